Background: an optimization exercise with open tools, aiming at a short achievable clock period and few clock cycles per item. Do not read the settings as production practice.
Function was checked by simulation only, so behaviour that the tests miss may differ from the original.
The runs stand in the order in which they began. Some may have run side by side, so a run need not build on the results above it, and the first need not be the original design.
Some runs may be left out. An edit can pass the tests and still lose a function that they never use.
Power figures rest on the tool's default switching activity, not on a simulated workload.

### run.sh
#!/bin/bash
# synth_recipe.tcl (not shown) runs the flow's synth.tcl, then flattens the netlist and writes it again
# the make line also repeats each setting of config.mk as NAME=value (left out here)
make -C /OpenROAD-flow-scripts/flow DESIGN_CONFIG=/design/flow/config.mk WORK_HOME=/design/flow/orfs CLKGATE_MAP_FILE= SYNTH_SCRIPT=/design/flow/synth_recipe.tcl finish
### config.mk
export PLATFORM = sky130hd
export DESIGN_NAME = stack_cpu
export DESIGN_NICKNAME = stack_cpu
export VERILOG_FILES = /design/flow/design.v
export SDC_FILE = /design/flow/constraint.sdc
export NUM_CORES = 4
export LEC_CHECK = 0
export CAP_MARGIN = 20
export CORE_MARGIN = 2
export CORE_UTILIZATION = 45
export PLACE_DENSITY = 0.6
export SLEW_MARGIN = 20
### constraint.sdc
create_clock -name core_clock -period 5.0 [get_ports {clk}]
set_input_delay 1.0000 -clock core_clock [delete_from_list [all_inputs] [get_ports {clk}]]
set_output_delay 1.0000 -clock core_clock [all_outputs]
set_load 0.01 [all_outputs]
### design.v
`timescale 1ns/1ps
package stack_cpu_pkg;
    parameter int data_len = 8;
    parameter int addr_len = 8;
    typedef logic [data_len-1:0] data_word_t;
    typedef logic [addr_len-1:0] mem_addr_t;
    typedef logic [3:0]          opcode_t;
    localparam opcode_t OP_PUSH  = 4'd0;
    localparam opcode_t OP_LOAD  = 4'd1;
    localparam opcode_t OP_STORE = 4'd2;
    localparam opcode_t OP_ADD = 4'd8;
    localparam opcode_t OP_SUB = 4'd9;
    localparam opcode_t OP_AND = 4'd10;
    localparam opcode_t OP_XOR = 4'd11;
    typedef enum logic [2:0] {
        XFER_IDLE,
        XFER_PUSH,
        XFER_POP,
        XFER_LOAD,
        XFER_WAIT,
        XFER_STORE
    } xfer_state_t;
    typedef enum logic [1:0] {
        ALU_IDLE,
        ALU_POP_B,
        ALU_POP_A,
        ALU_PUSH
    } alu_state_t;
endpackage
`timescale 1ns/1ps
module stack_memory #(
    parameter int DATA_LEN    = stack_cpu_pkg::data_len,
    parameter int STACK_DEPTH = 8
) (
    input  logic                      clk,
    input  logic                      rstn,
    input  logic                      push,       
    input  logic                      pop,        
    input  stack_cpu_pkg::data_word_t top,
    output stack_cpu_pkg::data_word_t second
);
    logic [DATA_LEN-1:0] s [1:STACK_DEPTH-1];
    assign second = s[1];
    always_ff @(posedge clk or negedge rstn) begin
        if (!rstn) begin
            for (int i = 1; i < STACK_DEPTH; i++) s[i] <= '0;
        end else if (push) begin
            s[1] <= top;
            for (int i = 2; i < STACK_DEPTH; i++) s[i] <= s[i-1];
        end else if (pop) begin
            for (int i = 1; i < STACK_DEPTH-1; i++) s[i] <= s[i+1];
            s[STACK_DEPTH-1] <= '0;
        end
    end
endmodule
`timescale 1ns/1ps
`timescale 1ns/1ps
module data_ram #(
    parameter int DATA_LEN = stack_cpu_pkg::data_len,
    parameter int ADDR_LEN = stack_cpu_pkg::addr_len,
    parameter int HB       = 2
) (
    input  logic                      clk,
    input  logic                      wr_en,
    input  stack_cpu_pkg::mem_addr_t  wr_addr,
    input  stack_cpu_pkg::data_word_t wr_data,
    input  logic [ADDR_LEN-HB-1:0]    rd_lo,
    output logic [(2**HB)*DATA_LEN-1:0] rd_part
);
    localparam int NB = 2 ** HB;
    localparam int LO = ADDR_LEN - HB;
    for (genvar b = 0; b < NB; b++) begin : g_bank
        logic [DATA_LEN-1:0] mem [2**LO];
        always_ff @(posedge clk) begin
            if (wr_en && wr_addr[ADDR_LEN-1:LO] == HB'(b)) begin
                mem[wr_addr[LO-1:0]] <= wr_data;
            end
        end
        assign rd_part[b*DATA_LEN +: DATA_LEN] = mem[rd_lo];
    end
endmodule
`timescale 1ns/1ps
`timescale 1ns/1ps
`timescale 1ns/1ps
module stack_cpu #(
    parameter int DATA_LEN    = stack_cpu_pkg::data_len,
    parameter int ADDR_LEN    = stack_cpu_pkg::addr_len,
    parameter int STACK_DEPTH = 8
) (
    input  logic                             clk,
    input  logic                             rstn,
    input  logic                             start,
    input  stack_cpu_pkg::opcode_t           opcode,
    input  stack_cpu_pkg::data_word_t        operand,
    output logic                             done,
    output stack_cpu_pkg::data_word_t        stack_top,
    output logic [$clog2(STACK_DEPTH+1)-1:0] stack_count,
    output logic                             fault
);
    localparam int HB = 2;
    localparam int NB = 2 ** HB;
    localparam int LO = ADDR_LEN - HB;
    localparam int CNT_W = $clog2(STACK_DEPTH + 1);
    logic is_push, is_load, is_store, is_alu;
    logic full, empty, lt2;
    logic push_ok, load_ok, pop_op;
    logic [DATA_LEN-1:0] cand [NB];
    logic [NB-1:0]       sel;
    logic [DATA_LEN-1:0] top, second, alu_r;
    logic [NB*DATA_LEN-1:0] rd_part;
    logic [CNT_W-1:0]    count;
    assign done = start;
    assign is_push  = start && opcode == stack_cpu_pkg::OP_PUSH;
    assign is_load  = start && opcode == stack_cpu_pkg::OP_LOAD;
    assign is_store = start && opcode == stack_cpu_pkg::OP_STORE;
    assign is_alu   = start && opcode[3:2] == 2'b10;
    assign full  = (count == CNT_W'(STACK_DEPTH));
    assign empty = (count == '0);
    assign lt2   = (count < CNT_W'(2));
    assign push_ok = (is_push || is_load) && !full;
    assign load_ok = is_load && !full;
    assign pop_op  = is_store || is_alu;
    always_comb begin
        top = '0;
        for (int b = 0; b < NB; b++) top = top | (cand[b] & {DATA_LEN{sel[b]}});
    end
    always_comb begin
        case (opcode[1:0])
            2'd0: alu_r = second + top;
            2'd1: alu_r = second - top;
            2'd2: alu_r = second & top;
            default: alu_r = second ^ top;
        endcase
    end
    assign stack_top   = top;
    assign stack_count = count;
    stack_memory #(.DATA_LEN(DATA_LEN), .STACK_DEPTH(STACK_DEPTH)) u_stack (
        .clk(clk), .rstn(rstn), .push(push_ok), .pop(pop_op),
        .top(top), .second(second)
    );
    data_ram #(.DATA_LEN(DATA_LEN), .ADDR_LEN(ADDR_LEN), .HB(HB)) u_ram (
        .clk(clk), .wr_en(is_store), .wr_addr(operand), .wr_data(top),
        .rd_lo(operand[LO-1:0]), .rd_part(rd_part)
    );
    always_ff @(posedge clk) begin
        if (load_ok) begin
            for (int b = 0; b < NB; b++) cand[b] <= rd_part[b*DATA_LEN +: DATA_LEN];
        end else if (is_push && !full) begin
            cand[0] <= operand;
        end else if (is_store) begin
            cand[0] <= second;
        end else if (is_alu) begin
            cand[0] <= alu_r;
        end
    end
    always_ff @(posedge clk or negedge rstn) begin
        if (!rstn) begin
            sel   <= '0;
            count <= '0;
            fault <= 1'b0;
        end else begin
            if (load_ok) begin
                sel <= NB'(1) << operand[ADDR_LEN-1:LO];
            end else if ((is_push && !full) || pop_op) begin
                sel <= NB'(1);
            end
            if (push_ok) begin
                count <= count + 1'b1;
            end else if (is_store) begin
                if (!empty) count <= count - 1'b1;
            end else if (is_alu) begin
                if (!lt2) count <= count - 1'b1;
                else      count <= CNT_W'(1);
            end
            if (((is_push || is_load) && full) || (is_store && empty) || (is_alu && lt2)) begin
                fault <= 1'b1;
            end
        end
    end
endmodule
==> notes.md, run 1 <==
status finished clean; post-synthesis cell area ~85000 µm²; Peak supply drop slightly below 0.0004 V; power per cell area 406 nW/µm²; HPWL after DPL 184000 µm; Yosys cell types 87; hold buffer count at CTS 0; syn nets 5080; Reg clk slew, reported paths roughly 70 ps; count leader, synth edfxtp_1; CP Data Required Time ~4000 ps; WL/cell 35.9 µm; vias in the first global route 49.8k; Core Util, Final 52.3%; Synthesis Warnings 5; Synth top area share 73.9%; # nets final between 5k and 6k; Synth area leaders edfxtp_1 (74%), a221oi_1 (2.9%), mux2i_1 (2.7%); remaining global-route overflow 0; CTS buffer count between 200 and 250; Seq/Total Area, Yosys between 70% and 80%; PortBufs 28; H-Tree Depth 4; # fillers 15.1k; Sink Count 2145; Critical R2R Launch sel[2]$_DFFE_PN0P_; critical path peak fanout 10; final hold vios 0; Syn Inst Count 5044; #FFs+latches synth 2145; area of the multi-input gates 18700 µm²; CTS tree done; Post-synth EDFFs 2080; ys flop type edfxtp_1; Arrival @ worst endpoint 3580 ps; gr usage total 30.1%; Via-to-Cell Ratio 6.51; initial antenna violation count 18; part of the cycle the worst path needs 91.7%; Die X-Extent between 400 and 500 µm; Ports 29; r2r worst-path depth 13; pin count of the biggest net entering global routing 210; GPL Wtd Cong between 0.9 and 1; post-CTS resize count 0; Initial Utilization a little under half; Final Skew 58.5 ps; synthesized area per cell between 15 and 20 µm²; layout cell share with drive strength beyond 1 19.8%; Final Power 39.7 mW; P&R area growth vs syn 15.7%; num rows 159; type of the most critical hold path primary input to async pin; CP startpoint kind flip-flop; Initial DRT Pass Iterations 6; DR iter-0 viols 9688; CP Class flip-flop to output pin; first-pass GRT wire length 403000 µm; Die H 437 µm; DRC viols 0; core area 187000 µm²; relative slew slack around a fifth; Root Buffer clkbuf_16; DR vias 53.1k; unrepaired setup endpoints after global routing false; hold_ws between 200 and 250 ps; Post-CTS Setup Inserts 0; reg-to-reg slack, setup slightly above 800 ps; worst-skew pair later-pin latency 880 ps; reg2reg end cand[0][5]$_DFFE_PP_; Max-Cap Viols 0; total area of sequential cells roughly 64000 µm²; Clock Path Buffers 3; DIE AREA 191000 µm²; Leak Pwr between 30 and 40 nW; Peak Freq 0.218 GHz; Synth async-reset ratio 3.03%; largest area contributor in the netlist edfxtp_1; most instantiated cells after synthesis edfxtp_1 (2080), nor2_1 (455), nand2_1 (306); crit end category output pin; Worst-Margin Slew 1220 ps; final wirelength 293000 µm; fin crit period about 4600 ps; Detail Route Antenna Nets 0; Setup violations, final 0; max-slew violations 0
-- layout make-up --
class	instances	share of cell area, %
clock buffers	272	5.75
flip-flops and latches	2145	65.5
well taps	2495	3.19
inverters	17	0.0895
clock inverters	118	1.12
diodes	12	0.0307
multi-input cells	2519	19.1
repair buffers	582	5.20
-- cell families after synthesis --
logic type               after synthesis  synth area share, %
adder cells (fa/ha/maj)               21                0.320
multiplexers                         458                 7.13
AND/OR/NAND/NOR                      908                 4.50
flip-flops                          2145                 75.8
buffers and inverters                380                 2.33
XOR/XNOR                               7               0.0725
AO/OA/AOI/OAI                       1125                 9.83
-- through the flow --
step | worst slack [ps] | instances | TNS, ps | area [µm²]
after floorplan | -300 | 5044 | -444 | 84600
after global placement | 528 | 7758 | 0 | 91100
after detailed placement | 509 | 7758 | 0 | 91100
after CTS | 355 | 8148 | 0 | 97800
after global routing | 248 | 8152 | 0 | 97800
final | 417 | 8160 | 0 | 97800
-- report_power, final --
| group | internal [mW] | switching, mW |
|---|---|---|
| clock | 8.50 | 6.98 |
| sequential | 20.5 | 0.147 |
| combinational | 0.963 | 2.64 |
| total | 30.0 | 9.76 |
-- sequential cells by signal, summed over array words and instances (netlist names) --
name / cells
cand: 32
count: 4
fault: 1
u_stack.s: 56
u_ram.g_bank.mem: 2048
sel: 4
-- how the worst max path moves through the flow --
stage | startpoint | end | slack, ps | cells after the start
after global routing | sel[1]$_DFFE_PN0P_ | stack_top[1] | 250 | 5
after CTS | sel[1]$_DFFE_PN0P_ | stack_top[1] | 350 | 5
after detailed placement | start | u_ram.g_bank[1].mem[8][0]$_DFFE_PP_ | 510 | 7
final | sel[2]$_DFFE_PN0P_ | stack_top[6] | 420 | 5
after floorplan | sel[2]$_DFFE_PN0P_ | cand[0][6]$_DFFE_PP_ | -300 | 12
after global placement | start | u_ram.g_bank[1].mem[8][0]$_DFFE_PP_ | 530 | 7
-- cells in the final DEF (no fill, tap or decap), types with 15 or more instances in the layout --
master | synthesis | final
edfxtp_1 | 2080 | 2080
buf_4 | 45 | 503
nor2_1 | 455 | 445
nand2_1 | 306 | 301
a221oi_1 | 276 | 275
mux2i_1 | 232 | 232
clkbuf_16 | 0 | 214
a22oi_1 | 185 | 185
o21ai_0 | 132 | 132
a21oi_1 | 129 | 129
mux2_2 | 117 | 117
mux4_2 | 101 | 101
o22ai_1 | 77 | 77
a31oi_1 | 73 | 73
dfrtp_1 | 65 | 65
clkinv_1 | 1 | 61
a22o_1 | 60 | 60
clkbuf_1 | 119 | 53
buf_12 | 1 | 51
a221o_1 | 30 | 30
o221ai_1 | 30 | 30
clkinv_2 | 0 | 29
o2bb2ai_1 | 26 | 26
clkdlybuf4s50_1 | 0 | 24
ha_1 | 20 | 20
nand4_1 | 19 | 19
nand2b_1 | 17 | 17
o22a_1 | 17 | 17
nand3_1 | 18 | 16
nor3_1 | 18 | 15
o211ai_1 | 15 | 15
-- worst max-delay path: stages, from the launching register on --
cell	delay (ps)
dfrtp_1	620
a22o_1	360
a221oi_1	620
buf_4	280
clkinvlp_4	270
clkdlybuf4s50_1	570
-- routing by layer --
metal	vias to the layer above	track usage [%]	wire length (µm)
li1	21200	-	-
met4	12	14.0	15600
met2	3805	44.9	130000
met3	702	7.85	36300
met5	-	0	81
met1	27400	41.5	111000
Testbench counts, summed over its fixed seeds: cycles 16,008, instrs 16,000.
==> run 2: changes to the inputs <==
--- a/design.v
+++ b/design.v
@@ -59,4 +59,3 @@
     parameter int DATA_LEN = stack_cpu_pkg::data_len,
-    parameter int ADDR_LEN = stack_cpu_pkg::addr_len,
-    parameter int HB       = 2
+    parameter int ADDR_LEN = stack_cpu_pkg::addr_len
 ) (
@@ -64,18 +63,13 @@
     input  logic                      wr_en,
-    input  stack_cpu_pkg::mem_addr_t  wr_addr,
+    input  stack_cpu_pkg::mem_addr_t  addr,
     input  stack_cpu_pkg::data_word_t wr_data,
-    input  logic [ADDR_LEN-HB-1:0]    rd_lo,
-    output logic [(2**HB)*DATA_LEN-1:0] rd_part
+    output stack_cpu_pkg::data_word_t rd_data
 );
-    localparam int NB = 2 ** HB;
-    localparam int LO = ADDR_LEN - HB;
-    for (genvar b = 0; b < NB; b++) begin : g_bank
-        logic [DATA_LEN-1:0] mem [2**LO];
-        always_ff @(posedge clk) begin
-            if (wr_en && wr_addr[ADDR_LEN-1:LO] == HB'(b)) begin
-                mem[wr_addr[LO-1:0]] <= wr_data;
-            end
+    logic [DATA_LEN-1:0] mem [2**ADDR_LEN];
+    always_ff @(posedge clk) begin
+        if (wr_en) begin
+            mem[addr] <= wr_data;
         end
-        assign rd_part[b*DATA_LEN +: DATA_LEN] = mem[rd_lo];
     end
+    assign rd_data = mem[addr];
 endmodule
@@ -99,5 +93,2 @@
 );
-    localparam int HB = 2;
-    localparam int NB = 2 ** HB;
-    localparam int LO = ADDR_LEN - HB;
     localparam int CNT_W = $clog2(STACK_DEPTH + 1);
@@ -105,7 +96,4 @@
     logic full, empty, lt2;
-    logic push_ok, load_ok, pop_op;
-    logic [DATA_LEN-1:0] cand [NB];
-    logic [NB-1:0]       sel;
-    logic [DATA_LEN-1:0] top, second, alu_r;
-    logic [NB*DATA_LEN-1:0] rd_part;
+    logic push_ok, pop_op;
+    logic [DATA_LEN-1:0] top_q, second, alu_r, rd_data;
     logic [CNT_W-1:0]    count;
@@ -120,17 +108,12 @@
     assign push_ok = (is_push || is_load) && !full;
-    assign load_ok = is_load && !full;
     assign pop_op  = is_store || is_alu;
     always_comb begin
-        top = '0;
-        for (int b = 0; b < NB; b++) top = top | (cand[b] & {DATA_LEN{sel[b]}});
-    end
-    always_comb begin
         case (opcode[1:0])
-            2'd0: alu_r = second + top;
-            2'd1: alu_r = second - top;
-            2'd2: alu_r = second & top;
-            default: alu_r = second ^ top;
+            2'd0: alu_r = second + top_q;
+            2'd1: alu_r = second - top_q;
+            2'd2: alu_r = second & top_q;
+            default: alu_r = second ^ top_q;
         endcase
     end
-    assign stack_top   = top;
+    assign stack_top   = top_q;
     assign stack_count = count;
@@ -138,22 +121,11 @@
         .clk(clk), .rstn(rstn), .push(push_ok), .pop(pop_op),
-        .top(top), .second(second)
+        .top(top_q), .second(second)
     );
-    data_ram #(.DATA_LEN(DATA_LEN), .ADDR_LEN(ADDR_LEN), .HB(HB)) u_ram (
-        .clk(clk), .wr_en(is_store), .wr_addr(operand), .wr_data(top),
-        .rd_lo(operand[LO-1:0]), .rd_part(rd_part)
+    data_ram #(.DATA_LEN(DATA_LEN), .ADDR_LEN(ADDR_LEN)) u_ram (
+        .clk(clk), .wr_en(is_store), .addr(operand), .wr_data(top_q),
+        .rd_data(rd_data)
     );
-    always_ff @(posedge clk) begin
-        if (load_ok) begin
-            for (int b = 0; b < NB; b++) cand[b] <= rd_part[b*DATA_LEN +: DATA_LEN];
-        end else if (is_push && !full) begin
-            cand[0] <= operand;
-        end else if (is_store) begin
-            cand[0] <= second;
-        end else if (is_alu) begin
-            cand[0] <= alu_r;
-        end
-    end
     always_ff @(posedge clk or negedge rstn) begin
         if (!rstn) begin
-            sel   <= '0;
+            top_q <= '0;
             count <= '0;
@@ -161,6 +133,8 @@
         end else begin
-            if (load_ok) begin
-                sel <= NB'(1) << operand[ADDR_LEN-1:LO];
-            end else if ((is_push && !full) || pop_op) begin
-                sel <= NB'(1);
+            if (push_ok) begin
+                top_q <= is_load ? rd_data : operand;
+            end else if (is_store) begin
+                top_q <= second;
+            end else if (is_alu) begin
+                top_q <= alu_r;
             end
--- a/config.mk
+++ b/config.mk
@@ -9,4 +9,4 @@
 export CORE_MARGIN = 2
-export CORE_UTILIZATION = 45
-export PLACE_DENSITY = 0.6
+export CORE_UTILIZATION = 60
+export PLACE_DENSITY = 0.7
 export SLEW_MARGIN = 20
==> notes.md, run 2 <==
core area 138000 µm² (was 187000 µm²); CP Data Required Time 5740 ps (was 4000 ps); relative slew slack 23.6% (was 18.7%); # nets final 4505 (was 5514); Yosys cell types 64 (was 87); reg-to-reg slack, setup 1510 ps (was 820 ps); type of the most critical hold path primary input to async pin (unchanged); Synth top area share 73.7% (was 73.9%); max-slew violations 0 (unchanged); first-pass GRT wire length 312000 µm (was 403000 µm); synthesized area per cell 20.1 µm² (was 16.8 µm²); max FFs per register 2048 (unchanged); layout cell share with drive strength beyond 1 25.4% (was 19.8%); DR vias 44.1k (was 53.1k); Final Skew 32.6 ps (was 58.5 ps); P&R area growth vs syn 12.7% (was 15.7%); critical path peak fanout 50 (was 10); post-synthesis mux area share 15.5% (was 7.13%); H-Tree Depth 4 (unchanged); Die X-Extent 377 µm (was 437 µm); DR iter-0 viols 7026 (was 9688); ys flop type edfxtp_1 (unchanged); Synth async-reset ratio 3.26% (was 3.03%); Leak Pwr 30.3 nW (was 32.0 nW); Peak supply drop 0.000464 V (was 0.000393 V); CTS tree done (unchanged); unrepaired setup endpoints after global routing false (unchanged); final wirelength 219000 µm (was 293000 µm); Sink Count 2117 (was 2145); crit end category flip-flop (was output pin); Via-to-Cell Ratio 6.86 (was 6.51); fin cells 6428 (was 8160); post-synthesis xor/xnor area fraction 0.126% (was 0.0725%); Synth area leaders edfxtp_1 (74%), mux4_2 (14%), dfrtp_1 (2.1%) (was edfxtp_1 (74%), a221oi_1 (2.9%), mux2i_1 (2.7%)); DIE AREA 142000 µm² (was 191000 µm²); most instantiated cells after synthesis edfxtp_1 (2048), mux4_2 (501), nor2_1 (357) (was edfxtp_1 (2080), nor2_1 (455), nand2_1 (306)); pin count of the biggest net entering global routing 210 (unchanged); num rows 136 (was 159); #FFs+latches synth 2117 (was 2145); post-synthesis cell area 83500 µm² (was 84500 µm²); WL/cell 34.1 µm (was 35.9 µm); final setup TNS 0 ps (unchanged); post-synthesis simple-gate area fraction 3.53% (was 4.50%); CP startpoint kind primary input (was flip-flop); status finished clean (unchanged); hold buffer count at CTS 0 (unchanged); Core Util, Final 68.2% (was 52.3%); vias in the first global route 42.7k (was 49.8k); initial antenna violation count 7 (was 18); # fillers 8555 (was 15.1k); Seq/Total Area, Yosys 75.8% (about the same); fin crit period 3890 ps (was 4580 ps); CP Class primary input to flip-flop (was flip-flop to output pin); Initial DRT Pass Iterations 7 (was 6); Peak Freq 0.257 GHz (was 0.218 GHz); Post-synth EDFFs 2048 (was 2080); Worst-Margin Slew 1140 ps (was 1220 ps); CTS buffer count 202 (was 213); Adder-Cell Fraction of Synth Area 0.309% (was 0.320%); Initial Utilization 60.5% (was 45.2%); most frequent cells in the layout edfxtp_1 (2048), mux4_2 (501), nor2_1 (355) (was edfxtp_1 (2080), buf_4 (503), nor2_1 (445)); HPWL after DPL 137000 µm (was 184000 µm); Ports 29 (unchanged); most common cell after layout, fill and taps aside edfxtp_1 (unchanged); part of the cycle the worst path needs 77.8% (was 91.7%); Root Buffer clkbuf_16 (unchanged); GPL Wtd Cong 0.920 (was 0.942); count leader, synth edfxtp_1 (unchanged); gr usage total 31.3% (was 30.1%); worst-skew pair later-pin latency 830 ps (was 880 ps); Post-CTS Setup Inserts 0 (unchanged); Setup violations, final 0 (unchanged); Arrival @ worst endpoint 4630 ps (was 3580 ps); final hold vios 0 (unchanged); r2r worst-path depth 14 (was 13); Detail Route Antenna Nets 0 (unchanged); Syn Inst Count 4147 (was 5044); Max-Cap Viols 0 (unchanged); largest family of logic cells by synthesized area multiplexers (was compound AO/OA/AOI/OAI gates); Placed Instances 6060 (was 7758); largest area contributor in the netlist edfxtp_1 (unchanged); Clock Path Buffers 3 (unchanged); power per cell area 453 nW/µm² (was 406 nW/µm²); Die H 377 µm (was 437 µm); post-CTS resize count 0 (unchanged); Synthesis Warnings 4 (was 5); remaining global-route overflow 0 (unchanged); PortBufs 28 (unchanged); syn nets 4182 (was 5080); Compound-Gate Fraction of Synth Area 3.09% (was 9.83%); Final Power 42.6 mW (was 39.7 mW); DRC viols 0 (unchanged); Reg clk slew, reported paths 70 ps (about the same)
==> run 2: logic make-up after synthesis <==
kind of cell / count (synthesis)
AOI/OAI and AO/OA: 370
xor gates and xnor gates: 12
adders and majority gates: 20
buffers and inverters: 272
DFF: 2117
muxes: 661
and+or+nand+nor: 695
==> run 2: cell type report <==
type / count / area [µm²] / area share, %
multi-input combinational: 1758 / 18900 / 20.1
inverter: 15 / 56.3 / 0.0599
clock buffer: 251 / 5350 / 5.69
antenna: 4 / 10.0 / 0.0106
timing repair buffer: 376 / 3300 / 3.51
clock inverter: 113 / 947 / 1.01
tap: 1794 / 2240 / 2.39
sequential: 2117 / 63300 / 67.3
==> run 2: power by group <==
part	switching, mW	internal, mW	leakage, nW	total [mW]
Sequential	0.535	22.2	19.3	22.7
Combinational	3.98	1.28	7.96	5.25
Clock	6.51	8.15	3.07	14.7
==> run 2: per-layer routing <==
layer,vias up,part of all wire (%),GRT usage (%)
li1,17700,-,-
met1,23000,38,45.5
met2,2918,46,46.1
met3,449,12,8.51
met4,4,3.9,11.6
met5,-,0.010,0
==> run 2: path summary, 6_finish.rpt <==
path	startpoint	to
min reg2reg	fault$_DFFE_PN0P_	fault$_DFFE_PN0P_
max reg2reg	top_q[0]$_DFFE_PN0P_	top_q[7]$_DFFE_PN0P_
max	operand[0]	top_q[7]$_DFFE_PN0P_
min	rstn	u_stack.s[1][6]$_DFFE_PN0P_
min in group core_clock	fault$_DFFE_PN0P_	fault$_DFFE_PN0P_
max in group asynchronous	rstn	top_q[4]$_DFFE_PN0P_
==> run 2: metrics by stage <==
| stage | cell area [µm²] | setup slack [ps] | hold slack [ps] |
|---|---|---|---|
| after floorplan | 83500 | 28.2 | 466 |
| after global placement | 87700 | 257 | 468 |
| after global routing | 94000 | 991 | 365 |
| final | 94000 | 1110 | 312 |
| after detailed placement | 87700 | 334 | 481 |
| after CTS | 94000 | 1190 | 307 |
==> run 2: critical path, stage by stage <==
cell	delay, ps
buf_8	500
buf_12	280
buf_12	200
buf_4	260
mux4_2	260
mux2i_1	70
a2111oi_0	790
o21ai_0	540
nand4_1	240
a211oi_1	80
buf_4	180
nor3_1	160
Testbench counts for the RTL of run 2, summed over its fixed seeds: cycles 16,008, instrs 16,000.
==> run 3: changes to the inputs <==
--- a/config.mk
+++ b/config.mk
@@ -11,2 +11,3 @@
 export PLACE_DENSITY = 0.7
+export SETUP_SLACK_MARGIN = 2.4
 export SLEW_MARGIN = 20
==> notes.md, run 3 <==
CP top delay family compound AO/OA/AOI/OAI gates (was buffers and inverters); ys flop type edfxtp_1 (unchanged); Root Buffer clkbuf_16 (unchanged); P&R area growth vs syn 18.7% (was 12.7%); max-slew violations 0 (unchanged); remaining global-route overflow 0 (unchanged); CP Class primary input to flip-flop (unchanged); max FFs per register 2048 (unchanged); status finished clean (unchanged); Arrival @ worst endpoint 3710 ps (was 4630 ps); hold buffer count at CTS 0 (unchanged); Die X-Extent 377 µm (unchanged); Peak supply drop 0.000751 V (was 0.000464 V); Crit path buffers/inverters 5 (unchanged); part of the cycle the worst path needs 58.9% (was 77.8%); largest area contributor in the netlist edfxtp_1 (unchanged); Final Skew 47.9 ps (was 32.6 ps); Via-to-Cell Ratio 6.94 (was 6.86); Most Frequent Cell on Critical Path buf_4; DIE AREA 142000 µm² (unchanged); # nets final 4650 (was 4505); gr usage total 33.4% (was 31.3%); syn nets 4182 (unchanged); DR vias 45.7k (was 44.1k); Synth area leaders edfxtp_1 (74%), mux4_2 (14%), dfrtp_1 (2.1%) (unchanged); layout cell share with drive strength beyond 1 34.7% (was 25.4%); synthesized area per cell 20.1 µm² (unchanged); WL/cell 35.7 µm (was 34.1 µm); unrepaired setup endpoints after global routing true (was false); critical path peak fanout 13 (was 50); DRC viols 0 (unchanged); CP startpoint kind primary input (unchanged); fin crit period 2950 ps (was 3890 ps); Synth top area share 73.7% (unchanged); Initial Utilization 60.5% (unchanged); Die H 377 µm (unchanged); Peak Freq 0.339 GHz (was 0.257 GHz); crit end category flip-flop (unchanged); GPL Wtd Cong 0.917 (was 0.920); CTS tree done (unchanged); most instantiated cells after synthesis edfxtp_1 (2048), mux4_2 (501), nor2_1 (357) (unchanged); CP Cell Sequence buf_16, buf_16, buf_4, and2_1, buf_4, a221oi_1, o21ai_0, o221ai_1, nor2_1, nor4_1, a211oi_2, buf_4, nor3_2 (was buf_8, buf_12, buf_12, buf_4, mux4_2, mux2i_1, a2111oi_0, o21ai_0, nand4_1, a211oi_1, buf_4, nor3_1); Syn Inst Count 4147 (unchanged); most frequent cells in the layout edfxtp_1 (2048), mux4_2 (501), buf_4 (340) (was edfxtp_1 (2048), mux4_2 (501), nor2_1 (355)); Detail Route Antenna Nets 0 (unchanged); Post-synth EDFFs 2048 (unchanged); final wirelength 235000 µm (was 219000 µm); area of the multi-input gates 21200 µm² (was 18900 µm²); CTS buffer count 202 (unchanged); num rows 136 (unchanged); CP Data Required Time 5770 ps (was 5740 ps); Leak Pwr 31.9 nW (was 30.3 nW); final hold vios 0 (unchanged); Sink Count 2117 (unchanged); Yosys cell types 64 (unchanged); Clock Path Buffers 3 (unchanged); final setup TNS 0 ps (unchanged); DR iter-0 viols 6977 (was 7026); # fillers 7906 (was 8555); H-Tree Depth 4 (unchanged); post-synthesis cell area 83500 µm² (unchanged); Initial DRT Pass Iterations 14 (was 7); Final Power 44.3 mW (was 42.6 mW); Reg clk slew, reported paths 60 ps (was 70 ps); CP max-delay cell a221oi_1 (was a2111oi_0); first-pass GRT wire length 331000 µm (was 312000 µm); Synthesis Warnings 4 (unchanged); Ports 29 (unchanged); Setup violations, final 0 (unchanged); vias in the first global route 44.2k (was 42.7k); power per cell area 447 nW/µm² (was 453 nW/µm²); Worst-Margin Slew 1210 ps (was 1140 ps); Synth async-reset ratio 3.26% (unchanged); Seq/Total Area, Yosys 75.8% (unchanged); total area of sequential cells 63300 µm² (about the same); CP max stage delay 500 ps (was 790 ps); HPWL after DPL 138000 µm (was 137000 µm); initial antenna violation count 9 (was 7); worst-skew pair later-pin latency 860 ps (was 830 ps); #FFs+latches synth 2117 (unchanged); count leader, synth edfxtp_1 (unchanged); most common cell after layout, fill and taps aside edfxtp_1 (unchanged); core area 138000 µm² (unchanged); PortBufs 28 (unchanged); type of the most critical hold path primary input to async pin (unchanged); Max-Cap Viols 0 (unchanged); relative slew slack 19.1% (was 23.6%); pin count of the biggest net entering global routing 241 (was 210)
==> run 3: changes by cell type in the layout (fill, tap and decap cells not counted), moves of 18 or more <==
cell	before	now
clkdlybuf4s50_1	19	0
buf_4	315	340
buf_12	33	68
nand2_1	176	158
buf_16	0	26
buf_6	2	40
clkbuf_1	39	57
nor2_2	1	37
nor2_1	355	152
nor2_4	2	170
==> run 3: logic make-up after synthesis <==
logic type / after synthesis / synth area share, %
compound gates: 370 / 3.09
buf+inv: 272 / 1.73
flops: 2117 / 75.8
fa+ha+maj: 20 / 0.309
xor+xnor: 12 / 0.126
simple gates: 695 / 3.53
mux: 661 / 15.5
==> run 3: final timing paths <==
| kind | startpoint | to | slack (ps) | cells after the start |
|---|---|---|---|---|
| setup / recovery | operand[0] | top_q[7]$_DFFE_PN0P_ | 2050 | 13 |
| max in group asynchronous | rstn | top_q[6]$_DFFE_PN0P_ | 3980 | 1 |
| hold / removal | rstn | top_q[3]$_DFFE_PN0P_ | 320 | 1 |
| setup reg to reg | top_q[1]$_DFFE_PN0P_ | top_q[7]$_DFFE_PN0P_ | 2140 | 12 |
| min in group core_clock | fault$_DFFE_PN0P_ | fault$_DFFE_PN0P_ | 460 | 1 |
| hold reg to reg | fault$_DFFE_PN0P_ | fault$_DFFE_PN0P_ | 460 | 1 |
==> run 3: layout make-up <==
type | instances | area share [%]
sequential | 2117 | 63.8
multi-input combinational | 1759 | 21.4
timing repair buffer | 520 | 5.93
clock buffer | 264 | 5.44
tap | 1794 | 2.27
clock inverter | 107 | 1.05
inverter | 15 | 0.0707
antenna | 4 | 0.0101
==> run 3: per-stage QoR <==
stage / instances / setup slack (ps) / hold slack, ps / area (µm²) / util (%)
6_report: 6580 / 2050 / 318 / 99100 / 71.9
4_1_cts: 6530 / 2160 / 317 / 98200 / 71.2
3_5_place_dp: 6005 / 238 / 456 / 88000 / 63.8
3_3_place_gp: 6005 / 277 / 452 / 88000 / 63.8
5_1_grt: 6577 / 2060 / 381 / 99100 / 71.9
2_1_floorplan: 4147 / 1600 / 466 / 84400 / -
==> run 3: repair_timing <==
item,CTS,global route
endpoints found under the hold margin,0,0
pin swaps,84,44
gates cloned,17,4
gates resized for setup,481,89
setup buffers,137,41
setup endpoints to repair,2055,1474
==> run 3: report_power, final <==
group          internal, mW  total (mW)  switching (mW)  leakage [nW]
Combinational          1.94        6.77            4.83          9.48
Sequential             22.2        22.4           0.242          19.3
Clock                  8.48        15.1            6.60          3.13
==> run 3: layer usage <==
metal	track usage, %	share of wire (%)
met5	0	0.066
met3	9.25	12
met2	50.4	46
met1	47.0	37
met4	13.3	4.4
==> run 4: changes to the inputs <==
--- a/design.v
+++ b/design.v
@@ -68,8 +68,16 @@
     logic [DATA_LEN-1:0] mem [2**ADDR_LEN];
+    logic                wb_valid;
+    logic [ADDR_LEN-1:0] wb_addr;
+    logic [DATA_LEN-1:0] wb_data;
     always_ff @(posedge clk) begin
+        wb_valid <= wr_en;
         if (wr_en) begin
-            mem[addr] <= wr_data;
+            wb_addr <= addr;
+            wb_data <= wr_data;
+        end
+        if (wb_valid) begin
+            mem[wb_addr] <= wb_data;
         end
     end
-    assign rd_data = mem[addr];
+    assign rd_data = (wb_valid && wb_addr == addr) ? wb_data : mem[addr];
 endmodule
==> notes.md, run 4 <==
# fillers 8347 (was 7906); final setup TNS 0 ps (unchanged); num rows 138 (was 136); CP top delay family multiplexers (was compound AO/OA/AOI/OAI gates); Worst-Margin Slew 1090 ps (was 1210 ps); Critical R2R Launch u_ram.wb_addr[4]$_DFFE_PP_ (was top_q[1]$_DFFE_PN0P_); Peak supply drop 0.000351 V (was 0.000751 V); Root Buffer clkbuf_16 (unchanged); max FFs per register 2048 (unchanged); vias in the first global route 43.6k (was 44.2k); DR vias 44.8k (was 45.7k); final hold vios 0 (unchanged); CP max-delay cell mux4_2 (was a221oi_1); #FFs+latches synth 2134 (was 2117); core area 141000 µm² (was 138000 µm²); Via-to-Cell Ratio 6.87 (was 6.94); DIE AREA 145000 µm² (was 142000 µm²); relative slew slack 26.9% (was 19.1%); Peak Freq 0.326 GHz (was 0.339 GHz); Synth area leaders edfxtp_1 (73%), mux4_2 (12%), dfrtp_1 (2.0%) (was edfxtp_1 (74%), mux4_2 (14%), dfrtp_1 (2.1%)); Detail Route Antenna Nets 0 (unchanged); initial antenna violation count 3 (was 9); Max-Cap Viols 0 (unchanged); Clock Path Buffers 3 (unchanged); power per cell area 378 nW/µm² (was 447 nW/µm²); clock power share 41.4% (was 34.1%); Seq/Total Area, Yosys 75.0% (was 75.8%); CP startpoint kind primary input (unchanged); Die X-Extent 380 µm (was 377 µm); internal power 29.4 mW (was 32.6 mW); NetSw 8.10 mW (was 11.7 mW); Worst setup endpoint top_q[3]$_DFFE_PN0P_ (was top_q[7]$_DFFE_PN0P_); gr usage total 31.6% (was 33.4%); remaining global-route overflow 0 (unchanged); hold buffer count at CTS 0 (unchanged); final wirelength 228000 µm (was 235000 µm); Leak Pwr 31.2 nW (was 31.9 nW); CP Data Required Time 5690 ps (was 5770 ps); reg2reg end top_q[3]$_DFFE_PN0P_ (was top_q[7]$_DFFE_PN0P_); most frequent cells in the layout edfxtp_1 (2064), mux4_2 (468), buf_4 (242) (was edfxtp_1 (2048), mux4_2 (501), buf_4 (340)); ys flop type edfxtp_1 (unchanged); DR iter-0 viols 6305 (was 6977); Final Power 37.5 mW (was 44.3 mW); critical path peak fanout 8 (was 13); Ant. Diodes 0 (was 4); hold_ws 286 ps (was 318 ps); layout cell share with drive strength beyond 1 34.6% (was 34.7%); Core Util, Final 70.3% (was 71.9%); type of the most critical hold path primary input to async pin (unchanged); WL/cell 35.0 µm (was 35.7 µm); crit end category flip-flop (unchanged); fin cells 6523 (was 6580); H-Tree Depth 4 (unchanged); CTS buffer count 207 (was 202); Initial Utilization 60.2% (was 60.5%); unrepaired setup endpoints after global routing true (unchanged); Ports 29 (unchanged); Setup violations, final 0 (unchanged); largest area contributor in the netlist edfxtp_1 (unchanged); PortBufs 28 (unchanged); P&R area growth vs syn 16.7% (was 18.7%); reg-to-reg slack, setup 2060 ps (was 2140 ps); Switching Fraction 21.6% (was 26.4%); r2r worst-path depth 8 (was 12); Post-synth EDFFs 2064 (was 2048); fin crit period 3070 ps (was 2950 ps); crit path from operand[0] (unchanged); Syn Inst Count 4116 (was 4147); most instantiated cells after synthesis edfxtp_1 (2064), mux4_2 (466), nor2_1 (315) (was edfxtp_1 (2048), mux4_2 (501), nor2_1 (357)); Die H 380 µm (was 377 µm); count leader, synth edfxtp_1 (unchanged); Most Frequent Cell on Critical Path buf_16 (was buf_4); status finished clean (unchanged); Comb power frac 6.6% (was 15.3%); Yosys cell types 87 (was 64); Final Skew 24.2 ps (was 47.9 ps); CP max stage delay 540 ps (was 500 ps); Sink Count 2134 (was 2117); most common cell after layout, fill and taps aside edfxtp_1 (unchanged); Crit path depth 12 (was 13); Synthesis Warnings 4 (unchanged); Initial DRT Pass Iterations 14 (unchanged); max-slew violations 0 (unchanged); Synth async-reset ratio 3.23% (was 3.26%); CTS tree done (unchanged); CP Class primary input to flip-flop (unchanged); DRC viols 0 (unchanged); # nets final 4490 (was 4650); first-pass GRT wire length 323000 µm (was 331000 µm); syn nets 4151 (was 4182); worst-skew pair later-pin latency 840 ps (was 860 ps); post-synthesis cell area 85000 µm² (was 83500 µm²); GPL Wtd Cong 0.901 (was 0.917); synthesized area per cell 20.6 µm² (was 20.1 µm²); pin count of the biggest net entering global routing 258 (was 241); Placed Instances 5977 (was 6005); Synth top area share 73.0% (was 73.7%); CP Cell Sequence buf_16, buf_16, buf_16, buf_12, mux4_2, mux4_2, nor4_4, buf_6, nor4_2, nand4_1, a2111o_1, a22oi_2 (was buf_16, buf_16, buf_4, and2_1, buf_4, a221oi_1, o21ai_0, o221ai_1, nor2_1, nor4_1, a211oi_2, buf_4, nor3_2); Crit path buffers/inverters 5 (unchanged); Reg power frac 52.0% (was 50.6%); Reg clk slew, reported paths 70 ps (was 60 ps); Arrival @ worst endpoint 3760 ps (was 3710 ps); part of the cycle the worst path needs 61.4% (was 58.9%); HPWL after DPL 135000 µm (was 138000 µm)
==> run 4: area by class of cell <==
class | count | area (µm²) | area share (%)
tap | 1890 | 2360 | 2.38
clock inverter | 131 | 1280 | 1.29
multi-input combinational | 1711 | 21900 | 22.0
inverter | 16 | 65.1 | 0.0656
clock buffer | 256 | 5440 | 5.48
timing repair buffer | 385 | 4420 | 4.46
sequential | 2134 | 63700 | 64.3
==> run 4: cell families after synthesis <==
group | share of synthesized area [%]
flip-flops | 75.0
buffers and inverters | 2.31
AND/OR/NAND/NOR | 3.16
adder cells (fa/ha/maj) | 0.303
multiplexers | 15.8
XOR/XNOR | 0.206
AO/OA/AOI/OAI | 3.21
==> run 4: timing repair <==
action	CTS	global route
gates resized for setup	568	213
pin swaps	45	34
gates cloned	14	1
setup buffers	104	36
endpoints found under the setup margin	1984	2028
==> run 4: layer usage <==
layer | track usage [%] | routed length, µm | part of all wire [%] | vias up
met3 | 7.51 | 25700 | 11 | 508
met1 | 44.8 | 85000 | 37 | 23500
met2 | 48.0 | 107000 | 47 | 2916
li1 | - | - | - | 17800
met5 | 0 | 34 | 0.015 | -
met4 | 12.8 | 10600 | 4.6 | 6
==> run 4: worst min-delay path by stage <==
stage                                      startpoint                           to  slack [ps]  cells after the start
after floorplan           u_stack.s[7][0]$_DFFE_PN0P_  u_stack.s[7][0]$_DFFE_PN0P_         470                      1
after global placement              fault$_DFFE_PN0P_            fault$_DFFE_PN0P_         470                      2
after detailed placement            fault$_DFFE_PN0P_            fault$_DFFE_PN0P_         480                      2
after CTS                                        rstn  u_stack.s[7][1]$_DFFE_PN0P_         300                      1
after global routing                             rstn  u_stack.s[7][1]$_DFFE_PN0P_         360                      1
final                                            rstn  u_stack.s[7][1]$_DFFE_PN0P_         290                      1
==> run 4: power by group through the flow <==
| stage | Sequential, mW | Combinational, mW | Clock, mW |
|---|---|---|---|
| after floorplan | 19.9 | 1.23 | 0 |
| after global placement | 19.9 | 1.94 | 0 |
| final | 19.5 | 2.47 | 15.5 |
| after detailed placement | 19.9 | 1.96 | 0 |
| after global routing | 19.5 | 2.56 | 16.3 |
| after CTS | 19.5 | 2.33 | 15.6 |
==> run 4: stage by stage <==
stage          setup WS (ps)  instance area [µm²]
2_1_floorplan            921                85000
3_3_place_gp             237                87600
3_5_place_dp             113                87700
4_1_cts                 2030                97800
5_1_grt                 1990                99200
6_report                1930                99200
Testbench counts for the RTL of run 4, summed over its fixed seeds: cycles 16,008, instrs 16,000.
==> run 5: changes to the inputs <==
--- a/design.v
+++ b/design.v
@@ -85,2 +85,51 @@
 `timescale 1ns/1ps
+module stack_alu_unit #(
+    parameter int DATA_LEN = stack_cpu_pkg::data_len
+) (
+    input  logic [DATA_LEN-1:0] a,
+    input  logic [DATA_LEN-1:0] b,
+    input  logic [1:0]          op,
+    output logic [DATA_LEN-1:0] r
+);
+    logic [DATA_LEN-1:0] sum, diff;
+    stack_alu_adder #(.N(DATA_LEN)) u_add (.a(a), .b(b),  .cin(1'b0), .s(sum));
+    stack_alu_adder #(.N(DATA_LEN)) u_sub (.a(a), .b(~b), .cin(1'b1), .s(diff));
+    always_comb begin
+        case (op)
+            2'd0: r = sum;
+            2'd1: r = diff;
+            2'd2: r = a & b;
+            default: r = a ^ b;
+        endcase
+    end
+endmodule
+module stack_alu_adder #(
+    parameter int N = 8
+) (
+    input  logic [N-1:0] a,
+    input  logic [N-1:0] b,
+    input  logic         cin,
+    output logic [N-1:0] s
+);
+    logic [N-1:0] p, g, gg, pp, gn, pn;
+    always_comb begin
+        p = a ^ b;
+        g = a & b;
+        gg = g;
+        pp = p;
+        gg[0] = g[0] | (p[0] & cin);
+        for (int d = 1; d < N; d = d * 2) begin
+            gn = gg;
+            pn = pp;
+            for (int i = d; i < N; i++) begin
+                gn[i] = gg[i] | (pp[i] & gg[i-d]);
+                pn[i] = pp[i] & pp[i-d];
+            end
+            gg = gn;
+            pp = pn;
+        end
+        s[0] = p[0] ^ cin;
+        for (int i = 1; i < N; i++) s[i] = p[i] ^ gg[i-1];
+    end
+endmodule
 `timescale 1ns/1ps
@@ -117,10 +166,5 @@
     assign pop_op  = is_store || is_alu;
-    always_comb begin
-        case (opcode[1:0])
-            2'd0: alu_r = second + top_q;
-            2'd1: alu_r = second - top_q;
-            2'd2: alu_r = second & top_q;
-            default: alu_r = second ^ top_q;
-        endcase
-    end
+    stack_alu_unit #(.DATA_LEN(DATA_LEN)) u_alu (
+        .a(second), .b(top_q), .op(opcode[1:0]), .r(alu_r)
+    );
     assign stack_top   = top_q;
==> notes.md, run 5 <==
max FFs per register 2048 (unchanged); CP startpoint kind primary input (unchanged); Synth area leaders edfxtp_1 (73%), mux4_2 (12%), dfrtp_1 (2.0%) (unchanged); Final Instance Area 98400 µm² (was 99200 µm²); P&R area growth vs syn 16.7% (about the same); Max-Cap Viols 0 (unchanged); Via-to-Cell Ratio 7.02 (was 6.87); pin count of the biggest net entering global routing 226 (was 258); Root Buffer clkbuf_16 (unchanged); Clock Path Buffers 3 (unchanged); power per cell area 383 nW/µm² (was 378 nW/µm²); DR vias 46.7k (was 44.8k); # fillers 8300 (was 8347); most frequent cells in the layout edfxtp_1 (2064), mux4_2 (449), buf_4 (277) (was edfxtp_1 (2064), mux4_2 (468), buf_4 (242)); max-slew violations 0 (unchanged); num rows 137 (was 138); unrepaired setup endpoints after global routing true (unchanged); worst-skew pair later-pin latency 850 ps (was 840 ps); relative slew slack 20.7% (was 26.9%); Syn Inst Count 4244 (was 4116); most instantiated cells after synthesis edfxtp_1 (2064), mux4_2 (448), nor2_1 (307) (was edfxtp_1 (2064), mux4_2 (466), nor2_1 (315)); Crit path depth 9 (was 12); DR iter-0 viols 7385 (was 6305); Sink Count 2134 (unchanged); Synthesis Warnings 6 (was 4); Initial Utilization 60.5% (was 60.2%); Yosys cell types 80 (was 87); Leak Pwr 31.6 nW (was 31.2 nW); Crit path buffers/inverters 2 (was 5); critical path peak fanout 27 (was 8); WL/cell 35.6 µm (was 35.0 µm); type of the most critical hold path primary input to async pin (unchanged); syn nets 4280 (was 4151); DIE AREA 144000 µm² (was 145000 µm²); Detail Route Antenna Nets 0 (unchanged); fin cells 6656 (was 6523); H-Tree Depth 4 (unchanged); Post-synth EDFFs 2064 (unchanged); Seq/Total Area, Yosys 75.5% (was 75.0%); layout cell share with drive strength beyond 1 31.7% (was 34.6%); hold_ws 198 ps (was 286 ps); core area 140000 µm² (was 141000 µm²); synthesized area per cell 19.9 µm² (was 20.6 µm²); fin crit period 2930 ps (was 3070 ps); status finished clean (unchanged); Arrival @ worst endpoint 3650 ps (was 3760 ps); CP Cell Sequence buf_8, buf_6, nand2_1, nor2_4, a32o_1, a31oi_1, a311oi_2, o21ai_1, a311oi_1 (was buf_16, buf_16, buf_16, buf_12, mux4_2, mux4_2, nor4_4, buf_6, nor4_2, nand4_1, a2111o_1, a22oi_2); DRC viols 0 (unchanged); Worst-Margin Slew 1190 ps (was 1090 ps); # nets final 4638 (was 4490); CP max-delay cell a311oi_2 (was mux4_2); Initial DRT Pass Iterations 8 (was 14); Placed Instances 6122 (was 5977); CTS tree done (unchanged); first-pass GRT wire length 331000 µm (was 323000 µm); CP Class primary input to flip-flop (unchanged); Die X-Extent 379 µm (was 380 µm); initial antenna violation count 3 (unchanged); part of the cycle the worst path needs 58.6% (was 61.4%); CP max stage delay 470 ps (was 540 ps); CTS buffer count 204 (was 207); largest area contributor in the netlist edfxtp_1 (unchanged); remaining global-route overflow 0 (unchanged); final setup TNS 0 ps (unchanged); HPWL after DPL 139000 µm (was 135000 µm); hold buffer count at CTS 0 (unchanged); CP Data Required Time 5720 ps (was 5690 ps); Peak supply drop 0.000339 V (was 0.000351 V); final wirelength 237000 µm (was 228000 µm); Synth async-reset ratio 3.23% (unchanged); Final Power 37.7 mW (was 37.5 mW); Peak Freq 0.342 GHz (was 0.326 GHz); final hold vios 0 (unchanged); crit end category flip-flop (unchanged); placed inst area 87600 µm² (was 87700 µm²); Reg clk slew, reported paths 60 ps (was 70 ps); CP top delay family compound AO/OA/AOI/OAI gates (was multiplexers); Synth top area share 73.4% (was 73.0%); Setup violations, final 0 (unchanged); ys flop type edfxtp_1 (unchanged); count leader, synth edfxtp_1 (unchanged); vias in the first global route 44.9k (was 43.6k); r2r worst-path depth 12 (was 8); Final Skew 57.7 ps (was 24.2 ps); most common cell after layout, fill and taps aside edfxtp_1 (unchanged); post-synthesis cell area 84400 µm² (was 85000 µm²); #FFs+latches synth 2134 (unchanged); Ports 29 (unchanged); PortBufs 28 (unchanged); gr usage total 33.1% (was 31.6%); GPL Wtd Cong 0.952 (was 0.901); Die H 379 µm (was 380 µm)
-- run 5: cell count changes after synthesis, sizes merged, moves of 12 or more --
cell	change
nand2	+92
mux2i	-36
o21ai	-30
xnor2	-17
a21oi	+14
a22oi	+124
nand3	+28
a31oi	+12
mux4	-34
mux2	-25
-- run 5: final cells by class --
type                            instances  area [µm²]  area share (%)
Multi-Input combinational cell       1818       21000            21.4
Inverter                               26         110           0.112
Sequential cell                      2134       63700            64.8
Clock buffer                          256        5340            5.43
Timing Repair Buffer                  418        4720            4.80
Antenna cell                            4        10.0          0.0102
Clock inverter                        124        1120            1.14
Tap cell                             1876        2350            2.38
-- run 5: per-stage QoR --
stage / util, % / setup WS [ps]
after global routing: 70.5 / 2130
final: 70.6 / 2070
after CTS: 69.7 / 2030
after detailed placement: 62.8 / 420
after global placement: 62.8 / 463
after floorplan: - / 936
-- run 5: final timing paths --
check,start,to,slack (ps)
setup / recovery,operand[2],top_q[5]$_DFFE_PN0P_,2070
hold / removal,rstn,count[1]$_DFFE_PN0P_,200
setup reg to reg,top_q[0]$_DFFE_PN0P_,top_q[6]$_DFFE_PN0P_,2150
hold reg to reg,fault$_DFFE_PN0P_,fault$_DFFE_PN0P_,480
max in group asynchronous,rstn,u_stack.s[2][2]$_DFFE_PN0P_,3940
min in group core_clock,fault$_DFFE_PN0P_,fault$_DFFE_PN0P_,480
-- run 5: layer usage --
| layer | vias up | global-route usage (%) | routed length (µm) |
|---|---|---|---|
| met1 | 24400 | 46.9 | 87800 |
| li1 | 18300 | - | - |
| met2 | 3393 | 49.5 | 110000 |
| met3 | 610 | 9.08 | 29400 |
| met4 | 2 | 13.1 | 9730 |
| met5 | - | 0 | 13 |
-- run 5: what timing repair did --
item | in CTS | in global routing
resized for setup | 486 | 167
endpoints found under the setup margin | 1554 | 887
pin swaps | 42 | 41
setup buffers | 87 | 35
cloned | 23 | 5
-- run 5: cell families after synthesis --
kind of cell	count (synthesis)	share of synthesized area, %
adder cells (fa/ha/maj)	21	0.329
flip-flops	2134	75.5
AND/OR/NAND/NOR	703	3.59
AO/OA/AOI/OAI	495	4.22
buffers and inverters	294	2.08
XOR/XNOR	9	0.0934
multiplexers	588	14.2
-- run 5: power breakdown --
part / switching (mW) / internal, mW
Clock: 6.66 / 8.31
Combinational: 1.78 / 1.23
Sequential: 0.150 / 19.5
Testbench counts for the RTL of run 5, summed over its fixed seeds: cycles 16,008, instrs 16,000.
==> run 6: changes to the inputs <==
--- a/design.v
+++ b/design.v
@@ -59,11 +59,13 @@
     parameter int DATA_LEN = stack_cpu_pkg::data_len,
-    parameter int ADDR_LEN = stack_cpu_pkg::addr_len
-) (
-    input  logic                      clk,
-    input  logic                      wr_en,
-    input  stack_cpu_pkg::mem_addr_t  addr,
-    input  stack_cpu_pkg::data_word_t wr_data,
-    output stack_cpu_pkg::data_word_t rd_data
-);
-    logic [DATA_LEN-1:0] mem [2**ADDR_LEN];
+    parameter int ADDR_LEN = stack_cpu_pkg::addr_len,
+    parameter int HB       = 1
+) (
+    input  logic                        clk,
+    input  logic                        wr_en,
+    input  stack_cpu_pkg::mem_addr_t    addr,
+    input  stack_cpu_pkg::data_word_t   wr_data,
+    output logic [(2**HB)*DATA_LEN-1:0] rd_part
+);
+    localparam int NB = 2 ** HB;
+    localparam int LO = ADDR_LEN - HB;
     logic                wb_valid;
@@ -71,2 +73,3 @@
     logic [DATA_LEN-1:0] wb_data;
+    logic                lo_hit;
     always_ff @(posedge clk) begin
@@ -77,7 +80,14 @@
         end
-        if (wb_valid) begin
-            mem[wb_addr] <= wb_data;
-        end
-    end
-    assign rd_data = (wb_valid && wb_addr == addr) ? wb_data : mem[addr];
+    end
+    assign lo_hit = wb_valid && wb_addr[LO-1:0] == addr[LO-1:0];
+    for (genvar b = 0; b < NB; b++) begin : g_bank
+        logic [DATA_LEN-1:0] mem [2**LO];
+        always_ff @(posedge clk) begin
+            if (wb_valid && wb_addr[ADDR_LEN-1:LO] == HB'(b)) begin
+                mem[wb_addr[LO-1:0]] <= wb_data;
+            end
+        end
+        assign rd_part[b*DATA_LEN +: DATA_LEN] =
+            (lo_hit && wb_addr[ADDR_LEN-1:LO] == HB'(b)) ? wb_data : mem[addr[LO-1:0]];
+    end
 endmodule
@@ -150,2 +160,5 @@
 );
+    localparam int HB = 1;
+    localparam int NB = 2 ** HB;
+    localparam int LO = ADDR_LEN - HB;
     localparam int CNT_W = $clog2(STACK_DEPTH + 1);
@@ -153,4 +166,8 @@
     logic full, empty, lt2;
-    logic push_ok, pop_op;
-    logic [DATA_LEN-1:0] top_q, second, alu_r, rd_data;
+    logic push_ok, load_ok, pop_op;
+    logic [DATA_LEN-1:0] cand [NB];
+    logic [NB-1:0]       sel_oh;
+    logic [HB-1:0]       sel_b;
+    logic [DATA_LEN-1:0] top, top_o, second, alu_r;
+    logic [NB*DATA_LEN-1:0] rd_part;
     logic [CNT_W-1:0]    count;
@@ -165,28 +182,51 @@
     assign push_ok = (is_push || is_load) && !full;
+    assign load_ok = is_load && !full;
     assign pop_op  = is_store || is_alu;
+    assign top = cand[sel_b];
+    always_comb begin
+        top_o = '0;
+        for (int b = 0; b < NB; b++) top_o = top_o | (cand[b] & {DATA_LEN{sel_oh[b]}});
+    end
+    assign stack_top   = top_o;
+    assign stack_count = count;
     stack_alu_unit #(.DATA_LEN(DATA_LEN)) u_alu (
-        .a(second), .b(top_q), .op(opcode[1:0]), .r(alu_r)
+        .a(second), .b(top), .op(opcode[1:0]), .r(alu_r)
     );
-    assign stack_top   = top_q;
-    assign stack_count = count;
     stack_memory #(.DATA_LEN(DATA_LEN), .STACK_DEPTH(STACK_DEPTH)) u_stack (
         .clk(clk), .rstn(rstn), .push(push_ok), .pop(pop_op),
-        .top(top_q), .second(second)
+        .top(top), .second(second)
     );
-    data_ram #(.DATA_LEN(DATA_LEN), .ADDR_LEN(ADDR_LEN)) u_ram (
-        .clk(clk), .wr_en(is_store), .addr(operand), .wr_data(top_q),
-        .rd_data(rd_data)
+    data_ram #(.DATA_LEN(DATA_LEN), .ADDR_LEN(ADDR_LEN), .HB(HB)) u_ram (
+        .clk(clk), .wr_en(is_store), .addr(operand), .wr_data(top),
+        .rd_part(rd_part)
     );
+    for (genvar b = 1; b < NB; b++) begin : g_cand
+        always_ff @(posedge clk) begin
+            if (load_ok) cand[b] <= rd_part[b*DATA_LEN +: DATA_LEN];
+        end
+    end
     always_ff @(posedge clk or negedge rstn) begin
         if (!rstn) begin
-            top_q <= '0;
-            count <= '0;
-            fault <= 1'b0;
+            cand[0] <= '0;
+            sel_oh  <= '0;
+            sel_b   <= '0;
+            count   <= '0;
+            fault   <= 1'b0;
         end else begin
-            if (push_ok) begin
-                top_q <= is_load ? rd_data : operand;
+            if (load_ok) begin
+                cand[0] <= rd_part[DATA_LEN-1:0];
+                sel_oh  <= NB'(1) << operand[ADDR_LEN-1:LO];
+                sel_b   <= operand[ADDR_LEN-1:LO];
+            end else if (push_ok) begin
+                cand[0] <= operand;
+                sel_oh  <= NB'(1);
+                sel_b   <= '0;
             end else if (is_store) begin
-                top_q <= second;
+                cand[0] <= second;
+                sel_oh  <= NB'(1);
+                sel_b   <= '0;
             end else if (is_alu) begin
-                top_q <= alu_r;
+                cand[0] <= alu_r;
+                sel_oh  <= NB'(1);
+                sel_b   <= '0;
             end
==> notes.md, run 6 <==
status finished clean (unchanged); relative slew slack 15.5% (was 20.7%); worst-skew pair later-pin latency 830 ps (was 850 ps); Synthesis Warnings 7 (was 6); initial antenna violation count 4 (was 3); Seq/Total Area, Yosys 75.7% (was 75.5%); GPL Wtd Cong 0.890 (was 0.952); type of the most critical hold path primary input to async pin (unchanged); count leader, synth edfxtp_1 (unchanged); largest area contributor in the netlist edfxtp_1 (unchanged); ys flop type edfxtp_1 (unchanged); fin crit period 3000 ps (was 2930 ps); core area 140000 µm² (about the same); first-pass GRT wire length 297000 µm (was 331000 µm); final setup TNS 0 ps (unchanged); final wirelength 211000 µm (was 237000 µm); Synth top area share 73.6% (was 73.4%); final hold vios 0 (unchanged); CP Class flip-flop to flip-flop (was primary input to flip-flop); crit end category flip-flop (unchanged); # fillers 8280 (was 8300); Ports 29 (unchanged); Sink Count 2144 (was 2134); hold buffer count at CTS 0 (unchanged); Worst-Margin Slew 1270 ps (was 1190 ps); wire length on met3 20200 µm (was 29400 µm); P&R area growth vs syn 15.3% (was 16.7%); Peak supply drop 0.000346 V (was 0.000339 V); pin count of the biggest net entering global routing 203 (was 226); synthesized area per cell 20.7 µm² (was 19.9 µm²); top layer in use met5 (unchanged); Root Buffer clkbuf_16 (unchanged); syn nets 4116 (was 4280); CP startpoint kind flip-flop (was primary input); Synth async-reset ratio 3.31% (was 3.23%); Reg clk slew, reported paths 60 ps (about the same); DR vias 43.2k (was 46.7k); max-slew violations 0 (unchanged); H-Tree Depth 4 (unchanged); CTS buffer count 205 (was 204); Max-Cap Viols 0 (unchanged); Synth area leaders edfxtp_1 (74%), mux4_2 (15%), dfrtp_1 (2.1%) (was edfxtp_1 (73%), mux4_2 (12%), dfrtp_1 (2.0%)); Final Skew 34.3 ps (was 57.7 ps); Core Util, Final 69.8% (was 70.6%); CTS tree done (unchanged); PnR worst setup slack 2000 ps (was 2070 ps); Post-synth EDFFs 2072 (was 2064); Metal-1 WL 81300 µm (was 87800 µm); Die X-Extent 379 µm (about the same); critical path peak fanout 16 (was 27); Peak Freq 0.334 GHz (was 0.342 GHz); vias in the first global route 41.7k (was 44.9k); max FFs per register 2048 (unchanged); Setup violations, final 0 (unchanged); DR iter-0 viols 5574 (was 7385); DRC viols 0 (unchanged); remaining global-route overflow 0 (unchanged); PortBufs 28 (unchanged); CP Cell Sequence nor2b_1, nand3_2, nor2_2 (was buf_8, buf_6, nand2_1, nor2_4, a32o_1, a31oi_1, a311oi_2, o21ai_1, a311oi_1); most instantiated cells after synthesis edfxtp_1 (2072), mux4_2 (555), nor2_1 (303) (was edfxtp_1 (2064), mux4_2 (448), nor2_1 (307)); Syn Inst Count 4079 (was 4244); layout cell share with drive strength beyond 1 33.8% (was 31.7%); #FFs+latches synth 2144 (was 2134); Initial DRT Pass Iterations 6 (was 8); CP Data Required Time 5470 ps (was 5720 ps); part of the cycle the worst path needs 59.9% (was 58.6%); Yosys cell types 63 (was 80); pre-CTS setup slack 457 ps (was 420 ps); HPWL after DPL 120000 µm (was 139000 µm); Leak Pwr 30.4 nW (was 31.6 nW); gr usage total 29.3% (was 33.1%); power per cell area 373 nW/µm² (was 383 nW/µm²); unrepaired setup endpoints after global routing true (unchanged); Arrival @ worst endpoint 3460 ps (was 3650 ps); most frequent cells in the layout edfxtp_1 (2072), mux4_2 (555), clkbuf_16 (214) (was edfxtp_1 (2064), mux4_2 (449), buf_4 (277)); CP max stage delay 720 ps (was 470 ps); wire length on met2 101000 µm (was 110000 µm); num rows 137 (unchanged); Via-to-Cell Ratio 6.79 (was 7.02); DIE AREA 144000 µm² (about the same); most common cell after layout, fill and taps aside edfxtp_1 (unchanged); # nets final 4360 (was 4638); Clock Path Buffers 3 (unchanged); Die H 379 µm (about the same); Detail Route Antenna Nets 0 (unchanged); CP max-delay cell nor2_2 (was a311oi_2); WL/cell 33.1 µm (was 35.6 µm); Initial Utilization 60.5% (about the same); post-synthesis cell area 84600 µm² (was 84400 µm²)
==> run 6: timing repair <==
action	4_1_cts	5_1_grt
gates cloned	12	8
pin swaps	23	39
resized for setup	411	281
setup endpoints to repair	1959	1702
setup buffers	47	59
==> run 6: worst max-delay path: cells and delay by family, from the launching register on <==
family	cells	cell delay, ps
DFF	1	660
and+or+nand+nor	3	1950
==> run 6: cell families after synthesis <==
group,after synthesis,synth area share [%]
AO/OA/AOI/OAI,343,2.76
AND/OR/NAND/NOR,593,3.01
adder cells (fa/ha/maj),22,0.343
buffers and inverters,275,1.65
multiplexers,691,16.4
flip-flops,2144,75.7
XOR/XNOR,11,0.114
==> run 6: routing by layer <==
layer	vias to the layer above	track usage, %
li1	17500	-
met1	22800	42.7
met2	2477	45.6
met3	440	5.17
met4	8	9.99
met5	-	0
==> run 6: final cells by class <==
| type | count | area (µm²) | area share, % |
|---|---|---|---|
| Antenna cell | 1 | 2.50 | 0.00257 |
| Clock buffer | 253 | 5370 | 5.51 |
| Clock inverter | 114 | 807 | 0.827 |
| Inverter | 21 | 85.1 | 0.0872 |
| Multi-Input combinational cell | 1662 | 21400 | 22.0 |
| Sequential cell | 2144 | 64000 | 65.6 |
| Tap cell | 1876 | 2350 | 2.41 |
| Timing Repair Buffer | 289 | 3480 | 3.57 |
==> run 6: final timing paths <==
kind	from	end	slack, ps	cells after the start
setup / recovery	u_ram.wb_addr[3]$_DFFE_PP_	u_ram.g_bank[0].mem[105][6]$_DFFE_PP_	2000	3
max in group asynchronous	rstn	sel_b$_DFFE_PN0P_	4000	1
min in group core_clock	fault$_DFFE_PN0P_	fault$_DFFE_PN0P_	480	1
hold reg to reg	fault$_DFFE_PN0P_	fault$_DFFE_PN0P_	480	1
setup reg to reg	u_ram.wb_addr[3]$_DFFE_PP_	u_ram.g_bank[0].mem[105][6]$_DFFE_PP_	2000	3
hold / removal	rstn	count[3]$_DFFE_PN0P_	320	1
==> run 6: through the flow <==
stage / cells / total power [mW] / hold WS [ps] / instance area (µm²)
after global routing: 6359 / 37.3 / 362 / 97500
after floorplan: 4079 / 21.2 / 465 / 84600
after global placement: 5865 / 21.9 / 480 / 87300
after detailed placement: 5865 / 21.9 / 482 / 87300
final: 6360 / 36.3 / 317 / 97500
after CTS: 6291 / 36.3 / 303 / 95600
==> run 6: report_power, final <==
part / switching (mW) / internal (mW) / total (mW)
clock network: 6.52 / 7.95 / 14.5
registers: 0.0583 / 19.5 / 19.6
logic: 1.26 / 1.01 / 2.27
Testbench counts for the RTL of run 6, summed over its fixed seeds: cycles 16,008, instrs 16,000.
==> run 7: changes to the inputs <==
==> design.v: back to that of run 5 <==
--- a/config.mk
+++ b/config.mk
@@ -9,4 +9,4 @@
 export CORE_MARGIN = 2
-export CORE_UTILIZATION = 60
-export PLACE_DENSITY = 0.7
+export CORE_UTILIZATION = 75
+export PLACE_DENSITY = 0.85
 export SETUP_SLACK_MARGIN = 2.4
==> notes.md, run 7 <==
Ports 29 (unchanged); GR repair worst EP top_q[7]$_DFFE_PN0P_/D; largest area contributor in the netlist edfxtp_1 (unchanged); Synth async-reset ratio 3.23% (was 3.31%); Die X-Extent 339 µm (was 379 µm); Synth top area share 73.4% (was 73.6%); Synth area leaders edfxtp_1 (73%), mux4_2 (12%), dfrtp_1 (2.0%) (was edfxtp_1 (74%), mux4_2 (15%), dfrtp_1 (2.1%)); ys flop type edfxtp_1 (unchanged); pin count of the biggest net entering global routing roughly 260; Yosys cell types 80 (was 63); H-Tree Depth 4 (unchanged); count leader, synth edfxtp_1 (unchanged); Root Buffer clkbuf_16 (unchanged); Run Error [ERROR GRT-0232] Routing congestion too high. Check the congestion heatmap in the GUI.; PortBufs 28 (unchanged); Seq/Total Area, Yosys 75.5% (was 75.7%); Clock Path Buffers 3 (unchanged); syn nets 4280 (was 4116); Die H 339 µm (was 379 µm); gr usage total 68.5%; #FFs+latches synth 2134 (was 2144); Synthesis Warnings 6 (was 7); CTS buffer count 197 (was 205); Sink Count 2134 (was 2144); worst endpoint type register data pin; hold buffer count at CTS 0 (unchanged); Post-synth EDFFs 2064 (was 2072); remaining global-route overflow 40; HPWL after DPL 140000 µm (was 120000 µm); pre-CTS setup slack 356 ps (was 457 ps); status aborted with a tool error (was finished clean); GPL Wtd Cong 0.972 (was 0.890); stage reached 5_1_grt; Initial Utilization 75.3% (was 60.5%); num rows 123 (was 137); most instantiated cells after synthesis edfxtp_1 (2064), mux4_2 (448), nor2_1 (307) (was edfxtp_1 (2072), mux4_2 (555), nor2_1 (303)); Syn Inst Count 4244 (was 4079); synthesized area per cell 19.9 µm² (was 20.7 µm²); post-synthesis cell area 84400 µm² (was 84600 µm²)
-- run 7: cell types whose count changed after synthesis, sizes merged, moves of 12 or more --
cell / previous run / this run
a22oi: 36 / 196
mux4: 555 / 476
o21ai: 109 / 41
nand2: 144 / 205
nand3: 37 / 70
a21oi: 38 / 65
buf: 138 / 157
mux2i: 124 / 109
o22ai: 7 / 20
a31oi: 10 / 22
nand4: 12 / 24
-- run 7: logic make-up after synthesis --
logic type	count (synthesis)	share of synthesized area, %
compound gates	495	4.22
xor+xnor	9	0.0934
fa+ha+maj	21	0.329
buf+inv	294	2.08
flops	2134	75.5
mux	588	14.2
simple gates	703	3.59
-- run 7: repair_timing --
| item | CTS |
|---|---|
| pin swaps | 56 |
| endpoints found under the setup margin | 1937 |
| cloned | 21 |
| gates resized for setup | 441 |
| setup buffers | 95 |
-- run 7: power groups by stage --
stage                     Sequential, mW  Combinational [mW]  Clock (mW)
after floorplan                     20.1                1.39           0
after global placement              20.1                2.16           0
after detailed placement            20.1                2.23           0
after CTS                           19.7                2.80        15.2
-- run 7: metrics by stage --
| stage | std cells | hold WS (ps) | area (µm²) | util (%) |
|---|---|---|---|---|
| 4_1_cts | 6256 | 214 | 96700 | 86.3 |
| 3_3_place_gp | 5778 | 472 | 87300 | 78.0 |
| 3_5_place_dp | 5778 | 477 | 87300 | 78.0 |
| 2_1_floorplan | 4244 | 468 | 84400 | - |
-- run 7: worst min-delay path by stage --
stage / startpoint / to / slack, ps / cells past startpoint
4_1_cts: rstn / u_stack.s[6][4]$_DFFE_PN0P_ / 210 / 1
3_5_place_dp: fault$_DFFE_PN0P_ / fault$_DFFE_PN0P_ / 480 / 2
3_3_place_gp: fault$_DFFE_PN0P_ / fault$_DFFE_PN0P_ / 470 / 2
2_1_floorplan: u_stack.s[6][0]$_DFFE_PN0P_ / u_stack.s[6][0]$_DFFE_PN0P_ / 470 / 2
-- run 7: layer usage --
layer | global-route usage, % | overflow
met5 | 32.4 | 0
met2 | 86.0 | 17
met1 | 69.4 | 0
met3 | 51.3 | 0
met4 | 65.3 | 23
Testbench counts for the RTL of run 7, summed over its fixed seeds: cycles 16,008, instrs 16,000.
==> run 8: changes to the inputs <==
--- a/design.v
+++ b/design.v
@@ -58,4 +58,3 @@
 module data_ram #(
-    parameter int DATA_LEN = stack_cpu_pkg::data_len,
-    parameter int ADDR_LEN = stack_cpu_pkg::addr_len
+    parameter int DATA_LEN = stack_cpu_pkg::data_len
 ) (
@@ -67,15 +66,22 @@
 );
-    logic [DATA_LEN-1:0] mem [2**ADDR_LEN];
+    logic [DATA_LEN-1:0] mem [256];    
     logic                wb_valid;
-    logic [ADDR_LEN-1:0] wb_addr;
+    logic [7:0]          wb_addr;
     logic [DATA_LEN-1:0] wb_data;
+    logic [15:0]         wb_hi, wb_lo;    
     always_ff @(posedge clk) begin
         wb_valid <= wr_en;
-        if (wr_en) begin
-            wb_addr <= addr;
-            wb_data <= wr_data;
-        end
-        if (wb_valid) begin
-            mem[wb_addr] <= wb_data;
-        end
+        wb_addr  <= addr;
+        wb_data  <= wr_data;
+        wb_hi    <= wr_en ? (16'd1 << addr[7:4]) : 16'd0;
+        wb_lo    <= wr_en ? (16'd1 << addr[3:0]) : 16'd0;
+    end
+    for (genvar w = 0; w < 256; w++) begin : g_word
+        logic [DATA_LEN-1:0] q;
+        always_ff @(posedge clk) begin
+            if (wb_hi[w / 16] && wb_lo[w % 16]) begin
+                q <= wb_data;
+            end
+        end
+        assign mem[w] = q;
     end
@@ -154,3 +160,3 @@
     logic push_ok, pop_op;
-    logic [DATA_LEN-1:0] top_q, second, alu_r, rd_data;
+    logic [DATA_LEN-1:0] top_q, top_n_q, top_d, second, alu_r, rd_data;
     logic [CNT_W-1:0]    count;
@@ -167,3 +173,3 @@
     stack_alu_unit #(.DATA_LEN(DATA_LEN)) u_alu (
-        .a(second), .b(top_q), .op(opcode[1:0]), .r(alu_r)
+        .a(second), .b(~top_n_q), .op(opcode[1:0]), .r(alu_r)
     );
@@ -175,3 +181,3 @@
     );
-    data_ram #(.DATA_LEN(DATA_LEN), .ADDR_LEN(ADDR_LEN)) u_ram (
+    data_ram #(.DATA_LEN(DATA_LEN)) u_ram (
         .clk(clk), .wr_en(is_store), .addr(operand), .wr_data(top_q),
@@ -179,2 +185,19 @@
     );
+    always_comb begin
+        top_d = top_q;
+        if (push_ok) begin
+            top_d = is_load ? rd_data : operand;
+        end else if (is_store) begin
+            top_d = second;
+        end else if (is_alu) begin
+            top_d = alu_r;
+        end
+    end
+    always_ff @(posedge clk or negedge rstn) begin
+        if (!rstn) begin
+            top_n_q <= '1;
+        end else begin
+            top_n_q <= ~top_d;
+        end
+    end
     always_ff @(posedge clk or negedge rstn) begin
@@ -185,9 +208,3 @@
         end else begin
-            if (push_ok) begin
-                top_q <= is_load ? rd_data : operand;
-            end else if (is_store) begin
-                top_q <= second;
-            end else if (is_alu) begin
-                top_q <= alu_r;
-            end
+            top_q <= top_d;
             if (push_ok) begin
--- a/config.mk
+++ b/config.mk
@@ -9,5 +9,6 @@
 export CORE_MARGIN = 2
-export CORE_UTILIZATION = 75
-export PLACE_DENSITY = 0.85
+export CORE_UTILIZATION = 60
+export PLACE_DENSITY = 0.7
 export SETUP_SLACK_MARGIN = 2.4
 export SLEW_MARGIN = 20
+export TNS_END_PERCENT = 10
==> notes.md, run 8 <==
status aborted with a tool error (unchanged); stage reached 5_1_grt (unchanged); Run Error [ERROR GRT-0232] Routing congestion too high. Check the congestion heatmap in the GUI. (unchanged); Yosys cell types 88 (was 80); hold buffer count at CTS 0 (unchanged); Synth async-reset ratio 3.54% (was 3.23%); #FFs+latches synth 2174 (was 2134); Synthesis Warnings 7 (was 6); PortBufs 28 (unchanged); Initial Utilization 60.4% (was 75.3%); remaining global-route overflow 1; largest area contributor in the netlist edfxtp_1 (unchanged); pin count of the biggest net entering global routing 176; post-synthesis cell area 84300 µm² (was 84400 µm²); gr usage total about three quarters; Placed Instances 7491 (was 5778); Seq/Total Area, Yosys 76.4% (was 75.5%); Die H 379 µm (was 339 µm); CTS buffer count 209 (was 197); Post-synth EDFFs 2048 (was 2064); GPL Wtd Cong 1.25 (was 0.972); syn nets 5354 (was 4280); Sink Count 2174 (was 2134); Synth area leaders edfxtp_1 (73%), a22oi_1 (4.0%), dfrtp_1 (2.0%) (was edfxtp_1 (73%), mux4_2 (12%), dfrtp_1 (2.0%)); ys flop type edfxtp_1 (unchanged); Synth top area share 73.0% (was 73.4%); most instantiated cells after synthesis edfxtp_1 (2048), a22oi_1 (446), and2_1 (259) (was edfxtp_1 (2064), mux4_2 (448), nor2_1 (307)); synthesized area per cell 15.8 µm² (was 19.9 µm²); Die X-Extent 379 µm (was 339 µm); Clock Path Buffers 3 (unchanged); Syn Inst Count 5319 (was 4244); Root Buffer clkbuf_16 (unchanged); num rows 137 (was 123); Ports 29 (unchanged); count leader, synth edfxtp_1 (unchanged); HPWL after DPL 341000 µm (was 140000 µm); H-Tree Depth 4 (unchanged)
==> run 8: layer usage <==
layer	GRT overflow	track usage [%]
met5	0	52.3
met2	0	85.0
met3	0	66.2
met4	1	69.5
met1	0	76.2
==> run 8: worst max path at each step <==
stage / to / startpoint
after CTS: top_q[6]$_DFF_PN0_ / operand[3]
after detailed placement: top_q[6]$_DFF_PN0_ / operand[2]
after global placement: top_q[6]$_DFF_PN0_ / operand[2]
after floorplan: u_ram.g_word[0].q[7]$_DFFE_PP_ / u_ram.wb_data[7]$_DFF_P_
==> run 8: metrics by stage <==
| step | cell area (µm²) | util, % | total power [mW] | TNS, ps | worst slack, ps |
|---|---|---|---|---|---|
| after detailed placement | 91800 | 65.8 | 27.2 | -2610 | -632 |
| after global placement | 91700 | 65.7 | 27.0 | -2580 | -536 |
| after CTS | 102000 | 73.1 | 42.6 | 0 | 1670 |
| after floorplan | 84700 | - | 24.8 | 0 | 747 |
==> run 8: logic make-up after synthesis <==
family                     count (synthesis)  synth area share [%]
AOI/OAI and AO/OA                       1304                  11.8
adders and majority gates                 20                 0.315
buffers and inverters                    429                  2.27
muxes                                     16                 0.196
DFF                                     2174                  76.4
and+or+nand+nor                         1361                  8.84
xor gates and xnor gates                  15                 0.156
==> run 8: power groups by stage <==
stage / clock network (mW) / logic [mW] / registers [mW]
floorplan: 0 / 1.11 / 23.7
global placement: 0 / 3.88 / 23.1
detailed placement: 0 / 3.98 / 23.2
CTS: 15.6 / 4.20 / 22.8
==> run 8: repair_timing <==
action,4_1_cts
pin swaps,99
gates cloned,21
setup buffers,132
setup endpoints to repair,91
gates resized for setup,346
Testbench counts for the RTL of run 8, summed over its fixed seeds: cycles 16,008, instrs 16,000.
==> run 9: changes to the inputs <==
--- a/design.v
+++ b/design.v
@@ -66,3 +66,3 @@
 );
-    logic [DATA_LEN-1:0] mem [256];    
+    logic [DATA_LEN-1:0] lvl [9][256];    
     logic                wb_valid;
@@ -85,5 +85,10 @@
         end
-        assign mem[w] = q;
-    end
-    assign rd_data = (wb_valid && wb_addr == addr) ? wb_data : mem[addr];
+        assign lvl[0][w] = q;
+    end
+    for (genvar l = 0; l < 8; l++) begin : g_lvl
+        for (genvar i = 0; i < (256 >> (l + 1)); i++) begin : g_mux
+            assign lvl[l+1][i] = addr[l] ? lvl[l][2*i+1] : lvl[l][2*i];
+        end
+    end
+    assign rd_data = (wb_valid && wb_addr == addr) ? wb_data : lvl[8][0];
 endmodule
--- a/config.mk
+++ b/config.mk
@@ -13,2 +13 @@
 export SLEW_MARGIN = 20
-export TNS_END_PERCENT = 10
==> notes.md, run 9 <==
status finished clean (was aborted with a tool error); Placed Instances 6130 (was 7491); unrepaired setup endpoints after global routing true; relative slew slack 20.7%; Detail Route Antenna Nets 0; post-synthesis simple-gate area fraction 4.41% (was 8.84%); Seq/Total Area, Yosys 75.2% (was 76.4%); H-Tree Depth 4 (unchanged); CP Class flip-flop to flip-flop; # nets final 4638; Arrival @ worst endpoint between 3000 and 4000 ps; core area 142000 µm²; PortBufs 28 (unchanged); ys flop type edfxtp_1 (unchanged); post-synthesis xor/xnor area fraction 0.113% (was 0.156%); gr usage total 33.0%; final wirelength 239000 µm; Setup violations, final 0; Die X-Extent 382 µm (was 379 µm); Clock Path Buffers 3 (unchanged); WL/cell 35.6 µm; Leak Pwr about 32 nW; layout cell share with drive strength beyond 1 between 20% and 30%; remaining global-route overflow 0; fin cells 6713; CP Data Required Time between 5000 and 6000 ps; CP top delay family compound AO/OA/AOI/OAI gates; Peak supply drop 0.000362 V; worst-skew pair later-pin latency 860 ps; pin count of the biggest net entering global routing 205; Worst-Margin Slew 1190 ps; crit end category flip-flop; final setup TNS 0 ps; Root Buffer clkbuf_16 (unchanged); count leader, synth edfxtp_1 (unchanged); Die H 382 µm (was 379 µm); CP startpoint kind flip-flop; Core Util, Final 69.8%; Syn Inst Count 4301 (was 5319); DR iter-0 viols approximately 7.3k; Synthesis Warnings 7 (unchanged); Final Power 42.1 mW; Compound-Gate Fraction of Synth Area 3.86% (was 11.8%); Via-to-Cell Ratio 6.96; critical path peak fanout 3; Synth async-reset ratio 3.54% (unchanged); fin crit period 3030 ps; CTS buffer count 209 (unchanged); largest family of logic cells by synthesized area multiplexers (was compound AO/OA/AOI/OAI gates); post-synthesis mux area share 14.3% (was 0.196%); #FFs+latches synth 2174 (unchanged); CP Cell Sequence inv_4, ha_4, fa_2, or3_4, nand3_2, mux2_4, a221o_1, a31oi_4, o32ai_4, a31o_1; part of the cycle the worst path needs 60.6%; Max-Cap Viols 0; CTS tree done; num rows 138 (was 137); hold buffer count at CTS 0 (unchanged); most frequent cells in the layout edfxtp_1 (2048), mux4_2 (492), and2_1 (260); most instantiated cells after synthesis edfxtp_1 (2048), mux4_2 (492), and2_1 (262) (was edfxtp_1 (2048), a22oi_1 (446), and2_1 (259)); Initial Utilization 60.5% (was 60.4%); Ports 29 (unchanged); max FFs per register 2048; P&R area growth vs syn 15.4%; DIE AREA 146000 µm²; CP max stage delay roughly 600 ps; final hold vios 0; post-synthesis cell area 85600 µm² (was 84300 µm²); DRC viols 0; max-slew violations 0; Sink Count 2174 (unchanged); Peak Freq between 0.3 and 0.4 GHz; GPL Wtd Cong 0.920 (was 1.25); reg-to-reg slack, setup roughly 2000 ps; first-pass GRT wire length 337000 µm; Initial DRT Pass Iterations 6; Adder-Cell Fraction of Synth Area 0.324% (was 0.315%); DR vias around 47k; syn nets 4337 (was 5354); Final Skew 32.1 ps; CP max-delay cell dfstp_2; vias in the first global route 45.1k; Post-synth EDFFs 2048 (unchanged); most common cell after layout, fill and taps aside edfxtp_1; Yosys cell types 81 (was 88); type of the most critical hold path primary input to async pin; Reg clk slew, reported paths 60 ps; power per cell area 426 nW/µm²; HPWL after DPL 139000 µm (was 341000 µm); Crit path buffers/inverters 1; largest area contributor in the netlist edfxtp_1 (unchanged); synthesized area per cell 19.9 µm² (was 15.8 µm²); Synth area leaders edfxtp_1 (72%), mux4_2 (13%), dfrtp_1 (2.0%) (was edfxtp_1 (73%), a22oi_1 (4.0%), dfrtp_1 (2.0%)); Synth top area share 71.8% (was 73.0%); initial antenna violation count 21
-- run 9: cell count changes after synthesis, sizes merged, moves of 97 or more --
cell and change:
nor2 -138, nand3 -229, a32oi -190, a22oi -333, clkbuf -97, mux4 +492, o22ai -124
-- run 9: worst register-to-register path, stage by stage (launching register included) --
cell and delay, ps:
dfstp_2 600, inv_4 60, ha_4 160, fa_2 360, or3_4 390, nand3_2 100
mux2_4 300, a221o_1 390, a31oi_4 210, o32ai_4 150, a31o_1 220
-- run 9: logic make-up after synthesis --
| family | Yosys count |
|---|---|
| AOI/OAI and AO/OA | 471 |
| and+or+nand+nor | 721 |
| DFF | 2174 |
| xor gates and xnor gates | 11 |
| adders and majority gates | 21 |
| buffers and inverters | 296 |
| muxes | 607 |
-- run 9: layer usage --
layer | vias to the layer above | part of all wire (%) | GRT usage [%]
li1 | 18300 | - | -
met1 | 24300 | 37 | 47.2
met2 | 3413 | 45 | 47.9
met3 | 628 | 13 | 9.92
met4 | 12 | 4.5 | 14.1
met5 | - | 0.055 | 0.364
-- run 9: path summary, 6_finish.rpt --
kind	start	endpoint	cells past startpoint
hold / removal	rstn	u_stack.s[1][2]$_DFFE_PN0P_	1
max in group asynchronous	rstn	count[3]$_DFFE_PN0P_	1
hold reg to reg	flip-flop	u_ram.wb_data[6]$_DFF_P_	0
setup reg to reg	top_n_q[0]$_DFF_PN1_	top_q[4]$_DFF_PN0_	10
min in group core_clock	operand[2]	u_ram.wb_addr[2]$_DFF_P_	1
setup / recovery	top_n_q[0]$_DFF_PN1_	top_q[4]$_DFF_PN0_	10
-- run 9: power breakdown --
part / internal, mW / switching, mW / leakage [nW] / total (mW)
logic: 1.41 / 2.99 / 9.14 / 4.40
clock network: 8.41 / 6.75 / 3.20 / 15.2
registers: 21.8 / 0.725 / 19.7 / 22.6
-- run 9: layout make-up --
class | count | area (µm²)
inverters | 27 | 116
clock inverters | 113 | 873
multi-input cells | 1833 | 20900
clock buffers | 276 | 5620
fillers | 8544 | 42800
well taps | 1890 | 2360
flip-flops and latches | 2174 | 64500
repair buffers | 357 | 4430
diodes | 43 | 108
-- run 9: through the flow --
stage / hold WS (ps) / setup WS (ps) / area [µm²]
after floorplan: 441 / 1840 / 86200
after global placement: 490 / 442 / 88800
after detailed placement: 518 / 425 / 88800
after CTS: 324 / 2010 / 98400
after global routing: 381 / 1970 / 98700
final: 328 / 1970 / 98800
-- run 9: what timing repair did --
action,in CTS,in global routing
resized for setup,300,48
setup buffers,106,14
pin swaps,54,35
gates cloned,31,0
setup endpoints to repair,96,74
Testbench counts for the RTL of run 9, summed over its fixed seeds: cycles 16,008, instrs 16,000.
==> run 10: changes to the inputs <==
--- a/design.v
+++ b/design.v
@@ -164,4 +164,6 @@
     logic full, empty, lt2;
-    logic push_ok, pop_op;
-    logic [DATA_LEN-1:0] top_q, top_n_q, top_d, second, alu_r, rd_data;
+    logic push_ok, load_ok, pop_op;
+    logic [DATA_LEN-1:0] top_q, top_n_q, ld_q, ld_n_q, top_i, top_d, second, rd_data;
+    logic [DATA_LEN-1:0] alu_top, alu_ld;
+    logic                src_ld, src_n;
     logic [CNT_W-1:0]    count;
@@ -176,14 +178,19 @@
     assign push_ok = (is_push || is_load) && !full;
+    assign load_ok = is_load && !full;
     assign pop_op  = is_store || is_alu;
-    stack_alu_unit #(.DATA_LEN(DATA_LEN)) u_alu (
-        .a(second), .b(~top_n_q), .op(opcode[1:0]), .r(alu_r)
-    );
-    assign stack_top   = top_q;
+    assign stack_top   = src_ld ? ld_q : top_q;
     assign stack_count = count;
+    assign top_i = src_n ? ~top_n_q : ~ld_n_q;
+    stack_alu_unit #(.DATA_LEN(DATA_LEN)) u_alu_top (
+        .a(second), .b(~top_n_q), .op(opcode[1:0]), .r(alu_top)
+    );
+    stack_alu_unit #(.DATA_LEN(DATA_LEN)) u_alu_ld (
+        .a(second), .b(~ld_n_q), .op(opcode[1:0]), .r(alu_ld)
+    );
     stack_memory #(.DATA_LEN(DATA_LEN), .STACK_DEPTH(STACK_DEPTH)) u_stack (
         .clk(clk), .rstn(rstn), .push(push_ok), .pop(pop_op),
-        .top(top_q), .second(second)
+        .top(top_i), .second(second)
     );
     data_ram #(.DATA_LEN(DATA_LEN)) u_ram (
-        .clk(clk), .wr_en(is_store), .addr(operand), .wr_data(top_q),
+        .clk(clk), .wr_en(is_store), .addr(operand), .wr_data(top_i),
         .rd_data(rd_data)
@@ -191,5 +198,5 @@
     always_comb begin
-        top_d = top_q;
-        if (push_ok) begin
-            top_d = is_load ? rd_data : operand;
+        top_d = top_i;
+        if (is_push && !full) begin
+            top_d = operand;
         end else if (is_store) begin
@@ -197,4 +204,8 @@
         end else if (is_alu) begin
-            top_d = alu_r;
-        end
+            top_d = src_n ? alu_top : alu_ld;
+        end
+    end
+    always_ff @(posedge clk) begin
+        ld_q   <= rd_data;
+        ld_n_q <= ~rd_data;
     end
@@ -203,4 +214,6 @@
             top_n_q <= '1;
+            src_n   <= 1'b1;
         end else begin
             top_n_q <= ~top_d;
+            src_n   <= !load_ok;
         end
@@ -209,7 +222,9 @@
         if (!rstn) begin
-            top_q <= '0;
-            count <= '0;
-            fault <= 1'b0;
+            top_q  <= '0;
+            src_ld <= 1'b0;
+            count  <= '0;
+            fault  <= 1'b0;
         end else begin
-            top_q <= top_d;
+            top_q  <= top_d;
+            src_ld <= load_ok;
             if (push_ok) begin
==> notes.md, run 10 <==
Die X-Extent 385 µm (was 382 µm); # fillers 8874 (was 8544); critical path peak fanout 8 (was 3); post-synthesis cell area 86900 µm² (was 85600 µm²); reg2reg end ld_q[3]$_DFF_P_ (was top_q[4]$_DFF_PN0_); initial antenna violation count 19 (was 21); Clock Path Buffers 3 (unchanged); Ports 29 (unchanged); P&R area growth vs syn 15.4% (about the same); PnR worst setup slack 2050 ps (was 1970 ps); NetSw 11.8 mW (was 10.5 mW); status finished clean (unchanged); first-pass GRT wire length 337000 µm (about the same); Detail Route Antenna Nets 0 (unchanged); HPWL after DPL 143000 µm (was 139000 µm); unrepaired setup endpoints after global routing true (unchanged); most frequent cells in the layout edfxtp_1 (2048), mux4_2 (459), and2_1 (260) (was edfxtp_1 (2048), mux4_2 (492), and2_1 (260)); part of the cycle the worst path needs 59.0% (was 60.6%); GPL Wtd Cong 0.965 (was 0.920); placed inst area 90000 µm² (was 88800 µm²); Final Instance Area 100000 µm² (was 98800 µm²); Max-Cap Viols 0 (unchanged); syn nets 4539 (was 4337); CTS tree done (unchanged); Setup violations, final 0 (unchanged); CP max stage delay 520 ps (was 600 ps); CP Data Required Time 5720 ps (was 5730 ps); type of the most critical hold path primary input to async pin (unchanged); power per cell area 451 nW/µm² (was 426 nW/µm²); Synth async-reset ratio 3.60% (was 3.54%); final hold vios 0 (unchanged); num rows 139 (was 138); relative slew slack 20.0% (was 20.7%); Via-to-Cell Ratio 6.87 (was 6.96); fin cells 6887 (was 6713); CP top delay family buffers and inverters (was compound AO/OA/AOI/OAI gates); vias in the first global route 45.4k (was 45.1k); reg-to-reg slack, setup 2340 ps (was 1970 ps); Die H 385 µm (was 382 µm); Peak supply drop 0.000430 V (was 0.000362 V); pre-CTS setup slack 289 ps (was 425 ps); Final Skew 22.4 ps (was 32.1 ps); CP Cell Sequence buf_16, buf_16, buf_12, buf_16, buf_12, buf_16, buf_12, mux4_2, a32oi_4, o21ai_2, nor4_4, o211ai_1, o211a_1 (was inv_4, ha_4, fa_2, or3_4, nand3_2, mux2_4, a221o_1, a31oi_4, o32ai_4, a31o_1); Crit path depth 13 (was 10); largest area contributor in the netlist edfxtp_1 (unchanged); worst-skew pair later-pin latency 840 ps (was 860 ps); final wirelength 240000 µm (was 239000 µm); DRC viols 0 (unchanged); core area 144000 µm² (was 142000 µm²); CP Class primary input to flip-flop (was flip-flop to flip-flop); Root Buffer clkbuf_16 (unchanged); CTS buffer count 210 (was 209); Reg power frac 52.2% (was 53.6%); DIE AREA 148000 µm² (was 146000 µm²); Worst-Margin Slew 1200 ps (was 1190 ps); WL/cell 34.8 µm (was 35.6 µm); layout cell share with drive strength beyond 1 27.0% (was 28.4%); CP max-delay cell mux4_2 (was dfstp_2); global routing usage on met1 47.0% (was 47.2%); Peak Freq 0.339 GHz (was 0.330 GHz); remaining global-route overflow 0 (unchanged); Syn Inst Count 4485 (was 4301); fin crit period 2950 ps (was 3030 ps); hold_ws 194 ps (was 328 ps); DR iter-0 viols 7137 (was 7277); synthesized area per cell 19.4 µm² (was 19.9 µm²); crit end category flip-flop (unchanged); max FFs per register 2048 (unchanged); clock power share 34.1% (was 36.0%); r2r worst-path depth 8 (was 10); Post-synth EDFFs 2048 (unchanged); most instantiated cells after synthesis edfxtp_1 (2048), mux4_2 (459), and2_1 (263) (was edfxtp_1 (2048), mux4_2 (492), and2_1 (262)); internal power 33.4 mW (was 31.7 mW); Initial Utilization 60.5% (about the same); Sink Count 2192 (was 2174); Critical R2R Launch u_ram.g_word[187].q[3]$_DFFE_PP_ (was top_n_q[0]$_DFF_PN1_); pin count of the biggest net entering global routing 223 (was 205); # nets final 4817 (was 4638); CP startpoint kind primary input (was flip-flop); GRT busiest layer met2 (unchanged); Synth top area share 70.7% (was 71.8%); GR Util met2 48.9% (was 47.9%); Synth area leaders edfxtp_1 (71%), mux4_2 (12%), mux2i_1 (2.2%) (was edfxtp_1 (72%), mux4_2 (13%), dfrtp_1 (2.0%)); Reg clk slew, reported paths 60 ps (about the same); Switching Fraction 26.0% (was 24.8%); crit path from operand[0] (was top_n_q[0]$_DFF_PN1_); count leader, synth edfxtp_1 (unchanged); gr usage total 32.6% (was 33.0%); Initial DRT Pass Iterations 17 (was 6); Synthesis Warnings 7 (unchanged); Comb power frac 13.6% (was 10.4%); Arrival @ worst endpoint 3670 ps (was 3760 ps); Placed Instances 6308 (was 6130); PortBufs 28 (unchanged); Crit path buffers/inverters 7 (was 1); most common cell after layout, fill and taps aside edfxtp_1 (unchanged); final setup TNS 0 ps (unchanged); Seq/Total Area, Yosys 74.5% (was 75.2%); ys flop type edfxtp_1 (unchanged); Leak Pwr 32.9 nW (was 32.1 nW); #FFs+latches synth 2192 (was 2174); max-slew violations 0 (unchanged); Worst setup endpoint ld_q[6]$_DFF_P_ (was top_q[4]$_DFF_PN0_); Most Frequent Cell on Critical Path buf_16; Yosys cell types 78 (was 81); H-Tree Depth 4 (unchanged); DR vias 47.3k (was 46.7k); met3 Usage GRT 7.18% (was 9.92%)
## run 10: cell count changes after synthesis, sizes merged, moves of 14 or more
cell    before  now
mux4       492  459
dfxtp       49   65
ha          19   35
clkbuf     111  134
buf        158  136
a21oi       77   52
nor2       116  144
a22oi      113  152
inv         26   40
o22ai       31   12
mux2i       93  193
nand2      174  160
nand3       28   52
## run 10: layout make-up
cell class	instances	area, µm²	area share [%]
Antenna cell	42	105	0.105
Sequential cell	2192	64800	64.6
Inverter	43	173	0.172
Clock buffer	292	5810	5.79
Timing Repair Buffer	335	4110	4.09
Multi-Input combinational cell	1981	22100	22.0
Tap cell	1903	2380	2.37
Clock inverter	99	821	0.818
## run 10: cells by family after synthesis
group	count (synthesis)	synth area share [%]
buf+inv	313	1.75
compound gates	498	4.12
xor+xnor	14	0.141
fa+ha+maj	39	0.596
simple gates	759	4.52
flops	2192	74.5
mux	670	14.3
## run 10: metrics by stage
step | total power [mW] | utilization [%]
2_1_floorplan | 27.0 | -
3_3_place_gp | 29.2 | 62.7
3_5_place_dp | 29.4 | 62.7
4_1_cts | 44.9 | 69.0
5_1_grt | 46.4 | 69.7
6_report | 45.2 | 69.8
## run 10: what timing repair did
item	4_1_cts	5_1_grt
gates cloned	14	5
pin swaps	45	80
resized for setup	314	115
setup buffers	88	37
hold buffers	0	0
endpoints found under the setup margin	105	82
## run 10: power groups by stage
stage	logic [mW]	clock network, mW	registers, mW
6_report	6.16	15.4	23.6
4_1_cts	5.83	15.5	23.6
5_1_grt	6.55	16.2	23.6
2_1_floorplan	2.19	0	24.8
3_5_place_dp	5.44	0	24.0
3_3_place_gp	5.26	0	23.9
## run 10: worst min path at each step
stage | start | endpoint | slack [ps] | cells after the start
5_1_grt | rstn | fault$_DFFE_PN0P_ | 240 | 1
4_1_cts | rstn | fault$_DFFE_PN0P_ | 340 | 1
3_3_place_gp | fault$_DFFE_PN0P_ | fault$_DFFE_PN0P_ | 450 | 1
2_1_floorplan | ld_n_q[7]$_DFF_P_ | u_ram.wb_data[7]$_DFF_P_ | 440 | 1
3_5_place_dp | fault$_DFFE_PN0P_ | fault$_DFFE_PN0P_ | 470 | 1
6_report | rstn | top_q[1]$_DFF_PN0_ | 190 | 1
## run 10: layer usage
| layer | part of all wire [%] | vias to the layer above |
|---|---|---|
| li1 | - | 18900 |
| met1 | 38 | 24900 |
| met2 | 47 | 3013 |
| met3 | 11 | 514 |
| met4 | 4.4 | 10 |
| met5 | 0.030 | - |
Testbench counts for the RTL of run 10, summed over its fixed seeds: cycles 16,008, instrs 16,000.
==> run 11: changes to the inputs <==
--- a/design.v
+++ b/design.v
@@ -165,6 +165,6 @@
     logic push_ok, load_ok, pop_op;
-    logic [DATA_LEN-1:0] top_q, top_n_q, ld_q, ld_n_q, top_i, top_d, second, rd_data;
-    logic [DATA_LEN-1:0] alu_top, alu_ld;
-    logic                src_ld, src_n;
-    logic [CNT_W-1:0]    count;
+    logic [DATA_LEN-1:0] top_q, top_n_q, ld_q, ld_n_q, alu_q, alu_n_q;
+    logic [DATA_LEN-1:0] top_i, top_d, second, rd_data, alu_r;
+    logic [DATA_LEN-1:0] ld_d, alu_d, keep_d;
+    logic [CNT_W-1:0]    count_q, count_n_q, count, count_d;
     assign done = start;
@@ -180,10 +180,19 @@
     assign pop_op  = is_store || is_alu;
-    assign stack_top   = src_ld ? ld_q : top_q;
-    assign stack_count = count;
-    assign top_i = src_n ? ~top_n_q : ~ld_n_q;
-    stack_alu_unit #(.DATA_LEN(DATA_LEN)) u_alu_top (
-        .a(second), .b(~top_n_q), .op(opcode[1:0]), .r(alu_top)
-    );
-    stack_alu_unit #(.DATA_LEN(DATA_LEN)) u_alu_ld (
-        .a(second), .b(~ld_n_q), .op(opcode[1:0]), .r(alu_ld)
+    assign stack_top   = ld_q | alu_q | top_q;
+    assign stack_count = count_q;
+    assign count       = ~count_n_q;
+    always_comb begin
+        count_d = count;
+        if (push_ok) begin
+            count_d = count + 1'b1;
+        end else if (is_store) begin
+            if (!empty) count_d = count - 1'b1;
+        end else if (is_alu) begin
+            if (!lt2) count_d = count - 1'b1;
+            else      count_d = CNT_W'(1);
+        end
+    end
+    assign top_i = ~(ld_n_q & alu_n_q & top_n_q);
+    stack_alu_unit #(.DATA_LEN(DATA_LEN)) u_alu (
+        .a(second), .b(top_i), .op(opcode[1:0]), .r(alu_r)
     );
@@ -203,17 +212,16 @@
             top_d = second;
-        end else if (is_alu) begin
-            top_d = src_n ? alu_top : alu_ld;
-        end
-    end
-    always_ff @(posedge clk) begin
-        ld_q   <= rd_data;
-        ld_n_q <= ~rd_data;
-    end
+        end
+    end
+    assign ld_d   = load_ok ? rd_data : '0;
+    assign alu_d  = is_alu ? alu_r : '0;
+    assign keep_d = (load_ok || is_alu) ? '0 : top_d;
     always_ff @(posedge clk or negedge rstn) begin
         if (!rstn) begin
+            ld_n_q  <= '1;
+            alu_n_q <= '1;
             top_n_q <= '1;
-            src_n   <= 1'b1;
         end else begin
-            top_n_q <= ~top_d;
-            src_n   <= !load_ok;
+            ld_n_q  <= ~ld_d;
+            alu_n_q <= ~alu_d;
+            top_n_q <= ~keep_d;
         end
@@ -223,16 +231,13 @@
             top_q  <= '0;
-            src_ld <= 1'b0;
-            count  <= '0;
+            ld_q   <= '0;
+            alu_q  <= '0;
+            count_q   <= '0;
+            count_n_q <= '1;
             fault  <= 1'b0;
         end else begin
-            top_q  <= top_d;
-            src_ld <= load_ok;
-            if (push_ok) begin
-                count <= count + 1'b1;
-            end else if (is_store) begin
-                if (!empty) count <= count - 1'b1;
-            end else if (is_alu) begin
-                if (!lt2) count <= count - 1'b1;
-                else      count <= CNT_W'(1);
-            end
+            top_q  <= keep_d;
+            ld_q   <= ld_d;
+            alu_q  <= alu_d;
+            count_q   <= count_d;
+            count_n_q <= ~count_d;
             if (((is_push || is_load) && full) || (is_store && empty) || (is_alu && lt2)) begin
==> notes.md, run 11 <==
most frequent cells in the layout edfxtp_1 (2048), mux4_2 (577), and2_1 (265) (was edfxtp_1 (2048), mux4_2 (459), and2_1 (260)); CTS tree done (unchanged); Ports 29 (unchanged); Seq/Total Area, Yosys 75.6% (was 74.5%); syn nets 4188 (was 4539); power per cell area 448 nW/µm² (was 451 nW/µm²); # nets final 4435 (was 4817); Initial DRT Pass Iterations 6 (was 17); pre-CTS setup slack 669 ps (was 289 ps); PnR worst setup slack 2170 ps (was 2050 ps); max FFs per register 2048 (unchanged); Final Skew 37.4 ps (was 22.4 ps); Arrival @ worst endpoint 3550 ps (was 3670 ps); crit end category flip-flop (unchanged); fin cells 6496 (was 6887); initial antenna violation count 26 (was 19); reg2reg end ld_q[6]$_DFF_PN0_ (was ld_q[3]$_DFF_P_); DR vias 43.7k (was 47.3k); fin crit period 2830 ps (was 2950 ps); Max-Cap Viols 0 (unchanged); Peak Freq 0.354 GHz (was 0.339 GHz); Detail Route Antenna Nets 0 (unchanged); #FFs+latches synth 2210 (was 2192); ys flop type edfxtp_1 (unchanged); Via-to-Cell Ratio 6.73 (was 6.87); pin count of the biggest net entering global routing 259 (was 223); Die H 384 µm (was 385 µm); first-pass GRT wire length 313000 µm (was 337000 µm); WL/cell 33.8 µm (was 34.8 µm); gr usage total 30.1% (was 32.6%); Synth top area share 71.1% (was 70.7%); critical path peak fanout 21 (was 8); Sink Count 2210 (was 2192); Crit path buffers/inverters 2 (was 7); Synthesis Warnings 7 (unchanged); Post-synth EDFFs 2048 (unchanged); remaining global-route overflow 0 (unchanged); DIE AREA 147000 µm² (was 148000 µm²); Leak Pwr 32.6 nW (was 32.9 nW); CP top delay family simple AND/OR/NAND/NOR gates (was buffers and inverters); CP Class primary input to flip-flop (unchanged); r2r worst-path depth 9 (was 8); Root Buffer clkbuf_16 (unchanged); CP Data Required Time 5720 ps (about the same); Die X-Extent 384 µm (was 385 µm); final hold vios 0 (unchanged); Initial Utilization 60.3% (was 60.5%); PortBufs 28 (unchanged); Setup violations, final 0 (unchanged); DR iter-0 viols 6009 (was 7137); CTS buffer count 212 (was 210); P&R area growth vs syn 14.9% (was 15.4%); Synth async-reset ratio 5.11% (was 3.60%); placed inst area 89300 µm² (was 90000 µm²); Clock Path Buffers 3 (unchanged); CP Cell Sequence buf_4, or3_1, buf_4, a221oi_1, o21ai_0, nand2_1, nor4b_2, and3b_1, a221o_1 (was buf_16, buf_16, buf_12, buf_16, buf_12, buf_16, buf_12, mux4_2, a32oi_4, o21ai_2, nor4_4, o211ai_1, o211a_1); hold_ws 206 ps (was 194 ps); relative slew slack 16.7% (was 20.0%); DRC viols 0 (unchanged); final setup TNS 0 ps (unchanged); CP max stage delay 620 ps (was 520 ps); Synth area leaders edfxtp_1 (71%), mux4_2 (15%), dfrtp_1 (2.5%) (was edfxtp_1 (71%), mux4_2 (12%), mux2i_1 (2.2%)); most instantiated cells after synthesis edfxtp_1 (2048), mux4_2 (577), and2_1 (267) (was edfxtp_1 (2048), mux4_2 (459), and2_1 (263)); Reg clk slew, reported paths 60 ps (about the same); Critical R2R Launch count_n_q[0]$_DFF_PN1_ (was u_ram.g_word[187].q[3]$_DFFE_PP_); Syn Inst Count 4153 (was 4485); Peak supply drop 0.000753 V (was 0.000430 V); most common cell after layout, fill and taps aside edfxtp_1 (unchanged); worst-skew pair later-pin latency 850 ps (was 840 ps); count leader, synth edfxtp_1 (unchanged); Worst-Margin Slew 1250 ps (was 1200 ps); Placed Instances 5969 (was 6308); vias in the first global route 42.8k (was 45.4k); unrepaired setup endpoints after global routing true (unchanged); max-slew violations 0 (unchanged); type of the most critical hold path primary input to async pin (unchanged); reg-to-reg slack, setup 2300 ps (was 2340 ps); part of the cycle the worst path needs 56.5% (was 59.0%); core area 143000 µm² (was 144000 µm²); num rows 139 (unchanged); Final Instance Area 99300 µm² (was 100000 µm²); final wirelength 219000 µm (was 240000 µm); synthesized area per cell 20.8 µm² (was 19.4 µm²); HPWL after DPL 125000 µm (was 143000 µm); Yosys cell types 71 (was 78); status finished clean (unchanged); H-Tree Depth 4 (unchanged); GPL Wtd Cong 0.875 (was 0.965); largest area contributor in the netlist edfxtp_1 (unchanged); post-synthesis cell area 86400 µm² (was 86900 µm²); layout cell share with drive strength beyond 1 29.2% (was 27.0%); CP max-delay cell or3_1 (was mux4_2); Most Frequent Cell on Critical Path buf_4 (was buf_16); CP startpoint kind primary input (unchanged)
-- run 11: worst max-delay path by stage --
stage / startpoint / end / slack (ps) / cells after the start
3_3_place_gp: operand[0] / ld_q[6]$_DFF_PN0_ / 710 / 8
6_report: operand[4] / ld_q[4]$_DFF_PN0_ / 2170 / 9
5_1_grt: opcode[1] / ld_n_q[6]$_DFF_PN1_ / 2180 / 9
4_1_cts: ld_q[2]$_DFF_PN0_ / stack_top[2] / 2190 / 2
2_1_floorplan: operand[1] / ld_q[6]$_DFF_PN0_ / 1800 / 9
3_5_place_dp: operand[0] / ld_q[5]$_DFF_PN0_ / 670 / 8
-- run 11: what timing repair did --
action	in CTS	in global routing
cloned	30	3
pin swaps	30	31
endpoints found under the setup margin	112	100
hold buffers	0	0
setup buffers	48	35
resized for setup	260	68
-- run 11: through the flow --
step                      util, %  total power, mW
final                        69.3             44.5
after global placement       62.3             28.0
after detailed placement     62.3             28.2
after global routing         69.3             45.8
after CTS                    68.8             44.4
after floorplan                 -             26.2
-- run 11: report_power, final --
group	switching, mW	internal (mW)
Clock	6.78	9.41
Sequential	0.625	22.7
Combinational	3.46	1.53
-- run 11: cell type report --
type | count | area, µm²
Timing Repair Buffer | 276 | 3870
Inverter | 35 | 151
Clock inverter | 134 | 1370
Clock buffer | 260 | 5630
Timing Repair inverter | 1 | 8.76
Fill cell | 8657 | 44000
Tap cell | 1903 | 2380
Antenna cell | 13 | 32.5
Sequential cell | 2210 | 65400
Multi-Input combinational cell | 1664 | 20500
-- run 11: kinds of logic (layout without fill, tap and decap cells) --
kind of cell | Yosys count | after routing | synth area share [%]
XOR/XNOR | 12 | 12 | 0.122
multiplexers | 668 | 668 | 16.1
other | 0 | 13 | 0
adder cells (fa/ha/maj) | 20 | 20 | 0.307
AND/OR/NAND/NOR | 663 | 663 | 3.99
buffers and inverters | 279 | 706 | 1.57
flip-flops | 2210 | 2210 | 75.6
AO/OA/AOI/OAI | 301 | 301 | 2.34
-- run 11: worst register-to-register path: stages (launching register included) --
cell and delay, ps:
dfstp_2 590, ha_1 270, nand2_1 170, o21a_2 290, nand2_1 210, nor4_1 100, buf_4 180, and2_1 250
a2111oi_4 390, o21ai_1 150
-- run 11: per-layer routing --
metal / up-vias / wire length (µm) / track usage (%)
met5: - / 45 / 0
met4: 6 / 6800 / 9.63
met3: 404 / 23700 / 6.99
met2: 2530 / 105000 / 46.3
met1: 23200 / 84200 / 43.8
li1: 17600 / - / -
Testbench counts for the RTL of run 11, summed over its fixed seeds: cycles 16,008, instrs 16,000.
==> run 12: changes to the inputs <==
--- a/design.v
+++ b/design.v
@@ -58,10 +58,13 @@
 module data_ram #(
-    parameter int DATA_LEN = stack_cpu_pkg::data_len
-) (
-    input  logic                      clk,
-    input  logic                      wr_en,
-    input  stack_cpu_pkg::mem_addr_t  addr,
-    input  stack_cpu_pkg::data_word_t wr_data,
-    output stack_cpu_pkg::data_word_t rd_data
-);
+    parameter int DATA_LEN = stack_cpu_pkg::data_len,
+    parameter int HB       = 1
+) (
+    input  logic                        clk,
+    input  logic                        wr_en,
+    input  stack_cpu_pkg::mem_addr_t    addr,
+    input  stack_cpu_pkg::data_word_t   wr_data,
+    output logic [(2**HB)*DATA_LEN-1:0] rd_part
+);
+    localparam int NB = 2 ** HB;
+    localparam int LO = 8 - HB;
     logic [DATA_LEN-1:0] lvl [9][256];    
@@ -87,3 +90,3 @@
     end
-    for (genvar l = 0; l < 8; l++) begin : g_lvl
+    for (genvar l = 0; l < LO; l++) begin : g_lvl
         for (genvar i = 0; i < (256 >> (l + 1)); i++) begin : g_mux
@@ -92,3 +95,8 @@
     end
-    assign rd_data = (wb_valid && wb_addr == addr) ? wb_data : lvl[8][0];
+    logic lo_hit;
+    assign lo_hit = wb_valid && wb_addr[LO-1:0] == addr[LO-1:0];
+    for (genvar b = 0; b < NB; b++) begin : g_bank
+        assign rd_part[b*DATA_LEN +: DATA_LEN] =
+            (lo_hit && wb_addr[7:LO] == HB'(b)) ? wb_data : lvl[LO][b];
+    end
 endmodule
@@ -162,2 +170,4 @@
     localparam int CNT_W = $clog2(STACK_DEPTH + 1);
+    localparam int HB = 1;
+    localparam int NB = 2 ** HB;
     logic is_push, is_load, is_store, is_alu;
@@ -165,5 +175,10 @@
     logic push_ok, load_ok, pop_op;
-    logic [DATA_LEN-1:0] top_q, top_n_q, ld_q, ld_n_q, alu_q, alu_n_q;
-    logic [DATA_LEN-1:0] top_i, top_d, second, rd_data, alu_r;
-    logic [DATA_LEN-1:0] ld_d, alu_d, keep_d;
+    logic [DATA_LEN-1:0] top_q, top_n_q, alu_q, alu_n_q;
+    logic [DATA_LEN-1:0] ld_q [NB];
+    logic [DATA_LEN-1:0] ld_n_q [NB];
+    logic [DATA_LEN-1:0] ld_d [NB];
+    logic [DATA_LEN-1:0] ld_or, ld_n_and;
+    logic [DATA_LEN-1:0] top_i, top_d, second, alu_r;
+    logic [DATA_LEN-1:0] alu_d, keep_d;
+    logic [NB*DATA_LEN-1:0] rd_part;
     logic [CNT_W-1:0]    count_q, count_n_q, count, count_d;
@@ -180,3 +195,11 @@
     assign pop_op  = is_store || is_alu;
-    assign stack_top   = ld_q | alu_q | top_q;
+    always_comb begin
+        ld_or    = '0;
+        ld_n_and = '1;
+        for (int b = 0; b < NB; b++) begin
+            ld_or    = ld_or | ld_q[b];
+            ld_n_and = ld_n_and & ld_n_q[b];
+        end
+    end
+    assign stack_top   = ld_or | alu_q | top_q;
     assign stack_count = count_q;
@@ -194,3 +217,3 @@
     end
-    assign top_i = ~(ld_n_q & alu_n_q & top_n_q);
+    assign top_i = ~(ld_n_and & alu_n_q & top_n_q);
     stack_alu_unit #(.DATA_LEN(DATA_LEN)) u_alu (
@@ -202,5 +225,5 @@
     );
-    data_ram #(.DATA_LEN(DATA_LEN)) u_ram (
+    data_ram #(.DATA_LEN(DATA_LEN), .HB(HB)) u_ram (
         .clk(clk), .wr_en(is_store), .addr(operand), .wr_data(top_i),
-        .rd_data(rd_data)
+        .rd_part(rd_part)
     );
@@ -214,3 +237,15 @@
     end
-    assign ld_d   = load_ok ? rd_data : '0;
+    for (genvar b = 0; b < NB; b++) begin : g_ld
+        assign ld_d[b] = (load_ok && operand[ADDR_LEN-1:ADDR_LEN-HB] == HB'(b)) ?
+                         rd_part[b*DATA_LEN +: DATA_LEN] : '0;
+        always_ff @(posedge clk or negedge rstn) begin
+            if (!rstn) begin
+                ld_q[b]   <= '0;
+                ld_n_q[b] <= '1;
+            end else begin
+                ld_q[b]   <= ld_d[b];
+                ld_n_q[b] <= ~ld_d[b];
+            end
+        end
+    end
     assign alu_d  = is_alu ? alu_r : '0;
@@ -219,3 +254,2 @@
         if (!rstn) begin
-            ld_n_q  <= '1;
             alu_n_q <= '1;
@@ -223,3 +257,2 @@
         end else begin
-            ld_n_q  <= ~ld_d;
             alu_n_q <= ~alu_d;
@@ -231,3 +264,2 @@
             top_q  <= '0;
-            ld_q   <= '0;
             alu_q  <= '0;
@@ -238,3 +270,2 @@
             top_q  <= keep_d;
-            ld_q   <= ld_d;
             alu_q  <= alu_d;
==> notes.md, run 12 <==
initial antenna violation count 23 (was 26); Via-to-Cell Ratio 6.84 (was 6.73); Yosys cell types 85 (was 71); final hold vios 0 (unchanged); type of the most critical hold path primary input to async pin (unchanged); Arrival @ worst endpoint 1950 ps (was 3550 ps); CTS tree done (unchanged); layout cell share with drive strength beyond 1 29.4% (was 29.2%); CP startpoint kind flip-flop (was primary input); most instantiated cells after synthesis edfxtp_1 (2048), mux4_2 (533), and2_1 (265) (was edfxtp_1 (2048), mux4_2 (577), and2_1 (267)); internal power 33.2 mW (was 33.6 mW); crit path from ld_q[0][6]$_DFF_PN0_ (was operand[4]); Clock Path Buffers 3 (unchanged); post-synthesis simple-gate area fraction 4.25% (was 3.99%); # fillers 8741 (was 8657); unrepaired setup endpoints after global routing true (unchanged); Syn Inst Count 4282 (was 4153); Peak supply drop 0.000617 V (was 0.000753 V); DR iter-0 viols 6244 (was 6009); ys flop type edfxtp_1 (unchanged); first-pass GRT wire length 328000 µm (was 313000 µm); Post-synth EDFFs 2048 (unchanged); post-synthesis xor/xnor area fraction 0.130% (was 0.122%); Peak Freq 0.339 GHz (was 0.354 GHz); Reg power frac 53.8% (was 52.4%); clock power share 34.7% (was 36.4%); Final Power 44.5 mW (about the same); Synth top area share 70.5% (was 71.1%); num rows 139 (unchanged); Core Util, Final 69.6% (was 69.3%); final setup TNS 0 ps (unchanged); largest area contributor in the netlist edfxtp_1 (unchanged); CP Data Required Time 4000 ps (was 5720 ps); status finished clean (unchanged); fin crit period 2950 ps (was 2830 ps); Reg clk slew, reported paths 70 ps (was 60 ps); PortBufs 28 (unchanged); syn nets 4317 (was 4188); max FFs per register 2048 (unchanged); post-synthesis mux area share 15.3% (was 16.1%); Critical R2R Launch ld_n_q[0][1]$_DFF_PN1_ (was count_n_q[0]$_DFF_PN1_); Final Instance Area 100000 µm² (was 99300 µm²); reg2reg end alu_q[7]$_DFF_PN0_ (was ld_q[6]$_DFF_PN0_); Die H 385 µm (was 384 µm); Max-Cap Viols 0 (unchanged); Final Skew 36.1 ps (was 37.4 ps); Root Buffer clkbuf_16 (unchanged); DR vias 45.9k (was 43.7k); count leader, synth edfxtp_1 (unchanged); Synthesis Warnings 10 (was 7); crit end category output pin (was flip-flop); H-Tree Depth 4 (unchanged); Synth async-reset ratio 5.80% (was 5.11%); NetSw 11.3 mW (was 10.9 mW); Initial Utilization 60.6% (was 60.3%); Sink Count 2226 (was 2210); remaining global-route overflow 0 (unchanged); final wirelength 234000 µm (was 219000 µm); synthesized area per cell 20.4 µm² (was 20.8 µm²); Switching Fraction 25.4% (was 24.4%); pre-CTS setup slack 677 ps (was 669 ps); WL/cell 34.8 µm (was 33.8 µm); Placed Instances 6123 (was 5969); max-slew violations 0 (unchanged); worst-skew pair later-pin latency 840 ps (was 850 ps); #FFs+latches synth 2226 (was 2210); Detail Route Antenna Nets 0 (unchanged); gr usage total 31.6% (was 30.1%); hold buffer count at CTS 0 (unchanged); HPWL after DPL 137000 µm (was 125000 µm); most common cell after layout, fill and taps aside edfxtp_1 (unchanged); hold_ws 291 ps (was 206 ps); vias in the first global route 44.2k (was 42.8k); CTS buffer count 214 (was 212); largest family of logic cells by synthesized area multiplexers (unchanged); fin cells 6708 (was 6496); part of the cycle the worst path needs 59.0% (was 56.5%); Synth area leaders edfxtp_1 (70%), mux4_2 (14%), dfrtp_1 (2.7%) (was edfxtp_1 (71%), mux4_2 (15%), dfrtp_1 (2.5%)); CP Class flip-flop to output pin (was primary input to flip-flop); DIE AREA 149000 µm² (was 147000 µm²); Comb power frac 11.4% (was 11.2%); # nets final 4616 (was 4435); GPL Wtd Cong 0.886 (was 0.875); core area 144000 µm² (was 143000 µm²); pin count of the biggest net entering global routing 174 (was 259); PnR worst setup slack 2050 ps (was 2170 ps); Setup violations, final 0 (unchanged); DRC viols 0 (unchanged); power per cell area 445 nW/µm² (was 448 nW/µm²); r2r worst-path depth 9 (unchanged); Worst-Margin Slew 1120 ps (was 1250 ps); P&R area growth vs syn 14.8% (was 14.9%); placed inst area 90200 µm² (was 89300 µm²); Seq/Total Area, Yosys 75.3% (was 75.6%); post-synthesis cell area 87300 µm² (was 86400 µm²); Ports 29 (unchanged); Initial DRT Pass Iterations 6 (unchanged); Worst setup endpoint stack_top[6] (was ld_q[4]$_DFF_PN0_); most frequent cells in the layout edfxtp_1 (2048), mux4_2 (538), and2_1 (264) (was edfxtp_1 (2048), mux4_2 (577), and2_1 (265)); reg-to-reg slack, setup 2360 ps (was 2300 ps); Leak Pwr 33.1 nW (was 32.6 nW); Adder-Cell Fraction of Synth Area 0.304% (was 0.307%); relative slew slack 25.5% (was 16.7%); critical path peak fanout 1 (was 21); Compound-Gate Fraction of Synth Area 2.88% (was 2.34%); Die X-Extent 385 µm (was 384 µm)
-- run 12: how the worst min path moves through the flow --
stage	startpoint	endpoint	slack [ps]	cells after the start
4_1_cts	rstn	fault$_DFFE_PN0P_	290	1
6_report	rstn	alu_q[1]$_DFF_PN0_	290	1
5_1_grt	rstn	alu_q[1]$_DFF_PN0_	360	1
3_5_place_dp	u_stack.s[7][1]$_DFFE_PN0P_	u_stack.s[7][1]$_DFFE_PN0P_	480	1
3_3_place_gp	u_stack.s[7][6]$_DFFE_PN0P_	u_stack.s[7][6]$_DFFE_PN0P_	490	1
2_1_floorplan	u_stack.s[7][0]$_DFFE_PN0P_	u_stack.s[7][0]$_DFFE_PN0P_	470	1
-- run 12: logic make-up after synthesis --
group | count (synthesis)
AND/OR/NAND/NOR | 720
adder cells (fa/ha/maj) | 20
buffers and inverters | 294
XOR/XNOR | 13
flip-flops | 2226
multiplexers | 649
AO/OA/AOI/OAI | 360
-- run 12: area by class of cell --
| type | count | area (µm²) | share of cell area [%] |
|---|---|---|---|
| Sequential cell | 2226 | 65800 | 65.7 |
| Multi-Input combinational cell | 1763 | 20900 | 20.9 |
| Clock buffer | 270 | 5760 | 5.75 |
| Timing Repair Buffer | 330 | 4080 | 4.07 |
| Tap cell | 1903 | 2380 | 2.38 |
| Clock inverter | 131 | 928 | 0.927 |
| Inverter | 44 | 189 | 0.189 |
| Antenna cell | 39 | 97.6 | 0.0974 |
| Timing Repair inverter | 2 | 17.5 | 0.0175 |
-- run 12: power groups by stage --
stage          logic [mW]  registers (mW)  clock network, mW
6_report             5.10            24.0               15.5
5_1_grt              5.42            24.0               16.3
4_1_cts              4.82            23.9               15.6
3_5_place_dp         4.52            24.3                  0
3_3_place_gp         4.37            24.3                  0
2_1_floorplan        1.80            24.9                  0
-- run 12: metal layers --
metal	up-vias	track usage (%)	wire length [µm]
li1	18200	-	-
met1	24100	45.5	88200
met2	3151	46.9	108000
met3	516	8.43	27900
met4	6	12.6	8990
met5	-	0	52
-- run 12: critical path, stage by stage (launching register included) --
cell and delay [ps]:
dfrtp_2 470, or4_4 480, buf_6 150
-- run 12: timing repair --
item | 4_1_cts | 5_1_grt
setup buffers | 55 | 58
resized for setup | 235 | 129
pin swaps | 34 | 75
gates cloned | 25 | 7
setup endpoints to repair | 141 | 92
Testbench counts for the RTL of run 12, summed over its fixed seeds: cycles 16,008, instrs 16,000.
==> run 13: changes to the inputs <==
==> design.v: back to that of run 11 <==
--- a/config.mk
+++ b/config.mk
@@ -11,3 +11,3 @@
 export PLACE_DENSITY = 0.7
-export SETUP_SLACK_MARGIN = 2.4
+export SETUP_SLACK_MARGIN = 3.0
 export SLEW_MARGIN = 20
==> notes.md, run 13 <==
r2r worst-path depth 9 (unchanged); ys flop type edfxtp_1 (unchanged); Ports 29 (unchanged); WL/cell 34.0 µm (was 34.8 µm); pre-CTS setup slack 582 ps (was 677 ps); Setup violations, final 0 (unchanged); vias in the first global route 43.6k (was 44.2k); CP Class primary input to flip-flop (was flip-flop to output pin); fin crit period 2990 ps (was 2950 ps); Die H 384 µm (was 385 µm); Synth async-reset ratio 5.11% (was 5.80%); Root Buffer clkbuf_16 (unchanged); final hold vios 0 (unchanged); reg-to-reg slack, setup 2450 ps (was 2360 ps); Final Instance Area 99300 µm² (was 100000 µm²); reg2reg end alu_q[7]$_DFF_PN0_ (unchanged); layout cell share with drive strength beyond 1 30.4% (was 29.4%); Peak Freq 0.335 GHz (was 0.339 GHz); P&R area growth vs syn 14.9% (was 14.8%); GPL Wtd Cong 0.866 (was 0.886); Via-to-Cell Ratio 6.75 (was 6.84); Max-Cap Viols 0 (unchanged); Reg power frac 52.2% (was 53.8%); max-slew violations 0 (unchanged); internal power 33.6 mW (was 33.2 mW); core area 143000 µm² (was 144000 µm²); Syn Inst Count 4153 (was 4282); Worst-Margin Slew 1120 ps (about the same); max FFs per register 2048 (unchanged); Detail Route Antenna Nets 0 (unchanged); HPWL after DPL 126000 µm (was 137000 µm); final wirelength 222000 µm (was 234000 µm); Initial Utilization 60.3% (was 60.6%); Seq/Total Area, Yosys 75.6% (was 75.3%); initial antenna violation count 19 (was 23); syn nets 4188 (was 4317); part of the cycle the worst path needs 59.8% (was 59.0%); pin count of the biggest net entering global routing 179 (was 174); Initial DRT Pass Iterations 6 (unchanged); Synth top area share 71.1% (was 70.5%); crit end category flip-flop (was output pin); worst-skew pair later-pin latency 840 ps (about the same); Synth area leaders edfxtp_1 (71%), mux4_2 (15%), dfrtp_1 (2.5%) (was edfxtp_1 (70%), mux4_2 (14%), dfrtp_1 (2.7%)); most instantiated cells after synthesis edfxtp_1 (2048), mux4_2 (577), and2_1 (267) (was edfxtp_1 (2048), mux4_2 (533), and2_1 (265)); clock power share 35.7% (was 34.7%); # nets final 4445 (was 4616); Final Skew 47.5 ps (was 36.1 ps); Clock Path Buffers 3 (unchanged); Die X-Extent 384 µm (was 385 µm); first-pass GRT wire length 315000 µm (was 328000 µm); gr usage total 30.3% (was 31.6%); post-synthesis cell area 86400 µm² (was 87300 µm²); DR vias 43.9k (was 45.9k); most common cell after layout, fill and taps aside edfxtp_1 (unchanged); Synthesis Warnings 7 (was 10); PnR worst setup slack 2010 ps (was 2050 ps); Critical R2R Launch ld_n_q[0]$_DFF_PN1_ (was ld_n_q[0][1]$_DFF_PN1_); H-Tree Depth 4 (unchanged); Arrival @ worst endpoint 3710 ps (was 1950 ps); CTS tree done (unchanged); CTS buffer count 211 (was 214); fin cells 6512 (was 6708); Yosys cell types 71 (was 85); NetSw 11.1 mW (was 11.3 mW); Post-synth EDFFs 2048 (unchanged); Leak Pwr 32.6 nW (was 33.1 nW); remaining global-route overflow 0 (unchanged); power per cell area 450 nW/µm² (was 445 nW/µm²); PortBufs 28 (unchanged); DR iter-0 viols 6174 (was 6244); synthesized area per cell 20.8 µm² (was 20.4 µm²); Reg clk slew, reported paths 60 ps (was 70 ps); count leader, synth edfxtp_1 (unchanged); Placed Instances 5980 (was 6123); Sink Count 2210 (was 2226); largest area contributor in the netlist edfxtp_1 (unchanged); unrepaired setup endpoints after global routing true (unchanged); placed inst area 89700 µm² (was 90200 µm²); Peak supply drop 0.000857 V (was 0.000617 V); DRC viols 0 (unchanged); DIE AREA 147000 µm² (was 149000 µm²); relative slew slack 25.5% (about the same); CP startpoint kind primary input (was flip-flop); Comb power frac 12.1% (was 11.4%); most frequent cells in the layout edfxtp_1 (2048), mux4_2 (577), and2_1 (262) (was edfxtp_1 (2048), mux4_2 (538), and2_1 (264)); CP Data Required Time 5720 ps (was 4000 ps); type of the most critical hold path primary input to async pin (unchanged); num rows 139 (unchanged); Switching Fraction 24.8% (was 25.4%); status finished clean (unchanged); final setup TNS 0 ps (unchanged); #FFs+latches synth 2210 (was 2226); critical path peak fanout 19 (was 1)
-- run 13: changes by cell type in the layout (fill, tap and decap cells not counted), moves of 11 or more --
cell / change
mux4_2: +39
nor2_1: -39
buf_4: -36
o21ai_1: +19
clkinv_1: -18
a21oi_1: -17
bufinv_16: +13
dfxtp_1: -13
a31oi_1: -12
nor3_1: -12
nand2_1: -11
o21ai_0: -11
o22ai_1: -11
-- run 13: layer usage --
| metal | global-route usage, % | vias up | share of wire (%) |
|---|---|---|---|
| met3 | 7.03 | 413 | 11 |
| met5 | 0 | - | 0.015 |
| met2 | 46.9 | 2645 | 48 |
| met1 | 43.7 | 23200 | 38 |
| met4 | 9.54 | 6 | 3.0 |
| li1 | - | 17600 | - |
-- run 13: metrics by stage --
| step | total power [mW] | hold slack [ps] | utilization, % |
|---|---|---|---|
| after floorplan | 26.2 | 459 | - |
| after global placement | 28.1 | 483 | 62.6 |
| after detailed placement | 28.3 | 483 | 62.6 |
| after CTS | 44.5 | 330 | 68.9 |
| after global routing | 45.9 | 379 | 69.3 |
| final | 44.7 | 327 | 69.3 |
-- run 13: worst max-delay path: stages --
cell and delay [ps]:
buf_4 370, buf_4 340, nor2b_4 100, nand2_1 470, o22ai_1 290, a2111oi_2 390, nand2_2 150, a32o_2 340
a31o_1 190
-- run 13: area by class of cell --
type	count	area [µm²]
sequential	2210	65400
antenna	31	77.6
timing repair inverter	1	8.76
timing repair buffer	283	3610
multi-input combinational	1668	20800
inverter	35	164
fill	8600	44000
clock buffer	270	5690
tap	1903	2380
clock inverter	111	1170
-- run 13: repair_timing --
item	in CTS	in global routing
cloned	24	1
pin swaps	60	33
hold buffers	0	0
setup buffers	75	20
setup endpoints to repair	1369	366
resized for setup	279	74
-- run 13: cells by family (layout without fill, tap and decap cells) --
kind of cell / after synthesis / count (layout) / share of synthesized area (%)
multiplexers: 668 / 668 / 16.1
XOR/XNOR: 12 / 12 / 0.122
other: 0 / 31 / 0
buffers and inverters: 279 / 700 / 1.57
flip-flops: 2210 / 2210 / 75.6
AO/OA/AOI/OAI: 301 / 302 / 2.34
adder cells (fa/ha/maj): 20 / 20 / 0.307
AND/OR/NAND/NOR: 663 / 666 / 3.99
-- run 13: power groups by stage --
stage                     Clock, mW  Combinational (mW)  Sequential (mW)
final                          15.9                5.40             23.3
after global routing           16.8                5.77             23.4
after CTS                      16.1                5.02             23.4
after detailed placement          0                4.55             23.8
after global placement            0                4.37             23.7
after floorplan                   0                1.84             24.4
-- run 13: how the worst max path moves through the flow --
stage / startpoint / to / slack [ps]
global placement: operand[0] / ld_q[0]$_DFF_PN0_ / 660
CTS: ld_q[0]$_DFF_PN0_ / stack_top[0] / 2120
global route: operand[0] / ld_q[4]$_DFF_PN0_ / 2050
detailed placement: operand[0] / ld_q[0]$_DFF_PN0_ / 580
finish: operand[5] / ld_q[5]$_DFF_PN0_ / 2010
floorplan: operand[0] / ld_q[5]$_DFF_PN0_ / 1840
Testbench counts for the RTL of run 13, summed over its fixed seeds: cycles 16,008, instrs 16,000.
==> run 14: changes to the inputs <==
--- a/design.v
+++ b/design.v
@@ -64,3 +64,5 @@
     input  stack_cpu_pkg::data_word_t wr_data,
-    output stack_cpu_pkg::data_word_t rd_data
+    output stack_cpu_pkg::data_word_t rd_data,
+    output logic                      rd_hit,
+    output stack_cpu_pkg::data_word_t wb_word
 );
@@ -92,3 +94,5 @@
     end
-    assign rd_data = (wb_valid && wb_addr == addr) ? wb_data : lvl[8][0];
+    assign rd_data = lvl[8][0];
+    assign rd_hit  = wb_valid && wb_addr == addr;
+    assign wb_word = wb_data;
 endmodule
@@ -163,3 +167,3 @@
     logic is_push, is_load, is_store, is_alu;
-    logic full, empty, lt2;
+    logic full, empty, lt2, full_q, empty_q, lt2_q;
     logic push_ok, load_ok, pop_op;
@@ -167,3 +171,4 @@
     logic [DATA_LEN-1:0] top_i, top_d, second, rd_data, alu_r;
-    logic [DATA_LEN-1:0] ld_d, alu_d, keep_d;
+    logic [DATA_LEN-1:0] ld_d, alu_d, keep_d, wb_word;
+    logic                rd_hit;
     logic [CNT_W-1:0]    count_q, count_n_q, count, count_d;
@@ -174,5 +179,5 @@
     assign is_alu   = start && opcode[3:2] == 2'b10;
-    assign full  = (count == CNT_W'(STACK_DEPTH));
-    assign empty = (count == '0);
-    assign lt2   = (count < CNT_W'(2));
+    assign full  = full_q;
+    assign empty = empty_q;
+    assign lt2   = lt2_q;
     assign push_ok = (is_push || is_load) && !full;
@@ -204,3 +209,3 @@
         .clk(clk), .wr_en(is_store), .addr(operand), .wr_data(top_i),
-        .rd_data(rd_data)
+        .rd_data(rd_data), .rd_hit(rd_hit), .wb_word(wb_word)
     );
@@ -208,3 +213,5 @@
         top_d = top_i;
-        if (is_push && !full) begin
+        if (load_ok && rd_hit) begin
+            top_d = wb_word;
+        end else if (is_push && !full) begin
             top_d = operand;
@@ -214,5 +221,5 @@
     end
-    assign ld_d   = load_ok ? rd_data : '0;
+    assign ld_d   = (load_ok && !rd_hit) ? rd_data : '0;
     assign alu_d  = is_alu ? alu_r : '0;
-    assign keep_d = (load_ok || is_alu) ? '0 : top_d;
+    assign keep_d = ((load_ok && !rd_hit) || is_alu) ? '0 : top_d;
     always_ff @(posedge clk or negedge rstn) begin
@@ -235,2 +242,5 @@
             count_n_q <= '1;
+            full_q    <= 1'b0;
+            empty_q   <= 1'b1;
+            lt2_q     <= 1'b1;
             fault  <= 1'b0;
@@ -242,2 +252,5 @@
             count_n_q <= ~count_d;
+            full_q    <= count_d == CNT_W'(STACK_DEPTH);
+            empty_q   <= count_d == '0;
+            lt2_q     <= count_d < CNT_W'(2);
             if (((is_push || is_load) && full) || (is_store && empty) || (is_alu && lt2)) begin
--- a/config.mk
+++ b/config.mk
@@ -11,3 +11,3 @@
 export PLACE_DENSITY = 0.7
-export SETUP_SLACK_MARGIN = 3.0
+export SETUP_SLACK_MARGIN = 2.4
 export SLEW_MARGIN = 20
==> notes.md, run 14 <==
CP startpoint kind primary input (unchanged); Setup violations, final 0 (unchanged); CP max stage delay 550 ps (was 470 ps); most frequent cells in the layout edfxtp_1 (2048), mux4_2 (499), and2_1 (259) (was edfxtp_1 (2048), mux4_2 (577), and2_1 (262)); Initial DRT Pass Iterations 6 (unchanged); CP Class primary input to flip-flop (unchanged); part of the cycle the worst path needs 56.9% (was 59.8%); most common cell after layout, fill and taps aside edfxtp_1 (unchanged); #FFs+latches synth 2213 (was 2210); final wirelength 227000 µm (was 222000 µm); CP top delay family buffers and inverters (was compound AO/OA/AOI/OAI gates); layout cell share with drive strength beyond 1 28.6% (was 30.4%); Sink Count 2213 (was 2210); GPL Wtd Cong 0.895 (was 0.866); final hold vios 0 (unchanged); Detail Route Antenna Nets 0 (unchanged); first-pass GRT wire length 324000 µm (was 315000 µm); met3 Usage GRT 7.77% (was 7.03%); Die H 383 µm (was 384 µm); critical path peak fanout 8 (was 19); PortBufs 28 (unchanged); worst-skew pair later-pin latency 840 ps (about the same); Post-synth EDFFs 2048 (unchanged); clock power share 35.7% (about the same); CTS buffer count 210 (was 211); Reg clk slew, reported paths 60 ps (about the same); Final Power 43.7 mW (was 44.7 mW); Synthesis Warnings 7 (unchanged); Yosys cell types 76 (was 71); CTS tree done (unchanged); pre-CTS setup slack 565 ps (was 582 ps); Max-Cap Viols 0 (unchanged); Syn Inst Count 4253 (was 4153); CP Data Required Time 5730 ps (was 5720 ps); vias in the first global route 44.0k (was 43.6k); Clock Path Buffers 3 (unchanged); synthesized area per cell 20.3 µm² (was 20.8 µm²); post-synthesis cell area 86200 µm² (was 86400 µm²); Synth async-reset ratio 5.24% (was 5.11%); count leader, synth edfxtp_1 (unchanged); Root Buffer clkbuf_16 (unchanged); Via-to-Cell Ratio 6.82 (was 6.75); Peak Freq 0.352 GHz (was 0.335 GHz); Most Frequent Cell on Critical Path buf_12 (was buf_4); Arrival @ worst endpoint 3580 ps (was 3710 ps); r2r worst-path depth 8 (was 9); largest area contributor in the netlist edfxtp_1 (unchanged); NetSw 10.8 mW (was 11.1 mW); DR iter-0 viols 6397 (was 6174); Crit path depth 13 (was 9); WL/cell 34.3 µm (was 34.0 µm); remaining global-route overflow 0 (unchanged); HPWL after DPL 131000 µm (was 126000 µm); Final Skew 38.6 ps (was 47.5 ps); Leak Pwr 32.5 nW (was 32.6 nW); DRC viols 0 (unchanged); # nets final 4553 (was 4445); Synth top area share 71.4% (was 71.1%); Initial Utilization 60.2% (was 60.3%); DIE AREA 147000 µm² (about the same); power per cell area 440 nW/µm² (was 450 nW/µm²); PnR worst setup slack 2160 ps (was 2010 ps); most instantiated cells after synthesis edfxtp_1 (2048), mux4_2 (499), and2_1 (262) (was edfxtp_1 (2048), mux4_2 (577), and2_1 (267)); H-Tree Depth 4 (unchanged); internal power 32.9 mW (was 33.6 mW); GRT busiest layer met2 (unchanged); max-slew violations 0 (unchanged); num rows 139 (unchanged); Comb power frac 11.2% (was 12.1%); gr usage total 31.4% (was 30.3%); GR Util met2 47.4% (was 46.9%); Die X-Extent 383 µm (was 384 µm); Reg power frac 53.1% (was 52.2%); initial antenna violation count 26 (was 19); fin crit period 2840 ps (was 2990 ps); Switching Fraction 24.7% (was 24.8%); max FFs per register 2048 (unchanged); Ports 29 (unchanged); Crit path buffers/inverters 7 (was 2); CP Cell Sequence buf_16, buf_12, buf_12, buf_12, buf_16, buf_4, buf_4, mux4_2, a22oi_1, a21oi_1, nor3_2, a21oi_2, a22o_1 (was buf_4, buf_4, nor2b_4, nand2_1, o22ai_1, a2111oi_2, nand2_2, a32o_2, a31o_1); type of the most critical hold path primary input to async pin (unchanged); Synth area leaders edfxtp_1 (71%), mux4_2 (13%), dfrtp_1 (2.5%) (was edfxtp_1 (71%), mux4_2 (15%), dfrtp_1 (2.5%)); unrepaired setup endpoints after global routing true (unchanged); relative slew slack 15.8% (was 25.5%); DR vias 45.2k (was 43.9k); Seq/Total Area, Yosys 75.9% (was 75.6%); syn nets 4288 (was 4188); global routing usage on met1 44.9% (was 43.7%); Peak supply drop 0.000595 V (was 0.000857 V); ys flop type edfxtp_1 (unchanged); pin count of the biggest net entering global routing 198 (was 179); CP max-delay cell mux4_2 (was nand2_1); Worst-Margin Slew 1260 ps (was 1120 ps); P&R area growth vs syn 15.4% (was 14.9%); core area 143000 µm² (about the same); final setup TNS 0 ps (unchanged); status finished clean (unchanged); crit end category flip-flop (unchanged)
==> run 14: cell types whose count changed after synthesis, sizes merged, moves of 14 or more <==
cell	previous run	this run
o21ai	55	39
a22o	14	51
nand2	181	143
a221oi	11	50
a22oi	42	118
buf	116	132
o211ai	7	21
mux4	577	499
a21oi	47	83
nor3	17	40
mux2i	87	66
==> run 14: power groups by stage <==
stage | combinational [mW] | sequential [mW] | clock [mW]
2_1_floorplan | 1.71 | 24.3 | 0
5_1_grt | 5.25 | 23.3 | 16.4
6_report | 4.90 | 23.2 | 15.6
4_1_cts | 4.70 | 23.2 | 15.7
3_3_place_gp | 4.27 | 23.5 | 0
3_5_place_dp | 4.42 | 23.6 | 0
==> run 14: per-stage QoR <==
stage	cell area [µm²]	util, %	hold slack, ps	instances
2_1_floorplan	86900	-	462	4253
3_3_place_gp	89300	62.4	480	6076
3_5_place_dp	89300	62.4	482	6077
4_1_cts	98300	68.7	136	6546
5_1_grt	99400	69.5	191	6600
6_report	99500	69.5	170	6631
==> run 14: final cells by class <==
| cell class | count | area [µm²] |
|---|---|---|
| sequential | 2213 | 65500 |
| fill | 8615 | 43600 |
| multi-input combinational | 1751 | 20800 |
| clock buffer | 268 | 5590 |
| timing repair buffer | 310 | 3970 |
| tap | 1903 | 2380 |
| clock inverter | 123 | 1110 |
| inverter | 32 | 124 |
| antenna | 31 | 77.6 |
==> run 14: metal layers <==
layer  share of wire [%]  routed length (µm)
met3                  12               27000
met5               0.041                  94
met4                 3.7                8470
met1                  37               84400
met2                  47              108000
==> run 14: path summary, 6_finish.rpt <==
| check | start | to | slack [ps] |
|---|---|---|---|
| max | operand[0] | ld_q[6]$_DFF_PN0_ | 2160 |
| min | rstn | u_stack.s[4][5]$_DFFE_PN0P_ | 170 |
| max reg2reg | ld_n_q[2]$_DFF_PN1_ | alu_q[7]$_DFF_PN0_ | 2520 |
| min reg2reg | u_stack.s[7][0]$_DFFE_PN0P_ | u_stack.s[7][0]$_DFFE_PN0P_ | 500 |
| max in group asynchronous | rstn | count_n_q[1]$_DFF_PN1_ | 3880 |
| min in group core_clock | u_stack.s[7][0]$_DFFE_PN0P_ | u_stack.s[7][0]$_DFFE_PN0P_ | 500 |
==> run 14: repair_timing <==
action                                  CTS  global route
cloned                                   21             1
pin swaps                                42            46
endpoints found under the setup margin   94            77
setup buffers                            57            52
hold buffers                              0             0
resized for setup                       264           133
==> run 14: kinds of logic after synthesis <==
kind of cell / Yosys count / share of synthesized area [%]
compound gates: 494 / 4.10
flops: 2213 / 75.9
fa+ha+maj: 20 / 0.308
simple gates: 647 / 3.92
xor+xnor: 14 / 0.142
mux: 573 / 13.9
buf+inv: 292 / 1.72
Testbench counts for the RTL of run 14, summed over its fixed seeds: cycles 16,008, instrs 16,000.
==> run 15: changes to the inputs <==
--- a/config.mk
+++ b/config.mk
@@ -10,2 +10,3 @@
 export CORE_UTILIZATION = 60
+export GPL_ROUTABILITY_DRIVEN = 0
 export PLACE_DENSITY = 0.7
==> notes.md, run 15 <==
Clock Path Buffers 3 (unchanged); Max-Cap Viols 0 (unchanged); # nets final 4553 (unchanged); max-slew violations 0 (unchanged); vias in the first global route 44.0k (unchanged); status finished clean (unchanged); NetSw 10.8 mW (unchanged); Synth async-reset ratio 5.24% (unchanged); Post-synth EDFFs 2048 (unchanged); Via-to-Cell Ratio 6.82 (unchanged); internal power 32.9 mW (unchanged); hold buffer count at CTS 0 (unchanged); CP startpoint kind primary input (unchanged); placed inst area 89300 µm² (unchanged); pre-CTS setup slack 565 ps (unchanged); initial antenna violation count 26 (unchanged); type of the most critical hold path primary input to async pin (unchanged); Peak Freq 0.352 GHz (unchanged); Arrival @ worst endpoint 3580 ps (about the same); DR iter-0 viols 6397 (unchanged); CP Cell Sequence buf_16, buf_12, buf_12, buf_12, buf_16, buf_4, buf_4, mux4_2, a22oi_1, a21oi_1, nor3_2, a21oi_2, a22o_1 (unchanged); most common cell after layout, fill and taps aside edfxtp_1 (unchanged); DIE AREA 147000 µm² (unchanged); ys flop type edfxtp_1 (unchanged); layout cell share with drive strength beyond 1 28.6% (unchanged); final hold vios 0 (unchanged); remaining global-route overflow 0 (unchanged); unrepaired setup endpoints after global routing true (unchanged); Worst-Margin Slew 1260 ps (unchanged); Final Power 43.7 mW (unchanged); DRC viols 0 (unchanged); Final Instance Area 99500 µm² (unchanged); Crit path buffers/inverters 7 (unchanged); final setup TNS 0 ps (unchanged); most instantiated cells after synthesis edfxtp_1 (2048), mux4_2 (499), and2_1 (262) (unchanged); first-pass GRT wire length 324000 µm (unchanged); pin count of the biggest net entering global routing 198 (unchanged); worst-skew pair later-pin latency 840 ps (about the same); Most Frequent Cell on Critical Path buf_12 (unchanged); CP max stage delay 550 ps (about the same); Synthesis Warnings 7 (unchanged); CP Class primary input to flip-flop (unchanged); most frequent cells in the layout edfxtp_1 (2048), mux4_2 (499), and2_1 (259) (unchanged); Initial DRT Pass Iterations 6 (unchanged); hold_ws 170 ps (unchanged); final wirelength 227000 µm (unchanged); PortBufs 28 (unchanged); synthesized area per cell 20.3 µm² (unchanged); #FFs+latches synth 2213 (unchanged); critical path peak fanout 8 (unchanged); PnR worst setup slack 2160 ps (unchanged); post-synthesis cell area 86200 µm² (unchanged); gr usage total 31.4% (unchanged); CTS buffer count 210 (unchanged); num rows 139 (unchanged); Reg clk slew, reported paths 60 ps (about the same); Setup violations, final 0 (unchanged); CP max-delay cell mux4_2 (unchanged); Die X-Extent 383 µm (unchanged); core area 143000 µm² (unchanged); crit end category flip-flop (unchanged); Switching Fraction 24.7% (unchanged); clock power share 35.7% (about the same); CP Data Required Time 5730 ps (about the same); Reg power frac 53.1% (about the same); Die H 383 µm (unchanged); largest area contributor in the netlist edfxtp_1 (unchanged); DR vias 45.2k (unchanged); max FFs per register 2048 (unchanged); HPWL after DPL 131000 µm (unchanged); WL/cell 34.3 µm (unchanged); syn nets 4288 (unchanged); Detail Route Antenna Nets 0 (unchanged); Syn Inst Count 4253 (unchanged); Final Skew 38.6 ps (unchanged); CTS tree done (unchanged); H-Tree Depth 4 (unchanged); Synth top area share 71.4% (unchanged); Synth area leaders edfxtp_1 (71%), mux4_2 (13%), dfrtp_1 (2.5%) (unchanged); Initial Utilization 60.2% (unchanged); Peak supply drop 0.000595 V (unchanged); Yosys cell types 76 (unchanged); relative slew slack 15.8% (unchanged); Comb power frac 11.2% (about the same); Ports 29 (unchanged); count leader, synth edfxtp_1 (unchanged); part of the cycle the worst path needs 56.9% (unchanged); Root Buffer clkbuf_16 (unchanged); power per cell area 440 nW/µm² (unchanged); Seq/Total Area, Yosys 75.9% (unchanged); CP top delay family buffers and inverters (unchanged); P&R area growth vs syn 15.4% (unchanged); fin crit period 2840 ps (unchanged); Leak Pwr 32.5 nW (unchanged); Sink Count 2213 (unchanged)
## run 15: cell counts after synthesis
Identical to the previous run, type by type.
## run 15: power groups by stage
stage                     clock (mW)  sequential, mW  combinational [mW]
after floorplan                    0            24.3                1.71
after global placement             0            23.5                4.27
after detailed placement           0            23.6                4.42
after CTS                       15.7            23.2                4.70
after global routing            16.4            23.3                5.25
final                           15.6            23.2                4.90
## run 15: timing repair
action                     CTS  global route
gates resized for setup    264           133
gates cloned                21             1
setup buffers               57            52
setup endpoints to repair   94            77
pin swaps                   42            46
## run 15: cells by family (layout without fill, tap and decap cells)
family          after synthesis  after routing  share of synthesized area, %
mux                         573            573                          13.9
compound gates              494            494                          4.10
xor+xnor                     14             14                         0.142
simple gates                647            650                          3.92
other cells                   0             31                             0
fa+ha+maj                    20             20                         0.308
flops                      2213           2213                          75.9
buf+inv                     292            733                          1.72
## run 15: final timing paths
| check | from | endpoint | cells past startpoint | slack [ps] |
|---|---|---|---|---|
| min in group core_clock | u_stack.s[7][0]$_DFFE_PN0P_ | u_stack.s[7][0]$_DFFE_PN0P_ | 1 | 500 |
| max | operand[0] | ld_q[6]$_DFF_PN0_ | 13 | 2160 |
| max reg2reg | ld_n_q[2]$_DFF_PN1_ | alu_q[7]$_DFF_PN0_ | 8 | 2520 |
| min | rstn | u_stack.s[4][5]$_DFFE_PN0P_ | 1 | 170 |
| max in group asynchronous | rstn | count_n_q[1]$_DFF_PN1_ | 2 | 3880 |
| min reg2reg | u_stack.s[7][0]$_DFFE_PN0P_ | u_stack.s[7][0]$_DFFE_PN0P_ | 1 | 500 |
## run 15: through the flow
stage                     util [%]  std cells
final                         69.5       6631
after global routing          69.5       6600
after CTS                     68.7       6546
after detailed placement      62.4       6077
after global placement        62.4       6076
after floorplan                  -       4253
## run 15: routing by layer
metal | up-vias | part of all wire [%] | track usage (%)
li1 | 18100 | - | -
met1 | 23600 | 37 | 44.9
met2 | 3023 | 47 | 47.4
met3 | 454 | 12 | 7.77
met4 | 14 | 3.7 | 12.2
met5 | - | 0.041 | 0
## run 15: cell type report
| type | count | area, µm² |
|---|---|---|
| Antenna cell | 31 | 77.6 |
| Clock buffer | 268 | 5590 |
| Sequential cell | 2213 | 65500 |
| Tap cell | 1903 | 2380 |
| Clock inverter | 123 | 1110 |
| Fill cell | 8615 | 43600 |
| Inverter | 32 | 124 |
| Multi-Input combinational cell | 1751 | 20800 |
| Timing Repair Buffer | 310 | 3970 |
==> run 16: changes to the inputs <==
--- a/design.v
+++ b/design.v
@@ -169,3 +169,3 @@
     logic push_ok, load_ok, pop_op;
-    logic [DATA_LEN-1:0] top_q, top_n_q, ld_q, ld_n_q, alu_q, alu_n_q;
+    logic [DATA_LEN-1:0] rest_q, top_n_q, ld_q, ld_n_q, alu_n_q;
     logic [DATA_LEN-1:0] top_i, top_d, second, rd_data, alu_r;
@@ -185,3 +185,3 @@
     assign pop_op  = is_store || is_alu;
-    assign stack_top   = ld_q | alu_q | top_q;
+    assign stack_top   = ld_q | rest_q;
     assign stack_count = count_q;
@@ -237,5 +237,4 @@
         if (!rstn) begin
-            top_q  <= '0;
+            rest_q <= '0;
             ld_q   <= '0;
-            alu_q  <= '0;
             count_q   <= '0;
@@ -247,5 +246,4 @@
         end else begin
-            top_q  <= keep_d;
+            rest_q <= alu_d | keep_d;
             ld_q   <= ld_d;
-            alu_q  <= alu_d;
             count_q   <= count_d;
--- a/config.mk
+++ b/config.mk
@@ -10,3 +10,2 @@
 export CORE_UTILIZATION = 60
-export GPL_ROUTABILITY_DRIVEN = 0
 export PLACE_DENSITY = 0.7
==> notes.md, run 16 <==
Yosys cell types 71 (was 76); # nets final 4466 (was 4553); DR iter-0 viols 6586 (was 6397); DR vias 44.4k (was 45.2k); Syn Inst Count 4148 (was 4253); CP Class primary input to flip-flop (unchanged); Initial DRT Pass Iterations 5 (was 6); Final Skew 29.9 ps (was 38.6 ps); relative slew slack 18.7% (was 15.8%); Core Util, Final 70.0% (was 69.5%); type of the most critical hold path primary input to async pin (unchanged); Critical R2R Launch ld_n_q[1]$_DFF_PN1_ (was ld_n_q[2]$_DFF_PN1_); Synthesis Warnings 7 (unchanged); first-pass GRT wire length 318000 µm (was 324000 µm); Initial Utilization 60.5% (was 60.2%); final hold vios 0 (unchanged); largest area contributor in the netlist edfxtp_1 (unchanged); fin cells 6528 (was 6631); Setup violations, final 0 (unchanged); H-Tree Depth 4 (unchanged); vias in the first global route 43.5k (was 44.0k); Arrival @ worst endpoint 3590 ps (was 3580 ps); post-synthesis cell area 85900 µm² (was 86200 µm²); unrepaired setup endpoints after global routing true (unchanged); Final Instance Area 99400 µm² (was 99500 µm²); Synth top area share 71.6% (was 71.4%); PortBufs 28 (unchanged); Sink Count 2205 (was 2213); Synth async-reset ratio 4.90% (was 5.24%); CTS tree done (unchanged); Root Buffer clkbuf_16 (unchanged); Reg clk slew, reported paths 60 ps (about the same); most common cell after layout, fill and taps aside edfxtp_1 (unchanged); WL/cell 34.1 µm (was 34.3 µm); Via-to-Cell Ratio 6.81 (was 6.82); Post-synth EDFFs 2048 (unchanged); placed inst area 89000 µm² (was 89300 µm²); CTS buffer count 212 (was 210); Die H 382 µm (was 383 µm); Synth area leaders edfxtp_1 (72%), mux4_2 (13%), dfrtp_1 (2.3%) (was edfxtp_1 (71%), mux4_2 (13%), dfrtp_1 (2.5%)); CP Data Required Time 5720 ps (was 5730 ps); Crit path buffers/inverters 3 (was 7); max-slew violations 0 (unchanged); DRC viols 0 (unchanged); Most Frequent Cell on Critical Path buf_16 (was buf_12); ys flop type edfxtp_1 (unchanged); layout cell share with drive strength beyond 1 30.1% (was 28.6%); critical path peak fanout 7 (was 8); synthesized area per cell 20.7 µm² (was 20.3 µm²); power per cell area 436 nW/µm² (was 440 nW/µm²); Placed Instances 5980 (was 6077); CP startpoint kind primary input (unchanged); #FFs+latches synth 2205 (was 2213); reg-to-reg slack, setup 2430 ps (was 2520 ps); syn nets 4183 (was 4288); crit end category flip-flop (unchanged); fin crit period 2870 ps (was 2840 ps); Seq/Total Area, Yosys 75.9% (about the same); count leader, synth edfxtp_1 (unchanged); Leak Pwr 32.7 nW (was 32.5 nW); Max-Cap Viols 0 (unchanged); reg2reg end rest_q[7]$_DFF_PN0_ (was alu_q[7]$_DFF_PN0_); CP max-delay cell or4_4 (was mux4_2); GPL Wtd Cong 0.882; hold buffer count at CTS 0 (unchanged); final wirelength 222000 µm (was 227000 µm); remaining global-route overflow 0 (unchanged); pin count of the biggest net entering global routing 241 (was 198); max FFs per register 2048 (unchanged); Final Power 43.3 mW (was 43.7 mW); Worst-Margin Slew 1220 ps (was 1260 ps); r2r worst-path depth 9 (was 8); DIE AREA 146000 µm² (was 147000 µm²); CP top delay family compound AO/OA/AOI/OAI gates (was buffers and inverters); Peak supply drop 0.000514 V (was 0.000595 V); CP Cell Sequence buf_16, buf_16, buf_16, mux4_2, a22o_4, a221oi_4, o22ai_2, or4_4, a32o_1 (was buf_16, buf_12, buf_12, buf_12, buf_16, buf_4, buf_4, mux4_2, a22oi_1, a21oi_1, nor3_2, a21oi_2, a22o_1); Detail Route Antenna Nets 0 (unchanged); Ports 29 (unchanged); gr usage total 30.7% (was 31.4%); P&R area growth vs syn 15.6% (was 15.4%); most frequent cells in the layout edfxtp_1 (2048), mux4_2 (510), and2_1 (259) (was edfxtp_1 (2048), mux4_2 (499), and2_1 (259)); final setup TNS 0 ps (unchanged); worst-skew pair later-pin latency 840 ps (about the same); core area 142000 µm² (was 143000 µm²); status finished clean (unchanged); HPWL after DPL 127000 µm (was 131000 µm); Die X-Extent 382 µm (was 383 µm); most instantiated cells after synthesis edfxtp_1 (2048), mux4_2 (510), and2_1 (260) (was edfxtp_1 (2048), mux4_2 (499), and2_1 (262)); Peak Freq 0.349 GHz (was 0.352 GHz); initial antenna violation count 19 (was 26); num rows 138 (was 139); CP max stage delay 560 ps (was 550 ps); part of the cycle the worst path needs 57.4% (was 56.9%); Clock Path Buffers 3 (unchanged)
run 16: changes by cell type after synthesis, moves of 7 or more:
cell,change
or2_2,+8
mux2i_1,+23
dfrtp_1,-8
or4_1,+7
a31oi_1,-38
a21oi_1,-17
nor2_1,-55
nand2_1,-41
buf_2,-11
o21ai_0,+36
buf_4,+8
mux4_2,+11
run 16: layout make-up:
| cell class | instances | area, µm² |
|---|---|---|
| Timing Repair Buffer | 316 | 3960 |
| Tap cell | 1890 | 2360 |
| Fill cell | 8458 | 42600 |
| Inverter | 28 | 106 |
| Clock inverter | 120 | 1230 |
| Sequential cell | 2205 | 65300 |
| Clock buffer | 280 | 5800 |
| Antenna cell | 21 | 52.6 |
| Multi-Input combinational cell | 1668 | 20600 |
run 16: logic make-up (layout without fill, tap and decap cells):
kind of cell | Yosys count | count (layout) | synth area share [%]
muxes | 610 | 610 | 14.5
xor gates and xnor gates | 13 | 13 | 0.133
other | 0 | 21 | 0
DFF | 2205 | 2205 | 75.9
and+or+nand+nor | 567 | 570 | 3.66
AOI/OAI and AO/OA | 455 | 455 | 3.76
buffers and inverters | 278 | 744 | 1.69
adders and majority gates | 20 | 20 | 0.309
run 16: report_power, final:
part,internal (mW),switching [mW]
sequential,22.2,0.442
combinational,1.37,3.11
clock,9.38,6.80
run 16: routing by layer:
metal  vias up  global-route usage, %  wire length [µm]
li1      17800                      -                 -
met1     23500                   45.8             86500
met2      2703                   46.4            104000
met3       437                   5.82             23200
met4        12                   10.8              8350
met5         -                      0               103
run 16: what timing repair did:
item / CTS / global route
gates resized for setup: 284 / 98
cloned: 18 / 3
endpoints found under the setup margin: 83 / 58
setup buffers: 62 / 40
pin swaps: 46 / 50
run 16: per-stage QoR:
step | worst slack, ps | hold WS [ps]
3_3_place_gp | 454 | 483
3_5_place_dp | 444 | 489
4_1_cts | 2200 | 352
2_1_floorplan | 1810 | 465
5_1_grt | 2150 | 264
6_report | 2130 | 219
run 16: worst max-delay path by stage:
stage / cells past startpoint / to / from
3_3_place_gp: 10 / ld_q[6]$_DFF_PN0_ / operand[0]
4_1_cts: 10 / ld_q[1]$_DFF_PN0_ / operand[0]
5_1_grt: 10 / ld_q[1]$_DFF_PN0_ / operand[0]
2_1_floorplan: 9 / ld_q[0]$_DFF_PN0_ / operand[0]
3_5_place_dp: 9 / ld_q[4]$_DFF_PN0_ / operand[0]
6_report: 9 / ld_q[1]$_DFF_PN0_ / operand[0]
Testbench counts for the RTL of run 16, summed over its fixed seeds: cycles 16,008, instrs 16,000.
==> run 17: changes to the inputs <==
--- a/design.v
+++ b/design.v
@@ -58,12 +58,15 @@
 module data_ram #(
-    parameter int DATA_LEN = stack_cpu_pkg::data_len
-) (
-    input  logic                      clk,
-    input  logic                      wr_en,
-    input  stack_cpu_pkg::mem_addr_t  addr,
-    input  stack_cpu_pkg::data_word_t wr_data,
-    output stack_cpu_pkg::data_word_t rd_data,
-    output logic                      rd_hit,
-    output stack_cpu_pkg::data_word_t wb_word
-);
+    parameter int DATA_LEN = stack_cpu_pkg::data_len,
+    parameter int HB       = 1
+) (
+    input  logic                        clk,
+    input  logic                        wr_en,
+    input  stack_cpu_pkg::mem_addr_t    addr,
+    input  stack_cpu_pkg::data_word_t   wr_data,
+    output logic [(2**HB)*DATA_LEN-1:0] rd_part,
+    output logic                        rd_hit,
+    output stack_cpu_pkg::data_word_t   wb_word
+);
+    localparam int NB = 2 ** HB;
+    localparam int LO = 8 - HB;
     logic [DATA_LEN-1:0] lvl [9][256];    
@@ -89,3 +92,3 @@
     end
-    for (genvar l = 0; l < 8; l++) begin : g_lvl
+    for (genvar l = 0; l < LO; l++) begin : g_lvl
         for (genvar i = 0; i < (256 >> (l + 1)); i++) begin : g_mux
@@ -94,5 +97,7 @@
     end
-    assign rd_data = lvl[8][0];
     assign rd_hit  = wb_valid && wb_addr == addr;
     assign wb_word = wb_data;
+    for (genvar b = 0; b < NB; b++) begin : g_bank
+        assign rd_part[b*DATA_LEN +: DATA_LEN] = lvl[LO][b];
+    end
 endmodule
@@ -166,2 +171,4 @@
     localparam int CNT_W = $clog2(STACK_DEPTH + 1);
+    localparam int HB = 1;
+    localparam int NB = 2 ** HB;
     logic is_push, is_load, is_store, is_alu;
@@ -169,5 +176,10 @@
     logic push_ok, load_ok, pop_op;
-    logic [DATA_LEN-1:0] rest_q, top_n_q, ld_q, ld_n_q, alu_n_q;
-    logic [DATA_LEN-1:0] top_i, top_d, second, rd_data, alu_r;
-    logic [DATA_LEN-1:0] ld_d, alu_d, keep_d, wb_word;
+    logic [DATA_LEN-1:0] rest_q, top_n_q, alu_n_q;
+    logic [DATA_LEN-1:0] ld_q [NB];
+    logic [DATA_LEN-1:0] ld_n_q [NB];
+    logic [DATA_LEN-1:0] ld_d [NB];
+    logic [DATA_LEN-1:0] ld_or, ld_n_and;
+    logic [DATA_LEN-1:0] top_i, top_d, second, alu_r;
+    logic [DATA_LEN-1:0] alu_d, keep_d, wb_word;
+    logic [NB*DATA_LEN-1:0] rd_part;
     logic                rd_hit;
@@ -185,3 +197,11 @@
     assign pop_op  = is_store || is_alu;
-    assign stack_top   = ld_q | rest_q;
+    always_comb begin
+        ld_or    = '0;
+        ld_n_and = '1;
+        for (int b = 0; b < NB; b++) begin
+            ld_or    = ld_or | ld_q[b];
+            ld_n_and = ld_n_and & ld_n_q[b];
+        end
+    end
+    assign stack_top   = ld_or | rest_q;
     assign stack_count = count_q;
@@ -199,3 +219,3 @@
     end
-    assign top_i = ~(ld_n_q & alu_n_q & top_n_q);
+    assign top_i = ~(ld_n_and & alu_n_q & top_n_q);
     stack_alu_unit #(.DATA_LEN(DATA_LEN)) u_alu (
@@ -207,5 +227,5 @@
     );
-    data_ram #(.DATA_LEN(DATA_LEN)) u_ram (
+    data_ram #(.DATA_LEN(DATA_LEN), .HB(HB)) u_ram (
         .clk(clk), .wr_en(is_store), .addr(operand), .wr_data(top_i),
-        .rd_data(rd_data), .rd_hit(rd_hit), .wb_word(wb_word)
+        .rd_part(rd_part), .rd_hit(rd_hit), .wb_word(wb_word)
     );
@@ -221,3 +241,15 @@
     end
-    assign ld_d   = (load_ok && !rd_hit) ? rd_data : '0;
+    for (genvar b = 0; b < NB; b++) begin : g_ld
+        assign ld_d[b] = (load_ok && !rd_hit && operand[ADDR_LEN-1:ADDR_LEN-HB] == HB'(b)) ?
+                         rd_part[b*DATA_LEN +: DATA_LEN] : '0;
+        always_ff @(posedge clk or negedge rstn) begin
+            if (!rstn) begin
+                ld_q[b]   <= '0;
+                ld_n_q[b] <= '1;
+            end else begin
+                ld_q[b]   <= ld_d[b];
+                ld_n_q[b] <= ~ld_d[b];
+            end
+        end
+    end
     assign alu_d  = is_alu ? alu_r : '0;
@@ -226,3 +258,2 @@
         if (!rstn) begin
-            ld_n_q  <= '1;
             alu_n_q <= '1;
@@ -230,3 +261,2 @@
         end else begin
-            ld_n_q  <= ~ld_d;
             alu_n_q <= ~alu_d;
@@ -238,3 +268,2 @@
             rest_q <= '0;
-            ld_q   <= '0;
             count_q   <= '0;
@@ -247,3 +276,2 @@
             rest_q <= alu_d | keep_d;
-            ld_q   <= ld_d;
             count_q   <= count_d;
==> notes.md, run 17 <==
final setup TNS 0 ps (unchanged); unrepaired setup endpoints after global routing true (unchanged); Crit path buffers/inverters 1 (was 3); CP max stage delay 450 ps (was 560 ps); gr usage total 29.9% (was 30.7%); Ports 29 (unchanged); Setup violations, final 0 (unchanged); Detail Route Antenna Nets 0 (unchanged); CTS tree done (unchanged); CP Cell Sequence or3_4, buf_6 (was buf_16, buf_16, buf_16, mux4_2, a22o_4, a221oi_4, o22ai_2, or4_4, a32o_1); Initial DRT Pass Iterations 5 (unchanged); Synthesis Warnings 10 (was 7); final hold vios 0 (unchanged); Synth area leaders edfxtp_1 (71%), mux4_2 (13%), dfrtp_1 (2.5%) (was edfxtp_1 (72%), mux4_2 (13%), dfrtp_1 (2.3%)); Root Buffer clkbuf_16 (unchanged); power per cell area 415 nW/µm² (was 436 nW/µm²); DRC viols 0 (unchanged); worst-skew pair later-pin latency 840 ps (about the same); part of the cycle the worst path needs 57.6% (was 57.4%); layout cell share with drive strength beyond 1 31.2% (was 30.1%); first-pass GRT wire length 312000 µm (was 318000 µm); crit end category output pin (was flip-flop); count leader, synth edfxtp_1 (unchanged); Final Power 41.6 mW (was 43.3 mW); # fillers 8604 (was 8458); CP startpoint kind flip-flop (was primary input); CP Data Required Time 4000 ps (was 5720 ps); Via-to-Cell Ratio 6.78 (was 6.81); Leak Pwr 32.7 nW (about the same); pre-CTS setup slack 725 ps (was 444 ps); Reg clk slew, reported paths 60 ps (about the same); DR iter-0 viols 6274 (was 6586); max FFs per register 2048 (unchanged); CP top delay family flip-flops (was compound AO/OA/AOI/OAI gates); DIE AREA 147000 µm² (was 146000 µm²); HPWL after DPL 124000 µm (was 127000 µm); syn nets 4238 (was 4183); Syn Inst Count 4203 (was 4148); num rows 139 (was 138); Seq/Total Area, Yosys 75.8% (was 75.9%); Yosys cell types 69 (was 71); Synth top area share 71.0% (was 71.6%); P&R area growth vs syn 15.9% (was 15.6%); hold_ws 323 ps (was 219 ps); PortBufs 28 (unchanged); Die H 384 µm (was 382 µm); type of the most critical hold path primary input to async pin (unchanged); max-slew violations 0 (unchanged); Worst-Margin Slew 1240 ps (was 1220 ps); Peak supply drop 0.000362 V (was 0.000514 V); pin count of the biggest net entering global routing 213 (was 241); ys flop type edfxtp_1 (unchanged); DR vias 45.1k (was 44.4k); WL/cell 33.3 µm (was 34.1 µm); initial antenna violation count 21 (was 19); post-synthesis cell area 86600 µm² (was 85900 µm²); relative slew slack 17.6% (was 18.7%); Arrival @ worst endpoint 1880 ps (was 3590 ps); Core Util, Final 69.9% (was 70.0%); most common cell after layout, fill and taps aside edfxtp_1 (unchanged); most instantiated cells after synthesis edfxtp_1 (2048), mux4_2 (508), and2_1 (258) (was edfxtp_1 (2048), mux4_2 (510), and2_1 (260)); Synth async-reset ratio 5.58% (was 4.90%); most frequent cells in the layout edfxtp_1 (2048), mux4_2 (514), and2_1 (257) (was edfxtp_1 (2048), mux4_2 (510), and2_1 (259)); final wirelength 221000 µm (was 222000 µm); Initial Utilization 60.3% (was 60.5%); core area 143000 µm² (was 142000 µm²); GPL Wtd Cong 0.873 (was 0.882); synthesized area per cell 20.6 µm² (was 20.7 µm²); CTS buffer count 209 (was 212); Sink Count 2221 (was 2205); Clock Path Buffers 3 (unchanged); fin crit period 2880 ps (was 2870 ps); Peak Freq 0.347 GHz (was 0.349 GHz); # nets final 4566 (was 4466); critical path peak fanout 1 (was 7); #FFs+latches synth 2221 (was 2205); Die X-Extent 384 µm (was 382 µm); Final Skew 34.4 ps (was 29.9 ps); status finished clean (unchanged); vias in the first global route 42.9k (was 43.5k); Post-synth EDFFs 2048 (unchanged); remaining global-route overflow 0 (unchanged); Max-Cap Viols 0 (unchanged); CP Class flip-flop to output pin (was primary input to flip-flop); PnR worst setup slack 2120 ps (was 2130 ps); H-Tree Depth 4 (unchanged); largest area contributor in the netlist edfxtp_1 (unchanged); CP max-delay cell dfrtp_1 (was or4_4)
## run 17: changes by cell type after synthesis, sizes merged, moves of 7 or more
cell | previous run | this run
mux2i | 89 | 98
a22oi | 113 | 127
mux4 | 510 | 519
nor2 | 47 | 28
nor3 | 36 | 65
nor4 | 7 | 14
a21oi | 66 | 79
dfstp | 30 | 38
or3 | 10 | 23
a22o | 55 | 32
dfrtp | 78 | 86
a221oi | 51 | 34
## run 17: routing by layer
metal | track usage (%) | vias up | wire [µm]
li1 | - | 18100 | -
met2 | 45.0 | 2720 | 105000
met1 | 43.9 | 23700 | 85400
met4 | 10.9 | 14 | 7880
met5 | 0 | - | 94
met3 | 6.63 | 449 | 23400
## run 17: power by group
part | switching [mW] | internal (mW) | total [mW]
clock network | 6.76 | 8.84 | 15.6
logic | 2.52 | 1.25 | 3.77
registers | 0.453 | 21.8 | 22.3
## run 17: repair_timing
action	in CTS	in global routing
hold buffers	0	0
endpoints found under the setup margin	129	50
setup buffers	65	131
pin swaps	24	72
gates cloned	14	13
gates resized for setup	221	182
## run 17: worst paths after layout
path / start / to / slack, ps / cells after the start
worst max-delay path: ld_q[0][2]$_DFF_PN0_ / stack_top[2] / 2120 / 2
worst min-delay path: rstn / u_stack.s[7][6]$_DFFE_PN0P_ / 320 / 1
worst max register to register: ld_n_q[0][0]$_DFF_PN1_ / alu_n_q[6]$_DFF_PN1_ / 2380 / 10
worst min register to register: u_stack.s[7][3]$_DFFE_PN0P_ / u_stack.s[7][3]$_DFFE_PN0P_ / 500 / 1
max in group asynchronous: rstn / top_n_q[4]$_DFF_PN1_ / 3670 / 2
min in group core_clock: u_stack.s[7][3]$_DFFE_PN0P_ / u_stack.s[7][3]$_DFFE_PN0P_ / 500 / 1
## run 17: layout make-up
cell class,count,area (µm²),area share (%)
clock buffer,279,5750,5.73
timing repair buffer,374,4490,4.48
antenna,33,82.6,0.0823
inverter,29,118,0.117
clock inverter,114,1010,1.00
sequential,2221,65700,65.5
tap,1903,2380,2.37
multi-input combinational,1696,20800,20.8
## run 17: worst reg2reg max path: stages, from the launching register on
cell and delay (ps):
dfstp_2 610, nand4_1 130, buf_6 160, ha_4 160, fa_2 410, o21bai_1 210, a21oi_2 110, o21bai_1 180
a21oi_2 80, mux2i_1 140, or3_1 350
## run 17: logic make-up after synthesis
kind of cell,synth area share [%]
AOI/OAI and AO/OA,3.48
xor gates and xnor gates,0.142
adders and majority gates,0.306
buffers and inverters,1.61
DFF,75.8
muxes,14.9
and+or+nand+nor,3.77
## run 17: metrics by stage
step                area, µm²  instances
floorplan               87300       4203
global placement        89400       5999
detailed placement      89400       5999
CTS                     98000       6471
global route           100000       6618
finish                 100000       6649
Testbench counts for the RTL of run 17, summed over its fixed seeds: cycles 16,008, instrs 16,000.
==> run 18: changes to the inputs <==
==> design.v: back to that of run 16 <==
--- a/config.mk
+++ b/config.mk
@@ -9,4 +9,4 @@
 export CORE_MARGIN = 2
-export CORE_UTILIZATION = 60
-export PLACE_DENSITY = 0.7
+export CORE_UTILIZATION = 64
+export PLACE_DENSITY = 0.72
 export SETUP_SLACK_MARGIN = 2.4
==> notes.md, run 18 <==
DR iter-0 viols 6521 (was 6274); fin crit period 2860 ps (was 2880 ps); relative slew slack 21.1% (was 17.6%); H-Tree Depth 4 (unchanged); DRC viols 0 (unchanged); CTS buffer count 210 (was 209); Peak supply drop 0.000426 V (was 0.000362 V); vias in the first global route 43.9k (was 42.9k); part of the cycle the worst path needs 57.1% (was 57.6%); met3 Usage GRT 8.36% (was 6.63%); Synth top area share 71.6% (was 71.0%); WL/cell 35.0 µm (was 33.3 µm); CP startpoint kind primary input (was flip-flop); placed inst area 88900 µm² (was 89400 µm²); Final Power 42.6 mW (was 41.6 mW); ys flop type edfxtp_1 (unchanged); final wirelength 224000 µm (was 221000 µm); final hold vios 0 (unchanged); Detail Route Antenna Nets 0 (unchanged); Die H 370 µm (was 384 µm); HPWL after DPL 128000 µm (was 124000 µm); reg2reg end rest_q[6]$_DFF_PN0_ (was alu_n_q[6]$_DFF_PN1_); Critical R2R Launch ld_n_q[0]$_DFF_PN1_ (was ld_n_q[0][0]$_DFF_PN1_); Initial Utilization 64.5% (was 60.3%); syn nets 4183 (was 4238); count leader, synth edfxtp_1 (unchanged); r2r worst-path depth 9 (was 10); power per cell area 432 nW/µm² (was 415 nW/µm²); Synthesis Warnings 7 (was 10); Synth async-reset ratio 4.90% (was 5.58%); P&R area growth vs syn 14.6% (was 15.9%); CTS tree done (unchanged); unrepaired setup endpoints after global routing true (unchanged); Worst-Margin Slew 1180 ps (was 1240 ps); # nets final 4441 (was 4566); Leak Pwr 32.4 nW (was 32.7 nW); # fillers 7380 (was 8604); gr usage total 33.2% (was 29.9%); status finished clean (unchanged); layout cell share with drive strength beyond 1 29.0% (was 31.2%); largest area contributor in the netlist edfxtp_1 (unchanged); Sink Count 2205 (was 2221); Final Instance Area 98500 µm² (was 100000 µm²); Synth area leaders edfxtp_1 (72%), mux4_2 (13%), dfrtp_1 (2.3%) (was edfxtp_1 (71%), mux4_2 (13%), dfrtp_1 (2.5%)); max-slew violations 0 (unchanged); Die X-Extent 370 µm (was 384 µm); PortBufs 28 (unchanged); Initial DRT Pass Iterations 6 (was 5); synthesized area per cell 20.7 µm² (was 20.6 µm²); GRT busiest layer met2 (unchanged); pin count of the biggest net entering global routing 193 (was 213); critical path peak fanout 22 (was 1); fin cells 6398 (was 6649); Root Buffer clkbuf_16 (unchanged); post-synthesis cell area 85900 µm² (was 86600 µm²); Ports 29 (unchanged); Core Util, Final 73.9% (was 69.9%); DIE AREA 137000 µm² (was 147000 µm²); type of the most critical hold path primary input to async pin (unchanged); CP Class primary input to flip-flop (was flip-flop to output pin); crit path from operand[3] (was ld_q[0][2]$_DFF_PN0_); Max-Cap Viols 0 (unchanged); #FFs+latches synth 2205 (was 2221); initial antenna violation count 21 (unchanged); worst-skew pair later-pin latency 840 ps (about the same); reg-to-reg slack, setup 2410 ps (was 2380 ps); GR Util met2 50.8% (was 45.0%); first-pass GRT wire length 318000 µm (was 312000 µm); remaining global-route overflow 0 (unchanged); hold_ws 233 ps (was 323 ps); Peak Freq 0.350 GHz (was 0.347 GHz); Syn Inst Count 4148 (was 4203); most frequent cells in the layout edfxtp_1 (2048), mux4_2 (510), and2_1 (259) (was edfxtp_1 (2048), mux4_2 (514), and2_1 (257)); Setup violations, final 0 (unchanged); Final Skew 42.6 ps (was 34.4 ps); crit end category flip-flop (was output pin); Post-synth EDFFs 2048 (unchanged); Arrival @ worst endpoint 3620 ps (was 1880 ps); Seq/Total Area, Yosys 75.9% (was 75.8%); GPL Wtd Cong 0.880 (was 0.873); Clock Path Buffers 3 (unchanged); num rows 134 (was 139); Placed Instances 5865 (was 5999); Via-to-Cell Ratio 6.99 (was 6.78); most instantiated cells after synthesis edfxtp_1 (2048), mux4_2 (510), and2_1 (260) (was edfxtp_1 (2048), mux4_2 (508), and2_1 (258)); Yosys cell types 71 (was 69); Reg clk slew, reported paths 60 ps (about the same); DR vias 44.7k (was 45.1k); max FFs per register 2048 (unchanged); most common cell after layout, fill and taps aside edfxtp_1 (unchanged); global routing usage on met1 46.9% (was 43.9%); CP Data Required Time 5770 ps (was 4000 ps); core area 133000 µm² (was 143000 µm²)
run 18: changes by cell type in the layout (fill, tap and decap cells not counted), sizes merged, moves of 13 or more:
cell and delta:
a22o +23, a221oi +17, a22oi -14, nor3 -29, buf -75, nor2 +19, a21oi -13, or3 -13
run 18: how the worst max path moves through the flow:
stage / to / slack, ps / depth (start not counted)
finish: ld_q[5]$_DFF_PN0_ / 2140 / 8
global route: ld_q[5]$_DFF_PN0_ / 2180 / 8
CTS: ld_q[6]$_DFF_PN0_ / 2190 / 10
detailed placement: ld_q[4]$_DFF_PN0_ / -80 / 9
global placement: ld_q[4]$_DFF_PN0_ / -20 / 9
floorplan: ld_q[0]$_DFF_PN0_ / 1810 / 9
run 18: kinds of logic after synthesis:
group                      synth area share [%]
and+or+nand+nor                            3.66
buffers and inverters                      1.69
AOI/OAI and AO/OA                          3.76
DFF                                        75.9
adders and majority gates                 0.309
muxes                                      14.5
xor gates and xnor gates                  0.133
run 18: worst max-delay path, stage by stage:
cell and delay (ps):
buf_6 280, and2_4 540, buf_4 490, a22oi_1 160, a21oi_1 380, nor3_1 110, a211oi_2 450, a31o_1 160
run 18: what timing repair did:
item	4_1_cts	5_1_grt
resized for setup	279	59
hold buffers	0	0
cloned	23	0
pin swaps	41	32
setup buffers	50	23
setup endpoints to repair	106	40
run 18: layer usage:
layer / wire [µm] / vias to the layer above
li1: - / 17800
met1: 82000 / 23500
met2: 107000 / 2981
met3: 26400 / 487
met4: 7970 / 8
met5: 100 / -
run 18: where the power goes:
part	total, mW	leakage, nW	internal [mW]	switching, mW
clock network	15.6	3.31	8.79	6.76
registers	22.8	20.4	22.2	0.638
logic	4.20	8.69	1.29	2.91
total	42.6	32.4	32.3	10.3
run 18: metrics by stage:
stage | setup WS (ps) | setup TNS, ps
final | 2140 | 0
after global routing | 2180 | 0
after CTS | 2190 | 0
after detailed placement | -79.4 | -79.4
after global placement | -22.3 | -22.3
after floorplan | 1810 | 0
run 18: final cells by class:
type | instances | area, µm² | share of cell area [%]
Timing Repair Buffer | 293 | 3610 | 3.66
Clock buffer | 284 | 5800 | 5.89
Inverter | 28 | 106 | 0.108
Antenna cell | 42 | 105 | 0.107
Multi-Input combinational cell | 1668 | 20500 | 20.8
Tap cell | 1768 | 2210 | 2.25
Clock inverter | 110 | 927 | 0.941
Sequential cell | 2205 | 65300 | 66.3
Testbench counts for the RTL of run 18, summed over its fixed seeds: cycles 16,008, instrs 16,000.
==> run 19: changes to the inputs <==
==> design.v: back to that of run 17 <==
==> notes.md, run 19 <==
Peak supply drop 0.000359 V (was 0.000426 V); total area of sequential cells 65700 µm² (was 65300 µm²); DR iter-0 viols 6677 (was 6521); Core Util, Final 74.8% (was 73.9%); CP startpoint kind flip-flop (was primary input); Worst-Margin Slew 1140 ps (was 1180 ps); CP Data Required Time 4000 ps (was 5770 ps); Sink Count 2221 (was 2205); met3 Usage GRT 7.13% (was 8.36%); # fillers 7195 (was 7380); GR Util met2 50.7% (was 50.8%); layout cell share with drive strength beyond 1 30.2% (was 29.0%); Clock Path Buffers 3 (unchanged); reg-to-reg slack, setup 2210 ps (was 2410 ps); P&R area growth vs syn 15.6% (was 14.6%); Root Buffer clkbuf_16 (unchanged); Initial DRT Pass Iterations 6 (unchanged); CP Cell Sequence or3_4, buf_6 (was buf_6, and2_4, buf_4, a22oi_1, a21oi_1, nor3_1, a211oi_2, a31o_1); Worst setup endpoint stack_top[5] (was ld_q[5]$_DFF_PN0_); most frequent cells in the layout edfxtp_1 (2048), mux4_2 (512), and2_1 (257) (was edfxtp_1 (2048), mux4_2 (510), and2_1 (259)); Setup violations, final 0 (unchanged); Max-Cap Viols 0 (unchanged); DR vias 45.5k (was 44.7k); Die X-Extent 372 µm (was 370 µm); CTS buffer count 208 (was 210); Peak Freq 0.350 GHz (about the same); first-pass GRT wire length 321000 µm (was 318000 µm); worst-skew pair later-pin latency 840 ps (about the same); vias in the first global route 43.9k (about the same); H-Tree Depth 4 (unchanged); Arrival @ worst endpoint 1860 ps (was 3620 ps); r2r worst-path depth 11 (was 9); Final Skew 37.4 ps (was 42.6 ps); crit end category output pin (was flip-flop); Synth top area share 71.0% (was 71.6%); #FFs+latches synth 2221 (was 2205); post-synthesis cell area 86600 µm² (was 85900 µm²); num rows 134 (unchanged); pin count of the biggest net entering global routing 258 (was 193); synthesized area per cell 20.6 µm² (was 20.7 µm²); PortBufs 28 (unchanged); WL/cell 35.8 µm (was 35.0 µm); count leader, synth edfxtp_1 (unchanged); Leak Pwr 32.7 nW (was 32.4 nW); CTS tree done (unchanged); remaining global-route overflow 0 (unchanged); largest area contributor in the netlist edfxtp_1 (unchanged); GPL Wtd Cong 0.864 (was 0.880); part of the cycle the worst path needs 57.2% (was 57.1%); final setup TNS 0 ps (unchanged); DRC viols 0 (unchanged); Initial Utilization 64.7% (was 64.5%); power per cell area 423 nW/µm² (was 432 nW/µm²); syn nets 4238 (was 4183); HPWL after DPL 128000 µm (about the same); Yosys cell types 69 (was 71); max FFs per register 2048 (unchanged); type of the most critical hold path primary input to async pin (unchanged); crit path from ld_q[0][5]$_DFF_PN0_ (was operand[3]); relative slew slack 23.8% (was 21.1%); Ports 29 (unchanged); Critical R2R Launch ld_n_q[0][0]$_DFF_PN1_ (was ld_n_q[0]$_DFF_PN1_); reg2reg end rest_q[6]$_DFF_PN0_ (unchanged); unrepaired setup endpoints after global routing true (unchanged); area of the multi-input gates 20700 µm² (was 20500 µm²); status finished clean (unchanged); ys flop type edfxtp_1 (unchanged); CP max-delay cell dfrtp_1 (was and2_4); Seq/Total Area, Yosys 75.8% (was 75.9%); initial antenna violation count 15 (was 21); gr usage total 33.2% (about the same); Reg clk slew, reported paths 70 ps (was 60 ps); Detail Route Antenna Nets 0 (unchanged); global routing usage on met1 47.0% (was 46.9%); Syn Inst Count 4203 (was 4148); final hold vios 0 (unchanged); DIE AREA 138000 µm² (was 137000 µm²); Synth async-reset ratio 5.58% (was 4.90%); Die H 372 µm (was 370 µm); fin crit period 2860 ps (about the same); final wirelength 231000 µm (was 224000 µm); GRT busiest layer met2 (unchanged); Synth area leaders edfxtp_1 (71%), mux4_2 (13%), dfrtp_1 (2.5%) (was edfxtp_1 (72%), mux4_2 (13%), dfrtp_1 (2.3%)); Post-synth EDFFs 2048 (unchanged); CP Class flip-flop to output pin (was primary input to flip-flop); most common cell after layout, fill and taps aside edfxtp_1 (unchanged); most instantiated cells after synthesis edfxtp_1 (2048), mux4_2 (508), and2_1 (258) (was edfxtp_1 (2048), mux4_2 (510), and2_1 (260)); critical path peak fanout 1 (was 22); max-slew violations 0 (unchanged); hold buffer count at CTS 0 (unchanged); core area 134000 µm² (was 133000 µm²); Via-to-Cell Ratio 7.04 (was 6.99); Synthesis Warnings 10 (was 7); CP max stage delay 450 ps (was 540 ps); # nets final 4530 (was 4441)
## run 19: changes by cell type in the layout (fill, tap and decap cells not counted), moves of 15 or more
cell / before / now
a221oi_2: 26 / 11
bufinv_16: 13 / 28
buf_4: 176 / 198
a22oi_2: 15 / 35
clkbuf_1: 53 / 38
a22o_1: 51 / 31
nor2_1: 39 / 24
nor3_1: 27 / 48
## run 19: layout make-up
type | instances | share of cell area (%)
sequential | 2221 | 65.6
timing repair buffer | 339 | 4.27
tap | 1768 | 2.21
inverter | 29 | 0.114
antenna | 30 | 0.0750
clock buffer | 263 | 5.67
multi-input combinational | 1696 | 20.7
clock inverter | 121 | 1.37
## run 19: how the worst min path moves through the flow
stage                                           start                          end  slack [ps]  cells past startpoint
after floorplan           u_stack.s[7][0]$_DFFE_PN0P_  u_stack.s[7][0]$_DFFE_PN0P_         470                      1
after global placement    u_stack.s[7][7]$_DFFE_PN0P_  u_stack.s[7][7]$_DFFE_PN0P_         480                      1
after detailed placement  u_stack.s[7][1]$_DFFE_PN0P_  u_stack.s[7][1]$_DFFE_PN0P_         490                      1
after CTS                                        rstn  u_stack.s[5][3]$_DFFE_PN0P_         190                      1
after global routing                             rstn  u_stack.s[7][7]$_DFFE_PN0P_         240                      1
final                                            rstn  u_stack.s[7][7]$_DFFE_PN0P_         210                      1
## run 19: cells by family (layout without fill, tap and decap cells)
| family | after synthesis | after routing | share of synthesized area (%) |
|---|---|---|---|
| flops | 2221 | 2221 | 75.8 |
| simple gates | 587 | 589 | 3.77 |
| mux | 632 | 632 | 14.9 |
| buf+inv | 288 | 752 | 1.61 |
| fa+ha+maj | 20 | 20 | 0.306 |
| other cells | 0 | 30 | 0 |
| compound gates | 441 | 441 | 3.48 |
| xor+xnor | 14 | 14 | 0.142 |
## run 19: layer usage
metal / part of all wire (%) / vias to the layer above
met1: 36 / 23900
met2: 48 / 3112
met5: 0.014 / -
met3: 11 / 530
met4: 4.9 / 4
li1: - / 18000
## run 19: critical path: cells and delay by family (launching register included)
family | cells | cell delay (ps)
buf+inv | 1 | 140
flops | 1 | 450
simple gates | 1 | 430
## run 19: per-stage QoR
stage	cells	hold WS, ps	power, mW	instance area (µm²)	setup WS, ps
after floorplan	4203	465	24.4	87300	2000
after global placement	5873	481	25.7	89400	820
after detailed placement	5873	489	25.8	89400	788
after CTS	6313	186	42.0	98000	2120
after global routing	6441	244	43.3	100000	2120
final	6467	210	42.3	100000	2140
## run 19: where the power goes
group	total (mW)	internal [mW]	switching, mW
logic	3.86	1.25	2.61
registers	22.2	21.8	0.387
clock network	16.3	9.46	6.83
## run 19: what timing repair did
action,CTS,global route
endpoints found under the setup margin,72,100
gates resized for setup,196,170
pin swaps,31,69
setup buffers,37,112
gates cloned,19,10
Testbench counts for the RTL of run 19, summed over its fixed seeds: cycles 16,008, instrs 16,000.

static timing again, ports no longer ideal:
In the flow no input, the clock included, has a driving cell. The finished layouts below were timed again as built, in two steps.
Step 1: set_driving_cell puts a clkbuf_16 on clk and a buf_2 on each other input, an assumption about the parent block.
Step 2 also shifts input and output timing later by t, the mid clock arrival at the registers, as if the neighbouring blocks saw the same clock.
a / b / c = ideal / step 1 / step 2; a / b = the first two.
| run | shift t [ns] | slack for setup (ns) | worst setup path at the end |
|---|---|---|---|
| run 1 | 0.950 | 0.417 / 0.327 / 0.144 | input to register |
| run 2 | 0.909 | 1.109 / 1.107 / 0.236 | input to register |
| run 3 | 0.920 | 2.054 / 1.816 / 0.896 | input to register |
| run 4 | 0.910 | 1.930 / 1.738 / 0.828 | input to register |
| run 5 | 0.903 | 2.072 / 2.033 / 1.131 | input to register |
| run 6 | 0.893 | 2.003 / 1.937 / 1.043 | input to register |
| run 9 | 0.917 | 1.970 / 1.707 / 0.791 | input to register |
| run 10 | 0.911 | 2.052 / 1.830 / 0.919 | input to register |
| run 11 | 0.922 | 2.174 / 1.858 / 0.936 | input to register |
| run 12 | 0.912 | 2.052 / 1.914 / 1.002 | input to register |
| run 13 | 0.899 | 2.011 / 1.809 / 0.910 | input to register |
| run 14 | 0.915 | 2.156 / 1.799 / 0.884 | input to register |
| run 15 | 0.915 | 2.156 / 1.799 / 0.884 | input to register |
| run 16 | 0.919 | 2.131 / 1.834 / 0.915 | input to register |
| run 17 | 0.905 | 2.120 / 2.036 / 1.261 | input to register |
| run 18 | 0.905 | 2.144 / 1.783 / 0.879 | input to register |
| run 19 | 0.910 | 2.140 / 2.057 / 1.254 | input to register |
After both steps every run listed still meets setup and hold.
